This design comes from an exercise in tuning for small area, a short achievable clock period and few clock cycles per item on the open sky130 flow, not from production work. RTL that was checked went through simulation tests only; none was proved equivalent to the original. The runs stand in the order in which they began. Some may have run side by side, so a run need not build on the results above it, and the first need not be the original design. Some runs may be left out. An edit can pass the tests and still lose a function that they never use. No functional check of the RTL was part of runs 4, 5 and 9.

==> design.v <==
package conv_pkg;
   localparam int PIXEL_WIDTH_DEF = 8;
   localparam int COEF_WIDTH_DEF  = 8;
   localparam int NTAPS_DEF       = 9;
   function automatic int prod_w(input int pixel_w, input int coef_w);
      prod_w = pixel_w + coef_w + 1;
   endfunction
   function automatic int acc_w(input int pixel_w, input int coef_w, input int ntaps);
      acc_w = prod_w(pixel_w, coef_w) + $clog2(ntaps);
   endfunction
   typedef logic signed [COEF_WIDTH_DEF-1:0] coef_t;
   typedef logic signed [acc_w(PIXEL_WIDTH_DEF, COEF_WIDTH_DEF, NTAPS_DEF)-1:0] acc_t;
endpackage
module conv_adder_tree #(
   parameter int NTAPS  = 9,
   parameter int PROD_W = 17,
   parameter int ACC_W  = 21
) (
   input  logic [NTAPS-1:0][PROD_W-1:0] prod,
   output logic signed [ACC_W-1:0]      sum
);
   always_comb begin
      sum = '0;
      for (int i = 0; i < NTAPS; i++) begin
         sum = sum + ACC_W'($signed(prod[i]));
      end
   end
endmodule
module window_conv_engine #(
   parameter int PIXEL_WIDTH = 8,
   parameter int WINDOW      = 3,
   parameter int COEF_WIDTH  = 8,
   parameter int SHIFT       = 0,
   parameter int OUT_WIDTH   = 8,
   localparam int NTAPS      = WINDOW * WINDOW,
   localparam int AW         = (NTAPS > 1) ? $clog2(NTAPS) : 1
) (
   input  logic                                           clk,
   input  logic                                           rst_n,
   input  logic                                           win_valid,
   input  logic [WINDOW-1:0][WINDOW-1:0][PIXEL_WIDTH-1:0] window,
   output logic                                           win_ready,
   input  logic                                           coef_we,
   input  logic [AW-1:0]                                  coef_addr,
   input  logic [COEF_WIDTH-1:0]                          coef_data,
   output logic                                           out_valid,
   output logic [OUT_WIDTH-1:0]                           out_pixel,
   input  logic                                           out_ready
);
   localparam int PROD_W = conv_pkg::prod_w(PIXEL_WIDTH, COEF_WIDTH);
   localparam int ACC_W  = conv_pkg::acc_w(PIXEL_WIDTH, COEF_WIDTH, NTAPS);
   localparam int STAGES = 3;
   localparam logic signed [ACC_W-1:0] OUT_MAX = {{(ACC_W-OUT_WIDTH){1'b0}}, {OUT_WIDTH{1'b1}}};
   logic                                adv;
   logic [NTAPS-1:0][COEF_WIDTH-1:0]    coef_q, coef_d;
   logic [NTAPS-1:0][PROD_W-1:0]        prod_q, prod_d;
   logic signed [ACC_W-1:0]             tree_sum;
   logic signed [ACC_W-1:0]             sum_q, sum_d;
   logic signed [ACC_W-1:0]             shifted;
   logic [OUT_WIDTH-1:0]                res_q, res_d;
   logic [OUT_WIDTH-1:0]                out_pixel_q, out_pixel_d;
   logic [STAGES:0]                     vld_pipe_q, vld_pipe_d;
   assign adv       = !vld_pipe_q[STAGES] || out_ready;
   assign win_ready = adv;
   assign out_valid = vld_pipe_q[STAGES];
   assign out_pixel = out_pixel_q;
   always_comb begin
      coef_d = coef_q;
      if (coef_we && (32'(coef_addr) < NTAPS)) begin
         coef_d[coef_addr] = coef_data;
      end
   end
   always_comb begin
      prod_d = prod_q;
      if (adv) begin
         for (int r = 0; r < WINDOW; r++) begin
            for (int c = 0; c < WINDOW; c++) begin
               prod_d[r*WINDOW+c] = PROD_W'($signed({1'b0, window[r][c]}))
                                  * PROD_W'($signed(coef_q[r*WINDOW+c]));
            end
         end
      end
   end
   conv_adder_tree #(
      .NTAPS  (NTAPS),
      .PROD_W (PROD_W),
      .ACC_W  (ACC_W)
   ) u_tree (
      .prod (prod_q),
      .sum  (tree_sum)
   );
   assign sum_d = adv ? tree_sum : sum_q;
   assign shifted = sum_q >>> SHIFT;
   always_comb begin
      res_d = res_q;
      if (adv) begin
         if (shifted[ACC_W-1])       res_d = '0;
         else if (shifted > OUT_MAX) res_d = '1;
         else                        res_d = shifted[OUT_WIDTH-1:0];
      end
   end
   assign out_pixel_d = (adv && vld_pipe_q[STAGES-1]) ? res_q : out_pixel_q;
   assign vld_pipe_d  = adv ? {vld_pipe_q[STAGES-1:0], win_valid} : vld_pipe_q;
   always_ff @(posedge clk or negedge rst_n) begin
      if (!rst_n) begin
         coef_q      <= '0;
         prod_q      <= '0;
         sum_q       <= '0;
         res_q       <= '0;
         out_pixel_q <= '0;
         vld_pipe_q  <= '0;
      end else begin
         coef_q      <= coef_d;
         prod_q      <= prod_d;
         sum_q       <= sum_d;
         res_q       <= res_d;
         out_pixel_q <= out_pixel_d;
         vld_pipe_q  <= vld_pipe_d;
      end
   end
endmodule
==> run.sh <==
#!/bin/bash
# synth_recipe.tcl (not shown) runs the flow's synth.tcl, then flattens the netlist and writes it again
# the make line also repeats each setting of config.mk as NAME=value (left out here)
make -C /OpenROAD-flow-scripts/flow DESIGN_CONFIG=/design/flow/config.mk WORK_HOME=/design/flow/orfs CLKGATE_MAP_FILE= SYNTH_SCRIPT=/design/flow/synth_recipe.tcl finish
==> config.mk <==
export PLATFORM = sky130hd
export DESIGN_NAME = window_conv_engine
export DESIGN_NICKNAME = window_conv_engine
export VERILOG_FILES = /design/flow/design.v
export SDC_FILE = /design/flow/constraint.sdc
export NUM_CORES = 4
export LEC_CHECK = 0
export CAP_MARGIN = 20
export CORE_MARGIN = 2
export CORE_UTILIZATION = 40
export SLEW_MARGIN = 20
==> constraint.sdc <==
create_clock -name core_clock -period 5.5 [get_ports {clk}]
set_input_delay 1.1000 -clock core_clock [delete_from_list [all_inputs] [get_ports {clk}]]
set_output_delay 1.1000 -clock core_clock [all_outputs]
set_load 0.01 [all_outputs]
==> impl_results.md, run 1 <==
* Syn Nets at 4622
* FILL cells at 8086
* Area of the mapped netlist at 0.0338 mm2
* Vias in the first global route at 25416
* CP required at 5.98 ns
* GRT Util Overall at 19.5%
* Vias at 24672
* Drt drc at 0
* Grt ovf at 0
* Io pins at 99
* Final worst path period need at 5.13 ns
* CP endpoint kind: register
* CTS sink cnt at 266
* Clock insertion delay at the later pin of the skew report at 0.61 ns
* Synthesized area per cell at 9.22 um2
* Post-layout util at 45.5%
* Final period util at 93.4%
* GP Congestion at 0.884
* Final WL at 81300 um
* Die Ht at 295 um
* Critical path class: register to register
* CP cell instances: inv_1, fa_1, inv_1, ha_1, fa_1, a211o_1, a21oi_1, or2_2, a2111oi_0, a211oi_1, xor2_1, fa_1, inv_1, ha_1, buf_4, a21oi_1, o21ai_0, a221o_1, a21o_1, o21a_1, a211o_1
* Worst Setup Slack, final at 0.366 ns
* CTS Buffer Depth at 3
* Max Slew Vio Count at 0
* TritonCTS clock tree: built
* Crit path max-delay cell type: fa_1
* Standard-cell rows at 106
* CP max stage delay at 0.55 ns
* Drt pass-1 iters at 7
* HPWL after detailed placement at 65100 um
* Post-synth ARST share at 100%
* Adder-Cell Fraction of Synth Area at 41.9%
* Synthesized flop and latch total at 266
* H-tree depth at 1
* Library cells used by synthesis at 65
* Share of cells above drive strength 1 at 7.47%
* Slew @ Worst Pin at 1.15 ns
* Root Buffer: clkbuf_16
* CTS clock-pin slew for the worst setup and hold paths at 0.06 ns
* Hold Crit Class: input port to async pin
* Xor-xnor portion of the synthesized cell area at 2.44%
* Arr. time, crit path at 5.62 ns
* Crit-path leading delay family: adder cells
* DR WL/cell at 16.2 um
* Initial antenna violation count at 1
* Via-to-Cell Ratio at 4.93
* DR iter-0 viols at 1352
* Placed Area at 0.0369 mm2
* Post-route antenna net violation count at 0
* Status: complete, no violations
* Ys flop type: dfrtp_1
* Initial Util at 40.4%
* Max Cap Viol at 0
* Fmax at 195 MHz
* Core area at 0.0837 mm2
* Post-synth EDFFs at 0
* Simple-gate portion of the synthesized area at 15.3%
* Max_slew headroom at 22.9%
* Post-synthesis compound-gate area fraction at 9.09%
* Largest family of logic cells by synthesized area: adder cells
* Fin. Hold Viols at 0
* Cells after Synth at 3666
* # nets final at 4807
* Post-Place Setup Slack at -0.0707 ns
* Final setup viols at 0
* Port Buf Inserts at 98
* CP bufs+invs at 4
* Final Skew at 0.0232 ns
* Mux cell area share after synthesis at 2.85%
* CP startpoint kind: register
* Global-route wire length before repair at 136000 um
* Largest net degree at the start of global routing at 225
* Cts bufs inserted at 31
* Crit path max fanout at 7
* Die area at 0.0868 mm2
* RSZ-0062 raised after global routing: false
* Die width at 295 um
* Fin area at 0.0381 mm2
* Register area share after synthesis at 19.7%
* Yosys warnings at 2
* Synthesis-to-layout area growth at 12.6%
[sequential cells by signal, summed over array words and instances (netlist names)]
| name | count |
|---|---|
| coef_q | 72 |
| out_pixel_q | 8 |
| res_q | 8 |
| prod_q | 153 |
| sum_q | 21 |
| vld_pipe_q | 4 |
[per-stage QoR]
step / hold WS, ns / TNS [ns] / std cells
final: 0.394 / 0 / 5005
after global routing: 0.412 / 0 / 5004
after CTS: 0.392 / 0 / 5004
after detailed placement: 0.456 / -0.244 / 4952
after global placement: 0.450 / -0.0586 / 4952
after floorplan: 0.439 / 0 / 3666
[cell usage in the layout, fill, tap and decap left out, drive strengths merged, types with 40 or more instances in the layout]
cell             n
clkdlybuf4s50   97
a21oi          162
fa             439
nor3            40
ha             428
nand2b          82
xor2            48
inv            705
a21o            46
and2           264
mux2            82
nand2          431
nor2           182
o21ai          119
dfrtp          266
buf            137
xnor2           46
[layout make-up]
type                            instances  area [um2]  area share, %
Multi-Input combinational cell       2617       24200           63.6
Antenna cell                            1        2.50        0.00658
Timing Repair Buffer                  234        2040           5.37
Tap cell                             1134        1420           3.73
Clock buffer                           36         805           2.11
Sequential cell                       266        6660           17.5
Clock inverter                         16         282          0.740
Inverter                              701        2640           6.93
[cell usage after synthesis, types with 5 or more instances]
master,instances,area share (%)
inv_1,701,7.8
fa_1,439,26
nand2_1,431,4.8
ha_1,428,16
dfrtp_1,266,20
and2_1,264,4.9
nor2_1,177,2.0
a21oi_1,162,2.4
o21ai_0,118,1.7
nand2b_1,82,1.5
clkbuf_1,74,0.82
mux2_2,74,2.5
xor2_1,48,1.2
a21o_1,46,1.0
xnor2_1,46,1.2
nor3_1,37,0.55
o21a_1,28,0.62
o31ai_1,25,0.56
nand3_1,23,0.34
o21bai_1,20,0.44
a211oi_1,19,0.42
nand4_1,19,0.35
or3_1,11,0.20
a31oi_1,10,0.19
mux2_4,8,0.36
a21boi_0,7,0.16
a41oi_1,7,0.18
nor4_1,7,0.13
a2111oi_0,6,0.16
and3_1,6,0.11
buf_1,5,0.056
nor2_2,5,0.093
[routing by layer]
metal | GRT usage, % | vias up | routed length, um
met5 | 0 | - | 0
met4 | 3.38 | 0 | 1290
met3 | 1.42 | 54 | 2370
met2 | 32.6 | 332 | 38800
met1 | 27.9 | 12306 | 38800
li1 | - | 11980 | -
[kinds of logic after synthesis]
group	after synthesis
DFF	266
adders and majority gates	867
AOI/OAI and AO/OA	494
and+or+nand+nor	1079
buffers and inverters	783
muxes	83
xor gates and xnor gates	94
[final timing paths]
path / endpoint / slack, ns / depth (start not counted) / startpoint
worst max-delay path: sum_q[20] / 0.37 / 21 / prod_q[1]
worst min-delay path: coef_q[43] / 0.39 / 1 / rst_n
worst max register to register: sum_q[20] / 0.37 / 21 / prod_q[1]
worst min register to register: vld_pipe_q[1] / 0.47 / 2 / vld_pipe_q[1]
max in group asynchronous: prod_q[21] / 3.82 / 2 / rst_n
min in group core_clock: vld_pipe_q[1] / 0.47 / 2 / vld_pipe_q[1]
[repair_timing]
item                       in CTS  in global routing
gates resized for setup         0                  5
hold buffers                    0                  0
setup buffers                   0                  0
setup endpoints to repair       0                  2
Testbench counts, summed over its fixed seeds: cycles 8,320, items 8,000.
Power of run 1 is left out: the tool's default activity adds up to more than one toggle a clock period on the data nets, which glitch-free logic cannot reach.
--- run 2: outline of the changes from run 1 ---
design.v: 121 -> 2212 lines; modules unchanged: 0
  conv_fa: new, 10 lines
  conv_ha: new, 9 lines
  conv_ao22: new, 9 lines
  conv_aoi22: new, 9 lines
  window_conv_engine: edited, 93 -> 2175 lines, shown in part
  removed: conv_adder_tree
  code outside the modules changed too, not shown
==> module conv_fa as of run 2 <==
module conv_fa (
   input  logic a,
   input  logic b,
   input  logic c,
   output logic s,
   output logic co
);
   assign s  = a ^ b ^ c;
   assign co = (a & b) | (c & (a ^ b));
endmodule
==> module conv_ha as of run 2 <==
module conv_ha (
   input  logic a,
   input  logic b,
   output logic s,
   output logic co
);
   assign s  = a ^ b;
   assign co = a & b;
endmodule
==> module conv_ao22 as of run 2 <==
module conv_ao22 (
   input  logic a,
   input  logic b,
   input  logic c,
   input  logic d,
   output logic y
);
   assign y = (a & b) | (c & d);
endmodule
==> module conv_aoi22 as of run 2 <==
module conv_aoi22 (
   input  logic a,
   input  logic b,
   input  logic c,
   input  logic d,
   output logic y
);
   assign y = ~((a & b) | (c & d));
endmodule
==> module window_conv_engine, changes in run 2, first 42 of 2213 lines <==
@@ -21,33 +21,24 @@
 );
-   localparam int PROD_W = conv_pkg::prod_w(PIXEL_WIDTH, COEF_WIDTH);
-   localparam int ACC_W  = conv_pkg::acc_w(PIXEL_WIDTH, COEF_WIDTH, NTAPS);
-   localparam int STAGES = 3;
-   localparam logic signed [ACC_W-1:0] OUT_MAX = {{(ACC_W-OUT_WIDTH){1'b0}}, {OUT_WIDTH{1'b1}}};
-   logic                                adv;
-   logic [NTAPS-1:0][COEF_WIDTH-1:0]    coef_q, coef_d;
-   logic [NTAPS-1:0][PROD_W-1:0]        prod_q, prod_d;
-   logic signed [ACC_W-1:0]             tree_sum;
-   logic signed [ACC_W-1:0]             sum_q, sum_d;
-   logic signed [ACC_W-1:0]             shifted;
-   logic [OUT_WIDTH-1:0]                res_q, res_d;
-   logic [OUT_WIDTH-1:0]                out_pixel_q, out_pixel_d;
-   logic [STAGES:0]                     vld_pipe_q, vld_pipe_d;
-   assign adv       = !vld_pipe_q[STAGES] || out_ready;
-   assign win_ready = adv;
-   assign out_valid = vld_pipe_q[STAGES];
-   assign out_pixel = out_pixel_q;
-   always_comb begin
-      coef_d = coef_q;
-      if (coef_we && (32'(coef_addr) < NTAPS)) begin
-         coef_d[coef_addr] = coef_data;
+   localparam int CAP = 6;    
+   logic [8:0][7:0] coef_q;
+   always_ff @(posedge clk) begin
+      for (int t = 0; t < 9; t++) begin
+         if (!rst_n)
+            coef_q[t] <= '0;
+         else if (coef_we && coef_addr == 4'(t))
+            coef_q[t] <= coef_data;
       end
    end
+   logic [35:0] e_one, e_two, e_neg, e_pos;
    always_comb begin
-      prod_d = prod_q;
-      if (adv) begin
-         for (int r = 0; r < WINDOW; r++) begin
-            for (int c = 0; c < WINDOW; c++) begin
-               prod_d[r*WINDOW+c] = PROD_W'($signed({1'b0, window[r][c]}))
-                                  * PROD_W'($signed(coef_q[r*WINDOW+c]));
-            end
removed: run.sh
==> flow/run.sh (new file) <==
#!/bin/bash
# Layout flow: the standard synthesis and layout (standard.sh), unchanged except that the
# port buffers that global placement inserts on every input and output are buf_4 cells
# instead of the delay-type buffer ORFS picks by default.
set -euo pipefail
bash standard.sh synth > synth.log 2>&1
BUFFER_PORTS_ARGS="-buffer_cell sky130_fd_sc_hd__buf_4" bash standard.sh finish > layout.log 2>&1
==> standard.sh (new file) <==
#!/bin/bash
# synth_recipe.tcl (not shown) runs the flow's synth.tcl, then flattens the netlist and writes it again
# the make line also repeats each setting of config.mk as NAME=value (left out here)
make -C /OpenROAD-flow-scripts/flow DESIGN_CONFIG=/design/flow/config.mk WORK_HOME=/design/flow/orfs CLKGATE_MAP_FILE= SYNTH_SCRIPT=/design/flow/synth_recipe.tcl "${@:-finish}"
--- a/config.mk
+++ b/config.mk
@@ -7,2 +7,4 @@
 export LEC_CHECK = 0
+export ABC_AREA = 0
+export ABC_CLOCK_PERIOD_IN_PS = 2500
 export CAP_MARGIN = 20
@@ -10,2 +12,5 @@
 export CORE_UTILIZATION = 40
+export SETUP_SLACK_MARGIN = 3.0
 export SLEW_MARGIN = 20
+export SYNTH_HIERARCHICAL = 1
+export SYNTH_MINIMUM_KEEP_SIZE = 0
==> impl_results.md, run 2 <==
* Status: complete, no violations
* N_diodes at 0
* Share of cells above drive strength 1 at 18.2%
* CTS clock-pin slew for the worst setup and hold paths at 0.06 ns
* Post-synth EDFFs at 48
* DR WL/cell at 26.1 um
* Max layer used: met4
* Syn Nets at 2609
* Max Slew Vio Count at 0
* HPWL after detailed placement at 66900 um
* CP endpoint kind: register
* Synthesis-to-layout area growth at 17.9%
* Vias in the first global route at 17824
* CTS Buffer Depth at 3
* TritonCTS clock tree: built
* Vias at 17280
* Crit path max-delay cell type: fa_1
* H-tree depth at 2
* Die area at 0.0679 mm2
* Drt pass-1 iters at 5
* Root Buffer: clkbuf_16
* Clock insertion delay at the later pin of the skew report at 0.61 ns
* Global-route wire length before repair at 118000 um
* Port Buf Inserts at 98
* Critical Path Most Common Cell: fa_1
* Fin. Hold Viols at 0
* Die width at 261 um
* Drt drc at 0
* Final setup viols at 0
* Max Cap Viol at 0
* Post-route antenna net violation count at 0
* Met2 wire len at 39600 um
* Initial Util at 40.2%
* GP Congestion at 0.963
* Largest net degree at the start of global routing at 62
* Top cells by area, synth: dfxtp_1, fa_1, a22o_1
* Final period util at 45.2%
* Biggest area consumer among synthesized cells: dfxtp_1
* CP required at 5.98 ns
* Die Ht at 261 um
* Placed Area at 0.0283 mm2
* GRT Util Overall at 24.2%
* Crit-path leading delay family: adder cells
* CTS sink cnt at 432
* Cells after Synth at 2098
* Area of the mapped netlist at 0.0263 mm2
* WL met3 at 4630 um
* M1 WL at 34800 um
* Crit path max fanout at 7
* Final Skew at 0.0278 ns
* DR iter-0 viols at 1369
* Reg with most FFs: st1
* Grt ovf at 0
* Most frequent cells in the layout: fa_1, dfxtp_1, a22o_1, xnor2_1, buf_4
* Arr. time, crit path at 2.96 ns
* RSZ-0062 raised after global routing: true
* Setup TNS at 0 ns
* CP bufs+invs at 0
* Core area at 0.0655 mm2
* Fmax at 402 MHz
* Standard-cell rows at 94
* Post-synth ARST share at 5.09%
* CP startpoint kind: register
* Ys flop type: dfxtp_1
* Cts bufs inserted at 48
* Via-to-Cell Ratio at 5.51
* Initial antenna violation count at 3
* Register area share after synthesis at 35.1%
* Yosys top cell area share at 27.5%
* # nets final at 2747
* Max_slew headroom at 38.6%
* CP cell instances: ha_1, nand2b_4, xnor2_1, a22o_1, fa_1, fa_1
* Post-synth top cells: dfxtp_1, fa_1, a22o_1, xnor2_1, nor2b_1
* Synthesized area per cell at 12.6 um2
* Slew @ Worst Pin at 0.916 ns
* Synthesized flop and latch total at 432
* Fin area at 0.0311 mm2
* CP max stage delay at 0.48 ns
* Io pins at 99
* Number of flip-flops in the largest register at 144
* Library cells used by synthesis at 64
* Commonest non-fill, non-tap cell in the layout: fa_1
* CTS Hold Bufs at 0
* Critical path class: register to register
* Final worst path period need at 2.49 ns
* Regs by FF count: st1 x144, coef_q x72, st2 x67
* Yosys warnings at 7
* Hold Crit Class: register to register
* Final WL at 81800 um
[run 2: changes by cell type in the layout (fill, tap and decap cells not counted), sizes merged, moves of 77 or more]
cell           before  now
fa                439  362
a22o                1  324
o21ai             119   37
a21oi             162    3
nor2              182   73
and2              264    3
clkdlybuf4s50      97    0
dfrtp             266   19
dfxtp               0  362
nand2             431   65
xnor2              46  223
inv               705   63
ha                428   60
[run 2: cell type report]
class                      count  area (um2)
fill                        5835       34400
sequential                   432        9320
clock inverter                30         423
inverter                      60         234
multi-input combinational   1541       17600
clock buffer                  58        1270
tap                          864        1080
timing repair buffer         153        1170
[run 2: worst paths after layout]
path / slack (ns) / end / start / cells past startpoint
setup / recovery: 3.01 / st1[47] / coef_q[43] / 6
hold / removal: 0.33 / st2[1] / stc[0] / 0
setup reg to reg: 3.01 / st1[47] / coef_q[43] / 6
hold reg to reg: 0.33 / st2[1] / stc[0] / 0
max in group asynchronous: 4.67 / win_ready_q / rst_n / 1
min in group asynchronous: 0.46 / bcnt_q[1] / rst_n / 1
[run 2: worst reg2reg max path, cell delays in order, from the launching register on]
cell and delay [ns]:
dfxtp_4 0.38, ha_1 0.23, nand2b_4 0.20, xnor2_1 0.27
a22o_1 0.31, fa_1 0.48, fa_1 0.48
[run 2: repair_timing]
| item | CTS | global route |
|---|---|---|
| pin swaps | 1 | 5 |
| setup buffers | 4 | 43 |
| cloned | 0 | 8 |
| resized for setup | 115 | 69 |
| hold endpoints to repair | 0 | 0 |
| endpoints found under the setup margin | 164 | 78 |
[run 2: routing by layer]
metal | up-vias | GRT usage (%)
met3 | 137 | 3.12
met5 | - | 0
met2 | 614 | 41.2
met1 | 8870 | 31.8
met4 | 0 | 8.17
li1 | 7659 | -
[run 2: logic make-up after synthesis]
kind of cell | count (synthesis) | share of synthesized area, %
AOI/OAI and AO/OA | 432 | 13.7
DFF | 432 | 35.1
adders and majority gates | 422 | 30.4
and+or+nand+nor | 302 | 5.97
xor gates and xnor gates | 298 | 9.91
buffers and inverters | 133 | 1.92
muxes | 79 | 3.04
[run 2: stage by stage]
stage	std cells	setup WS (ns)	hold slack (ns)	util, %
after detailed placement	2995	2.09	0.312	43.2
after global placement	2995	2.06	0.313	43.2
after floorplan	2098	2.93	0.310	-
after global routing	3138	2.97	0.335	47.4
final	3138	3.01	0.325	47.4
after CTS	3087	3.00	0.325	46.3
[run 2: modules after synthesis (local to each module, per instance)]
module / flip-flops and latches / area, um2 / times used / cells inside
conv_ha: 0 / 12.5 / 8 / 1
conv_fa: 0 / 20.0 / 360 / 1
window_conv_engine: 432 / 16200 / 1 / 1406
conv_ao22: 0 / 8.76 / 324 / 1
Testbench counts for the RTL of run 2, summed over its fixed seeds: cycles 8,328, items 8,000.
Power of run 2 is not shown: the default activity estimate is doubtful for this run.
==> run 3: changes to the inputs <==
==> run.sh (new file) <==
#!/bin/bash
# synth_recipe.tcl (not shown) runs the flow's synth.tcl, then flattens the netlist and writes it again
# the make line also repeats each setting of config.mk as NAME=value (left out here)
make -C /OpenROAD-flow-scripts/flow DESIGN_CONFIG=/design/flow/config.mk WORK_HOME=/design/flow/orfs CLKGATE_MAP_FILE= SYNTH_SCRIPT=/design/flow/synth_recipe.tcl finish
removed: flow/run.sh
removed: standard.sh
==> impl_results.md, run 3 <==
* CTS clock-pin slew for the worst setup and hold paths at 0.06 ns
* Placed Area at 0.0286 mm2
* Regs by FF count: st1 x144, coef_q x72, st2 x67
* CP required at 5.98 ns
* Io pins at 99
* Placed insts at 2999
* Hold Crit Class: register to register
* Clock insertion delay at the later pin of the skew report at 0.61 ns
* FILL cells at 5774
* Fin area at 0.0313 mm2
* Die area at 0.0679 mm2
* N_diodes at 0
* Post-synth top cells: dfxtp_1, fa_1, a22o_1, xnor2_1, nor2b_1
* Library cells used by synthesis at 64
* Final WL at 79800 um
* H-tree depth at 2
* Max Slew Vio Count at 0
* Initial Util at 40.2%
* Setup TNS at 0 ns
* Via-to-Cell Ratio at 5.48
* Minimum hold slack at 0.326 ns
* Max Cap Viol at 0
* Root Buffer: clkbuf_16
* Top cells by area, synth: dfxtp_1, fa_1, a22o_1
* Register area share after synthesis at 35.1%
* Status: complete, no violations
* Share of cells above drive strength 1 at 15.0%
* Critical path class: input port to register
* Fin. Hold Viols at 0
* Reg with most FFs: st1
* Arr. time, crit path at 3.00 ns
* Number of flip-flops in the largest register at 144
* Hold wc startpoint: st2[66]
* Fmax at 397 MHz
* TritonCTS clock tree: built
* Global-route wire length before repair at 116000 um
* Most frequent cells in the layout: dfxtp_1, fa_1, a22o_1, xnor2_1, nor2b_1
* Vias at 17148
* GRT Util Overall at 23.5%
* Post-route antenna net violation count at 0
* Synthesized area per cell at 12.6 um2
* Port Buf Inserts at 98
* Yosys top cell area share at 27.5%
* CP endpoint kind: register
* Cts bufs inserted at 47
* CTS sink cnt at 432
* Worst setup path start: window[14]
* CTS Buffer Depth at 3
* Reg2reg start: coef_q[13]
* Initial antenna violation count at 0
* Synthesis-to-layout area growth at 18.7%
* Area of the mapped netlist at 0.0263 mm2
* DR WL/cell at 25.5 um
* Core area at 0.0655 mm2
* CTS Hold Bufs at 0
* Final period util at 45.7%
* HPWL after detailed placement at 64800 um
* Drt drc at 0
* Syn Nets at 2609
* Biggest area consumer among synthesized cells: dfxtp_1
* Post-synth EDFFs at 48
* Vias in the first global route at 17680
* Synthesized flop and latch total at 432
* Post-synth ARST share at 5.09%
* # nets final at 2741
* Final Skew at 0.0317 ns
* Grt ovf at 0
* Final setup viols at 0
* Commonest non-fill, non-tap cell in the layout: dfxtp_1
* GP Congestion at 0.948
* Largest net degree at the start of global routing at 95
* Slew @ Worst Pin at 1.01 ns
* Ys flop type: dfxtp_1
* Post-route insts no fill at 3132
* Crit path max fanout at 4
* Drt pass-1 iters at 6
* Standard-cell rows at 94
* CP startpoint kind: input port
* Cells after Synth at 2098
* Yosys warnings at 7
* Final worst path period need at 2.52 ns
* Max_slew headroom at 32.9%
* Die width at 261 um
* DR iter-0 viols at 1471
* RSZ-0062 raised after global routing: true
* Die Ht at 261 um
==> run 3: cell count changes in the layout (fill, tap and decap cells not counted), sizes merged <==
cell / delta
buf: -108
bufinv: -3
clkbuf: +12
clkdlybuf4s15: +9
clkdlybuf4s50: +14
clkinv: -2
dlygate4sd2: +63
inv: +3
nand2b: +6
==> run 3: path summary, 6_finish.rpt <==
check | slack [ns] | to | cells past startpoint
worst min register to register | 0.33 | st3[35] | 0
worst min-delay path | 0.33 | st3[35] | 0
worst max-delay path | 2.98 | st1[92] | 5
worst max register to register | 2.99 | st1[139] | 6
max in group asynchronous | 4.21 | rp_q[4] | 2
min in group asynchronous | 0.69 | wp_q[2] | 2
==> run 3: metrics by stage <==
| stage | util (%) | setup WS, ns |
|---|---|---|
| 6_report | 47.7 | 2.98 |
| 5_1_grt | 47.7 | 2.92 |
| 4_1_cts | 46.9 | 2.94 |
| 3_5_place_dp | 43.6 | 1.97 |
| 3_3_place_gp | 43.6 | 2.00 |
| 2_1_floorplan | - | 2.93 |
==> run 3: cells by family after synthesis <==
kind of cell,share of synthesized area [%]
AO/OA/AOI/OAI,13.7
XOR/XNOR,9.91
adder cells (fa/ha/maj),30.4
buffers and inverters,1.92
flip-flops,35.1
multiplexers,3.04
AND/OR/NAND/NOR,5.97
==> run 3: what timing repair did <==
| item | in CTS | in global routing |
|---|---|---|
| pin swaps | 7 | 19 |
| cloned | 3 | 11 |
| setup buffers | 12 | 20 |
| resized for setup | 232 | 101 |
| endpoints found under the setup margin | 192 | 105 |
==> run 3: routing by layer <==
metal  wire length, um  up-vias  track usage, %
li1                  -     7656               -
met1             34400     8820            31.4
met5                 0        -               0
met2             38900      558            40.1
met3              3770      114            2.47
met4              2680        0            7.84
==> run 3: critical path: stages <==
cell	delay (ns)
dlygate4sd2_1	0.41
xnor2_1	0.21
a22o_1	0.24
fa_1	0.61
fa_1	0.43
==> run 3: area by class of cell <==
type	count	area (um2)	area share (%)
inverter	60	238	0.760
timing repair buffer	142	1260	4.02
clock inverter	28	404	1.29
tap	864	1080	3.46
sequential	432	9300	29.7
multi-input combinational	1547	17700	56.6
clock buffer	59	1280	4.11
==> run 3: modules after synthesis, one instance, submodules excluded <==
module / cell area (um2) / times used / cells inside
conv_fa: 20.0 / 360 / 1
conv_ha: 12.5 / 8 / 1
conv_ao22: 8.76 / 324 / 1
window_conv_engine: 16200 / 1 / 1406
Power of run 3 is not shown: the default activity estimate is doubtful for this run.
==> run 4: changes to the inputs <==
--- a/design.v
+++ b/design.v
@@ -90,3 +90,3 @@
             for (int j = 0; j < 8; j++)
-               wx[t][k][j] = win_p[t][j] ^ e_neg[t*4+k];
+               wx[t][k][j] = win_p[t][j] ^ coef_q[t][2*k+1];
    end
@@ -1186,3 +1186,3 @@
    logic [35:0] st3;
-   conv_ao22 u_q_0_0_0 (.a(e_one[0]), .b(wx[0][0][0]), .c(e_two[0]), .d(e_neg[0]), .y(q_0_0_0));
+   conv_ao22 u_q_0_0_0 (.a(e_one[0]), .b(wx[0][0][0]), .c(e_two[0]), .d(coef_q[0][1]), .y(q_0_0_0));
    conv_ao22 u_q_0_0_1 (.a(e_one[0]), .b(wx[0][0][1]), .c(e_two[0]), .d(wx[0][0][0]), .y(q_0_0_1));
@@ -1194,4 +1194,4 @@
    conv_ao22 u_q_0_0_7 (.a(e_one[0]), .b(wx[0][0][7]), .c(e_two[0]), .d(wx[0][0][6]), .y(q_0_0_7));
-   conv_ao22 u_q_0_0_8 (.a(e_one[0]), .b(e_neg[0]), .c(e_two[0]), .d(wx[0][0][7]), .y(q_0_0_8));
-   conv_ao22 u_q_0_1_0 (.a(e_one[1]), .b(wx[0][1][0]), .c(e_two[1]), .d(e_neg[1]), .y(q_0_1_0));
+   conv_ao22 u_q_0_0_8 (.a(e_one[0]), .b(coef_q[0][1]), .c(e_two[0]), .d(wx[0][0][7]), .y(q_0_0_8));
+   conv_ao22 u_q_0_1_0 (.a(e_one[1]), .b(wx[0][1][0]), .c(e_two[1]), .d(coef_q[0][3]), .y(q_0_1_0));
    conv_ao22 u_q_0_1_1 (.a(e_one[1]), .b(wx[0][1][1]), .c(e_two[1]), .d(wx[0][1][0]), .y(q_0_1_1));
@@ -1203,4 +1203,4 @@
    conv_ao22 u_q_0_1_7 (.a(e_one[1]), .b(wx[0][1][7]), .c(e_two[1]), .d(wx[0][1][6]), .y(q_0_1_7));
-   conv_ao22 u_q_0_1_8 (.a(e_one[1]), .b(e_neg[1]), .c(e_two[1]), .d(wx[0][1][7]), .y(q_0_1_8));
-   conv_ao22 u_q_0_2_0 (.a(e_one[2]), .b(wx[0][2][0]), .c(e_two[2]), .d(e_neg[2]), .y(q_0_2_0));
+   conv_ao22 u_q_0_1_8 (.a(e_one[1]), .b(coef_q[0][3]), .c(e_two[1]), .d(wx[0][1][7]), .y(q_0_1_8));
+   conv_ao22 u_q_0_2_0 (.a(e_one[2]), .b(wx[0][2][0]), .c(e_two[2]), .d(coef_q[0][5]), .y(q_0_2_0));
    conv_ao22 u_q_0_2_1 (.a(e_one[2]), .b(wx[0][2][1]), .c(e_two[2]), .d(wx[0][2][0]), .y(q_0_2_1));
@@ -1212,4 +1212,4 @@
    conv_ao22 u_q_0_2_7 (.a(e_one[2]), .b(wx[0][2][7]), .c(e_two[2]), .d(wx[0][2][6]), .y(q_0_2_7));
-   conv_ao22 u_q_0_2_8 (.a(e_one[2]), .b(e_neg[2]), .c(e_two[2]), .d(wx[0][2][7]), .y(q_0_2_8));
-   conv_ao22 u_q_0_3_0 (.a(e_one[3]), .b(wx[0][3][0]), .c(e_two[3]), .d(e_neg[3]), .y(q_0_3_0));
+   conv_ao22 u_q_0_2_8 (.a(e_one[2]), .b(coef_q[0][5]), .c(e_two[2]), .d(wx[0][2][7]), .y(q_0_2_8));
+   conv_ao22 u_q_0_3_0 (.a(e_one[3]), .b(wx[0][3][0]), .c(e_two[3]), .d(coef_q[0][7]), .y(q_0_3_0));
    conv_ao22 u_q_0_3_1 (.a(e_one[3]), .b(wx[0][3][1]), .c(e_two[3]), .d(wx[0][3][0]), .y(q_0_3_1));
@@ -1221,4 +1221,4 @@
    conv_ao22 u_q_0_3_7 (.a(e_one[3]), .b(wx[0][3][7]), .c(e_two[3]), .d(wx[0][3][6]), .y(q_0_3_7));
-   conv_ao22 u_q_0_3_8 (.a(e_one[3]), .b(e_neg[3]), .c(e_two[3]), .d(wx[0][3][7]), .y(q_0_3_8));
-   conv_ao22 u_q_1_0_0 (.a(e_one[4]), .b(wx[1][0][0]), .c(e_two[4]), .d(e_neg[4]), .y(q_1_0_0));
+   conv_ao22 u_q_0_3_8 (.a(e_one[3]), .b(coef_q[0][7]), .c(e_two[3]), .d(wx[0][3][7]), .y(q_0_3_8));
+   conv_ao22 u_q_1_0_0 (.a(e_one[4]), .b(wx[1][0][0]), .c(e_two[4]), .d(coef_q[1][1]), .y(q_1_0_0));
    conv_ao22 u_q_1_0_1 (.a(e_one[4]), .b(wx[1][0][1]), .c(e_two[4]), .d(wx[1][0][0]), .y(q_1_0_1));
@@ -1230,4 +1230,4 @@
    conv_ao22 u_q_1_0_7 (.a(e_one[4]), .b(wx[1][0][7]), .c(e_two[4]), .d(wx[1][0][6]), .y(q_1_0_7));
-   conv_ao22 u_q_1_0_8 (.a(e_one[4]), .b(e_neg[4]), .c(e_two[4]), .d(wx[1][0][7]), .y(q_1_0_8));
-   conv_ao22 u_q_1_1_0 (.a(e_one[5]), .b(wx[1][1][0]), .c(e_two[5]), .d(e_neg[5]), .y(q_1_1_0));
+   conv_ao22 u_q_1_0_8 (.a(e_one[4]), .b(coef_q[1][1]), .c(e_two[4]), .d(wx[1][0][7]), .y(q_1_0_8));
+   conv_ao22 u_q_1_1_0 (.a(e_one[5]), .b(wx[1][1][0]), .c(e_two[5]), .d(coef_q[1][3]), .y(q_1_1_0));
    conv_ao22 u_q_1_1_1 (.a(e_one[5]), .b(wx[1][1][1]), .c(e_two[5]), .d(wx[1][1][0]), .y(q_1_1_1));
@@ -1239,4 +1239,4 @@
    conv_ao22 u_q_1_1_7 (.a(e_one[5]), .b(wx[1][1][7]), .c(e_two[5]), .d(wx[1][1][6]), .y(q_1_1_7));
-   conv_ao22 u_q_1_1_8 (.a(e_one[5]), .b(e_neg[5]), .c(e_two[5]), .d(wx[1][1][7]), .y(q_1_1_8));
-   conv_ao22 u_q_1_2_0 (.a(e_one[6]), .b(wx[1][2][0]), .c(e_two[6]), .d(e_neg[6]), .y(q_1_2_0));
+   conv_ao22 u_q_1_1_8 (.a(e_one[5]), .b(coef_q[1][3]), .c(e_two[5]), .d(wx[1][1][7]), .y(q_1_1_8));
+   conv_ao22 u_q_1_2_0 (.a(e_one[6]), .b(wx[1][2][0]), .c(e_two[6]), .d(coef_q[1][5]), .y(q_1_2_0));
    conv_ao22 u_q_1_2_1 (.a(e_one[6]), .b(wx[1][2][1]), .c(e_two[6]), .d(wx[1][2][0]), .y(q_1_2_1));
@@ -1248,4 +1248,4 @@
    conv_ao22 u_q_1_2_7 (.a(e_one[6]), .b(wx[1][2][7]), .c(e_two[6]), .d(wx[1][2][6]), .y(q_1_2_7));
-   conv_ao22 u_q_1_2_8 (.a(e_one[6]), .b(e_neg[6]), .c(e_two[6]), .d(wx[1][2][7]), .y(q_1_2_8));
-   conv_ao22 u_q_1_3_0 (.a(e_one[7]), .b(wx[1][3][0]), .c(e_two[7]), .d(e_neg[7]), .y(q_1_3_0));
+   conv_ao22 u_q_1_2_8 (.a(e_one[6]), .b(coef_q[1][5]), .c(e_two[6]), .d(wx[1][2][7]), .y(q_1_2_8));
+   conv_ao22 u_q_1_3_0 (.a(e_one[7]), .b(wx[1][3][0]), .c(e_two[7]), .d(coef_q[1][7]), .y(q_1_3_0));
    conv_ao22 u_q_1_3_1 (.a(e_one[7]), .b(wx[1][3][1]), .c(e_two[7]), .d(wx[1][3][0]), .y(q_1_3_1));
@@ -1257,4 +1257,4 @@
    conv_ao22 u_q_1_3_7 (.a(e_one[7]), .b(wx[1][3][7]), .c(e_two[7]), .d(wx[1][3][6]), .y(q_1_3_7));
-   conv_ao22 u_q_1_3_8 (.a(e_one[7]), .b(e_neg[7]), .c(e_two[7]), .d(wx[1][3][7]), .y(q_1_3_8));
-   conv_ao22 u_q_2_0_0 (.a(e_one[8]), .b(wx[2][0][0]), .c(e_two[8]), .d(e_neg[8]), .y(q_2_0_0));
+   conv_ao22 u_q_1_3_8 (.a(e_one[7]), .b(coef_q[1][7]), .c(e_two[7]), .d(wx[1][3][7]), .y(q_1_3_8));
+   conv_ao22 u_q_2_0_0 (.a(e_one[8]), .b(wx[2][0][0]), .c(e_two[8]), .d(coef_q[2][1]), .y(q_2_0_0));
    conv_ao22 u_q_2_0_1 (.a(e_one[8]), .b(wx[2][0][1]), .c(e_two[8]), .d(wx[2][0][0]), .y(q_2_0_1));
@@ -1266,4 +1266,4 @@
    conv_ao22 u_q_2_0_7 (.a(e_one[8]), .b(wx[2][0][7]), .c(e_two[8]), .d(wx[2][0][6]), .y(q_2_0_7));
-   conv_ao22 u_q_2_0_8 (.a(e_one[8]), .b(e_neg[8]), .c(e_two[8]), .d(wx[2][0][7]), .y(q_2_0_8));
-   conv_ao22 u_q_2_1_0 (.a(e_one[9]), .b(wx[2][1][0]), .c(e_two[9]), .d(e_neg[9]), .y(q_2_1_0));
+   conv_ao22 u_q_2_0_8 (.a(e_one[8]), .b(coef_q[2][1]), .c(e_two[8]), .d(wx[2][0][7]), .y(q_2_0_8));
+   conv_ao22 u_q_2_1_0 (.a(e_one[9]), .b(wx[2][1][0]), .c(e_two[9]), .d(coef_q[2][3]), .y(q_2_1_0));
    conv_ao22 u_q_2_1_1 (.a(e_one[9]), .b(wx[2][1][1]), .c(e_two[9]), .d(wx[2][1][0]), .y(q_2_1_1));
@@ -1275,4 +1275,4 @@
    conv_ao22 u_q_2_1_7 (.a(e_one[9]), .b(wx[2][1][7]), .c(e_two[9]), .d(wx[2][1][6]), .y(q_2_1_7));
-   conv_ao22 u_q_2_1_8 (.a(e_one[9]), .b(e_neg[9]), .c(e_two[9]), .d(wx[2][1][7]), .y(q_2_1_8));
-   conv_ao22 u_q_2_2_0 (.a(e_one[10]), .b(wx[2][2][0]), .c(e_two[10]), .d(e_neg[10]), .y(q_2_2_0));
+   conv_ao22 u_q_2_1_8 (.a(e_one[9]), .b(coef_q[2][3]), .c(e_two[9]), .d(wx[2][1][7]), .y(q_2_1_8));
+   conv_ao22 u_q_2_2_0 (.a(e_one[10]), .b(wx[2][2][0]), .c(e_two[10]), .d(coef_q[2][5]), .y(q_2_2_0));
    conv_ao22 u_q_2_2_1 (.a(e_one[10]), .b(wx[2][2][1]), .c(e_two[10]), .d(wx[2][2][0]), .y(q_2_2_1));
@@ -1284,4 +1284,4 @@
    conv_ao22 u_q_2_2_7 (.a(e_one[10]), .b(wx[2][2][7]), .c(e_two[10]), .d(wx[2][2][6]), .y(q_2_2_7));
-   conv_ao22 u_q_2_2_8 (.a(e_one[10]), .b(e_neg[10]), .c(e_two[10]), .d(wx[2][2][7]), .y(q_2_2_8));
-   conv_ao22 u_q_2_3_0 (.a(e_one[11]), .b(wx[2][3][0]), .c(e_two[11]), .d(e_neg[11]), .y(q_2_3_0));
+   conv_ao22 u_q_2_2_8 (.a(e_one[10]), .b(coef_q[2][5]), .c(e_two[10]), .d(wx[2][2][7]), .y(q_2_2_8));
+   conv_ao22 u_q_2_3_0 (.a(e_one[11]), .b(wx[2][3][0]), .c(e_two[11]), .d(coef_q[2][7]), .y(q_2_3_0));
    conv_ao22 u_q_2_3_1 (.a(e_one[11]), .b(wx[2][3][1]), .c(e_two[11]), .d(wx[2][3][0]), .y(q_2_3_1));
@@ -1293,4 +1293,4 @@
    conv_ao22 u_q_2_3_7 (.a(e_one[11]), .b(wx[2][3][7]), .c(e_two[11]), .d(wx[2][3][6]), .y(q_2_3_7));
-   conv_ao22 u_q_2_3_8 (.a(e_one[11]), .b(e_neg[11]), .c(e_two[11]), .d(wx[2][3][7]), .y(q_2_3_8));
-   conv_ao22 u_q_3_0_0 (.a(e_one[12]), .b(wx[3][0][0]), .c(e_two[12]), .d(e_neg[12]), .y(q_3_0_0));
+   conv_ao22 u_q_2_3_8 (.a(e_one[11]), .b(coef_q[2][7]), .c(e_two[11]), .d(wx[2][3][7]), .y(q_2_3_8));
+   conv_ao22 u_q_3_0_0 (.a(e_one[12]), .b(wx[3][0][0]), .c(e_two[12]), .d(coef_q[3][1]), .y(q_3_0_0));
    conv_ao22 u_q_3_0_1 (.a(e_one[12]), .b(wx[3][0][1]), .c(e_two[12]), .d(wx[3][0][0]), .y(q_3_0_1));
@@ -1302,4 +1302,4 @@
    conv_ao22 u_q_3_0_7 (.a(e_one[12]), .b(wx[3][0][7]), .c(e_two[12]), .d(wx[3][0][6]), .y(q_3_0_7));
-   conv_ao22 u_q_3_0_8 (.a(e_one[12]), .b(e_neg[12]), .c(e_two[12]), .d(wx[3][0][7]), .y(q_3_0_8));
-   conv_ao22 u_q_3_1_0 (.a(e_one[13]), .b(wx[3][1][0]), .c(e_two[13]), .d(e_neg[13]), .y(q_3_1_0));
+   conv_ao22 u_q_3_0_8 (.a(e_one[12]), .b(coef_q[3][1]), .c(e_two[12]), .d(wx[3][0][7]), .y(q_3_0_8));
+   conv_ao22 u_q_3_1_0 (.a(e_one[13]), .b(wx[3][1][0]), .c(e_two[13]), .d(coef_q[3][3]), .y(q_3_1_0));
    conv_ao22 u_q_3_1_1 (.a(e_one[13]), .b(wx[3][1][1]), .c(e_two[13]), .d(wx[3][1][0]), .y(q_3_1_1));
@@ -1311,4 +1311,4 @@
    conv_ao22 u_q_3_1_7 (.a(e_one[13]), .b(wx[3][1][7]), .c(e_two[13]), .d(wx[3][1][6]), .y(q_3_1_7));
-   conv_ao22 u_q_3_1_8 (.a(e_one[13]), .b(e_neg[13]), .c(e_two[13]), .d(wx[3][1][7]), .y(q_3_1_8));
-   conv_ao22 u_q_3_2_0 (.a(e_one[14]), .b(wx[3][2][0]), .c(e_two[14]), .d(e_neg[14]), .y(q_3_2_0));
+   conv_ao22 u_q_3_1_8 (.a(e_one[13]), .b(coef_q[3][3]), .c(e_two[13]), .d(wx[3][1][7]), .y(q_3_1_8));
+   conv_ao22 u_q_3_2_0 (.a(e_one[14]), .b(wx[3][2][0]), .c(e_two[14]), .d(coef_q[3][5]), .y(q_3_2_0));
    conv_ao22 u_q_3_2_1 (.a(e_one[14]), .b(wx[3][2][1]), .c(e_two[14]), .d(wx[3][2][0]), .y(q_3_2_1));
@@ -1320,4 +1320,4 @@
    conv_ao22 u_q_3_2_7 (.a(e_one[14]), .b(wx[3][2][7]), .c(e_two[14]), .d(wx[3][2][6]), .y(q_3_2_7));
-   conv_ao22 u_q_3_2_8 (.a(e_one[14]), .b(e_neg[14]), .c(e_two[14]), .d(wx[3][2][7]), .y(q_3_2_8));
-   conv_ao22 u_q_3_3_0 (.a(e_one[15]), .b(wx[3][3][0]), .c(e_two[15]), .d(e_neg[15]), .y(q_3_3_0));
+   conv_ao22 u_q_3_2_8 (.a(e_one[14]), .b(coef_q[3][5]), .c(e_two[14]), .d(wx[3][2][7]), .y(q_3_2_8));
+   conv_ao22 u_q_3_3_0 (.a(e_one[15]), .b(wx[3][3][0]), .c(e_two[15]), .d(coef_q[3][7]), .y(q_3_3_0));
    conv_ao22 u_q_3_3_1 (.a(e_one[15]), .b(wx[3][3][1]), .c(e_two[15]), .d(wx[3][3][0]), .y(q_3_3_1));
@@ -1329,4 +1329,4 @@
    conv_ao22 u_q_3_3_7 (.a(e_one[15]), .b(wx[3][3][7]), .c(e_two[15]), .d(wx[3][3][6]), .y(q_3_3_7));
-   conv_ao22 u_q_3_3_8 (.a(e_one[15]), .b(e_neg[15]), .c(e_two[15]), .d(wx[3][3][7]), .y(q_3_3_8));
-   conv_ao22 u_q_4_0_0 (.a(e_one[16]), .b(wx[4][0][0]), .c(e_two[16]), .d(e_neg[16]), .y(q_4_0_0));
+   conv_ao22 u_q_3_3_8 (.a(e_one[15]), .b(coef_q[3][7]), .c(e_two[15]), .d(wx[3][3][7]), .y(q_3_3_8));
+   conv_ao22 u_q_4_0_0 (.a(e_one[16]), .b(wx[4][0][0]), .c(e_two[16]), .d(coef_q[4][1]), .y(q_4_0_0));
    conv_ao22 u_q_4_0_1 (.a(e_one[16]), .b(wx[4][0][1]), .c(e_two[16]), .d(wx[4][0][0]), .y(q_4_0_1));
@@ -1338,4 +1338,4 @@
    conv_ao22 u_q_4_0_7 (.a(e_one[16]), .b(wx[4][0][7]), .c(e_two[16]), .d(wx[4][0][6]), .y(q_4_0_7));
-   conv_ao22 u_q_4_0_8 (.a(e_one[16]), .b(e_neg[16]), .c(e_two[16]), .d(wx[4][0][7]), .y(q_4_0_8));
-   conv_ao22 u_q_4_1_0 (.a(e_one[17]), .b(wx[4][1][0]), .c(e_two[17]), .d(e_neg[17]), .y(q_4_1_0));
+   conv_ao22 u_q_4_0_8 (.a(e_one[16]), .b(coef_q[4][1]), .c(e_two[16]), .d(wx[4][0][7]), .y(q_4_0_8));
+   conv_ao22 u_q_4_1_0 (.a(e_one[17]), .b(wx[4][1][0]), .c(e_two[17]), .d(coef_q[4][3]), .y(q_4_1_0));
    conv_ao22 u_q_4_1_1 (.a(e_one[17]), .b(wx[4][1][1]), .c(e_two[17]), .d(wx[4][1][0]), .y(q_4_1_1));
@@ -1347,4 +1347,4 @@
    conv_ao22 u_q_4_1_7 (.a(e_one[17]), .b(wx[4][1][7]), .c(e_two[17]), .d(wx[4][1][6]), .y(q_4_1_7));
-   conv_ao22 u_q_4_1_8 (.a(e_one[17]), .b(e_neg[17]), .c(e_two[17]), .d(wx[4][1][7]), .y(q_4_1_8));
-   conv_ao22 u_q_4_2_0 (.a(e_one[18]), .b(wx[4][2][0]), .c(e_two[18]), .d(e_neg[18]), .y(q_4_2_0));
+   conv_ao22 u_q_4_1_8 (.a(e_one[17]), .b(coef_q[4][3]), .c(e_two[17]), .d(wx[4][1][7]), .y(q_4_1_8));
+   conv_ao22 u_q_4_2_0 (.a(e_one[18]), .b(wx[4][2][0]), .c(e_two[18]), .d(coef_q[4][5]), .y(q_4_2_0));
    conv_ao22 u_q_4_2_1 (.a(e_one[18]), .b(wx[4][2][1]), .c(e_two[18]), .d(wx[4][2][0]), .y(q_4_2_1));
@@ -1356,4 +1356,4 @@
    conv_ao22 u_q_4_2_7 (.a(e_one[18]), .b(wx[4][2][7]), .c(e_two[18]), .d(wx[4][2][6]), .y(q_4_2_7));
-   conv_ao22 u_q_4_2_8 (.a(e_one[18]), .b(e_neg[18]), .c(e_two[18]), .d(wx[4][2][7]), .y(q_4_2_8));
-   conv_ao22 u_q_4_3_0 (.a(e_one[19]), .b(wx[4][3][0]), .c(e_two[19]), .d(e_neg[19]), .y(q_4_3_0));
+   conv_ao22 u_q_4_2_8 (.a(e_one[18]), .b(coef_q[4][5]), .c(e_two[18]), .d(wx[4][2][7]), .y(q_4_2_8));
+   conv_ao22 u_q_4_3_0 (.a(e_one[19]), .b(wx[4][3][0]), .c(e_two[19]), .d(coef_q[4][7]), .y(q_4_3_0));
    conv_ao22 u_q_4_3_1 (.a(e_one[19]), .b(wx[4][3][1]), .c(e_two[19]), .d(wx[4][3][0]), .y(q_4_3_1));
@@ -1365,4 +1365,4 @@
    conv_ao22 u_q_4_3_7 (.a(e_one[19]), .b(wx[4][3][7]), .c(e_two[19]), .d(wx[4][3][6]), .y(q_4_3_7));
-   conv_ao22 u_q_4_3_8 (.a(e_one[19]), .b(e_neg[19]), .c(e_two[19]), .d(wx[4][3][7]), .y(q_4_3_8));
-   conv_ao22 u_q_5_0_0 (.a(e_one[20]), .b(wx[5][0][0]), .c(e_two[20]), .d(e_neg[20]), .y(q_5_0_0));
+   conv_ao22 u_q_4_3_8 (.a(e_one[19]), .b(coef_q[4][7]), .c(e_two[19]), .d(wx[4][3][7]), .y(q_4_3_8));
+   conv_ao22 u_q_5_0_0 (.a(e_one[20]), .b(wx[5][0][0]), .c(e_two[20]), .d(coef_q[5][1]), .y(q_5_0_0));
    conv_ao22 u_q_5_0_1 (.a(e_one[20]), .b(wx[5][0][1]), .c(e_two[20]), .d(wx[5][0][0]), .y(q_5_0_1));
@@ -1374,4 +1374,4 @@
    conv_ao22 u_q_5_0_7 (.a(e_one[20]), .b(wx[5][0][7]), .c(e_two[20]), .d(wx[5][0][6]), .y(q_5_0_7));
-   conv_ao22 u_q_5_0_8 (.a(e_one[20]), .b(e_neg[20]), .c(e_two[20]), .d(wx[5][0][7]), .y(q_5_0_8));
-   conv_ao22 u_q_5_1_0 (.a(e_one[21]), .b(wx[5][1][0]), .c(e_two[21]), .d(e_neg[21]), .y(q_5_1_0));
+   conv_ao22 u_q_5_0_8 (.a(e_one[20]), .b(coef_q[5][1]), .c(e_two[20]), .d(wx[5][0][7]), .y(q_5_0_8));
+   conv_ao22 u_q_5_1_0 (.a(e_one[21]), .b(wx[5][1][0]), .c(e_two[21]), .d(coef_q[5][3]), .y(q_5_1_0));
    conv_ao22 u_q_5_1_1 (.a(e_one[21]), .b(wx[5][1][1]), .c(e_two[21]), .d(wx[5][1][0]), .y(q_5_1_1));
@@ -1383,4 +1383,4 @@
    conv_ao22 u_q_5_1_7 (.a(e_one[21]), .b(wx[5][1][7]), .c(e_two[21]), .d(wx[5][1][6]), .y(q_5_1_7));
-   conv_ao22 u_q_5_1_8 (.a(e_one[21]), .b(e_neg[21]), .c(e_two[21]), .d(wx[5][1][7]), .y(q_5_1_8));
-   conv_ao22 u_q_5_2_0 (.a(e_one[22]), .b(wx[5][2][0]), .c(e_two[22]), .d(e_neg[22]), .y(q_5_2_0));
+   conv_ao22 u_q_5_1_8 (.a(e_one[21]), .b(coef_q[5][3]), .c(e_two[21]), .d(wx[5][1][7]), .y(q_5_1_8));
+   conv_ao22 u_q_5_2_0 (.a(e_one[22]), .b(wx[5][2][0]), .c(e_two[22]), .d(coef_q[5][5]), .y(q_5_2_0));
    conv_ao22 u_q_5_2_1 (.a(e_one[22]), .b(wx[5][2][1]), .c(e_two[22]), .d(wx[5][2][0]), .y(q_5_2_1));
@@ -1392,4 +1392,4 @@
    conv_ao22 u_q_5_2_7 (.a(e_one[22]), .b(wx[5][2][7]), .c(e_two[22]), .d(wx[5][2][6]), .y(q_5_2_7));
-   conv_ao22 u_q_5_2_8 (.a(e_one[22]), .b(e_neg[22]), .c(e_two[22]), .d(wx[5][2][7]), .y(q_5_2_8));
-   conv_ao22 u_q_5_3_0 (.a(e_one[23]), .b(wx[5][3][0]), .c(e_two[23]), .d(e_neg[23]), .y(q_5_3_0));
+   conv_ao22 u_q_5_2_8 (.a(e_one[22]), .b(coef_q[5][5]), .c(e_two[22]), .d(wx[5][2][7]), .y(q_5_2_8));
+   conv_ao22 u_q_5_3_0 (.a(e_one[23]), .b(wx[5][3][0]), .c(e_two[23]), .d(coef_q[5][7]), .y(q_5_3_0));
    conv_ao22 u_q_5_3_1 (.a(e_one[23]), .b(wx[5][3][1]), .c(e_two[23]), .d(wx[5][3][0]), .y(q_5_3_1));
@@ -1401,4 +1401,4 @@
    conv_ao22 u_q_5_3_7 (.a(e_one[23]), .b(wx[5][3][7]), .c(e_two[23]), .d(wx[5][3][6]), .y(q_5_3_7));
-   conv_ao22 u_q_5_3_8 (.a(e_one[23]), .b(e_neg[23]), .c(e_two[23]), .d(wx[5][3][7]), .y(q_5_3_8));
-   conv_ao22 u_q_6_0_0 (.a(e_one[24]), .b(wx[6][0][0]), .c(e_two[24]), .d(e_neg[24]), .y(q_6_0_0));
+   conv_ao22 u_q_5_3_8 (.a(e_one[23]), .b(coef_q[5][7]), .c(e_two[23]), .d(wx[5][3][7]), .y(q_5_3_8));
+   conv_ao22 u_q_6_0_0 (.a(e_one[24]), .b(wx[6][0][0]), .c(e_two[24]), .d(coef_q[6][1]), .y(q_6_0_0));
    conv_ao22 u_q_6_0_1 (.a(e_one[24]), .b(wx[6][0][1]), .c(e_two[24]), .d(wx[6][0][0]), .y(q_6_0_1));
@@ -1410,4 +1410,4 @@
    conv_ao22 u_q_6_0_7 (.a(e_one[24]), .b(wx[6][0][7]), .c(e_two[24]), .d(wx[6][0][6]), .y(q_6_0_7));
-   conv_ao22 u_q_6_0_8 (.a(e_one[24]), .b(e_neg[24]), .c(e_two[24]), .d(wx[6][0][7]), .y(q_6_0_8));
-   conv_ao22 u_q_6_1_0 (.a(e_one[25]), .b(wx[6][1][0]), .c(e_two[25]), .d(e_neg[25]), .y(q_6_1_0));
+   conv_ao22 u_q_6_0_8 (.a(e_one[24]), .b(coef_q[6][1]), .c(e_two[24]), .d(wx[6][0][7]), .y(q_6_0_8));
+   conv_ao22 u_q_6_1_0 (.a(e_one[25]), .b(wx[6][1][0]), .c(e_two[25]), .d(coef_q[6][3]), .y(q_6_1_0));
    conv_ao22 u_q_6_1_1 (.a(e_one[25]), .b(wx[6][1][1]), .c(e_two[25]), .d(wx[6][1][0]), .y(q_6_1_1));
@@ -1419,4 +1419,4 @@
    conv_ao22 u_q_6_1_7 (.a(e_one[25]), .b(wx[6][1][7]), .c(e_two[25]), .d(wx[6][1][6]), .y(q_6_1_7));
-   conv_ao22 u_q_6_1_8 (.a(e_one[25]), .b(e_neg[25]), .c(e_two[25]), .d(wx[6][1][7]), .y(q_6_1_8));
-   conv_ao22 u_q_6_2_0 (.a(e_one[26]), .b(wx[6][2][0]), .c(e_two[26]), .d(e_neg[26]), .y(q_6_2_0));
+   conv_ao22 u_q_6_1_8 (.a(e_one[25]), .b(coef_q[6][3]), .c(e_two[25]), .d(wx[6][1][7]), .y(q_6_1_8));
+   conv_ao22 u_q_6_2_0 (.a(e_one[26]), .b(wx[6][2][0]), .c(e_two[26]), .d(coef_q[6][5]), .y(q_6_2_0));
    conv_ao22 u_q_6_2_1 (.a(e_one[26]), .b(wx[6][2][1]), .c(e_two[26]), .d(wx[6][2][0]), .y(q_6_2_1));
@@ -1428,4 +1428,4 @@
    conv_ao22 u_q_6_2_7 (.a(e_one[26]), .b(wx[6][2][7]), .c(e_two[26]), .d(wx[6][2][6]), .y(q_6_2_7));
-   conv_ao22 u_q_6_2_8 (.a(e_one[26]), .b(e_neg[26]), .c(e_two[26]), .d(wx[6][2][7]), .y(q_6_2_8));
-   conv_ao22 u_q_6_3_0 (.a(e_one[27]), .b(wx[6][3][0]), .c(e_two[27]), .d(e_neg[27]), .y(q_6_3_0));
+   conv_ao22 u_q_6_2_8 (.a(e_one[26]), .b(coef_q[6][5]), .c(e_two[26]), .d(wx[6][2][7]), .y(q_6_2_8));
+   conv_ao22 u_q_6_3_0 (.a(e_one[27]), .b(wx[6][3][0]), .c(e_two[27]), .d(coef_q[6][7]), .y(q_6_3_0));
    conv_ao22 u_q_6_3_1 (.a(e_one[27]), .b(wx[6][3][1]), .c(e_two[27]), .d(wx[6][3][0]), .y(q_6_3_1));
@@ -1437,4 +1437,4 @@
    conv_ao22 u_q_6_3_7 (.a(e_one[27]), .b(wx[6][3][7]), .c(e_two[27]), .d(wx[6][3][6]), .y(q_6_3_7));
-   conv_ao22 u_q_6_3_8 (.a(e_one[27]), .b(e_neg[27]), .c(e_two[27]), .d(wx[6][3][7]), .y(q_6_3_8));
-   conv_ao22 u_q_7_0_0 (.a(e_one[28]), .b(wx[7][0][0]), .c(e_two[28]), .d(e_neg[28]), .y(q_7_0_0));
+   conv_ao22 u_q_6_3_8 (.a(e_one[27]), .b(coef_q[6][7]), .c(e_two[27]), .d(wx[6][3][7]), .y(q_6_3_8));
+   conv_ao22 u_q_7_0_0 (.a(e_one[28]), .b(wx[7][0][0]), .c(e_two[28]), .d(coef_q[7][1]), .y(q_7_0_0));
    conv_ao22 u_q_7_0_1 (.a(e_one[28]), .b(wx[7][0][1]), .c(e_two[28]), .d(wx[7][0][0]), .y(q_7_0_1));
@@ -1446,4 +1446,4 @@
    conv_ao22 u_q_7_0_7 (.a(e_one[28]), .b(wx[7][0][7]), .c(e_two[28]), .d(wx[7][0][6]), .y(q_7_0_7));
-   conv_ao22 u_q_7_0_8 (.a(e_one[28]), .b(e_neg[28]), .c(e_two[28]), .d(wx[7][0][7]), .y(q_7_0_8));
-   conv_ao22 u_q_7_1_0 (.a(e_one[29]), .b(wx[7][1][0]), .c(e_two[29]), .d(e_neg[29]), .y(q_7_1_0));
+   conv_ao22 u_q_7_0_8 (.a(e_one[28]), .b(coef_q[7][1]), .c(e_two[28]), .d(wx[7][0][7]), .y(q_7_0_8));
+   conv_ao22 u_q_7_1_0 (.a(e_one[29]), .b(wx[7][1][0]), .c(e_two[29]), .d(coef_q[7][3]), .y(q_7_1_0));
    conv_ao22 u_q_7_1_1 (.a(e_one[29]), .b(wx[7][1][1]), .c(e_two[29]), .d(wx[7][1][0]), .y(q_7_1_1));
@@ -1455,4 +1455,4 @@
    conv_ao22 u_q_7_1_7 (.a(e_one[29]), .b(wx[7][1][7]), .c(e_two[29]), .d(wx[7][1][6]), .y(q_7_1_7));
-   conv_ao22 u_q_7_1_8 (.a(e_one[29]), .b(e_neg[29]), .c(e_two[29]), .d(wx[7][1][7]), .y(q_7_1_8));
-   conv_ao22 u_q_7_2_0 (.a(e_one[30]), .b(wx[7][2][0]), .c(e_two[30]), .d(e_neg[30]), .y(q_7_2_0));
+   conv_ao22 u_q_7_1_8 (.a(e_one[29]), .b(coef_q[7][3]), .c(e_two[29]), .d(wx[7][1][7]), .y(q_7_1_8));
+   conv_ao22 u_q_7_2_0 (.a(e_one[30]), .b(wx[7][2][0]), .c(e_two[30]), .d(coef_q[7][5]), .y(q_7_2_0));
    conv_ao22 u_q_7_2_1 (.a(e_one[30]), .b(wx[7][2][1]), .c(e_two[30]), .d(wx[7][2][0]), .y(q_7_2_1));
@@ -1464,4 +1464,4 @@
    conv_ao22 u_q_7_2_7 (.a(e_one[30]), .b(wx[7][2][7]), .c(e_two[30]), .d(wx[7][2][6]), .y(q_7_2_7));
-   conv_ao22 u_q_7_2_8 (.a(e_one[30]), .b(e_neg[30]), .c(e_two[30]), .d(wx[7][2][7]), .y(q_7_2_8));
-   conv_ao22 u_q_7_3_0 (.a(e_one[31]), .b(wx[7][3][0]), .c(e_two[31]), .d(e_neg[31]), .y(q_7_3_0));
+   conv_ao22 u_q_7_2_8 (.a(e_one[30]), .b(coef_q[7][5]), .c(e_two[30]), .d(wx[7][2][7]), .y(q_7_2_8));
+   conv_ao22 u_q_7_3_0 (.a(e_one[31]), .b(wx[7][3][0]), .c(e_two[31]), .d(coef_q[7][7]), .y(q_7_3_0));
    conv_ao22 u_q_7_3_1 (.a(e_one[31]), .b(wx[7][3][1]), .c(e_two[31]), .d(wx[7][3][0]), .y(q_7_3_1));
@@ -1473,4 +1473,4 @@
    conv_ao22 u_q_7_3_7 (.a(e_one[31]), .b(wx[7][3][7]), .c(e_two[31]), .d(wx[7][3][6]), .y(q_7_3_7));
-   conv_ao22 u_q_7_3_8 (.a(e_one[31]), .b(e_neg[31]), .c(e_two[31]), .d(wx[7][3][7]), .y(q_7_3_8));
-   conv_ao22 u_q_8_0_0 (.a(e_one[32]), .b(wx[8][0][0]), .c(e_two[32]), .d(e_neg[32]), .y(q_8_0_0));
+   conv_ao22 u_q_7_3_8 (.a(e_one[31]), .b(coef_q[7][7]), .c(e_two[31]), .d(wx[7][3][7]), .y(q_7_3_8));
+   conv_ao22 u_q_8_0_0 (.a(e_one[32]), .b(wx[8][0][0]), .c(e_two[32]), .d(coef_q[8][1]), .y(q_8_0_0));
    conv_ao22 u_q_8_0_1 (.a(e_one[32]), .b(wx[8][0][1]), .c(e_two[32]), .d(wx[8][0][0]), .y(q_8_0_1));
@@ -1482,4 +1482,4 @@
    conv_ao22 u_q_8_0_7 (.a(e_one[32]), .b(wx[8][0][7]), .c(e_two[32]), .d(wx[8][0][6]), .y(q_8_0_7));
-   conv_ao22 u_q_8_0_8 (.a(e_one[32]), .b(e_neg[32]), .c(e_two[32]), .d(wx[8][0][7]), .y(q_8_0_8));
-   conv_ao22 u_q_8_1_0 (.a(e_one[33]), .b(wx[8][1][0]), .c(e_two[33]), .d(e_neg[33]), .y(q_8_1_0));
+   conv_ao22 u_q_8_0_8 (.a(e_one[32]), .b(coef_q[8][1]), .c(e_two[32]), .d(wx[8][0][7]), .y(q_8_0_8));
+   conv_ao22 u_q_8_1_0 (.a(e_one[33]), .b(wx[8][1][0]), .c(e_two[33]), .d(coef_q[8][3]), .y(q_8_1_0));
    conv_ao22 u_q_8_1_1 (.a(e_one[33]), .b(wx[8][1][1]), .c(e_two[33]), .d(wx[8][1][0]), .y(q_8_1_1));
@@ -1491,4 +1491,4 @@
    conv_ao22 u_q_8_1_7 (.a(e_one[33]), .b(wx[8][1][7]), .c(e_two[33]), .d(wx[8][1][6]), .y(q_8_1_7));
-   conv_ao22 u_q_8_1_8 (.a(e_one[33]), .b(e_neg[33]), .c(e_two[33]), .d(wx[8][1][7]), .y(q_8_1_8));
-   conv_ao22 u_q_8_2_0 (.a(e_one[34]), .b(wx[8][2][0]), .c(e_two[34]), .d(e_neg[34]), .y(q_8_2_0));
+   conv_ao22 u_q_8_1_8 (.a(e_one[33]), .b(coef_q[8][3]), .c(e_two[33]), .d(wx[8][1][7]), .y(q_8_1_8));
+   conv_ao22 u_q_8_2_0 (.a(e_one[34]), .b(wx[8][2][0]), .c(e_two[34]), .d(coef_q[8][5]), .y(q_8_2_0));
    conv_ao22 u_q_8_2_1 (.a(e_one[34]), .b(wx[8][2][1]), .c(e_two[34]), .d(wx[8][2][0]), .y(q_8_2_1));
@@ -1500,4 +1500,4 @@
    conv_ao22 u_q_8_2_7 (.a(e_one[34]), .b(wx[8][2][7]), .c(e_two[34]), .d(wx[8][2][6]), .y(q_8_2_7));
-   conv_ao22 u_q_8_2_8 (.a(e_one[34]), .b(e_neg[34]), .c(e_two[34]), .d(wx[8][2][7]), .y(q_8_2_8));
-   conv_ao22 u_q_8_3_0 (.a(e_one[35]), .b(wx[8][3][0]), .c(e_two[35]), .d(e_neg[35]), .y(q_8_3_0));
+   conv_ao22 u_q_8_2_8 (.a(e_one[34]), .b(coef_q[8][5]), .c(e_two[34]), .d(wx[8][2][7]), .y(q_8_2_8));
+   conv_ao22 u_q_8_3_0 (.a(e_one[35]), .b(wx[8][3][0]), .c(e_two[35]), .d(coef_q[8][7]), .y(q_8_3_0));
    conv_ao22 u_q_8_3_1 (.a(e_one[35]), .b(wx[8][3][1]), .c(e_two[35]), .d(wx[8][3][0]), .y(q_8_3_1));
@@ -1509,3 +1509,3 @@
    conv_ao22 u_q_8_3_7 (.a(e_one[35]), .b(wx[8][3][7]), .c(e_two[35]), .d(wx[8][3][6]), .y(q_8_3_7));
-   conv_ao22 u_q_8_3_8 (.a(e_one[35]), .b(e_neg[35]), .c(e_two[35]), .d(wx[8][3][7]), .y(q_8_3_8));
+   conv_ao22 u_q_8_3_8 (.a(e_one[35]), .b(coef_q[8][7]), .c(e_two[35]), .d(wx[8][3][7]), .y(q_8_3_8));
    conv_fa u_s1 (.a(q_0_0_0), .b(q_1_0_0), .c(q_2_0_0), .s(s1), .co(c2));
==> flow/run.sh (new file) <==
#!/bin/bash
# Layout flow: the standard synthesis and layout (standard.sh), unchanged except that the
# port buffers that global placement inserts on every input and output are buf_4 cells
# instead of the delay-type buffer ORFS picks by default.
set -euo pipefail
bash standard.sh synth > synth.log 2>&1
BUFFER_PORTS_ARGS="-buffer_cell sky130_fd_sc_hd__buf_4" bash standard.sh finish > layout.log 2>&1
==> standard.sh (new file) <==
#!/bin/bash
# synth_recipe.tcl (not shown) runs the flow's synth.tcl, then flattens the netlist and writes it again
# the make line also repeats each setting of config.mk as NAME=value (left out here)
make -C /OpenROAD-flow-scripts/flow DESIGN_CONFIG=/design/flow/config.mk WORK_HOME=/design/flow/orfs CLKGATE_MAP_FILE= SYNTH_SCRIPT=/design/flow/synth_recipe.tcl "${@:-finish}"
removed: run.sh
==> impl_results.md, run 4 <==
* Status: complete, no violations
* Yosys warnings at 7
* Critical path class: register to register
* GRT Util Overall at 23.4%
* Synthesis-to-layout area growth at 14.0%
* FILL cells at 5871
* Setup TNS at 0 ns
* CTS Buffer Depth at 3
* Slew @ Worst Pin at 1.05 ns
* Vias in the first global route at 17223
* Max Slew Vio Count at 0
* Final Skew at 0.0387 ns
* Yosys top cell area share at 27.5%
* Die width at 261 um
* Worst path depth at 4
* Regs by FF count: st1 x144, coef_q x72, st2 x67
* Hold Crit Class: register to register
* Library cells used by synthesis at 64
* Crit path max fanout at 9
* DR WL/cell at 25.7 um
* CTS sink cnt at 432
* Drt drc at 0
* Vias at 16808
* Syn Nets at 2609
* Worst Setup Slack, final at 3.02 ns
* CP startpoint kind: register
* Crit-path leading delay family: adder cells
* TritonCTS clock tree: built
* Cts bufs inserted at 48
* Post-synth ARST share at 5.09%
* Commonest non-fill, non-tap cell in the layout: fa_1
* Final setup viols at 0
* RSZ-0062 raised after global routing: false
* Critical Path Most Common Cell: fa_1
* Top cells by area, synth: dfxtp_1, fa_1, a22o_1
* Via-to-Cell Ratio at 5.44
* Synthesized flop and latch total at 432
* Die Ht at 261 um
* Reg with most FFs: st1
* Standard-cell rows at 94
* Fmax at 403 MHz
* HPWL after detailed placement at 65300 um
* H-tree depth at 2
* GP Congestion at 0.941
* Core area at 0.0655 mm2
* Crit path max-delay cell type: fa_1
* Most frequent cells in the layout: fa_1, dfxtp_1, a22o_1, xor2_1, buf_4
* CTS Hold Bufs at 0
* Post-Place Setup Slack at 2.33 ns
* Max Cap Viol at 0
* Grt ovf at 0
* CTS clock-pin slew for the worst setup and hold paths at 0.06 ns
* CP required at 5.94 ns
* # nets final at 2695
* Placed insts at 2993
* Post-route antenna net violation count at 0
* Initial antenna violation count at 2
* CP max stage delay at 0.54 ns
* Root Buffer: clkbuf_16
* Minimum hold slack at 0.324 ns
* Io pins at 99
* Area of the mapped netlist at 0.0263 mm2
* Register area share after synthesis at 35.1%
* Post-synth EDFFs at 48
* Die area at 0.0679 mm2
* Post-synth top cells: dfxtp_1, fa_1, a22o_1, xor2_1, nor2b_1
* Max_slew headroom at 29.7%
* Number of flip-flops in the largest register at 144
* Global-route wire length before repair at 114000 um
* CP endpoint kind: register
* CP cell instances: ha_1, a22o_1, fa_1, fa_1
* Initial Util at 40.2%
* Clock insertion delay at the later pin of the skew report at 0.62 ns
* Share of cells above drive strength 1 at 14.8%
* Ys flop type: dfxtp_1
* Cells after Synth at 2098
* Final WL at 79300 um
* Arr. time, crit path at 2.92 ns
* Largest net degree at the start of global routing at 95
* Final period util at 45.1%
* Fin. Hold Viols at 0
* Final worst path period need at 2.48 ns
* Drt pass-1 iters at 5
* Synthesized area per cell at 12.6 um2
* Number of cells on the worst reg-to-reg path at 4
* Worst hold stages at 0
* Biggest area consumer among synthesized cells: dfxtp_1
* CP bufs+invs at 0
* DR iter-0 viols at 1417
* Port Buf Inserts at 98
* Post-route insts no fill at 3087
## run 4: cell count changes after synthesis
cell	delta
clkbuf_1	-27
xor2_1	+216
xnor2_1	-216
buf_1	+27
## run 4: worst paths after layout
| kind | start | end | slack [ns] |
|---|---|---|---|
| setup / recovery | coef_q[14] | st1[143] | 3.02 |
| max in group asynchronous | rst_n | occ_q[1] | 4.17 |
| hold / removal | st2[66] | st3[35] | 0.32 |
| hold reg to reg | st2[66] | st3[35] | 0.32 |
| setup reg to reg | coef_q[14] | st1[143] | 3.02 |
| min in group asynchronous | rst_n | wp_q[2] | 0.68 |
## run 4: final cells by class
| type | count | area [um2] | area share (%) |
|---|---|---|---|
| multi-input combinational | 1533 | 16900 | 56.2 |
| sequential | 432 | 9350 | 31.1 |
| clock buffer | 67 | 1400 | 4.68 |
| timing repair buffer | 109 | 827 | 2.75 |
| antenna | 1 | 2.50 | 0.00833 |
| inverter | 60 | 230 | 0.767 |
| clock inverter | 21 | 259 | 0.863 |
| tap | 864 | 1080 | 3.60 |
## run 4: through the flow
stage	area (um2)	util, %
finish	30000	45.8
CTS	29900	45.7
detailed placement	28100	42.9
global route	30000	45.8
floorplan	26500	-
global placement	28100	42.9
## run 4: Yosys stat by module, one instance, submodules excluded
module	flops+latches	area (um2)
conv_ao22	0	8.76
conv_fa	0	20.0
window_conv_engine	432	16200
conv_ha	0	12.5
## run 4: per-layer routing
metal	routed length (um)	track usage (%)
met2	37900	39.0
met1	34400	31.7
met3	4560	3.54
met5	0	0
met4	2400	6.86
## run 4: kinds of logic after synthesis
kind of cell | after synthesis | share of synthesized area (%)
fa+ha+maj | 422 | 30.4
flops | 432 | 35.1
buf+inv | 133 | 1.92
simple gates | 302 | 5.97
xor+xnor | 298 | 9.91
compound gates | 432 | 13.7
mux | 79 | 3.04
## run 4: what timing repair did
item	4_1_cts	5_1_grt
endpoints found under the setup margin	160	52
resized for setup	99	21
setup buffers	0	5
Power of run 4 is not shown: the default activity estimate is doubtful for this run.
==> run 5: changes to the inputs <==
--- a/config.mk
+++ b/config.mk
@@ -11,4 +11,4 @@
 export CORE_MARGIN = 2
-export CORE_UTILIZATION = 40
-export SETUP_SLACK_MARGIN = 3.0
+export CORE_UTILIZATION = 55
+export SETUP_SLACK_MARGIN = 3.2
 export SLEW_MARGIN = 20
==> impl_results.md, run 5 <==
* Fin. Hold Viols at 0
* Yosys top cell area share at 27.5%
* Io pins at 99
* CP cell instances: buf_6, xor2_2, a22o_1, fa_2, fa_2
* Synthesized area per cell at 12.6 um2
* CTS clock-pin slew for the worst setup and hold paths at 0.06 ns
* Reg area at 0.00939 mm2
* TritonCTS clock tree: built
* Drt pass-1 iters at 6
* Standard-cell rows at 80
* Cells after Synth at 2098
* Reg2reg start: coef_q[65]
* GRT Util Overall at 32.5%
* CTS Buffer Depth at 3
* Initial antenna violation count at 0
* Final setup viols at 0
* Reg with most FFs: st1
* Grt ovf at 0
* Max Cap Viol at 0
* Synthesis-to-layout area growth at 17.2%
* Status: complete, no violations
* Drt drc at 0
* RSZ-0062 raised after global routing: true
* Max Slew Vio Count at 0
* Most frequent cells in the layout: a22o_1, dfxtp_1, fa_1, xor2_1, buf_4
* CP required at 5.96 ns
* GP Congestion at 0.957
* Ys flop type: dfxtp_1
* Slew @ Worst Pin at 0.763 ns
* Core area at 0.0475 mm2
* Initial Util at 55.4%
* Regs by FF count: st1 x144, coef_q x72, st2 x67
* Share of cells above drive strength 1 at 22.3%
* Post-synth top cells: dfxtp_1, fa_1, a22o_1, xor2_1, nor2b_1
* Via-to-Cell Ratio at 6.01
* Arr. time, crit path at 2.78 ns
* Critical path class: input port to register
* CP max stage delay at 0.64 ns
* Largest net degree at the start of global routing at 66
* Top cells by area, synth: dfxtp_1, fa_1, a22o_1
* Multi-input gate area at 0.0174 mm2
* Commonest non-fill, non-tap cell in the layout: a22o_1
* Die Ht at 223 um
* Hold Path Sink: st3[1]
* Hold Crit Class: register to register
* Vias at 17456
* Syn Nets at 2609
* Reg2reg end: st1[35]
* Library cells used by synthesis at 64
* Final worst path period need at 2.33 ns
* Post-synth EDFFs at 48
* Final WL at 79600 um
* CP startpoint kind: input port
* WL met3 at 5800 um
* Number of flip-flops in the largest register at 144
* Port Buf Inserts at 98
* CTS sink cnt at 432
* # nets final at 2759
* Crit path max-delay cell type: fa_2
* Cts bufs inserted at 48
* Final Skew at 0.0273 ns
* M1 WL at 34700 um
* Synthesized flop and latch total at 432
* Setup TNS at 0 ns
* Register area share after synthesis at 35.1%
* FILL cells at 3640
* Number of cells on the worst reg-to-reg path at 6
* FF-to-FF setup slack at 3.20 ns
* Max layer used: met4
* Global-route wire length before repair at 115000 um
* DR iter-0 viols at 1515
* Met2 wire len at 36500 um
* Hold wc startpoint: st2[1]
* Post-route antenna net violation count at 0
* Fmax at 430 MHz
* Vias in the first global route at 17606
* Crit path max fanout at 4
* Worst hold stages at 0
* H-tree depth at 2
* Clock insertion delay at the later pin of the skew report at 0.61 ns
* Die area at 0.0497 mm2
* CP endpoint kind: register
* Final period util at 42.3%
* Area of the mapped netlist at 0.0263 mm2
* Biggest area consumer among synthesized cells: dfxtp_1
* Root Buffer: clkbuf_16
* Die width at 223 um
* Yosys warnings at 7
* Critical Path Most Common Cell: fa_2
* Max_slew headroom at 49.1%
* Post-synth ARST share at 5.09%
* HPWL after detailed placement at 64500 um
* DR WL/cell at 27.4 um
[run 5: cell count changes in the layout (fill, tap and decap cells not counted), sizes merged]
cell	previous run	this run
clkinv	9	12
o21ai	37	39
buf	109	171
inv	67	66
clkbuf	67	66
[run 5: layout make-up]
| class | instances | area share, % |
|---|---|---|
| Clock buffer | 66 | 4.47 |
| Sequential cell | 432 | 30.4 |
| Tap cell | 615 | 2.49 |
| Timing Repair Buffer | 171 | 4.53 |
| Inverter | 60 | 0.758 |
| Multi-Input combinational cell | 1535 | 56.4 |
| Antenna cell | 1 | 0.00811 |
| Clock inverter | 23 | 0.973 |
[run 5: logic make-up (layout without fill, tap and decap cells)]
logic type,count (synthesis),in the layout,share of synthesized area (%)
flops,432,432,35.1
simple gates,302,302,5.97
buf+inv,133,320,1.92
compound gates,432,434,13.7
other cells,0,1,0
xor+xnor,298,298,9.91
fa+ha+maj,422,422,30.4
mux,79,79,3.04
[run 5: Yosys stat by module, one instance, submodules excluded]
module | times used | cells inside | flops+latches | cell area [um2]
conv_ha | 8 | 1 | 0 | 12.5
conv_ao22 | 324 | 1 | 0 | 8.76
window_conv_engine | 1 | 1406 | 432 | 16200
conv_fa | 360 | 1 | 0 | 20.0
[run 5: worst max-delay path: cells and delay by family]
kind                       cells  cell delay [ns]
xor gates and xnor gates       1             0.18
AOI/OAI and AO/OA              1             0.24
adders and majority gates      2             1.13
buffers and inverters          1             0.12
[run 5: metal layers]
metal	track usage [%]	up-vias
li1	-	7652
met1	46.4	9005
met2	50.9	686
met3	5.28	113
met4	10.4	0
met5	0	-
[run 5: metrics by stage]
step	instances	utilization (%)	setup WS [ns]	cell area, um2	hold WS [ns]
2_1_floorplan	2098	-	2.93	26700	0.310
3_3_place_gp	2746	58.8	2.30	28000	0.313
3_5_place_dp	2746	58.8	2.28	28000	0.314
4_1_cts	2887	64.2	3.14	30500	0.328
5_1_grt	2902	64.9	3.11	30900	0.329
6_report	2903	64.9	3.17	30900	0.326
[run 5: worst max path at each step]
| stage | start | end | slack (ns) | depth (start not counted) |
|---|---|---|---|---|
| 3_5_place_dp | coef_q[5] | st1[134] | 2.28 | 5 |
| 4_1_cts | win_ready_q | win_ready | 3.14 | 1 |
| 3_3_place_gp | coef_q[5] | st1[134] | 2.30 | 5 |
| 2_1_floorplan | window[42] | st1[78] | 2.93 | 4 |
| 5_1_grt | st3[0] | big_q | 3.11 | 8 |
| 6_report | window[69] | st1[35] | 3.17 | 5 |
[run 5: repair_timing]
action | 4_1_cts | 5_1_grt
resized for setup | 177 | 57
cloned | 0 | 2
pin swaps | 10 | 14
setup buffers | 52 | 13
endpoints found under the setup margin | 173 | 62
hold buffers | 0 | 0
hold endpoints to repair | 0 | 0
Power of run 5 is not shown: the default activity estimate is doubtful for this run.
==> run 6: changes to the inputs <==
--- a/design.v
+++ b/design.v
@@ -62,6 +62,4 @@
       for (int t = 0; t < 9; t++) begin
-         if (!rst_n)
-            coef_q[t] <= '0;
-         else if (coef_we && coef_addr == 4'(t))
-            coef_q[t] <= coef_data;
+         if (!rst_n || (coef_we && coef_addr == 4'(t)))
+            coef_q[t] <= coef_data & {8{rst_n}};
       end
@@ -107,3 +105,3 @@
          occ_q       <= '0;
-         win_ready_q <= 1'b1;
+         win_ready_q <= 1'b0;    
          vld_q       <= '0;
==> impl_results.md, run 6 <==
* Status: complete, no violations
* Core area at 0.0465 mm2
* GRT Util Overall at 33.2%
* Max Cap Viol at 0
* Synthesized area per cell at 13.5 um2
* Max Slew Vio Count at 0
* Regs by FF count: st1 x144, coef_q x72, st2 x67
* CTS clock-pin slew for the worst setup and hold paths at 0.06 ns
* Final worst path period need at 2.47 ns
* Commonest non-fill, non-tap cell in the layout: a22o_1
* Yosys warnings at 7
* Vias in the first global route at 17296
* Reg area at 0.00997 mm2
* Port Buf Inserts at 98
* Final Skew at 0.0244 ns
* Count leader, synth: fa_1
* Most frequent cells in the layout: a22o_1, dfxtp_1, xor2_1, buf_4, fa_1
* Die Ht at 221 um
* DR iter-0 viols at 1767
* Slew @ Worst Pin at 1.14 ns
* Clock insertion delay at the later pin of the skew report at 0.61 ns
* # nets final at 2678
* CP endpoint kind: register
* Worst setup endpoint: st1[35]
* Grt ovf at 0
* Io pins at 99
* Fin. Hold Viols at 0
* Number of cells on the worst reg-to-reg path at 6
* Biggest area consumer among synthesized cells: fa_1
* Register area share after synthesis at 38.6%
* HPWL after detailed placement at 62000 um
* DR WL/cell at 28.5 um
* Hold Crit Class: register to register
* H-tree depth at 2
* Area of the mapped netlist at 0.0258 mm2
* Global-route wire length before repair at 113000 um
* Vias at 16884
* Largest net degree at the start of global routing at 40
* Final period util at 44.9%
* Arr. time, crit path at 2.94 ns
* Root Buffer: clkbuf_16
* N_diodes at 0
* Post-synth ARST share at 5.09%
* Most used routing layer: met2
* Fmax at 405 MHz
* Post-synth EDFFs at 120
* Drt drc at 0
* Drt pass-1 iters at 7
* Crit path max fanout at 5
* Multi-input gate area at 0.0177 mm2
* Final setup viols at 0
* CP startpoint kind: register
* GP Congestion at 0.959
* Post-route antenna net violation count at 0
* Yosys top cell area share at 28.1%
* Reg2reg end: st1[35]
* Critical path class: register to register
* CP required at 5.97 ns
* Synthesized flop and latch total at 432
* Reg with most FFs: st1
* Post-route insts no fill at 2810
* Met2 GRT Util at 52.3%
* FF-to-FF setup slack at 3.03 ns
* Die area at 0.0487 mm2
* Global Route met1 Usage at 43.9%
* Final WL at 80200 um
* Share of cells above drive strength 1 at 34.0%
* Cells after Synth at 1907
* CTS sink cnt at 432
* Syn Nets at 2418
* RSZ-0062 raised after global routing: true
* Top cells by area, synth: fa_1, dfxtp_1, edfxtp_1
* Synthesis-to-layout area growth at 25.6%
* Die width at 221 um
* Via-to-Cell Ratio at 6.01
* Library cells used by synthesis at 59
* TritonCTS clock tree: built
* Max_slew headroom at 23.7%
* Number of flip-flops in the largest register at 144
* Post-synth top cells: fa_1, a22o_1, xor2_1, dfxtp_1, edfxtp_1
* Cts bufs inserted at 46
* Standard-cell rows at 79
* CTS Hold Bufs at 0
* Reg2reg start: coef_q[49]
* Ys flop type: dfxtp_1
* Initial antenna violation count at 2
* Worst setup path start: coef_q[49]
* Placed insts at 2562
* Initial Util at 55.6%
* Setup TNS at 0 ns
* M3 GR Usage at 8.74%
* CTS Buffer Depth at 3
* FILL cells at 3232
-- run 6: cell types whose count changed in the layout (fill, tap and decap cells not counted), moves of 58 or more --
cell / delta
mux2i_1: -72
fa_2: +109
buf_6: +60
xor2_1: -60
edfxtp_1: +72
nor2b_1: -72
xor2_2: +58
fa_1: -109
-- run 6: logic make-up after synthesis --
family	synth area share, %
DFF	38.6
xor gates and xnor gates	10.2
buffers and inverters	1.60
AOI/OAI and AO/OA	13.8
and+or+nand+nor	4.51
muxes	0.300
adders and majority gates	31.0
-- run 6: stage by stage --
stage	hold WS [ns]	utilization, %	setup slack, ns	area [um2]
global placement	0.310	60.4	2.43	28000
finish	0.328	69.8	3.03	32400
detailed placement	0.312	60.4	2.40	28000
global route	0.333	69.8	3.00	32400
floorplan	0.310	-	2.79	26800
CTS	0.328	68.1	3.09	31600
-- run 6: cell type report --
| class | instances | share of cell area (%) |
|---|---|---|
| Multi-Input combinational cell | 1375 | 54.5 |
| Sequential cell | 432 | 30.7 |
| Timing Repair Buffer | 253 | 6.67 |
| Clock buffer | 58 | 4.17 |
| Tap cell | 607 | 2.34 |
| Clock inverter | 26 | 0.868 |
| Inverter | 59 | 0.706 |
-- run 6: layer usage --
layer	up-vias	part of all wire [%]
met5	-	0
met4	0	4.6
met2	708	47
met3	139	8.2
li1	7279	-
met1	8758	40
-- run 6: critical path, stage by stage (launching register included) --
cell,delay (ns)
edfxtp_1,0.49
buf_6,0.19
nand3b_1,0.19
o21ai_4,0.12
a22o_1,0.24
fa_2,0.65
fa_2,0.45
-- run 6: how the worst min path moves through the flow --
| stage | startpoint | end | slack [ns] | depth (start not counted) |
|---|---|---|---|---|
| after floorplan | st1[0] | st2[0] | 0.31 | 0 |
| after global placement | st2[66] | st3[35] | 0.31 | 0 |
| after detailed placement | st2[1] | st3[1] | 0.31 | 0 |
| after CTS | st2[0] | st3[0] | 0.33 | 0 |
| after global routing | st2[6] | st3[5] | 0.33 | 0 |
| final | st2[0] | st3[0] | 0.33 | 0 |
-- run 6: Yosys stat by module (local to each module, per instance) --
| module | times used | cells | flip-flops and latches |
|---|---|---|---|
| conv_fa | 360 | 1 | 0 |
| conv_ao22 | 324 | 1 | 0 |
| window_conv_engine | 1 | 1215 | 432 |
| conv_ha | 8 | 1 | 0 |
-- run 6: timing repair --
item,in CTS,in global routing
endpoints found under the setup margin,174,102
cloned,6,8
gates resized for setup,202,111
pin swaps,109,136
setup buffers,123,27
Testbench counts for the RTL of run 6, summed over its fixed seeds: cycles 8,328, items 8,000.
Power of run 6 is not shown: the default activity estimate is doubtful for this run.
==> run 7: changes to the inputs <==
--- a/config.mk
+++ b/config.mk
@@ -12,2 +12,4 @@
 export CORE_UTILIZATION = 55
+export CTS_BUF_LIST = sky130_fd_sc_hd__clkbuf_4 sky130_fd_sc_hd__clkbuf_8
+export CTS_CLUSTER_SIZE = 40
 export SETUP_SLACK_MARGIN = 3.2
==> impl_results.md, run 7 <==
* Ys flop type: dfxtp_1
* CTS Buffer Depth at 3
* Core area at 0.0465 mm2
* Post-synth EDFFs at 120
* Slew @ Worst Pin at 1.16 ns
* Register area share after synthesis at 38.6%
* N_diodes at 0
* Via-to-Cell Ratio at 5.95
* Post-route antenna net violation count at 0
* Reg area at 0.00996 mm2
* Hold Crit Class: register to register
* TritonCTS clock tree: built
* FILL cells at 3260
* Initial Util at 55.6%
* Met2 GRT Util at 53.2%
* DR WL/cell at 28.0 um
* Synthesized area per cell at 13.5 um2
* GP Congestion at 0.959
* Fmax at 414 MHz
* Xor-xnor portion of the synthesized cell area at 10.2%
* Placed insts at 2562
* Die area at 0.0487 mm2
* Max Slew Vio Count at 0
* Critical path class: register to register
* Yosys top cell area share at 28.1%
* CTS clock-pin slew for the worst setup and hold paths at 0.06 ns
* Global-route wire length before repair at 112000 um
* Reg with most FFs: st1
* Max Cap Viol at 0
* Max_slew headroom at 22.5%
* Biggest area consumer among synthesized cells: fa_1
* M3 GR Usage at 9.36%
* CTS sink cnt at 432
* # nets final at 2682
* Synthesis-to-layout area growth at 24.2%
* Synthesized flop and latch total at 432
* Root Buffer: clkbuf_8
* Most used routing layer: met2
* CP endpoint kind: register
* CP max stage delay at 0.62 ns
* Standard-cell rows at 79
* Count leader, synth: fa_1
* Share of cells above drive strength 1 at 33.6%
* Hold wc startpoint: st2[0]
* Grt ovf at 0
* Reg2reg start: coef_q[49]
* Status: complete, no violations
* Post-synth top cells: fa_1, a22o_1, xor2_1, dfxtp_1, edfxtp_1
* Arr. time, crit path at 2.95 ns
* GRT Util Overall at 33.2%
* Worst setup path start: coef_q[49]
* Yosys warnings at 7
* CP startpoint kind: register
* Most frequent cells in the layout: a22o_1, dfxtp_1, xor2_1, fa_1, fa_2
* Top cells by area, synth: fa_1, dfxtp_1, edfxtp_1
* Commonest non-fill, non-tap cell in the layout: a22o_1
* Crit path max fanout at 9
* Simple-gate portion of the synthesized area at 4.51%
* Library cells used by synthesis at 59
* Multi-input gate area at 0.0174 mm2
* Cells after Synth at 1907
* Die width at 221 um
* Initial antenna violation count at 0
* Global Route met1 Usage at 43.1%
* Post-synthesis compound-gate area fraction at 13.8%
* Crit path max-delay cell type: fa_2
* Post-route insts no fill at 2840
* Largest net degree at the start of global routing at 40
* Drt pass-1 iters at 6
* Die Ht at 221 um
* Final Skew at 0.0366 ns
* Adder-Cell Fraction of Synth Area at 31.0%
* Final setup viols at 0
* Final period util at 43.9%
* Area of the mapped netlist at 0.0258 mm2
* Critical Path Most Common Cell: fa_2
* Setup TNS at 0 ns
* Io pins at 99
* Final worst path period need at 2.42 ns
* Final WL at 79400 um
* Regs by FF count: st1 x144, coef_q x72, st2 x67
* Mux cell area share after synthesis at 0.300%
* CP required at 6.03 ns
* Fin. Hold Viols at 0
* Number of flip-flops in the largest register at 144
* Port Buf Inserts at 98
* Vias in the first global route at 17423
* CTS Hold Bufs at 0
* HPWL after detailed placement at 62000 um
* H-tree depth at 3
* Vias at 16884
* Drt drc at 0
* Syn Nets at 2418
* Cts bufs inserted at 75
* Post-synth ARST share at 5.09%
* DR iter-0 viols at 1740
* CP cell instances: buf_4, ha_4, a22o_1, fa_2, fa_2
* RSZ-0062 raised after global routing: true
* Clock insertion delay at the later pin of the skew report at 0.68 ns
* Largest family of logic cells by synthesized area: adder cells
==> run 7: per-module statistics from Yosys (local to each module, per instance) <==
module,cells,copies in the design
window_conv_engine,1215,1
conv_fa,1,360
conv_ha,1,8
conv_ao22,1,324
==> run 7: kinds of logic after synthesis <==
logic type                 after synthesis
muxes                                    7
and+or+nand+nor                        201
buffers and inverters                  110
xor gates and xnor gates               301
AOI/OAI and AO/OA                      434
DFF                                    432
adders and majority gates              422
==> run 7: final timing paths <==
check	endpoint	slack, ns	cells after the start
worst max-delay path	st1[24]	3.08	5
worst min-delay path	st3[0]	0.33	0
worst max register to register	st1[24]	3.08	5
worst min register to register	st3[0]	0.33	0
max in group asynchronous	rp_q[0]	4.72	1
min in group asynchronous	occ_q[0]	0.40	1
==> run 7: final cells by class <==
type,count,share of cell area (%)
clock inverter,31,1.34
timing repair buffer,232,6.10
sequential,432,31.1
inverter,59,0.706
clock buffer,108,4.22
multi-input combinational,1371,54.2
tap,607,2.37
==> run 7: through the flow <==
stage               area (um2)  worst slack [ns]  hold slack [ns]  util, %
floorplan                26800              2.79            0.310        -
global placement         28000              2.43            0.310     60.4
detailed placement       28000              2.40            0.312     60.4
CTS                      31500              3.03            0.328     67.9
global route             32100              3.04            0.337     69.0
finish                   32100              3.08            0.328     69.0
==> run 7: layer usage <==
layer | wire (um) | vias up
met2 | 37500 | 728
met4 | 3450 | 0
met3 | 6480 | 157
met1 | 32000 | 8708
met5 | 0 | -
li1 | - | 7291
==> run 7: critical path, delay by kind of cell (launching register included) <==
kind,cells,cell delay [ns]
compound gates,1,0.26
fa+ha+maj,3,1.36
flops,1,0.46
buf+inv,1,0.19
==> run 7: repair_timing <==
action | 4_1_cts | 5_1_grt
setup buffers | 114 | 16
resized for setup | 183 | 69
setup endpoints to repair | 184 | 104
pin swaps | 92 | 84
cloned | 3 | 6
Power of run 7 is not shown: the default activity estimate is doubtful for this run.
==> run 8: changes to the inputs <==
--- a/design.v
+++ b/design.v
@@ -62,4 +62,6 @@
       for (int t = 0; t < 9; t++) begin
-         if (!rst_n || (coef_we && coef_addr == 4'(t)))
-            coef_q[t] <= coef_data & {8{rst_n}};
+         if (!rst_n)
+            coef_q[t] <= '0;
+         else if (coef_we && coef_addr == 4'(t))
+            coef_q[t] <= coef_data;
       end
--- a/config.mk
+++ b/config.mk
@@ -12,4 +12,2 @@
 export CORE_UTILIZATION = 55
-export CTS_BUF_LIST = sky130_fd_sc_hd__clkbuf_4 sky130_fd_sc_hd__clkbuf_8
-export CTS_CLUSTER_SIZE = 40
 export SETUP_SLACK_MARGIN = 3.2
==> impl_results.md, run 8 <==
* Register area share after synthesis at 35.1%
* Max Cap Viol at 0
* Fin area at 0.0309 mm2
* Initial antenna violation count at 0
* Met2 GRT Util at 51.5%
* Reg2reg start: coef_q[25]
* Share of cells above drive strength 1 at 22.1%
* Post-synth EDFFs at 48
* Placed Area at 0.0280 mm2
* Biggest area consumer among synthesized cells: dfxtp_1
* Via-to-Cell Ratio at 5.88
* GRT Util Overall at 32.6%
* HPWL after detailed placement at 64800 um
* H-tree depth at 2
* DR WL/cell at 27.6 um
* Multi-input gate area at 0.0174 mm2
* Max_slew headroom at 50.9%
* Drt drc at 0
* Die Ht at 223 um
* Drt pass-1 iters at 5
* RSZ-0062 raised after global routing: true
* # nets final at 2763
* Initial Util at 55.4%
* Syn Nets at 2609
* Post-route antenna net violation count at 0
* Arr. time, crit path at 2.77 ns
* CTS Hold Bufs at 0
* Final worst path period need at 2.29 ns
* Global-route wire length before repair at 115000 um
* CTS clock-pin slew for the worst setup and hold paths at 0.06 ns
* Fmax at 436 MHz
* Post-synth ARST share at 5.09%
* Largest net degree at the start of global routing at 75
* TritonCTS clock tree: built
* FILL cells at 3625
* Most frequent cells in the layout: a22o_1, dfxtp_1, fa_1, xor2_1, buf_4
* N_diodes at 0
* Number of cells on the worst reg-to-reg path at 5
* Cells after Synth at 2098
* DR iter-0 viols at 1751
* Port Buf Inserts at 98
* Clock insertion delay at the later pin of the skew report at 0.62 ns
* CTS Buffer Depth at 3
* Critical path class: input port to register
* Final Skew at 0.0367 ns
* Core area at 0.0475 mm2
* Io pins at 99
* Hold Crit Class: register to register
* Synthesized flop and latch total at 432
* Slew @ Worst Pin at 0.735 ns
* Worst setup endpoint: st1[8]
* CP endpoint kind: register
* M3 GR Usage at 7.76%
* Synthesized area per cell at 12.6 um2
* CP startpoint kind: input port
* Die width at 223 um
* Vias at 17070
* Most used routing layer: met2
* Final WL at 80300 um
* Reg with most FFs: st1
* CTS sink cnt at 432
* Commonest non-fill, non-tap cell in the layout: a22o_1
* CP required at 5.98 ns
* FF-to-FF setup slack at 3.22 ns
* Ys flop type: dfxtp_1
* Standard-cell rows at 80
* Final period util at 41.7%
* Root Buffer: clkbuf_16
* Vias in the first global route at 17388
* Area of the mapped netlist at 0.0263 mm2
* Number of flip-flops in the largest register at 144
* GP Congestion at 1.01
* Max Slew Vio Count at 0
* Regs by FF count: st1 x144, coef_q x72, st2 x67
* Worst setup path start: window[32]
* Library cells used by synthesis at 64
* Fin. Hold Viols at 0
* Yosys warnings at 7
* Die area at 0.0497 mm2
* Crit path max fanout at 4
* Post-synth top cells: dfxtp_1, fa_1, a22o_1, xor2_1, nor2b_1
* Status: complete, no violations
* Synthesis-to-layout area growth at 17.3%
* Yosys top cell area share at 27.5%
* Cts bufs inserted at 47
* Setup TNS at 0 ns
* Grt ovf at 0
* Final setup viols at 0
* Top cells by area, synth: dfxtp_1, fa_1, a22o_1
* Global Route met1 Usage at 45.1%
* Reg area at 0.00938 mm2
* Reg2reg end: st1[14]
run 8: cell count changes in the layout (fill, tap and decap cells not counted), sizes merged, moves of 27 or more:
cell	previous run	this run
mux2i	1	73
nor2	46	73
nor2b	6	77
nand2	12	65
nand2b	58	31
clkbuf	108	61
dfxtp	290	362
edfxtp	120	48
buf	232	177
run 8: final cells by class:
class                           count  share of cell area [%]
Clock buffer                       61                    4.38
Clock inverter                     26                    1.09
Inverter                           60                   0.745
Multi-Input combinational cell   1534                    56.4
Sequential cell                   432                    30.4
Tap cell                          615                    2.49
Timing Repair Buffer              177                    4.53
run 8: worst min path at each step:
stage                       from      to  slack, ns  cells after the start
after detailed placement  st2[0]  st3[0]       0.31                      0
after global routing      st2[2]  st3[2]       0.33                      0
after floorplan           st1[0]  st2[0]       0.31                      0
after CTS                 st2[0]  st3[0]       0.33                      0
final                     st2[0]  st3[0]       0.33                      0
after global placement    st2[1]  st3[1]       0.31                      0
run 8: logic make-up after synthesis:
logic type / Yosys count / synth area share, %
AO/OA/AOI/OAI: 432 / 13.7
XOR/XNOR: 298 / 9.91
adder cells (fa/ha/maj): 422 / 30.4
buffers and inverters: 133 / 1.92
flip-flops: 432 / 35.1
multiplexers: 79 / 3.04
AND/OR/NAND/NOR: 302 / 5.97
run 8: through the flow:
step                std cells  utilization, %  hold slack [ns]  setup slack, ns
floorplan                2098               -            0.310             2.93
global placement         2746            58.8            0.312             2.35
detailed placement       2746            58.8            0.312             2.32
CTS                      2879            64.1            0.327             3.20
global route             2905            65.0            0.331             3.15
finish                   2905            65.0            0.327             3.21
run 8: layer usage:
metal	share of wire [%]	vias up
met1	44	8744
li1	-	7644
met5	0	-
met2	46	586
met4	2.7	0
met3	7.2	96
run 8: repair_timing:
item,in CTS,in global routing
resized for setup,167,57
setup buffers,46,25
gates cloned,0,1
endpoints found under the setup margin,172,57
pin swaps,2,8
run 8: modules after synthesis, one instance, submodules excluded:
| module | area [um2] | flip-flops and latches | times used | cells |
|---|---|---|---|---|
| conv_ao22 | 8.76 | 0 | 324 | 1 |
| conv_fa | 20.0 | 0 | 360 | 1 |
| conv_ha | 12.5 | 0 | 8 | 1 |
| window_conv_engine | 16200 | 432 | 1 | 1406 |
run 8: worst max-delay path, cell delays in order:
cell	delay (ns)
buf_4	0.15
xor2_1	0.16
a22o_1	0.26
fa_2	0.66
fa_2	0.44
Testbench counts for the RTL of run 8, summed over its fixed seeds: cycles 8,328, items 8,000.
Power of run 8 is not shown: the default activity estimate is doubtful for this run.
==> run 9: changes to the inputs <==
--- a/design.v
+++ b/design.v
@@ -58,3 +58,3 @@
 );
-   localparam int CAP = 6;    
+   localparam int CAP = 5;    
    logic [8:0][7:0] coef_q;
@@ -97,3 +97,3 @@
    logic [2:0] occ_q, occ_d;
-   logic [4:1] vld_q;
+   logic [3:1] vld_q;
    assign win_ready = win_ready_q;
@@ -112,3 +112,3 @@
          win_ready_q <= (occ_d < CAP);
-         vld_q       <= {vld_q[3:1], acc};
+         vld_q       <= {vld_q[2:1], acc};
       end
@@ -2170,12 +2170,5 @@
    logic [7:0] res;
-   logic       neg_q, big_q;
-   logic [7:0] low_q;
-   always_ff @(posedge clk) begin
-      neg_q <= sum[19];
-      big_q <= |sum[18:8];
-      low_q <= sum[7:0];
-   end
-   assign res = neg_q ? 8'd0 : big_q ? 8'hff : low_q;
-   logic [4:0][7:0] qbuf;
-   logic [4:0] wp_q, rp_q;
+   assign res = sum[19] ? 8'd0 : (|sum[18:8]) ? 8'hff : sum[7:0];
+   logic [3:0][7:0] qbuf;
+   logic [3:0] wp_q, rp_q;
    logic [2:0] bcnt_q;
@@ -2183,3 +2176,3 @@
    logic [7:0] qhead;
-   assign push      = vld_q[4];
+   assign push      = vld_q[3];
    assign pop       = out_valid_q & out_ready;
@@ -2190,3 +2183,3 @@
       qhead = '0;
-      for (int i = 0; i < 5; i++)
+      for (int i = 0; i < 4; i++)
          if (rp_q[i]) qhead = qhead | qbuf[i];
@@ -2196,4 +2189,4 @@
          out_valid_q <= 1'b0;
-         wp_q        <= 5'd1;
-         rp_q        <= 5'd1;
+         wp_q        <= 4'd1;
+         rp_q        <= 4'd1;
          bcnt_q      <= '0;
@@ -2201,4 +2194,4 @@
          if (head_load) out_valid_q <= (bcnt_q != 0) | push;
-         if (from_buf)  rp_q <= {rp_q[3:0], rp_q[4]};
-         if (to_buf)    wp_q <= {wp_q[3:0], wp_q[4]};
+         if (from_buf)  rp_q <= {rp_q[2:0], rp_q[3]};
+         if (to_buf)    wp_q <= {wp_q[2:0], wp_q[3]};
          bcnt_q <= bcnt_q + to_buf - from_buf;
@@ -2208,3 +2201,3 @@
       if (head_load) out_pixel_q <= (bcnt_q != 0) ? qhead : res;
-      for (int i = 0; i < 5; i++)
+      for (int i = 0; i < 4; i++)
          if (to_buf && wp_q[i]) qbuf[i] <= res;
==> impl_results.md, run 9 <==
* GRT Util Overall at 32.8%
* Max Cap Viol at 0
* Critical path class: register to register
* Largest net degree at the start of global routing at 92
* Die Ht at 220 um
* Post-synth EDFFs at 40
* Share of cells above drive strength 1 at 31.3%
* Number of flip-flops in the largest register at 144
* CTS Buffer Depth at 3
* Synthesized flop and latch total at 411
* Max Slew Vio Count at 0
* Synthesis-to-layout area growth at 22.4%
* Max_slew headroom at 31.6%
* Final worst path period need at 2.83 ns
* Yosys warnings at 7
* Fmax at 354 MHz
* DR iter-0 viols at 1395
* Synthesized area per cell at 12.5 um2
* Initial antenna violation count at 1
* Commonest non-fill, non-tap cell in the layout: a22o_1
* CP cell instances: ha_4, or3_4, o22ai_2, o21ai_1, xor2_1, or4_4, nor4_4, buf_6, buf_6, a31oi_1
* Library cells used by synthesis at 66
* Die area at 0.0485 mm2
* GP Congestion at 0.937
* Port Buf Inserts at 98
* CTS Hold Bufs at 0
* Count leader, synth: fa_1
* Drt drc at 0
* Clock insertion delay at the later pin of the skew report at 0.61 ns
* Syn Nets at 2570
* HPWL after detailed placement at 61900 um
* Initial Util at 55.5%
* Critical Path Most Common Cell: buf_6
* Drt pass-1 iters at 5
* Final setup viols at 0
* Top cells by area, synth: fa_1, dfxtp_1, a22o_1
* Biggest area consumer among synthesized cells: fa_1
* RSZ-0062 raised after global routing: true
* H-tree depth at 2
* Io pins at 99
* FILL cells at 3287
* Final Skew at 0.0271 ns
* CP max stage delay at 0.55 ns
* Status: complete, no violations
* CP bufs+invs at 2
* Crit path max fanout at 5
* CP startpoint kind: register
* Cells after Synth at 2059
* Die width at 220 um
* Vias in the first global route at 17394
* Core area at 0.0464 mm2
* TritonCTS clock tree: built
* Post-synth top cells: fa_1, dfxtp_1, a22o_1, xor2_1, nor2b_1
* Register area share after synthesis at 33.9%
* Crit path max-delay cell type: or4_4
* Root Buffer: clkbuf_16
* Via-to-Cell Ratio at 5.94
* Yosys top cell area share at 28.2%
* Post-synth ARST share at 4.62%
* Fin. Hold Viols at 0
* Setup TNS at 0 ns
* Standard-cell rows at 79
* # nets final at 2747
* CTS clock-pin slew for the worst setup and hold paths at 0.06 ns
* Area of the mapped netlist at 0.0257 mm2
* Final WL at 78500 um
* DR WL/cell at 27.2 um
* Regs by FF count: st1 x144, coef_q x72, st2 x67
* Post-route antenna net violation count at 0
* Cts bufs inserted at 47
* Hold Crit Class: register to register
* Grt ovf at 0
* Reg with most FFs: st1
* Slew @ Worst Pin at 1.03 ns
* Final period util at 51.4%
* Ys flop type: dfxtp_1
* Reg area at 0.00887 mm2
* CP required at 5.83 ns
* Most frequent cells in the layout: a22o_1, dfxtp_1, xor2_1, fa_1, fa_2
* CP endpoint kind: register
* Arr. time, crit path at 3.15 ns
* Crit-path leading delay family: simple AND/OR/NAND/NOR gates
* Multi-input gate area at 0.0183 mm2
* Vias at 17127
* CTS sink cnt at 411
* Global-route wire length before repair at 112000 um
[run 9: cell types whose count changed after synthesis, sizes merged, moves of 6 or more]
cell	change
dfxtp	-10
a21oi	+18
nor2	-27
a222oi	-8
o31ai	+8
and2	+6
a22oi	+7
edfxtp	-8
[run 9: kinds of logic (layout without fill, tap and decap cells)]
group / after synthesis / count (layout) / synth area share (%)
AOI/OAI and AO/OA: 452 / 453 / 14.3
xor gates and xnor gates: 300 / 300 / 10.2
adders and majority gates: 422 / 422 / 31.1
buffers and inverters: 125 / 338 / 1.86
DFF: 411 / 411 / 33.9
muxes: 78 / 78 / 3.05
other: 0 / 2 / 0
and+or+nand+nor: 271 / 272 / 5.60
[run 9: path summary, 6_finish.rpt]
check                       start             end  slack [ns]  cells after the start
max                        st3[8]  out_pixel_q[5]        2.67                     10
min                        st2[6]          st3[5]        0.33                      0
max reg2reg                st3[8]  out_pixel_q[5]        2.67                     10
min reg2reg                st2[6]          st3[5]        0.33                      0
max in group asynchronous   rst_n        occ_q[1]        4.22                      1
min in group asynchronous   rst_n        vld_q[3]        0.65                      1
[run 9: per-module statistics from Yosys (local to each module, per instance)]
module | copies in the design | area (um2) | cells
conv_ao22 | 324 | 8.76 | 1
conv_fa | 360 | 20.0 | 1
conv_ha | 8 | 12.5 | 1
window_conv_engine | 1 | 15600 | 1367
[run 9: layer usage]
metal	part of all wire (%)	track usage, %
met1	41	43.8
met2	47	52.1
met3	8.3	8.80
met4	3.9	11.5
met5	0	0
[run 9: layout make-up]
cell class / instances / share of cell area (%)
Multi-Input combinational cell: 1525 / 58.0
Sequential cell: 411 / 28.2
Timing Repair Buffer: 196 / 5.38
Clock buffer: 63 / 4.35
Tap cell: 607 / 2.41
Clock inverter: 24 / 0.961
Inverter: 55 / 0.683
Antenna cell: 2 / 0.0159
[run 9: worst register-to-register path, delay by kind of cell, from the launching register on]
family / cells / cell delay [ns]
and+or+nand+nor: 3 / 1.19
AOI/OAI and AO/OA: 3 / 0.38
DFF: 1 / 0.33
buffers and inverters: 2 / 0.32
xor gates and xnor gates: 1 / 0.17
adders and majority gates: 1 / 0.16
[run 9: per-stage QoR]
stage               hold slack, ns  setup slack, ns  utilization (%)  instance area (um2)  cells
floorplan                    0.310             2.73                -                26700   2059
global placement             0.315             1.88             60.4                28000   2705
detailed placement           0.312             2.14             60.4                28000   2706
CTS                          0.326             2.67             66.6                30900   2854
global route                 0.337             2.60             67.9                31500   2881
finish                       0.326             2.67             67.9                31500   2883
[run 9: timing repair]
item	in CTS	in global routing
endpoints found under the setup margin	211	81
gates resized for setup	214	91
pin swaps	28	50
gates cloned	1	3
setup buffers	60	24
Power of run 9 is not shown: the default activity estimate is doubtful for this run.
==> run 10: changes to the inputs <==
--- a/design.v
+++ b/design.v
@@ -58,3 +58,3 @@
 );
-   localparam int CAP = 5;    
+   localparam int CAP = 6;    
    logic [8:0][7:0] coef_q;
@@ -97,3 +97,3 @@
    logic [2:0] occ_q, occ_d;
-   logic [3:1] vld_q;
+   logic [4:1] vld_q;
    assign win_ready = win_ready_q;
@@ -112,3 +112,3 @@
          win_ready_q <= (occ_d < CAP);
-         vld_q       <= {vld_q[2:1], acc};
+         vld_q       <= {vld_q[3:1], acc};
       end
@@ -2170,5 +2170,12 @@
    logic [7:0] res;
-   assign res = sum[19] ? 8'd0 : (|sum[18:8]) ? 8'hff : sum[7:0];
-   logic [3:0][7:0] qbuf;
-   logic [3:0] wp_q, rp_q;
+   logic       neg_q, big_q;
+   logic [7:0] low_q;
+   always_ff @(posedge clk) begin
+      neg_q <= sum[19];
+      big_q <= |sum[18:8];
+      low_q <= sum[7:0];
+   end
+   assign res = neg_q ? 8'd0 : big_q ? 8'hff : low_q;
+   logic [4:0][7:0] qbuf;
+   logic [4:0] wp_q, rp_q;
    logic [2:0] bcnt_q;
@@ -2176,3 +2183,3 @@
    logic [7:0] qhead;
-   assign push      = vld_q[3];
+   assign push      = vld_q[4];
    assign pop       = out_valid_q & out_ready;
@@ -2183,3 +2190,3 @@
       qhead = '0;
-      for (int i = 0; i < 4; i++)
+      for (int i = 0; i < 5; i++)
          if (rp_q[i]) qhead = qhead | qbuf[i];
@@ -2189,4 +2196,4 @@
          out_valid_q <= 1'b0;
-         wp_q        <= 4'd1;
-         rp_q        <= 4'd1;
+         wp_q        <= 5'd1;
+         rp_q        <= 5'd1;
          bcnt_q      <= '0;
@@ -2194,4 +2201,4 @@
          if (head_load) out_valid_q <= (bcnt_q != 0) | push;
-         if (from_buf)  rp_q <= {rp_q[2:0], rp_q[3]};
-         if (to_buf)    wp_q <= {wp_q[2:0], wp_q[3]};
+         if (from_buf)  rp_q <= {rp_q[3:0], rp_q[4]};
+         if (to_buf)    wp_q <= {wp_q[3:0], wp_q[4]};
          bcnt_q <= bcnt_q + to_buf - from_buf;
@@ -2201,3 +2208,3 @@
       if (head_load) out_pixel_q <= (bcnt_q != 0) ? qhead : res;
-      for (int i = 0; i < 4; i++)
+      for (int i = 0; i < 5; i++)
          if (to_buf && wp_q[i]) qbuf[i] <= res;
--- a/config.mk
+++ b/config.mk
@@ -11,3 +11,3 @@
 export CORE_MARGIN = 2
-export CORE_UTILIZATION = 55
+export CORE_UTILIZATION = 65
 export SETUP_SLACK_MARGIN = 3.2
==> impl_results.md, run 10 <==
* Status: complete, no violations
* Biggest area consumer among synthesized cells: dfxtp_1
* H-tree depth at 2
* Number of flip-flops in the largest register at 144
* Via-to-Cell Ratio at 6.50
* Io pins at 99
* Synthesized area per cell at 12.6 um2
* Final WL at 85000 um
* Drt pass-1 iters at 7
* Largest net degree at the start of global routing at 95
* DR WL/cell at 30.1 um
* Initial antenna violation count at 1
* Die Ht at 205 um
* N_diodes at 0
* CP max stage delay at 0.40 ns
* Most frequent cells in the layout: a22o_1, dfxtp_1, fa_1, xor2_1, buf_4
* Post-route antenna net violation count at 0
* Post-synth EDFFs at 48
* Final period util at 42.9%
* Vias at 18388
* Max_slew headroom at 31.3%
* Final worst path period need at 2.36 ns
* Die area at 0.0422 mm2
* GRT Util Overall at 40.6%
* Critical Path Most Common Cell: ha_4
* Critical path class: register to register
* Reg2reg end: big_q
* Reg2reg start: st3[0]
* CTS sink cnt at 432
* TritonCTS clock tree: built
* Multi-input gate area at 0.0175 mm2
* Cells after Synth at 2098
* CP cell instances: ha_4, ha_4, nand3_4, a221oi_4, buf_6, o21ba_4, o21ai_0, a2111oi_4, nand3_2
* Reg area at 0.00938 mm2
* Commonest non-fill, non-tap cell in the layout: a22o_1
* Grt ovf at 0
* Ys flop type: dfxtp_1
* Reg with most FFs: st1
* Core area at 0.0398 mm2
* Post-synth ARST share at 5.09%
* Crit path max fanout at 3
* CP required at 5.97 ns
* Fin. Hold Viols at 0
* Initial Util at 66.1%
* Post-synthesis compound-gate area fraction at 13.7%
* Fmax at 423 MHz
* Clock insertion delay at the later pin of the skew report at 0.61 ns
* Largest family of logic cells by synthesized area: adder cells
* CTS Buffer Depth at 3
* Hold Path Sink: st3[0]
* Final Skew at 0.0302 ns
* Crit path max-delay cell type: a2111oi_4
* Vias in the first global route at 18774
* GP Congestion at 1.02
* Top cells by area, synth: dfxtp_1, fa_1, a22o_1
* Number of cells on the worst reg-to-reg path at 9
* Cts bufs inserted at 45
* Die width at 205 um
* Area of the mapped netlist at 0.0263 mm2
* Regs by FF count: st1 x144, coef_q x72, st2 x67
* CP endpoint kind: register
* Max Cap Viol at 0
* Register area share after synthesis at 35.1%
* # nets final at 2777
* Synthesized flop and latch total at 432
* CTS clock-pin slew for the worst setup and hold paths at 0.07 ns
* Arr. time, crit path at 2.83 ns
* DR iter-0 viols at 2124
* Yosys warnings at 7
* FF-to-FF setup slack at 3.14 ns
* Global-route wire length before repair at 121000 um
* Slew @ Worst Pin at 1.03 ns
* Setup TNS at 0 ns
* Drt drc at 0
* Adder-Cell Fraction of Synth Area at 30.4%
* Worst hold stages at 0
* Root Buffer: clkbuf_16
* Syn Nets at 2609
* Library cells used by synthesis at 64
* Yosys top cell area share at 27.5%
* Hold Crit Class: register to register
* Synthesis-to-layout area growth at 17.1%
* Final setup viols at 0
* Simple-gate portion of the synthesized area at 5.97%
* Max Slew Vio Count at 0
* Hold wc startpoint: st2[0]
* Share of cells above drive strength 1 at 22.3%
* Port Buf Inserts at 98
* CP startpoint kind: register
* Post-synth top cells: dfxtp_1, fa_1, a22o_1, xor2_1, nor2b_1
* Xor-xnor portion of the synthesized cell area at 9.91%
* Mux cell area share after synthesis at 3.04%
* RSZ-0062 raised after global routing: true
* FILL cells at 2449
* HPWL after detailed placement at 63800 um
* Standard-cell rows at 73
-- run 10: per-layer routing --
metal  track usage, %  vias up  wire length [um]
li1                 -     7665                 -
met1             52.5     9357             32000
met2             64.5     1089             39500
met3             9.28      277              8370
met4             20.7        0              5090
met5                0        -                 0
-- run 10: cell type report --
cell class / count / share of cell area, %
clock inverter: 19 / 0.783
sequential: 432 / 30.4
multi-input combinational: 1535 / 56.9
inverter: 60 / 0.754
tap: 525 / 2.13
timing repair buffer: 192 / 4.84
clock buffer: 64 / 4.21
-- run 10: logic make-up (layout without fill, tap and decap cells) --
group | count (synthesis) | in the layout
muxes | 79 | 79
adders and majority gates | 422 | 422
and+or+nand+nor | 302 | 302
xor gates and xnor gates | 298 | 298
AOI/OAI and AO/OA | 432 | 434
buffers and inverters | 133 | 335
DFF | 432 | 432
-- run 10: critical path, delay by kind of cell, from the launching register on --
kind	cells	cell delay, ns
buf+inv	1	0.16
flops	1	0.37
fa+ha+maj	2	0.36
simple gates	2	0.28
compound gates	4	1.04
-- run 10: Yosys stat by module, one instance, submodules excluded --
module              cell area (um2)  flops+latches  cells
conv_ao22                      8.76              0      1
conv_fa                        20.0              0      1
conv_ha                        12.5              0      1
window_conv_engine            16200            432   1406
-- run 10: through the flow --
stage          hold WS, ns  utilization [%]  cells  setup WS (ns)  area, um2
6_report             0.328             77.5   2827           3.14      30900
5_1_grt              0.328             77.5   2827           3.05      30900
4_1_cts              0.327             75.8   2777           3.18      30200
3_5_place_dp         0.313             69.8   2651           2.25      27800
3_3_place_gp         0.313             69.8   2650           2.34      27800
2_1_floorplan        0.310                -   2098           2.93      26700
-- run 10: how the worst max path moves through the flow --
stage / from / end / cells past startpoint
3_5_place_dp: coef_q[5] / st1[134] / 5
5_1_grt: st3[0] / big_q / 9
4_1_cts: coef_q[54] / st1[134] / 4
6_report: st3[0] / big_q / 9
2_1_floorplan: window[42] / st1[78] / 4
3_3_place_gp: coef_q[59] / st1[127] / 5
-- run 10: what timing repair did --
item	4_1_cts	5_1_grt
pin swaps	5	15
hold buffers	0	0
hold endpoints to repair	0	0
setup endpoints to repair	170	68
setup buffers	43	48
resized for setup	167	66
cloned	0	2
Testbench counts for the RTL of run 10, summed over its fixed seeds: cycles 8,328, items 8,000.
Power of run 10 is not shown: the default activity estimate is doubtful for this run.
==> run 11: changes to the inputs <==
--- a/config.mk
+++ b/config.mk
@@ -11,4 +11,4 @@
 export CORE_MARGIN = 2
-export CORE_UTILIZATION = 65
-export SETUP_SLACK_MARGIN = 3.2
+export CORE_UTILIZATION = 55
+export SETUP_SLACK_MARGIN = 3.35
 export SLEW_MARGIN = 20
==> impl_results.md, run 11 <==
* Vias at 17789
* CTS clock-pin slew for the worst setup and hold paths at 0.06 ns
* Simple-gate portion of the synthesized area at 5.97%
* Clock insertion delay at the later pin of the skew report at 0.61 ns
* Worst setup path start: coef_q[65]
* RSZ-0062 raised after global routing: true
* Commonest non-fill, non-tap cell in the layout: a22o_1
* CP required at 5.99 ns
* Grt ovf at 0
* Cts bufs inserted at 47
* Number of cells on the worst reg-to-reg path at 6
* Final WL at 83600 um
* Final Skew at 0.0214 ns
* Reg2reg start: coef_q[65]
* Arr. time, crit path at 2.81 ns
* Synthesized flop and latch total at 432
* Synthesis-to-layout area growth at 26.2%
* Library cells used by synthesis at 64
* Largest net degree at the start of global routing at 79
* Multi-input gate area at 0.0189 mm2
* Reg2reg end: st1[3]
* # nets final at 2819
* Share of cells above drive strength 1 at 31.7%
* Fmax at 430 MHz
* Max Slew Vio Count at 0
* Initial antenna violation count at 1
* HPWL after detailed placement at 64300 um
* Global-route wire length before repair at 118000 um
* Most frequent cells in the layout: a22o_1, dfxtp_1, fa_1, xor2_1, buf_4
* Hold Crit Class: register to register
* Global Route met1 Usage at 45.4%
* Initial Util at 55.4%
* Core area at 0.0475 mm2
* Xor-xnor portion of the synthesized cell area at 9.91%
* Post-synthesis compound-gate area fraction at 13.7%
* Met2 GRT Util at 52.3%
* Via-to-Cell Ratio at 6.01
* Post-synth EDFFs at 48
* H-tree depth at 2
* Yosys top cell area share at 27.5%
* Final worst path period need at 2.33 ns
* CTS Hold Bufs at 0
* Reg with most FFs: st1
* Placed Area at 0.0280 mm2
* Ys flop type: dfxtp_1
* Worst setup endpoint: st1[3]
* Post-synth top cells: dfxtp_1, fa_1, a22o_1, xor2_1, nor2b_1
* GRT Util Overall at 33.4%
* Yosys warnings at 7
* Max_slew headroom at 45.8%
* Top cells by area, synth: dfxtp_1, fa_1, a22o_1
* Area of the mapped netlist at 0.0263 mm2
* TritonCTS clock tree: built
* Regs by FF count: st1 x144, coef_q x72, st2 x67
* Mux cell area share after synthesis at 3.04%
* Synthesized area per cell at 12.6 um2
* Adder-Cell Fraction of Synth Area at 30.4%
* CP endpoint kind: register
* Reg area at 0.00943 mm2
* Post-route antenna net violation count at 0
* CTS Buffer Depth at 3
* Syn Nets at 2609
* Largest family of logic cells by synthesized area: adder cells
* Crit path max fanout at 7
* Standard-cell rows at 80
* FILL cells at 3281
* Status: complete, no violations
* GP Congestion at 0.973
* M3 GR Usage at 8.17%
* Critical path class: register to register
* Post-synth ARST share at 5.09%
* Die area at 0.0497 mm2
* CTS sink cnt at 432
* DR WL/cell at 28.2 um
* CP startpoint kind: register
* Cells after Synth at 2098
* Die Ht at 223 um
* Vias in the first global route at 18290
* Number of flip-flops in the largest register at 144
* Fin. Hold Viols at 0
* FF-to-FF setup slack at 3.17 ns
* DR iter-0 viols at 1569
* Final period util at 42.3%
* Most used routing layer: met2
* Fin area at 0.0332 mm2
* Root Buffer: clkbuf_16
* Io pins at 99
* Post-layout util at 69.9%
* Die width at 223 um
* Drt drc at 0
* Port Buf Inserts at 98
* Setup TNS at 0 ns
* Final setup viols at 0
* Drt pass-1 iters at 6
* Slew @ Worst Pin at 0.813 ns
* Biggest area consumer among synthesized cells: dfxtp_1
* Register area share after synthesis at 35.1%
* Max Cap Viol at 0
==> run 11: cell counts after synthesis <==
No cell type changed its count.
==> run 11: what timing repair did <==
item,in CTS,in global routing
gates resized for setup,376,206
setup buffers,79,34
setup endpoints to repair,193,110
gates cloned,4,12
pin swaps,110,131
==> run 11: stage by stage <==
step | std cells | hold WS (ns) | setup WS, ns
finish | 2959 | 0.326 | 3.17
detailed placement | 2745 | 0.312 | 2.32
global placement | 2745 | 0.315 | 2.35
global route | 2958 | 0.333 | 3.18
CTS | 2912 | 0.325 | 3.22
floorplan | 2098 | 0.310 | 2.93
==> run 11: worst min path at each step <==
stage               cells after the start        to  slack, ns     from
floorplan                               0    st2[0]       0.31   st1[0]
global placement                        0    st3[1]       0.32   st2[1]
detailed placement                      0    st3[0]       0.31   st2[0]
CTS                                     1  vld_q[3]       0.33    rst_n
global route                            0    st3[0]       0.33   st2[0]
finish                                  0   st3[35]       0.33  st2[66]
==> run 11: area by class of cell <==
class                           count  area share [%]
Antenna cell                        1         0.00753
Clock buffer                       62            3.98
Clock inverter                     22           0.677
Inverter                           60           0.723
Multi-Input combinational cell   1546            56.9
Sequential cell                   432            28.4
Tap cell                          615            2.31
Timing Repair Buffer              221            6.99
==> run 11: routing by layer <==
metal,wire length [um],vias to the layer above,share of wire [%]
li1,-,7725,-
met1,34900,9147,42
met2,38500,767,46
met3,6900,150,8.3
met4,3260,0,3.9
met5,0,-,0
==> run 11: Yosys stat by module (local to each module, per instance) <==
module              cells inside  flops+latches  times used  cell area (um2)
conv_ha                        1              0           8             12.5
conv_ao22                      1              0         324             8.76
window_conv_engine          1406            432           1            16200
conv_fa                        1              0         360             20.0
==> run 11: cells by family after synthesis <==
family / Yosys count
mux: 79
xor+xnor: 298
compound gates: 432
flops: 432
simple gates: 302
buf+inv: 133
fa+ha+maj: 422
==> run 11: worst max-delay path: stages (launching register included) <==
cell     delay [ns]
dfxtp_4        0.38
buf_12         0.16
buf_4          0.16
xor2_4         0.19
a22o_4         0.28
fa_2           0.58
fa_2           0.45
Power of run 11 is not shown: the default activity estimate is doubtful for this run.
==> run 12: changes to the inputs <==
--- a/config.mk
+++ b/config.mk
@@ -12,3 +12,3 @@
 export CORE_UTILIZATION = 55
-export SETUP_SLACK_MARGIN = 3.35
+export SETUP_SLACK_MARGIN = 3.2
 export SLEW_MARGIN = 20
@@ -16 +16,2 @@
 export SYNTH_MINIMUM_KEEP_SIZE = 0
+export TNS_END_PERCENT = 10
==> impl_results.md, run 12 <==
* DR WL/cell at 27.6 um
* Global-route wire length before repair at 116000 um
* Syn Nets at 2609
* Number of flip-flops in the largest register at 144
* Clock insertion delay at the later pin of the skew report at 0.61 ns
* Initial Util at 55.4%
* Max Cap Viol at 0
* Arr. time, crit path at 2.81 ns
* Final period util at 42.4%
* Final WL at 79800 um
* Post-synth top cells: dfxtp_1, fa_1, a22o_1, xor2_1, nor2b_1
* Via-to-Cell Ratio at 6.01
* Port Buf Inserts at 98
* Yosys warnings at 7
* CTS sink cnt at 432
* CTS clock-pin slew for the worst setup and hold paths at 0.06 ns
* Crit-path leading delay family: adder cells
* CP required at 5.97 ns
* H-tree depth at 2
* Worst Setup Slack, final at 3.17 ns
* Final worst path period need at 2.33 ns
* CP endpoint kind: register
* Commonest non-fill, non-tap cell in the layout: fa_1
* Cells after Synth at 2098
* HPWL after detailed placement at 64400 um
* Final Skew at 0.0195 ns
* Register area share after synthesis at 35.1%
* Synthesized area per cell at 12.6 um2
* Post-Place Setup Slack at 2.37 ns
* Max Slew Vio Count at 0
* Vias at 17331
* Critical path class: register to register
* TritonCTS clock tree: built
* Synthesized flop and latch total at 432
* Ys flop type: dfxtp_1
* Post-synth ARST share at 5.09%
* FILL cells at 3696
* Critical Path Most Common Cell: fa_1
* Status: complete, no violations
* Hold Path Sink: st3[3]
* CP bufs+invs at 0
* GP Congestion at 0.962
* Die Ht at 223 um
* Reg with most FFs: st1
* Max_slew headroom at 55.0%
* Number of cells on the worst reg-to-reg path at 4
* Initial antenna violation count at 3
* Standard-cell rows at 80
* Drt pass-1 iters at 5
* Die width at 223 um
* Yosys top cell area share at 27.5%
* Cts bufs inserted at 46
* Io pins at 99
* Core area at 0.0475 mm2
* Fin area at 0.0305 mm2
* Largest net degree at the start of global routing at 49
* DR iter-0 viols at 1721
* Post-synth EDFFs at 48
* N_diodes at 0
* CP cell instances: ha_2, a22o_1, fa_1, fa_1
* Hold wc startpoint: st2[3]
* CP startpoint kind: register
* Post-route antenna net violation count at 0
* Biggest area consumer among synthesized cells: dfxtp_1
* Root Buffer: clkbuf_16
* Reg2reg start: coef_q[49]
* Crit path max-delay cell type: fa_1
* Final setup viols at 0
* FF-to-FF setup slack at 3.17 ns
* Area of the mapped netlist at 0.0263 mm2
* Fmax at 428 MHz
* Reg2reg end: st1[94]
* Vias in the first global route at 17446
* # nets final at 2744
* GRT Util Overall at 32.6%
* Drt drc at 0
* Slew @ Worst Pin at 0.673 ns
* Hold Crit Class: register to register
* RSZ-0062 raised after global routing: true
* Crit path max fanout at 10
* Setup TNS at 0 ns
* Library cells used by synthesis at 64
* Regs by FF count: st1 x144, coef_q x72, st2 x67
* Worst hold stages at 0
* CTS Hold Bufs at 0
* Top cells by area, synth: dfxtp_1, fa_1, a22o_1
* Fin. Hold Viols at 0
* CP max stage delay at 0.70 ns
* Placed Area at 0.0277 mm2
* CTS Buffer Depth at 3
* Die area at 0.0497 mm2
* Share of cells above drive strength 1 at 18.1%
* Grt ovf at 0
* Synthesis-to-layout area growth at 15.6%
* Most frequent cells in the layout: fa_1, a22o_1, dfxtp_1, xor2_1, buf_4
run 12: changes by cell type in the layout (fill, tap and decap cells not counted), sizes merged, moves of 2 or more:
cell,previous run,this run
clkinv,14,8
inv,61,68
clkbuf,64,61
buf,219,160
nor2,75,73
clkinvlp,6,4
bufinv,1,5
o21ai,48,37
run 12: worst reg2reg max path, cell delays in order (launching register included):
cell and delay, ns:
dfxtp_4 0.43, ha_2 0.35, a22o_1 0.30, fa_1 0.70
fa_1 0.43
run 12: worst max-delay path by stage:
stage	startpoint	end	slack (ns)	cells after the start
finish	coef_q[49]	st1[94]	3.17	4
global placement	coef_q[5]	st1[139]	2.40	5
CTS	coef_q[27]	st1[40]	3.15	4
floorplan	window[33]	st1[15]	2.92	4
detailed placement	coef_q[5]	st1[139]	2.37	5
global route	st3[19]	big_q	3.14	7
run 12: repair_timing:
action / 4_1_cts / 5_1_grt
resized for setup: 161 / 50
pin swaps: 7 / 5
setup buffers: 41 / 15
setup endpoints to repair: 169 / 85
run 12: cell families (layout without fill, tap and decap cells):
logic type	count (synthesis)	after routing	synth area share (%)
AOI/OAI and AO/OA	432	432	13.7
xor gates and xnor gates	298	298	9.91
adders and majority gates	422	422	30.4
buffers and inverters	133	306	1.92
DFF	432	432	35.1
muxes	79	79	3.04
and+or+nand+nor	302	302	5.97
run 12: cell type report:
class                      instances  area, um2  area share, %
clock buffer                      61       1370           4.51
multi-input combinational       1533      17100           56.2
inverter                          60        230          0.756
tap                              615        769           2.53
sequential                       432       9360           30.7
timing repair buffer             160       1280           4.20
clock inverter                    25        333           1.09
run 12: through the flow:
| step | utilization [%] | hold WS (ns) | instances |
|---|---|---|---|
| after global routing | 64.1 | 0.333 | 2886 |
| after floorplan | - | 0.310 | 2098 |
| final | 64.1 | 0.326 | 2886 |
| after global placement | 58.2 | 0.310 | 2744 |
| after detailed placement | 58.2 | 0.312 | 2744 |
| after CTS | 63.4 | 0.326 | 2871 |
run 12: per-module statistics from Yosys (local to each module, per instance):
module / cells inside / flip-flops and latches / times used
conv_fa: 1 / 0 / 360
window_conv_engine: 1406 / 432 / 1
conv_ha: 1 / 0 / 8
conv_ao22: 1 / 0 / 324
run 12: metal layers:
layer | wire length (um) | GRT usage [%] | up-vias
li1 | - | - | 7611
met1 | 35000 | 47.1 | 8972
met2 | 36700 | 51.4 | 627
met3 | 5410 | 4.55 | 121
met4 | 2610 | 9.81 | 0
met5 | 0 | 0 | -
Power of run 12 is not shown: the default activity estimate is doubtful for this run.
==> run 13: changes to the inputs <==
--- a/config.mk
+++ b/config.mk
@@ -16,2 +16,2 @@
 export SYNTH_MINIMUM_KEEP_SIZE = 0
-export TNS_END_PERCENT = 10
+export TNS_END_PERCENT = 40
==> impl_results.md, run 13 <==
* Arr. time, crit path at 2.79 ns
* # nets final at 2744
* HPWL after detailed placement at 63900 um
* Post-synth top cells: dfxtp_1, fa_1, a22o_1, xor2_1, nor2b_1
* Yosys top cell area share at 27.5%
* Critical path class: register to register
* Die width at 223 um
* Max Slew Vio Count at 0
* Max Cap Viol at 0
* Post-route antenna net violation count at 0
* Biggest area consumer among synthesized cells: dfxtp_1
* Final setup viols at 0
* Final period util at 42.3%
* Final WL at 79400 um
* Most frequent cells in the layout: fa_1, dfxtp_1, a22o_1, xor2_1, buf_4
* Slew @ Worst Pin at 0.742 ns
* Syn Nets at 2609
* Largest net degree at the start of global routing at 65
* Final Skew at 0.0246 ns
* Number of flip-flops in the largest register at 144
* Register area share after synthesis at 35.1%
* Clock insertion delay at the later pin of the skew report at 0.60 ns
* Regs by FF count: st1 x144, coef_q x72, st2 x67
* Synthesized flop and latch total at 432
* CP cell instances: ha_2, a21o_1, a31oi_2, a21boi_4, mux2_4, a2111oi_4, nand3_2
* Final worst path period need at 2.33 ns
* Drt pass-1 iters at 5
* Crit-path leading delay family: compound AO/OA/AOI/OAI gates
* Synthesis-to-layout area growth at 15.8%
* Crit path max-delay cell type: ha_2
* GRT Util Overall at 32.7%
* Max_slew headroom at 50.4%
* Ys flop type: dfxtp_1
* Reg2reg end: big_q
* Drt drc at 0
* Synthesized area per cell at 12.6 um2
* Library cells used by synthesis at 64
* DR WL/cell at 27.6 um
* Io pins at 99
* TritonCTS clock tree: built
* RSZ-0062 raised after global routing: true
* Placed insts at 2747
* Cts bufs inserted at 47
* CTS sink cnt at 432
* Worst setup endpoint: big_q
* Top cells by area, synth: dfxtp_1, fa_1, a22o_1
* Placed Area at 0.0277 mm2
* Commonest non-fill, non-tap cell in the layout: fa_1
* CTS clock-pin slew for the worst setup and hold paths at 0.06 ns
* Root Buffer: clkbuf_16
* Simple-gate portion of the synthesized area at 5.97%
* Post-route insts no fill at 2881
* Worst setup path start: st3[14]
* H-tree depth at 2
* Port Buf Inserts at 98
* Post-synth EDFFs at 48
* N_diodes at 0
* CP endpoint kind: register
* Initial Util at 55.4%
* CP startpoint kind: register
* CTS Hold Bufs at 0
* Fin area at 0.0305 mm2
* Crit path max fanout at 10
* Reg2reg start: st3[14]
* Initial antenna violation count at 0
* Vias at 17111
* DR iter-0 viols at 1565
* Xor-xnor portion of the synthesized cell area at 9.91%
* Number of cells on the worst reg-to-reg path at 7
* Via-to-Cell Ratio at 5.94
* Post-synth ARST share at 5.09%
* Largest family of logic cells by synthesized area: adder cells
* Core area at 0.0475 mm2
* Fin. Hold Viols at 0
* CP required at 5.96 ns
* Standard-cell rows at 80
* CP max stage delay at 0.34 ns
* CP bufs+invs at 0
* Fmax at 430 MHz
* Cells after Synth at 2098
* Mux cell area share after synthesis at 3.04%
* Area of the mapped netlist at 0.0263 mm2
* Reg with most FFs: st1
* Die Ht at 223 um
* Vias in the first global route at 17863
* Status: complete, no violations
* Setup TNS at 0 ns
* GP Congestion at 0.926
* Worst path depth at 7
* Adder-Cell Fraction of Synth Area at 30.4%
* Die area at 0.0497 mm2
* FF-to-FF setup slack at 3.17 ns
* Yosys warnings at 7
* Grt ovf at 0
* CTS Buffer Depth at 3
* Global-route wire length before repair at 116000 um
* Hold Crit Class: register to register
* Post-synthesis compound-gate area fraction at 13.7%
* Share of cells above drive strength 1 at 17.7%
[run 13: metal layers]
| metal | track usage [%] | share of wire, % | up-vias | wire (um) |
|---|---|---|---|---|
| li1 | - | - | 7603 | - |
| met1 | 45.2 | 43 | 8848 | 34300 |
| met2 | 52.9 | 47 | 560 | 37400 |
| met3 | 6.03 | 6.9 | 100 | 5490 |
| met4 | 9.61 | 2.8 | 0 | 2200 |
| met5 | 0 | 0 | - | 0 |
[run 13: metrics by stage]
step | util, % | hold slack, ns | worst slack, ns
5_1_grt | 64.1 | 0.330 | 3.11
2_1_floorplan | - | 0.310 | 2.92
6_report | 64.1 | 0.325 | 3.17
4_1_cts | 63.2 | 0.323 | 3.15
3_5_place_dp | 58.3 | 0.313 | 2.38
3_3_place_gp | 58.3 | 0.310 | 2.43
[run 13: Yosys stat by module, one instance, submodules excluded]
module | cells | times used | flops+latches
conv_ha | 1 | 8 | 0
conv_ao22 | 1 | 324 | 0
conv_fa | 1 | 360 | 0
window_conv_engine | 1406 | 1 | 432
[run 13: worst min-delay path by stage]
| stage | start | endpoint | slack (ns) | cells past startpoint |
|---|---|---|---|---|
| 2_1_floorplan | st1[0] | st2[0] | 0.31 | 0 |
| 3_3_place_gp | st2[1] | st3[1] | 0.31 | 0 |
| 3_5_place_dp | st2[0] | st3[0] | 0.31 | 0 |
| 4_1_cts | st2[0] | st3[0] | 0.32 | 0 |
| 5_1_grt | stc[0] | st2[1] | 0.33 | 0 |
| 6_report | st2[2] | st3[2] | 0.32 | 0 |
[run 13: area by class of cell]
| cell class | instances | area (um2) |
|---|---|---|
| multi-input cells | 1533 | 17200 |
| repair buffers | 159 | 1330 |
| well taps | 615 | 769 |
| clock inverters | 15 | 225 |
| flip-flops and latches | 432 | 9360 |
| inverters | 60 | 234 |
| fillers | 3714 | 17000 |
| clock buffers | 67 | 1350 |
[run 13: logic make-up after synthesis]
group / Yosys count
multiplexers: 79
buffers and inverters: 133
adder cells (fa/ha/maj): 422
AND/OR/NAND/NOR: 302
flip-flops: 432
AO/OA/AOI/OAI: 432
XOR/XNOR: 298
[run 13: worst reg2reg max path: stages, from the launching register on]
cell and delay (ns):
dfxtp_1 0.30, ha_2 0.34, a21o_1 0.20, a31oi_2 0.24
a21boi_4 0.28, mux2_4 0.35, a2111oi_4 0.33, nand3_2 0.16
[run 13: repair_timing]
item	4_1_cts	5_1_grt
endpoints found under the setup margin	177	74
resized for setup	164	70
setup buffers	39	13
pin swaps	8	16
Power of run 13 is not shown: the default activity estimate is doubtful for this run.
==> run 14: changes to the inputs <==
--- a/config.mk
+++ b/config.mk
@@ -12,2 +12,4 @@
 export CORE_UTILIZATION = 55
+export CTS_BUF_LIST = sky130_fd_sc_hd__clkbuf_4 sky130_fd_sc_hd__clkbuf_8
+export CTS_CLUSTER_SIZE = 40
 export SETUP_SLACK_MARGIN = 3.2
@@ -16,2 +18 @@
 export SYNTH_MINIMUM_KEEP_SIZE = 0
-export TNS_END_PERCENT = 40
==> impl_results.md, run 14 <==
* Drt drc at 0
* CP required at 6.03 ns
* CTS sink cnt at 432
* Die Ht at 223 um
* Initial Util at 55.4%
* Post-synth EDFFs at 48
* Register area share after synthesis at 35.1%
* Max Cap Viol at 0
* Final Skew at 0.0373 ns
* FF-to-FF setup slack at 3.17 ns
* CP cell instances: ha_2, a21o_1, a31oi_2, a21boi_4, mux2_4, a2111oi_4, nand3_2
* Most frequent cells in the layout: a22o_1, dfxtp_1, fa_1, xor2_1, buf_4
* Share of cells above drive strength 1 at 23.9%
* Worst path depth at 7
* DR WL/cell at 27.1 um
* Setup TNS at 0 ns
* Yosys warnings at 7
* Synthesized area per cell at 12.6 um2
* Initial antenna violation count at 1
* CTS Hold Bufs at 0
* Hold Crit Class: input port to async pin
* Critical path class: register to register
* Mux cell area share after synthesis at 3.04%
* Cts bufs inserted at 74
* Crit-path leading delay family: compound AO/OA/AOI/OAI gates
* Clock insertion delay at the later pin of the skew report at 0.68 ns
* Multi-input gate area at 0.0174 mm2
* Xor-xnor portion of the synthesized cell area at 9.91%
* HPWL after detailed placement at 64800 um
* Grt ovf at 0
* Reg with most FFs: st1
* Die width at 223 um
* Post-synthesis compound-gate area fraction at 13.7%
* RSZ-0062 raised after global routing: true
* Adder-Cell Fraction of Synth Area at 30.4%
* Crit path max fanout at 10
* GP Congestion at 1.01
* Yosys top cell area share at 27.5%
* Largest family of logic cells by synthesized area: adder cells
* TritonCTS clock tree: built
* Reg2reg start: st3[14]
* CP max stage delay at 0.35 ns
* Post-synth ARST share at 5.09%
* Syn Nets at 2609
* Commonest non-fill, non-tap cell in the layout: a22o_1
* Post-synth top cells: dfxtp_1, fa_1, a22o_1, xor2_1, nor2b_1
* CTS clock-pin slew for the worst setup and hold paths at 0.06 ns
* Slew @ Worst Pin at 0.872 ns
* Number of cells on the worst reg-to-reg path at 7
* Drt pass-1 iters at 5
* Standard-cell rows at 80
* Final worst path period need at 2.33 ns
* Max Slew Vio Count at 0
* Synthesized flop and latch total at 432
* Simple-gate portion of the synthesized area at 5.97%
* CP endpoint kind: register
* Fin. Hold Viols at 0
* Ys flop type: dfxtp_1
* FILL cells at 3654
* Vias at 17337
* Fmax at 429 MHz
* Worst setup path start: st3[14]
* CP startpoint kind: register
* Root Buffer: clkbuf_8
* Status: complete, no violations
* H-tree depth at 3
* Cells after Synth at 2098
* CTS Buffer Depth at 3
* N_diodes at 0
* Area of the mapped netlist at 0.0263 mm2
* CP bufs+invs at 0
* Post-route antenna net violation count at 0
* Via-to-Cell Ratio at 5.87
* Top cells by area, synth: dfxtp_1, fa_1, a22o_1
* Max_slew headroom at 41.6%
* Final period util at 42.4%
* Arr. time, crit path at 2.87 ns
* # nets final at 2795
* Final WL at 80200 um
* Io pins at 99
* DR iter-0 viols at 1749
* Synthesis-to-layout area growth at 17.0%
* GRT Util Overall at 32.9%
* Reg area at 0.00938 mm2
* Reg2reg end: big_q
* Core area at 0.0475 mm2
* Global-route wire length before repair at 116000 um
* Number of flip-flops in the largest register at 144
* Die area at 0.0497 mm2
* Biggest area consumer among synthesized cells: dfxtp_1
* Crit path max-delay cell type: ha_2
* Regs by FF count: st1 x144, coef_q x72, st2 x67
* Largest net degree at the start of global routing at 75
* Port Buf Inserts at 98
* Final setup viols at 0
* Library cells used by synthesis at 64
* Vias in the first global route at 17567
run 14: logic make-up after synthesis:
group / after synthesis
AOI/OAI and AO/OA: 432
xor gates and xnor gates: 298
adders and majority gates: 422
buffers and inverters: 133
DFF: 432
muxes: 79
and+or+nand+nor: 302
run 14: worst max path at each step:
stage / to / slack, ns
3_3_place_gp: st1[134] / 2.35
2_1_floorplan: st1[78] / 2.93
3_5_place_dp: st1[134] / 2.32
5_1_grt: big_q / 3.12
4_1_cts: out_pixel[7] / 3.14
6_report: big_q / 3.17
run 14: modules after synthesis (local to each module, per instance):
module / times used / flip-flops and latches / cell area [um2]
conv_ha: 8 / 0 / 12.5
window_conv_engine: 1 / 432 / 16200
conv_ao22: 324 / 0 / 8.76
conv_fa: 360 / 0 / 20.0
run 14: area by class of cell:
class,count,area share [%]
multi-input combinational,1534,56.4
timing repair buffer,182,4.75
inverter,60,0.747
sequential,432,30.4
clock inverter,22,0.650
tap,615,2.50
clock buffer,111,4.51
run 14: repair_timing:
| item | 4_1_cts | 5_1_grt |
|---|---|---|
| pin swaps | 4 | 10 |
| endpoints found under the setup margin | 181 | 64 |
| setup buffers | 51 | 25 |
| gates cloned | 0 | 1 |
| resized for setup | 178 | 49 |
run 14: layer usage:
layer,up-vias,share of wire (%),track usage (%)
met5,-,0.015,0
met4,2,3.2,9.70
met3,140,6.7,6.51
met2,666,46,51.5
met1,8808,44,46.7
li1,7721,-,-
run 14: through the flow:
step / worst slack (ns) / hold slack, ns / util (%) / instance area, um2 / instances
after global routing: 3.12 / 0.297 / 64.8 / 30800 / 2956
after global placement: 2.35 / 0.312 / 58.8 / 28000 / 2746
after CTS: 3.14 / 0.274 / 64.0 / 30400 / 2930
after detailed placement: 2.32 / 0.312 / 58.8 / 28000 / 2746
after floorplan: 2.93 / 0.310 / - / 26700 / 2098
final: 3.17 / 0.321 / 64.8 / 30800 / 2956
Power of run 14 is not shown: the default activity estimate is doubtful for this run.
==> run 15: changes to the inputs <==
--- a/config.mk
+++ b/config.mk
@@ -12,4 +12,3 @@
 export CORE_UTILIZATION = 55
-export CTS_BUF_LIST = sky130_fd_sc_hd__clkbuf_4 sky130_fd_sc_hd__clkbuf_8
-export CTS_CLUSTER_SIZE = 40
+export CTS_CLUSTER_SIZE = 50
 export SETUP_SLACK_MARGIN = 3.2
==> impl_results.md, run 15 <==
* Status: complete, no violations
* Critical path class: input port to register
* Grt ovf at 0
* Synthesized area per cell at 12.6 um2
* Post-synth ARST share at 5.09%
* Fin. Hold Viols at 0
* Worst setup endpoint: st1[8]
* Drt pass-1 iters at 5
* Vias at 17070
* Regs by FF count: st1 x144, coef_q x72, st2 x67
* Yosys warnings at 7
* Die Ht at 223 um
* Reg with most FFs: st1
* Core area at 0.0475 mm2
* Initial antenna violation count at 0
* Reg2reg end: st1[14]
* DR iter-0 viols at 1751
* # nets final at 2763
* Commonest non-fill, non-tap cell in the layout: a22o_1
* Slew @ Worst Pin at 0.735 ns
* Max Slew Vio Count at 0
* Drt drc at 0
* Standard-cell rows at 80
* Die width at 223 um
* Arr. time, crit path at 2.77 ns
* Area of the mapped netlist at 0.0263 mm2
* Most frequent cells in the layout: a22o_1, dfxtp_1, fa_1, xor2_1, buf_4
* TritonCTS clock tree: built
* Io pins at 99
* Max Cap Viol at 0
* Number of flip-flops in the largest register at 144
* Share of cells above drive strength 1 at 22.1%
* Synthesized flop and latch total at 432
* Number of cells on the worst reg-to-reg path at 5
* Post-layout util at 65.0%
* CTS Hold Bufs at 0
* Reg2reg start: coef_q[25]
* Biggest area consumer among synthesized cells: dfxtp_1
* Root Buffer: clkbuf_16
* N_diodes at 0
* Initial Util at 55.4%
* Ys flop type: dfxtp_1
* Post-synth top cells: dfxtp_1, fa_1, a22o_1, xor2_1, nor2b_1
* Hold Crit Class: register to register
* Final setup viols at 0
* Synthesis-to-layout area growth at 17.3%
* Yosys top cell area share at 27.5%
* Final WL at 80300 um
* H-tree depth at 2
* Post-synth EDFFs at 48
* Top cells by area, synth: dfxtp_1, fa_1, a22o_1
* CP startpoint kind: input port
* Library cells used by synthesis at 64
* Cells after Synth at 2098
* CTS clock-pin slew for the worst setup and hold paths at 0.06 ns
* CTS sink cnt at 432
* Final worst path period need at 2.29 ns
* DR WL/cell at 27.6 um
* GP Congestion at 1.01
* FF-to-FF setup slack at 3.22 ns
* Via-to-Cell Ratio at 5.88
* HPWL after detailed placement at 64800 um
* CP endpoint kind: register
* Vias in the first global route at 17388
* Final period util at 41.7%
* Final Skew at 0.0367 ns
* RSZ-0062 raised after global routing: true
* Fmax at 436 MHz
* Clock insertion delay at the later pin of the skew report at 0.62 ns
* CTS Buffer Depth at 3
* Setup TNS at 0 ns
* Largest net degree at the start of global routing at 75
* Die area at 0.0497 mm2
* Global-route wire length before repair at 115000 um
* Cts bufs inserted at 47
* Max_slew headroom at 50.9%
* GRT Util Overall at 32.6%
* CP required at 5.98 ns
* Crit path max fanout at 4
* Worst setup path start: window[32]
* Register area share after synthesis at 35.1%
* Post-route antenna net violation count at 0
* Syn Nets at 2609
* Port Buf Inserts at 98
==> run 15: cell counts after synthesis <==
Identical to the previous run, type by type.
==> run 15: per-module statistics from Yosys (local to each module, per instance) <==
module | copies in the design | cell area (um2)
window_conv_engine | 1 | 16200
conv_ao22 | 324 | 8.76
conv_fa | 360 | 20.0
conv_ha | 8 | 12.5
==> run 15: how the worst min path moves through the flow <==
stage,start,to,slack (ns),depth (start not counted)
final,st2[0],st3[0],0.33,0
after global routing,st2[2],st3[2],0.33,0
after detailed placement,st2[0],st3[0],0.31,0
after global placement,st2[1],st3[1],0.31,0
after floorplan,st1[0],st2[0],0.31,0
after CTS,st2[0],st3[0],0.33,0
==> run 15: repair_timing <==
action,4_1_cts,5_1_grt
gates resized for setup,167,57
setup endpoints to repair,172,57
pin swaps,2,8
setup buffers,46,25
cloned,0,1
==> run 15: area by class of cell <==
cell class	count	area, um2
Clock inverter	26	337
Fill cell	3625	16700
Inverter	60	230
Timing Repair Buffer	177	1400
Clock buffer	61	1350
Multi-Input combinational cell	1534	17400
Sequential cell	432	9380
Tap cell	615	769
==> run 15: cell families (layout without fill, tap and decap cells) <==
kind of cell	after synthesis	after routing	synth area share, %
compound gates	432	433	13.7
xor+xnor	298	298	9.91
fa+ha+maj	422	422	30.4
buf+inv	133	324	1.92
flops	432	432	35.1
mux	79	79	3.04
simple gates	302	302	5.97
==> run 15: routing by layer <==
layer  GRT usage, %  share of wire, %  up-vias
li1               -                 -     7644
met1           45.1                44     8744
met2           51.5                46      586
met3           7.76               7.2       96
met4           9.63               2.7        0
met5              0                 0        -
==> run 15: critical path: stages <==
cell and delay (ns):
buf_4 0.15, xor2_1 0.16, a22o_1 0.26, fa_2 0.66, fa_2 0.44
==> run 15: stage by stage <==
| step | hold WS, ns | std cells | setup WS (ns) | area, um2 |
|---|---|---|---|---|
| after floorplan | 0.310 | 2098 | 2.93 | 26700 |
| after global placement | 0.312 | 2746 | 2.35 | 28000 |
| after detailed placement | 0.312 | 2746 | 2.32 | 28000 |
| after CTS | 0.327 | 2879 | 3.20 | 30500 |
| after global routing | 0.331 | 2905 | 3.15 | 30900 |
| final | 0.327 | 2905 | 3.21 | 30900 |
Power of run 15 is not shown: the default activity estimate is doubtful for this run.

[re-timing with driven ports]
No port has a modelled driver above. Below, the same layouts with a new extraction and two added sets of constraints. Step 1 (the two cells are an assumption about what drives the block):
set clk [get_ports {clk}]
set_driving_cell -lib_cell sky130_fd_sc_hd__clkbuf_16 $clk
set_driving_cell -lib_cell sky130_fd_sc_hd__buf_2 [delete_from_list [all_inputs] $clk]
Step 2, shift: input delay + t, output delay - t, t = (earliest + latest rising clock arrival at the registers) / 2. This alone moves slack from input paths to output paths. a / b / c = ideal / step 1 / step 2; a / b = the first two.
run | shift t [ns] | setup slack, ns | latest minus earliest clock arrival (ns) | slew at the worst register clock pin (ns)
run 1 | 0.651 | 0.366 / 0.366 / -0.135 | 0.028 / 0.028 | 0.07 / 0.07
run 2 | 0.659 | 3.013 / 3.013 / 2.548 | 0.029 / 0.029 | 0.06 / 0.06
run 3 | 0.663 | 2.984 / 2.989 / 2.359 | 0.033 / 0.033 | 0.07 / 0.07
run 4 | 0.658 | 3.018 / 3.018 / 2.527 | 0.046 / 0.046 | 0.07 / 0.07
run 5 | 0.653 | 3.172 / 3.119 / 2.546 | 0.030 / 0.030 | 0.06 / 0.06
run 6 | 0.657 | 3.029 / 3.029 / 2.568 | 0.027 / 0.027 | 0.07 / 0.07
run 7 | 0.720 | 3.083 / 3.083 / 2.537 | 0.039 / 0.039 | 0.08 / 0.08
run 8 | 0.659 | 3.209 / 3.195 / 2.578 | 0.038 / 0.038 | 0.07 / 0.07
run 9 | 0.653 | 2.675 / 2.675 / 2.507 | 0.031 / 0.031 | 0.06 / 0.06
run 10 | 0.655 | 3.138 / 3.138 / 2.533 | 0.032 / 0.032 | 0.07 / 0.07
run 11 | 0.665 | 3.175 / 3.175 / 2.588 | 0.023 / 0.022 | 0.07 / 0.07
run 12 | 0.657 | 3.166 / 3.166 / 2.546 | 0.020 / 0.021 | 0.07 / 0.07
run 13 | 0.651 | 3.173 / 3.173 / 2.564 | 0.025 / 0.025 | 0.06 / 0.06
run 14 | 0.714 | 3.167 / 3.149 / 2.556 | 0.040 / 0.039 | 0.07 / 0.07
run 15 | 0.659 | 3.209 / 3.195 / 2.578 | 0.038 / 0.038 | 0.07 / 0.07
With both steps, setup timing fails in run 1, where it was met with ideal ports.
